Source: an optimization exercise on an open RTL-to-GDS flow (aim: small area, a short achievable clock period and few clock cycles per item). Production flows keep margins and buffers that such runs may drop.
RTL that was checked went through simulation tests only; none was proved equivalent to the original.
Runs are listed by start time; runs that overlapped did not see each other's results, and the first one shown may already differ from the original design.
The series may have gaps, and a smaller design here may also do less where the tests do not look.
No functional check of the RTL was part of runs 2 to 4, 6 and 8 to 14.
Power is estimated from default activity; no workload was simulated.

<file path="flow/run.sh">
#!/bin/bash
# synth_recipe.tcl (not shown) runs the flow's synth.tcl, then flattens the netlist and writes it again
# the make line also repeats each setting of config.mk as NAME=value (left out here)
make -C /OpenROAD-flow-scripts/flow DESIGN_CONFIG=/design/flow/config.mk WORK_HOME=/design/flow/orfs CLKGATE_MAP_FILE= SYNTH_SCRIPT=/design/flow/synth_recipe.tcl finish
</file>
<file path="flow/config.mk">
export PLATFORM = sky130hd
export DESIGN_NAME = playfair_digraph_cipher_top
export DESIGN_NICKNAME = playfair_digraph_cipher_top
export VERILOG_FILES = /design/flow/design.v
export SDC_FILE = /design/flow/constraint.sdc
export NUM_CORES = 4
export LEC_CHECK = 0
export CAP_MARGIN = 20
export CORE_MARGIN = 2
export CORE_UTILIZATION = 25
export PLACE_DENSITY = 0.45
export SLEW_MARGIN = 20
</file>
<file path="flow/constraint.sdc">
create_clock -name core_clock -period 7.0 [get_ports {clk}]
set_input_delay 1.4000 -clock core_clock [delete_from_list [all_inputs] [get_ports {clk}]]
set_output_delay 1.4000 -clock core_clock [all_outputs]
set_load 0.01 [all_outputs]
</file>
<file path="flow/design.v">
module pfc_queue #(
  parameter int JW = 14
) (
  input  logic          clk,
  input  logic          rst_n,
  input  logic          push,
  input  logic [JW-1:0] push_data,
  output logic          full,
  input  logic          pop,
  output logic [JW-1:0] pop_data,
  output logic          empty
);
  localparam int QDEPTH = 4;
  localparam int QPTR_W = 2;
  localparam int QCNT_W = 3;
  logic [JW-1:0]       ent_r [QDEPTH];
  logic [QPTR_W-1:0]   wr_ptr_r;
  logic [QPTR_W-1:0]   rd_ptr_r;
  logic [QCNT_W-1:0]   cnt_r;
  logic                do_push;
  logic                do_pop;
  assign full     = (cnt_r == 3'd4);
  assign empty    = (cnt_r == 3'd0);
  assign pop_data = ent_r[rd_ptr_r];
  assign do_push  = push && !full;
  assign do_pop   = pop && !empty;
  always_ff @(posedge clk) begin
    if (do_push) begin
      ent_r[wr_ptr_r] <= push_data;
    end
  end
  always_ff @(posedge clk) begin
    if (!rst_n) begin
      wr_ptr_r <= '0;
      rd_ptr_r <= '0;
      cnt_r    <= '0;
    end else begin
      if (do_push) begin
        wr_ptr_r <= wr_ptr_r + 2'd1;
      end
      if (do_pop) begin
        rd_ptr_r <= rd_ptr_r + 2'd1;
      end
      if (do_push && !do_pop) begin
        cnt_r <= cnt_r + 3'd1;
      end else if (do_pop && !do_push) begin
        cnt_r <= cnt_r - 3'd1;
      end
    end
  end
endmodule
module pfc_front (
  input  logic        clk,
  input  logic        rst_n,
  input  logic        cfg_decrypt,
  input  logic [4:0]  cfg_filler,
  input  logic        in_valid,
  output logic        in_ready,
  input  logic [4:0]  in_letter,
  input  logic        in_final,
  output logic        q_push,
  output logic [13:0] q_data,
  input  logic        q_full
);
  localparam logic [1:0] JK_ENC  = 2'd0;
  localparam logic [1:0] JK_DEC  = 2'd1;
  localparam logic [1:0] JK_MARK = 2'd2;
  function automatic logic [4:0] fold_j(input logic [4:0] v);
    fold_j = (v == 5'd9) ? 5'd8 : v;
  endfunction
  function automatic logic [13:0] mk_job(input logic [1:0] kind, input logic [4:0] a,
                                         input logic [4:0] b, input logic last,
                                         input logic err);
    mk_job = {kind, a, b, last, err};
  endfunction
  logic        pend_v_r;
  logic [4:0]  pend_r;
  logic        extra_v_r;
  logic [13:0] extra_r;
  logic        accept;
  logic [4:0]  l;
  logic [4:0]  fill;
  logic        fin;
  logic        push_now;
  logic [13:0] job_now;
  logic        need_extra;
  logic [13:0] extra_job;
  logic        pend_v_nxt;
  logic [4:0]  pend_nxt;
  assign in_ready = !extra_v_r && !q_full;
  assign accept   = in_valid && in_ready;
  assign l        = fold_j(in_letter);
  assign fin      = in_final;
  assign fill     = fold_j(cfg_filler);
  always_comb begin
    push_now   = 1'b0;
    job_now    = '0;
    need_extra = 1'b0;
    extra_job  = '0;
    pend_v_nxt = pend_v_r;
    pend_nxt   = pend_r;
    if (!cfg_decrypt) begin
      if (!pend_v_r) begin
        if (fin) begin
          push_now = 1'b1;
          job_now  = mk_job(JK_ENC, l, fill, 1'b1, 1'b0);
        end else begin
          pend_v_nxt = 1'b1;
          pend_nxt   = l;
        end
      end else if (pend_r == l) begin
        push_now = 1'b1;
        job_now  = mk_job(JK_ENC, pend_r, fill, 1'b0, 1'b0);
        if (fin) begin
          need_extra = 1'b1;
          extra_job  = mk_job(JK_ENC, l, fill, 1'b1, 1'b0);
          pend_v_nxt = 1'b0;
        end
      end else begin
        push_now   = 1'b1;
        job_now    = mk_job(JK_ENC, pend_r, l, fin, 1'b0);
        pend_v_nxt = 1'b0;
      end
    end else begin
      if (!pend_v_r) begin
        if (fin) begin
          push_now = 1'b1;
          job_now  = mk_job(JK_MARK, 5'd0, 5'd0, 1'b1, 1'b1);
        end else begin
          pend_v_nxt = 1'b1;
          pend_nxt   = l;
        end
      end else begin
        push_now   = 1'b1;
        job_now    = mk_job(JK_DEC, pend_r, l, fin, 1'b0);
        pend_v_nxt = 1'b0;
      end
    end
    if (fin) begin
      pend_v_nxt = 1'b0;
    end
  end
  always_comb begin
    if (extra_v_r) begin
      q_push = !q_full;
      q_data = extra_r;
    end else begin
      q_push = accept && push_now;
      q_data = job_now;
    end
  end
  always_ff @(posedge clk) begin
    if (!rst_n) begin
      pend_v_r  <= 1'b0;
      pend_r    <= '0;
      extra_v_r <= 1'b0;
    end else begin
      if (accept) begin
        pend_v_r <= pend_v_nxt;
        pend_r   <= pend_nxt;
      end
      if (accept && need_extra) begin
        extra_v_r <= 1'b1;
      end else if (extra_v_r && !q_full) begin
        extra_v_r <= 1'b0;
      end
    end
  end
  always_ff @(posedge clk) begin
    if (accept && need_extra) begin
      extra_r <= extra_job;
    end
  end
endmodule
module pfc_back (
  input  logic         clk,
  input  logic         rst_n,
  input  logic [124:0] cfg_rows,
  input  logic [4:0]   cfg_filler,
  input  logic         q_empty,
  input  logic [13:0]  q_data,
  output logic         q_pop,
  output logic         out_valid,
  input  logic         out_ready,
  output logic [4:0]   out_letter,
  output logic         out_letter_valid,
  output logic         out_eom,
  output logic         out_odd_error
);
  localparam int         SIDE    = 5;
  localparam logic [1:0] JK_ENC  = 2'd0;
  localparam logic [1:0] JK_DEC  = 2'd1;
  localparam logic [1:0] JK_MARK = 2'd2;
  function automatic logic [4:0] fold_j(input logic [4:0] v);
    fold_j = (v == 5'd9) ? 5'd8 : v;
  endfunction
  function automatic logic [4:0] cell_at(input logic [124:0] rows, input logic [2:0] r,
                                         input logic [2:0] c);
    logic [4:0] res;
    res = '0;
    for (int i = 0; i < SIDE; i++) begin
      for (int j = 0; j < SIDE; j++) begin
        if (r == 3'(i) && c == 3'(j)) begin
          res = rows[i*25 + j*5 +: 5];
        end
      end
    end
    cell_at = res;
  endfunction
  function automatic logic [5:0] locate(input logic [124:0] rows, input logic [4:0] v);
    logic [5:0] p;
    logic       found;
    p     = '0;
    found = 1'b0;
    for (int r = 0; r < SIDE; r++) begin
      for (int c = 0; c < SIDE; c++) begin
        if (!found && rows[r*25 + c*5 +: 5] == v) begin
          p     = {3'(r), 3'(c)};
          found = 1'b1;
        end
      end
    end
    locate = p;
  endfunction
  function automatic logic [2:0] step_idx(input logic [2:0] i, input logic back);
    logic [2:0] res;
    if (back) begin
      res = (i == 3'd0) ? 3'(SIDE - 1) : i - 3'd1;
    end else begin
      res = (i == 3'(SIDE - 1)) ? 3'd0 : i + 3'd1;
    end
    step_idx = res;
  endfunction
  logic        loc_v_r;
  logic [13:0] loc_job_r;
  logic [2:0]  r1_r, c1_r, r2_r, c2_r;
  logic [1:0]  em_v_r;
  logic [7:0]  em0_r;
  logic [7:0]  em1_r;
  logic        out_v_r;
  logic [7:0]  out_r;
  logic [1:0]  kind;
  logic        last;
  logic        err;
  logic        out_load;
  logic        em_free;
  logic        em_load;
  logic        back;
  logic [4:0]  fill;
  logic [4:0]  x;
  logic [4:0]  y;
  logic        keep_x;
  logic        keep_y;
  logic [1:0]  em_v_nxt;
  logic [7:0]  em0_nxt;
  logic [7:0]  em1_nxt;
  logic [5:0]  p1;
  logic [5:0]  p2;
  assign kind     = loc_job_r[13:12];
  assign last     = loc_job_r[1];
  assign err      = loc_job_r[0];
  assign out_load = em_v_r[0] && (!out_v_r || out_ready);
  assign em_free  = (em_v_r == 2'b00) || (em_v_r == 2'b01 && out_load);
  assign em_load  = loc_v_r && em_free;
  assign q_pop    = !q_empty && (!loc_v_r || em_load);
  assign fill     = fold_j(cfg_filler);
  assign back     = (kind == JK_DEC);
  assign p1       = locate(cfg_rows, q_data[11:7]);
  assign p2       = locate(cfg_rows, q_data[6:2]);
  always_comb begin
    if (r1_r == r2_r) begin
      x = cell_at(cfg_rows, r1_r, step_idx(c1_r, back));
      y = cell_at(cfg_rows, r2_r, step_idx(c2_r, back));
    end else if (c1_r == c2_r) begin
      x = cell_at(cfg_rows, step_idx(r1_r, back), c1_r);
      y = cell_at(cfg_rows, step_idx(r2_r, back), c2_r);
    end else begin
      x = cell_at(cfg_rows, r1_r, c2_r);
      y = cell_at(cfg_rows, r2_r, c1_r);
    end
  end
  assign keep_x = (x != fill);
  assign keep_y = (y != fill);
  always_comb begin
    em_v_nxt = 2'b00;
    em0_nxt  = '0;
    em1_nxt  = '0;
    case (kind)
      JK_ENC: begin
        em_v_nxt = 2'b11;
        em0_nxt  = {x, 3'b100};
        em1_nxt  = {y, 3'b100};
      end
      JK_DEC: begin
        case ({keep_x, keep_y})
          2'b11: begin
            em_v_nxt = 2'b11;
            em0_nxt  = {x, 3'b100};
            em1_nxt  = {y, 3'b100};
          end
          2'b10: begin
            em_v_nxt = 2'b01;
            em0_nxt  = {x, 3'b100};
          end
          2'b01: begin
            em_v_nxt = 2'b01;
            em0_nxt  = {y, 3'b100};
          end
          default: begin
            em_v_nxt = last ? 2'b01 : 2'b00;
          end
        endcase
      end
      JK_MARK: begin
        em_v_nxt   = 2'b01;
        em0_nxt[0] = err;
      end
      default: begin
        em_v_nxt = 2'b00;
      end
    endcase
    if (last) begin
      if (em_v_nxt[1]) begin
        em1_nxt[1] = 1'b1;
      end else begin
        em0_nxt[1] = 1'b1;
      end
    end
  end
  always_ff @(posedge clk) begin
    if (!rst_n) begin
      loc_v_r <= 1'b0;
      em_v_r  <= 2'b00;
      out_v_r <= 1'b0;
    end else begin
      if (q_pop) begin
        loc_v_r <= 1'b1;
      end else if (em_load) begin
        loc_v_r <= 1'b0;
      end
      if (em_load) begin
        em_v_r <= em_v_nxt;
      end else if (out_load) begin
        em_v_r <= {1'b0, em_v_r[1]};
      end
      if (out_load) begin
        out_v_r <= 1'b1;
      end else if (out_ready) begin
        out_v_r <= 1'b0;
      end
    end
  end
  always_ff @(posedge clk) begin
    if (q_pop) begin
      loc_job_r     <= q_data;
      {r1_r, c1_r}  <= p1;
      {r2_r, c2_r}  <= p2;
    end
    if (em_load) begin
      em0_r <= em0_nxt;
      em1_r <= em1_nxt;
    end else if (out_load) begin
      em0_r <= em1_r;
    end
    if (out_load) begin
      out_r <= em0_r;
    end
  end
  assign out_valid        = out_v_r;
  assign out_letter       = out_r[7:3];
  assign out_letter_valid = out_r[2];
  assign out_eom          = out_r[1];
  assign out_odd_error    = out_r[0];
endmodule
module playfair_digraph_cipher_top (
  input  logic         clk,
  input  logic         rst_n,
  input  logic         cfg_we,
  input  logic [2:0]   cfg_index,
  input  logic [24:0]  cfg_data,
  input  logic         in_valid,
  output logic         in_ready,
  input  logic [4:0]   in_letter,
  input  logic         in_final,
  output logic         out_valid,
  input  logic         out_ready,
  output logic [4:0]   out_letter,
  output logic         out_letter_valid,
  output logic         out_eom,
  output logic         out_odd_error
);
  logic         decrypt_r;
  logic [4:0]   filler_r;
  logic [124:0] rows_r;
  logic         q_push;
  logic [13:0]  q_push_data;
  logic         q_full;
  logic         q_pop;
  logic [13:0]  q_pop_data;
  logic         q_empty;
  always_ff @(posedge clk) begin
    if (!rst_n) begin
      decrypt_r <= 1'b0;
      filler_r  <= 5'd23;
      rows_r    <= '0;
    end else if (cfg_we) begin
      case (cfg_index)
        3'd0: decrypt_r       <= cfg_data[0];
        3'd1: rows_r[24:0]    <= cfg_data;
        3'd2: rows_r[49:25]   <= cfg_data;
        3'd3: rows_r[74:50]   <= cfg_data;
        3'd4: rows_r[99:75]   <= cfg_data;
        3'd5: rows_r[124:100] <= cfg_data;
        3'd6: filler_r        <= cfg_data[4:0];
        default: begin
        end
      endcase
    end
  end
  pfc_front u_front (
    .clk         (clk),
    .rst_n       (rst_n),
    .cfg_decrypt (decrypt_r),
    .cfg_filler  (filler_r),
    .in_valid    (in_valid),
    .in_ready    (in_ready),
    .in_letter   (in_letter),
    .in_final    (in_final),
    .q_push      (q_push),
    .q_data      (q_push_data),
    .q_full      (q_full)
  );
  pfc_queue u_queue (
    .clk       (clk),
    .rst_n     (rst_n),
    .push      (q_push),
    .push_data (q_push_data),
    .full      (q_full),
    .pop       (q_pop),
    .pop_data  (q_pop_data),
    .empty     (q_empty)
  );
  pfc_back u_back (
    .clk              (clk),
    .rst_n            (rst_n),
    .cfg_rows         (rows_r),
    .cfg_filler       (filler_r),
    .q_empty          (q_empty),
    .q_data           (q_pop_data),
    .q_pop            (q_pop),
    .out_valid        (out_valid),
    .out_ready        (out_ready),
    .out_letter       (out_letter),
    .out_letter_valid (out_letter_valid),
    .out_eom          (out_eom),
    .out_odd_error    (out_odd_error)
  );
endmodule
</file>
==> results of run 1 <==
==> where the power goes <==
part,internal [mW],switching [mW],total (mW)
sequential,1.78,0.219,2.00
combinational,3.41,8.07,11.5
clock,0.902,0.675,1.58
total,6.10,8.97,15.1
==> flip-flops by register name, indices dropped and copies added (netlist names), 2 cells and up, named ones only <==
signal and flops:
u_queue.ent_r 52, u_queue.cnt_r 3, u_back.em1_r 7, u_back.r2_r 3, u_front.extra_r 11, u_queue.wr_ptr_r 2
u_back.r1_r 3, rows_r 125, u_back.c2_r 3, u_front.pend_r 5, u_back.c1_r 3, u_queue.rd_ptr_r 2
u_back.em0_r 8, u_back.em_v_r 2, u_back.loc_job_r 3, u_back.out_r 8, filler_r 5
==> cells in the mapped netlist, types with 25 or more instances <==
master	instances	area [µm²]
mux2i_1	31	310
nand2_1	497	1870
xor2_1	74	648
or3_1	25	156
ha_1	29	363
edfxtp_1	101	3030
nor2b_1	47	294
nor2_1	178	668
and2_1	26	163
a221oi_1	43	377
nor3_1	118	591
buf_1	48	180
a21boi_0	129	968
o21ai_0	187	936
o22ai_1	41	257
nor4_1	31	194
nand3_1	140	701
a21oi_1	223	1120
a211oi_1	58	435
xnor2_1	197	1730
o211ai_1	49	368
nand4_1	27	169
clkbuf_1	220	826
dfxtp_1	151	3020
buf_2	96	480
a31oi_1	57	357
inv_1	73	274
nand2b_1	45	282
==> per-layer routing <==
layer,share of wire (%),global-route usage (%)
met1,38,41.8
met2,39,46.4
met3,14,13.1
met4,8.3,22.0
met5,0.092,0.602
==> logic make-up after synthesis <==
| family | synth area share, % |
|---|---|
| compound gates | 31.3 |
| mux | 2.92 |
| simple gates | 23.1 |
| flops | 23.7 |
| fa+ha+maj | 1.50 |
| buf+inv | 8.16 |
| xor+xnor | 9.30 |
==> worst max-delay path, stage by stage (launching register included) <==
cell and delay, ps:
edfxtp_1 480, inv_1 250, ha_2 370, buf_4 340, nor2b_1 820, a221o_1 370, a32oi_1 270, o32a_1 370
o21ai_1 150, a21oi_1 120, a211oi_2 580, o31a_1 230, o22ai_1 100, or4_1 650, a21oi_2 420, nor4_1 120
==> worst min-delay path by stage <==
stage                                  startpoint                         to  slack, ps  cells past startpoint
finish                    rows_r[30]$_SDFFE_PN0P_    rows_r[30]$_SDFFE_PN0P_        460                      2
global route              rows_r[30]$_SDFFE_PN0P_    rows_r[30]$_SDFFE_PN0P_        480                      2
CTS                       rows_r[30]$_SDFFE_PN0P_    rows_r[30]$_SDFFE_PN0P_        470                      2
detailed placement        rows_r[30]$_SDFFE_PN0P_    rows_r[30]$_SDFFE_PN0P_        460                      2
global placement         rows_r[113]$_SDFFE_PN0P_   rows_r[113]$_SDFFE_PN0P_        450                      2
floorplan           u_back.em0_r[0]$_SDFFCE_PN0P_  u_back.out_r[0]$_DFFE_PP_        400                      0
==> stage by stage <==
stage | power (mW) | utilization [%] | worst slack (ps) | area, µm²
6_report | 15.1 | 28.2 | 1010 | 28700
5_1_grt | 15.4 | 28.2 | 1110 | 28600
4_1_cts | 14.5 | 28.2 | 1390 | 28600
3_5_place_dp | 12.8 | 27.2 | 1460 | 27700
3_3_place_gp | 13.0 | 27.2 | 1390 | 27700
2_1_floorplan | 9.14 | - | 2360 | 25500
==> final cells by class <==
type	instances	share of cell area, %
Antenna cell	8	0.0698
Tap cell	1368	5.97
Clock inverter	14	0.493
Sequential cell	252	21.1
Inverter	76	0.995
Clock buffer	40	2.89
Timing Repair Buffer	269	7.59
Multi-Input combinational cell	2731	60.9
==> cell usage in the layout (no fill, tap or decap), types with 19 or more instances in the layout <==
cell and count:
a221oi_1 43, a211oi_1 58, nand3_1 139, dfxtp_1 150
o221ai_1 19, o2111ai_1 22, a21boi_0 129, nor3_1 117
xor2_1 74, nor2_1 176, buf_4 219, clkdlybuf4s50_1 47
o21ai_0 187, a21oi_1 223, inv_1 72, edfxtp_1 101
nand2_1 497, nand2b_1 45, o22ai_1 41, nor4_1 31
ha_1 22, o21a_1 21, o31ai_1 23, or3_1 25
xnor2_1 197, clkbuf_16 29, nor2b_1 46, mux2i_1 31
a22oi_1 21, nand4_1 27, o211ai_1 49, a31oi_1 57
and2_1 26
==> flow_summary.yaml, run 1 <==
logic_synthesis:
  yosysSeqAreaShare_pct: 23.7
  async_flop_share_pct: 0
  yosysWarnings: 4
  synthCells: 3458
  synth_ff_type: "dfxtp_1"
  synth_edf_count: 101
  synth_area_um2: 25500
  ys_types: 114
  synth-seq-cells: 252
  syn_area_per_cell_um2: 7.38
timing:
  slew-limit-headroom_pct: 16.9
  hold_viol_final: 0
  tightest_slew_ps: 1240
  hold-worst-slack_ps: 463
  fin_skew_ps: 37.3
  slew_viol_final: 0
  setup_tns_ps: 0
  period_needed_ps: 5990
  fmax_mhz: 167
  rsz0062_at_grt: "no"
  fin_crit_sh_pct: 85.5
  setup_viol: 0
job:
  cap_violations: 0
cts:
  path_clk_slew_ps: 70
  cts_root_buf: "clkbuf_16"
  cts_buffers: 29
  cts_resized: 0
  cts_tree: "done"
  cts_max_level: 1
  cts.path.max_buffers: 3
  ctsHoldBuffers: 0
  cts_sinks: 252
  postCtsSetupBuffers: 0
  insertion_delay_ps: 600
critical_path:
  startpoint_type: "flop"
  regToRegEndpoint: "u_back.em1_r[4]$_DFFE_PP_"
  r2r_start: "u_back.c1_r[0]$_SDFFCE_PP0P_"
  critPathCapture: "u_back.em1_r[4]$_DFFE_PP_"
  reg2reg_slack_ps: 1010
  required_ps: 7280
  startpoint: "u_back.c1_r[0]$_SDFFCE_PP0P_"
  crit_type: "reg -> reg"
  r2r_cells: 15
  crit_arrival_ps: 6260
  cp_max_fo: 21
  cp-end-kind: "flop"
cells_and_area:
  instances_no_fill: 4758
  multi_input_area_um2: 17400
  regArea_um2: 6060
  final_nets: 3428
  nFillCells: 11300
  area_delta_synth_final_pct: 12.3
  layout-drive-gt1-share_pct: 11.1
routing:
  avgRoutedWirePerCell_um: 37.9
  first_iter_violations: 4820
  drc: 0
  vias_per_cell: 6.40
  vias: 30400
  wl_um: 180000
  drt_pass1_iterations: 9
  ant_nets: 0
outcome:
  outcome: "finished clean"
floorplan:
  core_um2: 102000
  io_pins: 49
  start_util_pct: 25.1
  dieArea_um2: 105000
  die_h_um: 324
  rows: 117
  die_w_um: 324
power:
  p_leak_nw: 9.12
  ir_drop_uv: 221
  power_per_cell_area_nw_per_um2: 526
grt:
  grt_pass1_wl_um: 241000
  grt_usage_pct: 33.2
  grt_overflow_total: 0
  grt_antenna_before_repair: 20
  grt_max_degree: 93
  first_global_vias: 27100
placement:
  port_buffers: 48
  hpwl_um: 128000
  gp_congestion: 1.09
  dpl.cell_count: 4696
hold_path:
  hp-class: "reg -> reg"
Testbench counts, summed over its fixed seeds: cycles 13,843, letters 12,800.
==> run 2: changes to the inputs <==
==> flow/design.v (replaced) <==
module playfair_digraph_cipher_top (
  input  logic         clk,
  input  logic         rst_n,
  input  logic         cfg_we,
  input  logic [2:0]   cfg_index,
  input  logic [24:0]  cfg_data,
  input  logic         in_valid,
  output logic         in_ready,
  input  logic [4:0]   in_letter,
  input  logic         in_final,
  output logic         out_valid,
  input  logic         out_ready,
  output logic [4:0]   out_letter,
  output logic         out_letter_valid,
  output logic         out_eom,
  output logic         out_odd_error
);
  function automatic logic [4:0] fold_j(input logic [4:0] v);
    fold_j = (v == 5'd9) ? 5'd8 : v;
  endfunction
  function automatic logic [2:0] step_idx(input logic [2:0] i, input logic back);
    logic [2:0] res;
    if (back) begin
      res = (i == 3'd0) ? 3'd4 : i - 3'd1;
    end else begin
      res = (i == 3'd4) ? 3'd0 : i + 3'd1;
    end
    step_idx = res;
  endfunction
  logic         dec_r;
  logic [4:0]   fill_r;      
  logic [124:0] sq_r;        
  always_ff @(posedge clk) begin
    if (!rst_n || (cfg_we && cfg_index == 3'd0)) begin
      dec_r <= cfg_data[0] & rst_n;
    end
    for (int r = 0; r < 5; r++) begin
      if (!rst_n || (cfg_we && cfg_index == 3'(r + 1))) begin
        sq_r[r*25 +: 25] <= cfg_data & {25{rst_n}};
      end
    end
    if (!rst_n || (cfg_we && cfg_index == 3'd6)) begin
      fill_r <= rst_n ? fold_j(cfg_data[4:0]) : 5'd23;
    end
  end
  logic [1:0] fx_r;
  always_ff @(posedge clk) begin
    if (!rst_n) begin
      fx_r <= 2'd0;
    end else if (cfg_we) begin
      fx_r <= 2'd1;
    end else if (fx_r != 2'd0) begin
      fx_r <= fx_r + 2'd1;
    end
  end
  logic       a_v_r, s_v_r;
  logic [4:0] a_let_r, s_let_r;
  logic       a_fin_r, s_fin_r;
  logic       accept;
  logic       cons;          
  logic [4:0] in_fold;
  assign in_ready = !s_v_r && (fx_r == 2'd0);
  assign accept   = in_valid && in_ready;
  assign in_fold  = fold_j(in_letter);
  logic [24:0] hit;
  logic [4:0]  rowhit;
  logic [2:0]  colidx [5];
  logic [2:0]  loc_r, loc_c;
  always_comb begin
    for (int i = 0; i < 25; i++) begin
      hit[i] = (sq_r[i*5 +: 5] == a_let_r);
    end
    for (int r = 0; r < 5; r++) begin
      rowhit[r] = |hit[r*5 +: 5];
      colidx[r] = 3'd0;
      for (int c = 4; c >= 0; c--) begin
        if (hit[r*5 + c]) colidx[r] = 3'(c);
      end
    end
    loc_r = 3'd0;
    for (int r = 4; r >= 0; r--) begin
      if (rowhit[r]) loc_r = 3'(r);
    end
    loc_c = colidx[0];
    for (int r = 4; r >= 0; r--) begin
      if (rowhit[r]) loc_c = colidx[r];
    end
  end
  logic       pend_v_r;
  logic [4:0] pend_let_r;
  logic [5:0] pend_pos_r;
  logic [5:0] fill_pos_r;
  logic       j_v_r;
  logic [5:0] j_p1_r, j_p2_r;
  logic       j_dec_r, j_mark_r, j_last_r, j_twice_r;
  logic       j_done;
  logic       need_job;
  logic       same;
  logic [5:0] nj_p1, nj_p2;
  logic       nj_mark, nj_twice;
  logic       pend_v_nxt;
  assign same     = (pend_let_r == a_let_r);
  assign need_job = a_fin_r || pend_v_r;
  assign cons     = a_v_r && (!need_job || !j_v_r || j_done);
  always_comb begin
    nj_p1      = pend_pos_r;
    nj_p2      = {loc_r, loc_c};
    nj_mark    = 1'b0;
    nj_twice   = 1'b0;
    pend_v_nxt = 1'b0;
    if (!pend_v_r) begin
      nj_p1 = {loc_r, loc_c};
      nj_p2 = fill_pos_r;
      if (!a_fin_r) pend_v_nxt = 1'b1;
      nj_mark = dec_r;
    end else if (!dec_r && same) begin
      nj_p2      = fill_pos_r;
      nj_twice   = a_fin_r;
      pend_v_nxt = !a_fin_r;
    end
  end
  always_ff @(posedge clk) begin
    if (!rst_n) begin
      a_v_r    <= 1'b0;
      s_v_r    <= 1'b0;
      pend_v_r <= 1'b0;
      fill_pos_r <= 6'd0;
    end else begin
      if (!a_v_r || cons) begin
        a_v_r <= s_v_r || accept;
        s_v_r <= 1'b0;
      end else if (accept) begin
        s_v_r <= 1'b1;
      end
      if (cons) begin
        pend_v_r <= pend_v_nxt;
      end
      if (fx_r == 2'd2) begin
        fill_pos_r <= {loc_r, loc_c};
      end
    end
  end
  always_ff @(posedge clk) begin
    if (fx_r == 2'd1) begin
      a_let_r <= fill_r;
    end else if (fx_r == 2'd2) begin
      a_let_r <= pend_let_r;
    end else if (!a_v_r || cons) begin
      a_let_r <= s_v_r ? s_let_r : in_fold;
      a_fin_r <= s_v_r ? s_fin_r : in_final;
    end
    if (a_v_r && !cons && accept) begin
      s_let_r <= in_fold;
      s_fin_r <= in_final;
    end
    if (cons && !pend_v_r) begin
      pend_let_r <= a_let_r;
    end
    if ((cons && !pend_v_r) || fx_r == 2'd3) begin
      pend_pos_r <= {loc_r, loc_c};
    end
  end
  logic       adv;           
  logic [1:0] s_r;           
  logic       yp_v_r;        
  logic [4:0] yp_let_r;
  logic       yp_lv_r, yp_eom_r;
  logic       yk_r;          
  logic       o_v_r;
  logic [7:0] o_r;           
  assign adv    = !o_v_r || out_ready;
  assign j_done = j_v_r && adv && s_r[0] && (!j_twice_r || s_r[1]);
  logic       eqr, eqc, back;
  logic [2:0] r1, c1, r2, c2;
  logic [2:0] rd_r, rd_c;
  logic [24:0] row_sel;
  logic [4:0] rd_let;
  logic       keep;
  logic       eff_last;
  assign {r1, c1} = j_p1_r;
  assign {r2, c2} = j_p2_r;
  assign eqr      = (r1 == r2);
  assign eqc      = (c1 == c2);
  assign back     = j_dec_r;
  assign eff_last = j_last_r && (!j_twice_r || s_r[1]);
  always_comb begin
    if (!s_r[0]) begin
      rd_r = (!eqr && eqc) ? step_idx(r2, back) : r2;
      rd_c = eqr ? step_idx(c2, back) : (eqc ? c2 : c1);
    end else begin
      rd_r = (!eqr && eqc) ? step_idx(r1, back) : r1;
      rd_c = eqr ? step_idx(c1, back) : (eqc ? c1 : c2);
    end
    case (rd_r)
      3'd0:    row_sel = sq_r[24:0];
      3'd1:    row_sel = sq_r[49:25];
      3'd2:    row_sel = sq_r[74:50];
      3'd3:    row_sel = sq_r[99:75];
      default: row_sel = sq_r[124:100];
    endcase
    case (rd_c)
      3'd0:    rd_let = row_sel[4:0];
      3'd1:    rd_let = row_sel[9:5];
      3'd2:    rd_let = row_sel[14:10];
      3'd3:    rd_let = row_sel[19:15];
      default: rd_let = row_sel[24:20];
    endcase
  end
  assign keep = (rd_let != fill_r);
  always_ff @(posedge clk) begin
    if (!rst_n) begin
      j_v_r  <= 1'b0;
      s_r    <= 2'd0;
      yp_v_r <= 1'b0;
      o_v_r  <= 1'b0;
    end else begin
      if (cons && need_job) begin
        j_v_r <= 1'b1;
      end else if (j_done) begin
        j_v_r <= 1'b0;
      end
      if (adv) begin
        if (j_v_r) begin
          s_r <= j_done ? 2'd0 : s_r + 2'd1;
        end
        if (!j_v_r || !s_r[0]) begin
          o_v_r  <= yp_v_r;
          yp_v_r <= 1'b0;
        end else if (j_mark_r) begin
          o_v_r  <= 1'b1;
          yp_v_r <= 1'b0;
        end else begin
          o_v_r  <= !j_dec_r || keep;
          yp_v_r <= !j_dec_r || yk_r || (eff_last && !keep);
        end
      end
    end
  end
  always_ff @(posedge clk) begin
    if (cons && need_job) begin
      j_p1_r    <= nj_p1;
      j_p2_r    <= nj_p2;
      j_dec_r   <= dec_r;
      j_mark_r  <= nj_mark;
      j_last_r  <= a_fin_r;
      j_twice_r <= nj_twice;
    end
    if (adv) begin
      if (!j_v_r || !s_r[0]) begin
        o_r <= {yp_let_r, yp_lv_r, yp_eom_r, 1'b0};
        if (j_v_r) begin
          yp_let_r <= rd_let;
          yk_r     <= keep;
        end
      end else if (j_mark_r) begin
        o_r <= 8'b00000_0_1_1;
      end else begin
        o_r <= {rd_let, 1'b1, eff_last && j_dec_r && !yk_r, 1'b0};
        if (!j_dec_r || yk_r) begin
          yp_lv_r  <= 1'b1;
          yp_eom_r <= eff_last;
        end else begin
          yp_let_r <= 5'd0;
          yp_lv_r  <= 1'b0;
          yp_eom_r <= 1'b1;
        end
      end
    end
  end
  assign out_valid        = o_v_r;
  assign out_letter       = o_r[7:3];
  assign out_letter_valid = o_r[2];
  assign out_eom          = o_r[1];
  assign out_odd_error    = o_r[0];
endmodule
==> flow_summary.yaml, run 2 <==
cells_and_area:
  regArea_um2: 5910
  final_nets: 1035
  multi_input_area_um2: 4900
  final_area_um2: 12900
  largest_register_ffs: 125
  diodes: 0
  nFillCells: 4570
  largestRegisters: "sq_r x125, o_r x8"
  layout-drive-gt1-share_pct: 10.5
  regMostFlops: "sq_r"
  area_delta_synth_final_pct: 16.1
  final_common_cell: "edfxtp_1"
  mostFrequentLayoutCells: "186 x edfxtp_1, 74 x xnor2_1, 69 x xor2_1"
floorplan:
  rows: 77
  dieArea_um2: 46300
  die_w_um: 215
  start_util_pct: 25.3
  core_um2: 44100
  die_h_um: 215
  io_pins: 49
logic_synthesis:
  async_flop_share_pct: 0
  synth_area_um2: 11100
  ys_types: 79
  syn_area_per_cell_um2: 11.8
  synth-seq-cells: 202
  synth_top_area_share_pct: 50.1
  yosysMostFrequentCell: "edfxtp_1"
  synth.area.top_cells: "edfxtp_1 50%, xnor2_1 5.8%, xor2_1 5.4%, mux2i_1 4.2%, dfxtp_1 2.9%"
  yosysWarnings: 2
  synthTopCellsByCount: "186 x edfxtp_1, 74 x xnor2_1, 69 x xor2_1"
  synth_ff_type: "edfxtp_1"
  synthCells: 946
  synth_edf_count: 186
  yosys.area.top_type: "edfxtp_1"
  yosysSeqAreaShare_pct: 53.0
grt:
  grt_pass1_wl_um: 49900
  grt_antenna_before_repair: 0
  grt_max_degree: 54
  grt_overflow_total: 0
  grt_usage_pct: 14.2
  first_global_vias: 7878
timing:
  final.setup.worst_slack_ps: 2090
  setup_viol: 0
  hold-worst-slack_ps: 492
  fin_crit_sh_pct: 70.2
  rsz0062_at_grt: "no"
  slew_viol_final: 0
  period_needed_ps: 4910
  setup_tns_ps: 0
  fmax_mhz: 204
  tightest_slew_ps: 1070
  slew-limit-headroom_pct: 28.2
  fin_skew_ps: 17.8
  hold_viol_final: 0
routing:
  drt_pass1_iterations: 6
  wl_um: 32800
  vias: 7427
  avgRoutedWirePerCell_um: 20.7
  ant_nets: 0
  drc: 0
  vias_per_cell: 4.68
  first_iter_violations: 503
hold_path:
  holdPathEnd: "s_r[1]$_SDFFE_PN0P_"
  hp-start: "s_r[1]$_SDFFE_PN0P_"
  hold_depth: 2
  hp-class: "reg -> reg"
placement:
  dp_slack_ps: 2030
  port_buffers: 48
  place_area_um2: 12200
  hpwl_um: 23000
  gp_congestion: 0.843
critical_path:
  startpoint: "s_r[0]$_SDFFE_PN0P_"
  reg2reg_slack_ps: 2090
  regToRegEndpoint: "yk_r$_DFFE_PP_"
  crit_type: "reg -> reg"
  crit_arrival_ps: 5190
  startpoint_type: "flop"
  cp_max_fo: 23
  cp-end-kind: "flop"
  r2r_start: "s_r[0]$_SDFFE_PN0P_"
  required_ps: 7280
  r2r_cells: 10
cts:
  cts_max_level: 1
  insertion_delay_ps: 530
  cts_root_buf: "clkbuf_16"
  cts_sinks: 202
  cts_resized: 0
  path_clk_slew_ps: 60
  cts.path.max_buffers: 3
  ctsHoldBuffers: 0
  cts_buffers: 23
  cts_tree: "done"
  postCtsSetupBuffers: 0
power:
  power_per_cell_area_nw_per_um2: 267
  power.total_mw: 3.45
  ir_drop_uv: 152
  p_leak_nw: 4.45
job:
  cap_violations: 0
outcome:
  outcome: "finished clean"
[run 2: cell count changes in the layout (fill, tap and decap cells not counted), moves of 86 or more]
cell      previous run  this run
a21oi_1            223        24
nor2_1             176        48
nand2_1            497        41
nor3_1             117        31
a21boi_0           129         2
nand3_1            139        45
buf_4              219        17
o21ai_0            187        35
dfxtp_1            150        16
xnor2_1            197        74
[run 2: power breakdown]
group	internal (mW)	switching (mW)
clock network	0.637	0.496
logic	0.314	0.462
registers	1.44	0.0956
[run 2: area by class of cell]
type | instances | area share, %
flip-flops and latches | 202 | 45.6
clock inverters | 16 | 0.822
well taps | 592 | 5.73
clock buffers | 25 | 4.51
repair buffers | 65 | 4.66
inverters | 26 | 0.754
multi-input cells | 662 | 37.9
[run 2: critical path, cell delays in order, from the launching register on]
cell      delay (ps)
dfxtp_1          950
mux4_2           620
nand3_1          560
nand2_1          690
mux2_1           520
a222oi_1         300
a21oi_1          150
nor4_4           380
xor2_1           230
o211a_1          200
nand2_1           50
[run 2: per-layer routing]
| metal | part of all wire [%] | vias to the layer above | global-route usage [%] | wire length (µm) |
|---|---|---|---|---|
| li1 | - | 3538 | - | - |
| met1 | 46 | 3700 | 19.1 | 15200 |
| met2 | 48 | 150 | 24.4 | 15900 |
| met3 | 3.2 | 39 | 1.26 | 1030 |
| met4 | 1.9 | 0 | 3.75 | 628 |
| met5 | 0 | - | 0 | 0 |
[run 2: how the worst max path moves through the flow]
stage / to / slack [ps] / cells after the start
floorplan: sq_r[75]$_DFFE_PP_ / 3170 / 2
global placement: yk_r$_DFFE_PP_ / 2200 / 9
detailed placement: yk_r$_DFFE_PP_ / 2030 / 9
CTS: yk_r$_DFFE_PP_ / 2030 / 9
global route: yk_r$_DFFE_PP_ / 1750 / 10
finish: yk_r$_DFFE_PP_ / 2090 / 10
[run 2: kinds of logic after synthesis]
group / share of synthesized area, %
and+or+nand+nor: 12.9
DFF: 53.0
AOI/OAI and AO/OA: 9.52
xor gates and xnor gates: 11.4
buffers and inverters: 3.31
muxes: 8.09
adders and majority gates: 1.80
[run 2: per-stage QoR]
step	std cells	utilization, %
after floorplan	946	-
after global placement	1547	27.8
after detailed placement	1547	27.8
after CTS	1588	29.3
after global routing	1588	29.3
final	1588	29.3
==> run 3: changes to the inputs <==
--- a/flow/config.mk
+++ b/flow/config.mk
@@ -8,5 +8,6 @@
 export CAP_MARGIN = 20
 export CORE_MARGIN = 2
-export CORE_UTILIZATION = 25
-export PLACE_DENSITY = 0.45
+export CORE_UTILIZATION = 50
+export PLACE_DENSITY = 0.7
+export SETUP_SLACK_MARGIN = 3.5
 export SLEW_MARGIN = 20
==> flow_summary.yaml, run 3 <==
critical_path:
  worst-path-buf-inv: 2
  critical-path-slowest-cell: "mux4_1"
  cp_max_fo: 6
  reg2reg_slack_ps: 3340
  r2r_cells: 12
  crit_arrival_ps: 3920
  crit_type: "reg -> reg"
  r2r_start: "j_dec_r$_DFFE_PP_"
  crit_cells: 12
  regToRegEndpoint: "yk_r$_DFFE_PP_"
  required_ps: 7250
  startpoint: "j_dec_r$_DFFE_PP_"
  startpoint_type: "flop"
  slowest_delay_ps: 710
  cp-end-kind: "flop"
  cpLargestDelayFamily: "simple AND/OR/NAND/NOR gates"
  crit_chain: "buf_6, or3_1, o21ai_2, a21oi_2, mux4_1, buf_4, o21ai_0, a21oi_1, nor4_4, xor2_1, o211a_1, nand2_1"
grt:
  grt_pass1_wl_um: 46300
  grtUsageMet3_pct: 4.45
  grt_max_degree: 54
  grt_busiest_layer: "met2"
  first_global_vias: 7900
  grt_overflow_total: 0
  grt_use_met1_pct: 35.6
  grt_usage_pct: 25.5
  grt_antenna_before_repair: 0
  met2_usage_pct: 41.0
floorplan:
  rows: 54
  dieArea_um2: 23500
  io_pins: 49
  die_h_um: 153
  start_util_pct: 51.1
  core_um2: 21800
  die_w_um: 153
timing:
  period_needed_ps: 3660
  slew_viol_final: 0
  hold-worst-slack_ps: 458
  fin_crit_sh_pct: 52.3
  setup_viol: 0
  slew-limit-headroom_pct: 33.7
  setup_tns_ps: 0
  fmax_mhz: 273
  hold_viol_final: 0
  rsz0062_at_grt: "yes"
  tightest_slew_ps: 994
  fin_skew_ps: 12.2
hold_path:
  hold_depth: 0
  hp-start: "a_let_r[4]$_DFFE_PP_"
  hp-class: "reg -> reg"
  holdPathEnd: "pend_let_r[4]$_DFFE_PP_"
cells_and_area:
  layout-drive-gt1-share_pct: 22.0
  final_nets: 1124
  diodes: 0
  regMostFlops: "sq_r"
  largest_register_ffs: 125
  mostFrequentLayoutCells: "186 x edfxtp_1, 94 x buf_4, 74 x xnor2_1"
  nFillCells: 1682
  area_delta_synth_final_pct: 22.9
  final_common_cell: "edfxtp_1"
  largestRegisters: "sq_r x125, o_r x8"
  instances_no_fill: 1364
logic_synthesis:
  yosysWarnings: 2
  synthCells: 946
  ys_types: 79
  async_flop_share_pct: 0
  syn_area_per_cell_um2: 11.8
  synth.area.top_cells: "edfxtp_1 50%, xnor2_1 5.8%, xor2_1 5.4%, mux2i_1 4.2%, dfxtp_1 2.9%"
  synth_edf_count: 186
  synth-seq-cells: 202
  yosysMostFrequentCell: "edfxtp_1"
  synthTopCellsByCount: "186 x edfxtp_1, 74 x xnor2_1, 69 x xor2_1"
  synth_ff_type: "edfxtp_1"
  synth_top_area_share_pct: 50.1
  synth_area_um2: 11100
  yosysSeqAreaShare_pct: 53.0
  yosys.area.top_type: "edfxtp_1"
cts:
  path_clk_slew_ps: 60
  cts_sinks: 202
  cts_max_level: 1
  cts.path.max_buffers: 3
  insertion_delay_ps: 510
  cts_tree: "done"
  cts_root_buf: "clkbuf_16"
  cts_buffers: 21
routing:
  first_iter_violations: 813
  wl_um: 31400
  ant_nets: 0
  vias: 8244
  drt_pass1_iterations: 5
  avgRoutedWirePerCell_um: 23.0
  vias_per_cell: 6.04
  drc: 0
placement:
  port_buffers: 48
  hpwl_um: 19700
  gp_congestion: 0.920
  dpl.cell_count: 1231
outcome:
  outcome: "finished clean"
power:
  power_per_cell_area_nw_per_um2: 261
  power.total_mw: 3.58
  p_leak_nw: 4.96
  ir_drop_uv: 212
job:
  cap_violations: 0
## run 3: cell counts after synthesis
Identical to the previous run, type by type.
## run 3: where the power goes
| group | internal (mW) | switching, mW |
|---|---|---|
| Combinational | 0.419 | 0.523 |
| Sequential | 1.44 | 0.0829 |
| Clock | 0.653 | 0.456 |
## run 3: cell type report
class                      count  area (µm²)  area share [%]
clock inverter                 7        91.3           0.666
tap                          280         350            2.56
timing repair buffer         151        1320            9.61
clock buffer                  31         583            4.25
multi-input combinational    667        5350            39.1
sequential                   202        5910            43.1
inverter                      26         103           0.749
## run 3: worst max path at each step
| stage | end | slack (ps) |
|---|---|---|
| floorplan | sq_r[50]$_DFFE_PP_ | 3170 |
| global placement | yk_r$_DFFE_PP_ | 2520 |
| detailed placement | yk_r$_DFFE_PP_ | 2400 |
| CTS | yp_v_r$_SDFFE_PN0N_ | 3430 |
| global route | yp_v_r$_SDFFE_PN0N_ | 3200 |
| finish | yk_r$_DFFE_PP_ | 3340 |
## run 3: stage by stage
stage               utilization (%)  instance area (µm²)  worst slack [ps]
floorplan                         -                11200              3170
global placement               54.2                11800              2520
detailed placement             54.2                11800              2400
CTS                            60.8                13300              3430
global route                   62.8                13700              3200
finish                         62.8                13700              3340
## run 3: kinds of logic after synthesis
kind of cell | after synthesis | synth area share (%)
and+or+nand+nor | 275 | 12.9
adders and majority gates | 16 | 1.80
muxes | 78 | 8.09
xor gates and xnor gates | 144 | 11.4
buffers and inverters | 82 | 3.31
DFF | 202 | 53.0
AOI/OAI and AO/OA | 149 | 9.52
## run 3: routing by layer
layer / wire, µm / part of all wire (%)
met5: 0 / 0
met4: 1080 / 3.4
met3: 2750 / 8.7
met2: 14400 / 46
met1: 13200 / 42
## run 3: timing repair
item                                    CTS  global route
hold buffers                              0             0
cloned                                    4             1
setup buffers                            55            35
pin swaps                                16            23
gates resized for setup                  46            34
endpoints found under the setup margin   27            27
## run 3: worst reg2reg max path, delay by kind of cell, from the launching register on
kind / cells / cell delay, ps
multiplexers: 1 / 710
AND/OR/NAND/NOR: 3 / 780
flip-flops: 1 / 530
XOR/XNOR: 1 / 270
AO/OA/AOI/OAI: 5 / 690
buffers and inverters: 2 / 430
==> run 4: changes to the inputs <==
--- a/flow/config.mk
+++ b/flow/config.mk
@@ -6,4 +6,5 @@
 export NUM_CORES = 4
 export LEC_CHECK = 0
+export ABC_AREA = 1
 export CAP_MARGIN = 20
 export CORE_MARGIN = 2
==> flow_summary.yaml, run 4 <==
outcome:
  outcome: "finished clean"
logic_synthesis:
  synth_comb_area_leader: "simple AND/OR/NAND/NOR gates"
  synth-seq-cells: 202
  synth-xor-area-share_pct: 8.00
  synth_edf_count: 186
  synth_compound_gate_area_share_pct: 8.82
  synth.area.top_cells: "edfxtp_1 50%, nand2_1 9.4%, nand3_1 4.8%, xnor2_1 4.7%, inv_1 4.2%"
  yosysMostFrequentCell: "nand2_1"
  synthTopCellsByCount: "280 x nand2_1, 186 x edfxtp_1, 124 x inv_1"
  synth_top_area_share_pct: 49.9
  synthCells: 1232
  yosysSeqAreaShare_pct: 52.8
  syn_area_per_cell_um2: 9.08
  synth_area_um2: 11200
  yosys.area_share.simple_pct: 21.6
  synth_ff_type: "edfxtp_1"
  yosysWarnings: 2
  async_flop_share_pct: 0
  synth_fa_ha_area_share_pct: 1.79
  synth_mux_area_share_pct: 0
  yosys.area.top_type: "edfxtp_1"
  ys_types: 48
power:
  p_leak_nw: 5.39
  internal_power_mw: 2.52
  power_per_cell_area_nw_per_um2: 274
  switchingPower_mw: 1.09
  pwr-share-comb_pct: 22.2
  ir_drop_uv: 227
  switching_share_pct: 30.2
  seqPwrFrac_pct: 42.3
  p_clk_share_pct: 35.5
routing:
  drc: 0
  first_iter_violations: 1247
  vias: 9122
  wl_um: 31000
  ant_nets: 0
  vias_per_cell: 5.73
  avgRoutedWirePerCell_um: 19.5
  drt_pass1_iterations: 7
critical_path:
  crit_arrival_ps: 1970
  critical-path-slowest-cell: "clkdlybuf4s50_1"
  reg2reg_slack_ps: 3650
  startpoint_type: "flop"
  crit_top_cell: "inv_1"
  cp_max_fo: 5
  slowest_delay_ps: 560
  cp-end-kind: "primary output"
  startpoint: "fx_r[0]$_SDFFE_PN0P_"
  crit_chain: "inv_1, ha_1, inv_1, nor2_1, clkdlybuf4s50_1"
  r2r_start: "a_let_r[1]$_DFFE_PP_"
  regToRegEndpoint: "j_p2_r[0]$_DFFE_PP_"
  r2r_cells: 16
  crit_type: "reg -> out"
  required_ps: 5600
hold_path:
  hold_depth: 2
  hp-start: "yp_v_r$_SDFFE_PN0N_"
  holdPathEnd: "yp_v_r$_SDFFE_PN0N_"
  hp-class: "reg -> reg"
grt:
  grt_antenna_before_repair: 0
  grt_pass1_wl_um: 47600
  grt_usage_pct: 25.6
  first_global_vias: 8599
  grt_max_degree: 49
  grt_overflow_total: 0
cts:
  cts_sinks: 202
  cts.path.max_buffers: 3
  ctsHoldBuffers: 0
  cts_buffers: 22
  cts_tree: "done"
  cts_max_level: 1
  cts_root_buf: "clkbuf_16"
  insertion_delay_ps: 510
  path_clk_slew_ps: 60
placement:
  port_buffers: 48
  gp_congestion: 0.929
  hpwl_um: 20900
  dp_slack_ps: 2710
floorplan:
  dieArea_um2: 23600
  io_pins: 49
  start_util_pct: 51.1
  rows: 54
  core_um2: 21900
  die_h_um: 154
  die_w_um: 154
timing:
  fin_crit_sh_pct: 48.1
  setup_viol: 0
  fmax_mhz: 297
  rsz0062_at_grt: "yes"
  final.setup.worst_slack_ps: 3630
  period_needed_ps: 3370
  tightest_slew_ps: 852
  fin_skew_ps: 11.2
  hold_viol_final: 0
  slew_viol_final: 0
  slew-limit-headroom_pct: 42.8
  setup_tns_ps: 0
cells_and_area:
  layout-drive-gt1-share_pct: 11.5
  largest_register_ffs: 125
  final_common_cell: "nand2_1"
  area_delta_synth_final_pct: 17.8
  final_nets: 1352
  nFillCells: 1882
  multi_input_area_um2: 4730
  mostFrequentLayoutCells: "277 x nand2_1, 186 x edfxtp_1, 118 x inv_1"
  regArea_um2: 5910
  diodes: 0
  largestRegisters: "sq_r x125, o_r x8"
  regMostFlops: "sq_r"
job:
  cap_violations: 0
==> run 4: worst max-delay path, delay by kind of cell, from the launching register on <==
kind,cells,cell delay (ps)
adders and majority gates,1,240
buffers and inverters,3,750
DFF,1,350
and+or+nand+nor,1,130
==> run 4: layer usage <==
metal	global-route usage, %	wire (µm)	share of wire (%)
met1	35.0	12500	40
met2	41.2	14100	46
met3	5.69	3310	11
met4	7.82	1120	3.6
met5	0	0	0
==> run 4: area by class of cell <==
cell class / instances / share of cell area (%)
Multi-Input combinational cell: 844 / 35.9
Timing Repair inverter: 2 / 0.104
Tap cell: 280 / 2.66
Clock inverter: 15 / 1.63
Sequential cell: 202 / 44.8
Timing Repair Buffer: 88 / 6.32
Clock buffer: 25 / 4.42
Inverter: 137 / 4.14
==> run 4: per-stage QoR <==
stage | utilization [%] | area (µm²) | total power [mW] | hold slack, ps | cells
after global routing | 60.2 | 13200 | 3.74 | 503 | 1593
after floorplan | - | 11200 | 2.04 | 421 | 1232
final | 60.2 | 13200 | 3.61 | 486 | 1593
after global placement | 54.2 | 11900 | 2.24 | 466 | 1521
after detailed placement | 54.2 | 11900 | 2.25 | 468 | 1521
after CTS | 58.5 | 12800 | 3.53 | 477 | 1572
==> run 4: what timing repair did <==
| action | CTS | global route |
|---|---|---|
| pin swaps | 4 | 9 |
| cloned | 2 | 4 |
| gates resized for setup | 14 | 43 |
| setup endpoints to repair | 14 | 7 |
| setup buffers | 9 | 17 |
==> run 4: power groups by stage <==
stage	Combinational, mW	Sequential (mW)	Clock (mW)
after floorplan	0.515	1.52	0
after global placement	0.691	1.55	0
after detailed placement	0.701	1.55	0
after CTS	0.724	1.52	1.29
after global routing	0.874	1.53	1.34
final	0.800	1.52	1.28
==> run 4: kinds of logic (layout without fill, tap and decap cells) <==
family | after synthesis | count (layout)
simple gates | 552 | 555
flops | 202 | 202
buf+inv | 189 | 267
compound gates | 173 | 173
xor+xnor | 100 | 100
fa+ha+maj | 16 | 16
==> run 4: worst max path at each step <==
| stage | end | slack [ps] | cells after the start |
|---|---|---|---|
| 4_1_cts | yp_v_r$_SDFFE_PN0N_ | 3500 | 22 |
| 5_1_grt | yp_v_r$_SDFFE_PN0N_ | 3430 | 25 |
| 3_3_place_gp | yp_v_r$_SDFFE_PN0N_ | 2820 | 24 |
| 2_1_floorplan | sq_r[25]$_DFFE_PP_ | 3210 | 3 |
| 3_5_place_dp | o_v_r$_SDFFE_PN0N_ | 2710 | 21 |
| 6_report | in_ready | 3630 | 5 |
==> run 5: changes to the inputs <==
--- a/flow/design.v
+++ b/flow/design.v
@@ -163,4 +163,6 @@
   logic       adv;           
   logic [1:0] s_r;           
+  logic       r_v_r, r_x_r, r_dec_r, r_mark_r, r_last_r;
+  logic [2:0] r_row_r, r_col_r;
   logic       yp_v_r;        
   logic [4:0] yp_let_r;
@@ -177,5 +179,4 @@
   logic [4:0] rd_let;
   logic       keep;
-  logic       eff_last;
   assign {r1, c1} = j_p1_r;
   assign {r2, c2} = j_p2_r;
@@ -183,5 +184,4 @@
   assign eqc      = (c1 == c2);
   assign back     = j_dec_r;
-  assign eff_last = j_last_r && (!j_twice_r || s_r[1]);
   always_comb begin
     if (!s_r[0]) begin
@@ -192,5 +192,7 @@
       rd_c = eqr ? step_idx(c1, back) : (eqc ? c1 : c2);
     end
-    case (rd_r)
+  end
+  always_comb begin
+    case (r_row_r)
       3'd0:    row_sel = sq_r[24:0];
       3'd1:    row_sel = sq_r[49:25];
@@ -199,5 +201,5 @@
       default: row_sel = sq_r[124:100];
     endcase
-    case (rd_c)
+    case (r_col_r)
       3'd0:    rd_let = row_sel[4:0];
       3'd1:    rd_let = row_sel[9:5];
@@ -212,4 +214,5 @@
       j_v_r  <= 1'b0;
       s_r    <= 2'd0;
+      r_v_r  <= 1'b0;
       yp_v_r <= 1'b0;
       o_v_r  <= 1'b0;
@@ -224,13 +227,14 @@
           s_r <= j_done ? 2'd0 : s_r + 2'd1;
         end
-        if (!j_v_r || !s_r[0]) begin
+        r_v_r <= j_v_r;
+        if (!r_v_r || !r_x_r) begin
           o_v_r  <= yp_v_r;
           yp_v_r <= 1'b0;
-        end else if (j_mark_r) begin
+        end else if (r_mark_r) begin
           o_v_r  <= 1'b1;
           yp_v_r <= 1'b0;
         end else begin
-          o_v_r  <= !j_dec_r || keep;
-          yp_v_r <= !j_dec_r || yk_r || (eff_last && !keep);
+          o_v_r  <= !r_dec_r || keep;
+          yp_v_r <= !r_dec_r || yk_r || (r_last_r && !keep);
         end
       end
@@ -247,17 +251,23 @@
     end
     if (adv) begin
-      if (!j_v_r || !s_r[0]) begin
+      r_x_r    <= s_r[0];
+      r_row_r  <= rd_r;
+      r_col_r  <= rd_c;
+      r_dec_r  <= j_dec_r;
+      r_mark_r <= j_mark_r;
+      r_last_r <= j_last_r && (!j_twice_r || s_r[1]);
+      if (!r_v_r || !r_x_r) begin
         o_r <= {yp_let_r, yp_lv_r, yp_eom_r, 1'b0};
-        if (j_v_r) begin
+        if (r_v_r) begin
           yp_let_r <= rd_let;
           yk_r     <= keep;
         end
-      end else if (j_mark_r) begin
+      end else if (r_mark_r) begin
         o_r <= 8'b00000_0_1_1;
       end else begin
-        o_r <= {rd_let, 1'b1, eff_last && j_dec_r && !yk_r, 1'b0};
-        if (!j_dec_r || yk_r) begin
+        o_r <= {rd_let, 1'b1, r_last_r && r_dec_r && !yk_r, 1'b0};
+        if (!r_dec_r || yk_r) begin
           yp_lv_r  <= 1'b1;
-          yp_eom_r <= eff_last;
+          yp_eom_r <= r_last_r;
         end else begin
           yp_let_r <= 5'd0;
--- a/flow/config.mk
+++ b/flow/config.mk
@@ -6,9 +6,8 @@
 export NUM_CORES = 4
 export LEC_CHECK = 0
-export ABC_AREA = 1
 export CAP_MARGIN = 20
 export CORE_MARGIN = 2
 export CORE_UTILIZATION = 50
 export PLACE_DENSITY = 0.7
-export SETUP_SLACK_MARGIN = 3.5
+export SETUP_SLACK_MARGIN = 4.3
 export SLEW_MARGIN = 20
==> flow_summary.yaml, run 5 <==
logic_synthesis:
  yosysWarnings: 2
  syn_area_per_cell_um2: 12.8
  ys_types: 79
  synth-seq-cells: 213
  async_flop_share_pct: 0
  synth_top_area_share_pct: 52.1
  synthCells: 886
  synth_edf_count: 196
  synthTopCellsByCount: "196 x edfxtp_1, 74 x xor2_1, 71 x xnor2_1"
  yosys.area.top_type: "edfxtp_1"
  synth.area.top_cells: "edfxtp_1 52%, xor2_1 5.7%, xnor2_1 5.5%, mux4_2 4.0%, dfxtp_1 3.0%"
  yosysMostFrequentCell: "edfxtp_1"
  synth_area_um2: 11300
  synth_ff_type: "edfxtp_1"
  yosysSeqAreaShare_pct: 55.1
cells_and_area:
  regMostFlops: "sq_r"
  area_delta_synth_final_pct: 27.8
  largestRegisters: "sq_r x125, o_r x8"
  mostFrequentLayoutCells: "196 x edfxtp_1, 70 x xnor2_1, 66 x xor2_1"
  final_common_cell: "edfxtp_1"
  instances_no_fill: 1307
  largest_register_ffs: 125
  final_area_um2: 14400
  layout-drive-gt1-share_pct: 26.3
  nFillCells: 1561
  diodes: 0
  final_nets: 1068
  multi_input_area_um2: 5340
  regArea_um2: 6230
timing:
  slew_viol_final: 0
  slew-limit-headroom_pct: 48.3
  fmax_mhz: 329
  setup_tns_ps: 0
  fin_skew_ps: 13.5
  rsz0062_at_grt: "yes"
  hold_viol_final: 0
  tightest_slew_ps: 776
  period_needed_ps: 3040
  fin_crit_sh_pct: 43.4
  setup_viol: 0
floorplan:
  rows: 54
  dieArea_um2: 23800
  io_pins: 49
  die_w_um: 154
  start_util_pct: 51.3
  core_um2: 22000
  die_h_um: 154
power:
  switchingPower_mw: 1.17
  ir_drop_uv: 240
  internal_power_mw: 2.84
  power_per_cell_area_nw_per_um2: 278
  p_leak_nw: 5.31
  pwr-share-comb_pct: 26.5
  switching_share_pct: 29.1
  p_clk_share_pct: 33.3
  seqPwrFrac_pct: 40.2
grt:
  first_global_vias: 7728
  grt_overflow_total: 0
  grt_usage_pct: 24.9
  grt_antenna_before_repair: 0
  grt_max_degree: 49
  grt_pass1_wl_um: 45100
placement:
  place_area_um2: 12000
  port_buffers: 48
  dpl.cell_count: 1178
  hpwl_um: 18300
  gp_congestion: 0.884
critical_path:
  crit_arrival_ps: 3450
  crit_chain: "nor3b_2, o21ai_0, o211ai_1, o41ai_4, xor2_1, nand4_1, nand2b_4, o221a_1"
  startpoint_type: "flop"
  critical-path-slowest-cell: "edfxtp_1"
  reg2reg_slack_ps: 3960
  crit_type: "reg -> reg"
  cp-end-kind: "flop"
  cpLargestDelayFamily: "simple AND/OR/NAND/NOR gates"
  required_ps: 7410
  cp_max_fo: 15
  slowest_delay_ps: 820
  worst-path-buf-inv: 0
routing:
  vias: 7994
  ant_nets: 0
  drt_pass1_iterations: 7
  avgRoutedWirePerCell_um: 23.6
  drc: 0
  vias_per_cell: 6.12
  wl_um: 30800
  first_iter_violations: 950
cts:
  cts_buffers: 24
  cts_sinks: 213
  cts.path.max_buffers: 3
  cts_tree: "done"
  insertion_delay_ps: 520
  path_clk_slew_ps: 60
  cts_max_level: 1
  cts_root_buf: "clkbuf_16"
job:
  cap_violations: 0
hold_path:
  hp-class: "reg -> reg"
outcome:
  outcome: "finished clean"
[run 5: what timing repair did]
action / CTS / global route
gates resized for setup: 84 / 69
gates cloned: 10 / 2
pin swaps: 20 / 47
endpoints found under the setup margin: 186 / 98
hold buffers: 0 / 0
setup buffers: 45 / 28
[run 5: routing by layer]
| layer | GRT usage (%) | share of wire (%) |
|---|---|---|
| met3 | 5.30 | 8.7 |
| met4 | 8.69 | 4.5 |
| met2 | 41.5 | 48 |
| met1 | 32.6 | 39 |
| met5 | 0 | 0 |
[run 5: worst paths after layout]
kind | start | end | cells after the start
setup / recovery | r_col_r[0]$_DFFE_PN_ | o_v_r$_SDFFE_PN0N_ | 8
hold / removal | j_mark_r$_SDFFCE_PP0P_ | r_mark_r$_DFFE_PN_ | 0
setup reg to reg | r_col_r[0]$_DFFE_PN_ | o_v_r$_SDFFE_PN0N_ | 8
hold reg to reg | j_mark_r$_SDFFCE_PP0P_ | r_mark_r$_DFFE_PN_ | 0
[run 5: cell families after synthesis]
logic type | count (synthesis) | share of synthesized area, %
compound gates | 117 | 7.24
xor+xnor | 145 | 11.2
fa+ha+maj | 20 | 2.22
buf+inv | 74 | 3.82
flops | 213 | 55.1
mux | 63 | 8.63
simple gates | 254 | 11.7
[run 5: cell type report]
class,count,area share [%]
inverter,28,0.780
sequential,213,43.1
multi-input combinational,603,37.0
clock inverter,13,1.23
clock buffer,31,4.63
timing repair inverter,1,0.0433
tap,280,2.43
timing repair buffer,138,10.8
[run 5: power groups by stage]
stage | logic (mW) | clock network, mW | registers, mW
finish | 1.06 | 1.33 | 1.61
global route | 1.12 | 1.38 | 1.62
CTS | 0.896 | 1.34 | 1.61
detailed placement | 0.703 | 0 | 1.64
global placement | 0.696 | 0 | 1.64
floorplan | 0.563 | 0 | 1.60
[run 5: through the flow]
stage / power [mW] / setup WS [ps] / hold slack [ps] / util, %
finish: 4.01 / 3960 / 466 / 65.6
global route: 4.12 / 3900 / 469 / 65.6
CTS: 3.85 / 4140 / 466 / 62.7
detailed placement: 2.35 / 3410 / 452 / 54.5
global placement: 2.34 / 3440 / 447 / 54.5
floorplan: 2.16 / 4260 / 400 / -
Testbench counts for the RTL of run 5, summed over its fixed seeds: cycles 13,875, letters 12,800.
==> run 6: changes to the inputs <==
--- a/flow/design.v
+++ b/flow/design.v
@@ -60,5 +60,7 @@
   logic       cons;          
   logic [4:0] in_fold;
-  assign in_ready = !s_v_r && (fx_r == 2'd0);
+  logic       in_ready_r;
+  logic       s_v_nxt;
+  assign in_ready = in_ready_r;
   assign accept   = in_valid && in_ready;
   assign in_fold  = fold_j(in_letter);
@@ -103,4 +105,5 @@
   assign need_job = a_fin_r || pend_v_r;
   assign cons     = a_v_r && (!need_job || !j_v_r || j_done);
+  assign s_v_nxt = (!a_v_r || cons) ? 1'b0 : (s_v_r || accept);
   always_comb begin
     nj_p1      = pend_pos_r;
@@ -124,4 +127,5 @@
       a_v_r    <= 1'b0;
       s_v_r    <= 1'b0;
+      in_ready_r <= 1'b1;
       pend_v_r <= 1'b0;
       fill_pos_r <= 6'd0;
@@ -129,8 +133,7 @@
       if (!a_v_r || cons) begin
         a_v_r <= s_v_r || accept;
-        s_v_r <= 1'b0;
-      end else if (accept) begin
-        s_v_r <= 1'b1;
-      end
+      end
+      s_v_r      <= s_v_nxt;
+      in_ready_r <= !s_v_nxt && !cfg_we && (fx_r == 2'd0 || fx_r == 2'd3);
       if (cons) begin
         pend_v_r <= pend_v_nxt;
--- a/flow/config.mk
+++ b/flow/config.mk
@@ -6,8 +6,9 @@
 export NUM_CORES = 4
 export LEC_CHECK = 0
+export ABC_AREA = 1
 export CAP_MARGIN = 20
 export CORE_MARGIN = 2
-export CORE_UTILIZATION = 50
-export PLACE_DENSITY = 0.7
-export SETUP_SLACK_MARGIN = 4.3
+export CORE_UTILIZATION = 60
+export PLACE_DENSITY = 0.75
+export SETUP_SLACK_MARGIN = 4.6
 export SLEW_MARGIN = 20
==> flow_summary.yaml, run 6 <==
floorplan:
  io_pins: 49
  rows: 50
  die_w_um: 143
  core_um2: 18800
  start_util_pct: 61.4
  die_h_um: 143
  dieArea_um2: 20300
hold_path:
  hp-start: "j_mark_r$_SDFFCE_PP0P_"
  hp-class: "reg -> reg"
  hold_depth: 0
routing:
  ant_nets: 0
  vias: 10400
  drt_pass1_iterations: 6
  avgRoutedWirePerCell_um: 23.6
  vias_per_cell: 6.39
  wl_um: 38500
  first_iter_violations: 1861
  drc: 0
timing:
  fin_skew_ps: 13.9
  tightest_slew_ps: 708
  fmax_mhz: 381
  setup_viol: 0
  period_needed_ps: 2630
  slew-limit-headroom_pct: 52.7
  fin_crit_sh_pct: 37.5
  hold-worst-slack_ps: 426
  rsz0062_at_grt: "yes"
  setup_tns_ps: 0
  slew_viol_final: 0
  hold_viol_final: 0
  final.setup.worst_slack_ps: 4370
logic_synthesis:
  synth-seq-cells: 214
  synthCells: 1217
  synth_ff_type: "edfxtp_1"
  yosysWarnings: 2
  syn_area_per_cell_um2: 9.47
  synth_top_area_share_pct: 51.1
  yosysSeqAreaShare_pct: 54.2
  async_flop_share_pct: 0
  yosys.area.top_type: "edfxtp_1"
  synth.area.top_cells: "edfxtp_1 51%, nand2_1 8.6%, xnor2_1 4.4%, inv_1 4.4%, nor2_1 4.0%"
  ys_types: 52
  synth_edf_count: 196
  synthTopCellsByCount: "264 x nand2_1, 196 x edfxtp_1, 134 x inv_1"
  yosysMostFrequentCell: "nand2_1"
  synth_area_um2: 11500
cells_and_area:
  diodes: 0
  final_nets: 1441
  instances_no_fill: 1631
  area_delta_synth_final_pct: 30.8
  final_util_pct: 80.3
  final_area_um2: 15100
  layout-drive-gt1-share_pct: 25.0
  regMostFlops: "sq_r"
  largestRegisters: "sq_r x125, o_r x8"
  mostFrequentLayoutCells: "236 x nand2_1, 196 x edfxtp_1, 116 x inv_1"
  final_common_cell: "nand2_1"
  largest_register_ffs: 125
grt:
  met2_usage_pct: 54.5
  grt_busiest_layer: "met2"
  grt_pass1_wl_um: 52800
  grtUsageMet3_pct: 7.17
  grt_max_degree: 50
  grt_overflow_total: 0
  grt_antenna_before_repair: 0
  grt_use_met1_pct: 47.9
  grt_usage_pct: 35.2
  first_global_vias: 9183
power:
  power.total_mw: 4.14
  power_per_cell_area_nw_per_um2: 275
  ir_drop_uv: 246
  p_leak_nw: 6.25
cts:
  cts_sinks: 214
  cts_root_buf: "clkbuf_16"
  ctsHoldBuffers: 0
  cts.path.max_buffers: 3
  cts_max_level: 1
  insertion_delay_ps: 520
  path_clk_slew_ps: 60
  cts_buffers: 22
  cts_tree: "done"
critical_path:
  reg2reg_slack_ps: 4370
  r2r_cells: 16
  crit_arrival_ps: 2890
  critPathCapture: "j_p2_r[0]$_DFFE_PP_"
  crit_type: "reg -> reg"
  crit_cells: 16
  regToRegEndpoint: "j_p2_r[0]$_DFFE_PP_"
  slowest_delay_ps: 410
  required_ps: 7260
  crit_chain: "buf_12, buf_12, clkinvlp_4, buf_4, nand2_1, nand4_1, nor3_2, nor2_2, nand2_2, nor3_4, nand3_1, nand3_1, nand2_2, nand3_2, o21ai_2, inv_1"
  cpLargestDelayFamily: "simple AND/OR/NAND/NOR gates"
  cp_max_fo: 6
  r2r_start: "a_let_r[3]$_DFFE_PP_"
  cp-end-kind: "flop"
  critical-path-slowest-cell: "edfxtp_1"
  startpoint: "a_let_r[3]$_DFFE_PP_"
  worst-path-buf-inv: 5
  startpoint_type: "flop"
placement:
  gp_congestion: 0.999
  dpl.cell_count: 1460
  hpwl_um: 20200
  port_buffers: 48
  place_area_um2: 12200
  dp_slack_ps: 3360
job:
  cap_violations: 0
outcome:
  outcome: "finished clean"
==> run 6: cell count changes in the layout (fill, tap and decap cells not counted), sizes merged, moves of 21 or more <==
cell	previous run	this run
buf	88	141
nor2	42	129
mux2i	28	0
xor2	74	52
a21oi	22	50
mux4	25	0
nand3	27	59
inv	29	133
o21ai	32	70
and2	29	1
nand4	6	30
nand2	62	271
nor3	33	12
==> run 6: kinds of logic (layout without fill, tap and decap cells) <==
logic type / count (synthesis) / count (layout) / share of synthesized area, %
AOI/OAI and AO/OA: 164 / 168 / 8.28
adders and majority gates: 20 / 20 / 2.17
DFF: 214 / 214 / 54.2
xor gates and xnor gates: 110 / 110 / 8.36
buffers and inverters: 188 / 363 / 7.46
and+or+nand+nor: 521 / 522 / 19.5
==> run 6: per-layer routing <==
| layer | wire [µm] | part of all wire [%] | vias up |
|---|---|---|---|
| li1 | - | - | 4435 |
| met1 | 13400 | 35 | 4791 |
| met2 | 16900 | 44 | 939 |
| met3 | 5420 | 14 | 254 |
| met4 | 2770 | 7.2 | 0 |
| met5 | 0 | 0 | - |
==> run 6: how the worst min path moves through the flow <==
| stage | slack [ps] | to |
|---|---|---|
| 6_report | 430 | r_mark_r$_DFFE_PN_ |
| 5_1_grt | 440 | r_mark_r$_DFFE_PN_ |
| 4_1_cts | 420 | r_mark_r$_DFFE_PN_ |
| 3_5_place_dp | 410 | r_mark_r$_DFFE_PN_ |
| 3_3_place_gp | 410 | r_mark_r$_DFFE_PN_ |
| 2_1_floorplan | 400 | r_mark_r$_DFFE_PN_ |
==> run 6: report_power, final <==
group,switching [mW],leakage [nW],internal (mW)
clock network,0.498,0.374,0.765
registers,0.0930,2.06,1.53
logic,0.752,3.81,0.503
total,1.34,6.25,2.80
==> run 6: worst register-to-register path, delay by kind of cell, from the launching register on <==
kind            cells  cell delay [ps]
compound gates      1               80
buf+inv             5              670
flops               1              410
simple gates       10             1220
==> run 6: layout make-up <==
class,count,area (µm²)
multi-input cells,820,5170
clock buffers,28,614
repair inverters,3,20.0
clock inverters,11,154
repair buffers,181,1970
well taps,234,293
fillers,1043,3690
flip-flops and latches,214,6250
inverters,140,608
==> run 6: timing repair <==
action | 4_1_cts | 5_1_grt
gates resized for setup | 157 | 108
pin swaps | 40 | 65
gates cloned | 14 | 2
setup buffers | 85 | 31
endpoints found under the setup margin | 228 | 97
==> run 7: changes to the inputs <==
--- a/flow/design.v
+++ b/flow/design.v
@@ -60,7 +60,5 @@
   logic       cons;          
   logic [4:0] in_fold;
-  logic       in_ready_r;
-  logic       s_v_nxt;
-  assign in_ready = in_ready_r;
+  assign in_ready = !s_v_r && (fx_r == 2'd0);
   assign accept   = in_valid && in_ready;
   assign in_fold  = fold_j(in_letter);
@@ -105,5 +103,4 @@
   assign need_job = a_fin_r || pend_v_r;
   assign cons     = a_v_r && (!need_job || !j_v_r || j_done);
-  assign s_v_nxt = (!a_v_r || cons) ? 1'b0 : (s_v_r || accept);
   always_comb begin
     nj_p1      = pend_pos_r;
@@ -127,5 +124,4 @@
       a_v_r    <= 1'b0;
       s_v_r    <= 1'b0;
-      in_ready_r <= 1'b1;
       pend_v_r <= 1'b0;
       fill_pos_r <= 6'd0;
@@ -133,7 +129,8 @@
       if (!a_v_r || cons) begin
         a_v_r <= s_v_r || accept;
-      end
-      s_v_r      <= s_v_nxt;
-      in_ready_r <= !s_v_nxt && !cfg_we && (fx_r == 2'd0 || fx_r == 2'd3);
+        s_v_r <= 1'b0;
+      end else if (accept) begin
+        s_v_r <= 1'b1;
+      end
       if (cons) begin
         pend_v_r <= pend_v_nxt;
--- a/flow/config.mk
+++ b/flow/config.mk
@@ -9,6 +9,6 @@
 export CAP_MARGIN = 20
 export CORE_MARGIN = 2
-export CORE_UTILIZATION = 60
-export PLACE_DENSITY = 0.75
-export SETUP_SLACK_MARGIN = 4.6
+export CORE_UTILIZATION = 50
+export PLACE_DENSITY = 0.7
+export SETUP_SLACK_MARGIN = 4.3
 export SLEW_MARGIN = 20
==> flow_summary.yaml, run 7 <==
timing:
  hold_viol_final: 0
  tightest_slew_ps: 621
  fin_skew_ps: 15.0
  fmax_mhz: 363
  rsz0062_at_grt: "yes"
  setup_tns_ps: 0
  period_needed_ps: 2760
  slew_viol_final: 0
  fin_crit_sh_pct: 39.4
  setup_viol: 0
  slew-limit-headroom_pct: 58.6
critical_path:
  crit_arrival_ps: 1360
  required_ps: 5600
  r2r_start: "a_let_r[2]$_DFFE_PP_"
  cp-end-kind: "primary output"
  cp_max_fo: 4
  crit_type: "reg -> out"
  startpoint_type: "flop"
  slowest_delay_ps: 360
  crit_top_cell: "inv_4"
  startpoint: "fx_r[0]$_SDFFE_PN0P_"
  critical-path-slowest-cell: "dfxtp_4"
  crit_chain: "inv_4, ha_4, inv_4, nor2_4, buf_6"
power:
  p_leak_nw: 5.41
  power_per_cell_area_nw_per_um2: 269
  ir_drop_uv: 207
floorplan:
  die_w_um: 155
  core_um2: 22600
  io_pins: 49
  start_util_pct: 50.7
  rows: 55
  dieArea_um2: 24100
  die_h_um: 155
cells_and_area:
  largest_register_ffs: 125
  final_nets: 1326
  nFillCells: 1865
  layout-drive-gt1-share_pct: 10.6
  largestRegisters: "sq_r x125, o_r x8"
  final_util_pct: 58.7
  regMostFlops: "sq_r"
  mostFrequentLayoutCells: "263 x nand2_1, 196 x edfxtp_1, 113 x inv_1"
  diodes: 0
  area_delta_synth_final_pct: 15.8
  final_common_cell: "nand2_1"
routing:
  vias: 8707
  avgRoutedWirePerCell_um: 19.3
  first_iter_violations: 974
  ant_nets: 0
  drt_pass1_iterations: 6
  vias_per_cell: 5.56
  wl_um: 30200
  drc: 0
logic_synthesis:
  synth_top_area_share_pct: 51.5
  yosysSeqAreaShare_pct: 54.5
  yosys.area.top_type: "edfxtp_1"
  synth_edf_count: 196
  synth.area.top_cells: "edfxtp_1 51%, nand2_1 8.7%, xnor2_1 4.1%, xor2_1 4.1%, inv_1 3.9%"
  synthTopCellsByCount: "264 x nand2_1, 196 x edfxtp_1, 120 x inv_1"
  synth_ff_type: "edfxtp_1"
  async_flop_share_pct: 0
  synthCells: 1203
  yosysWarnings: 2
  synth-seq-cells: 213
  synth_area_um2: 11400
  syn_area_per_cell_um2: 9.50
  yosysMostFrequentCell: "nand2_1"
  ys_types: 51
grt:
  grt_pass1_wl_um: 46400
  grt_overflow_total: 0
  grt_antenna_before_repair: 0
  first_global_vias: 8235
  grt_max_degree: 45
  grt_usage_pct: 25.1
job:
  cap_violations: 0
outcome:
  outcome: "finished clean"
cts:
  cts_max_level: 1
  cts_tree: "done"
  path_clk_slew_ps: 60
  insertion_delay_ps: 520
  cts_root_buf: "clkbuf_16"
  cts_sinks: 213
  cts.path.max_buffers: 3
  cts_buffers: 22
  ctsHoldBuffers: 0
placement:
  gp_congestion: 0.998
  port_buffers: 48
  hpwl_um: 21100
hold_path:
  hp-start: "j_mark_r$_SDFFCE_PP0P_"
  hp-class: "reg -> reg"
-- run 7: power by group --
part,switching (mW),internal (mW)
Sequential,0.0859,1.52
Combinational,0.523,0.294
Clock,0.463,0.677
Total,1.07,2.49
-- run 7: final cells by class --
class / count / area (µm²) / share of cell area [%]
inverter: 129 / 518 / 3.91
sequential: 213 / 6230 / 47.1
clock inverter: 7 / 86.3 / 0.652
clock buffer: 32 / 609 / 4.60
multi-input combinational: 813 / 4540 / 34.3
tap: 285 / 357 / 2.69
timing repair buffer: 88 / 897 / 6.78
-- run 7: cells by family after synthesis --
kind of cell / Yosys count / synth area share (%)
AOI/OAI and AO/OA: 160 / 8.00
xor gates and xnor gates: 108 / 8.27
DFF: 213 / 54.5
buffers and inverters: 178 / 7.22
adders and majority gates: 20 / 2.19
and+or+nand+nor: 524 / 19.9
-- run 7: worst max-delay path: cells and delay by family, from the launching register on --
family / cells / cell delay [ps]
fa+ha+maj: 1 / 160
buf+inv: 3 / 230
flops: 1 / 360
simple gates: 1 / 110
-- run 7: stage by stage --
stage	worst slack, ps	hold WS [ps]	instance area [µm²]	total power, mW	instances
floorplan	3880	400	11500	2.16	1203
global placement	3350	431	12100	2.36	1499
detailed placement	3310	443	12100	2.37	1499
CTS	4000	451	13000	3.53	1549
global route	4210	458	13200	3.71	1567
finish	4240	439	13200	3.57	1567
-- run 7: routing by layer --
layer / vias to the layer above / global-route usage (%) / wire length (µm)
met2: 385 / 40.8 / 14100
met1: 4079 / 34.3 / 12700
met4: 0 / 9.61 / 1030
met5: - / 0 / 0
li1: 4166 / - / -
met3: 77 / 3.73 / 2380
-- run 7: what timing repair did --
action | in CTS | in global routing
pin swaps | 6 | 10
gates resized for setup | 30 | 42
gates cloned | 3 | 0
setup buffers | 8 | 18
setup endpoints to repair | 79 | 64
endpoints found under the hold margin | 0 | 0
-- run 7: path summary, 6_finish.rpt --
kind | end | slack, ps | depth (start not counted)
hold reg to reg | r_mark_r$_DFFE_PN_ | 440 | 0
hold / removal | r_mark_r$_DFFE_PN_ | 440 | 0
setup reg to reg | j_p1_r[0]$_DFFE_PP_ | 4320 | 12
setup / recovery | in_ready | 4240 | 5
Testbench counts for the RTL of run 7, summed over its fixed seeds: cycles 13,875, letters 12,800.
==> run 8: changes to the inputs <==
--- a/flow/design.v
+++ b/flow/design.v
@@ -60,5 +60,7 @@
   logic       cons;          
   logic [4:0] in_fold;
-  assign in_ready = !s_v_r && (fx_r == 2'd0);
+  logic       in_ready_r;
+  logic       s_v_nxt;
+  assign in_ready = in_ready_r;
   assign accept   = in_valid && in_ready;
   assign in_fold  = fold_j(in_letter);
@@ -103,4 +105,5 @@
   assign need_job = a_fin_r || pend_v_r;
   assign cons     = a_v_r && (!need_job || !j_v_r || j_done);
+  assign s_v_nxt = (!a_v_r || cons) ? 1'b0 : (s_v_r || accept);
   always_comb begin
     nj_p1      = pend_pos_r;
@@ -124,4 +127,5 @@
       a_v_r    <= 1'b0;
       s_v_r    <= 1'b0;
+      in_ready_r <= 1'b1;
       pend_v_r <= 1'b0;
       fill_pos_r <= 6'd0;
@@ -129,8 +133,7 @@
       if (!a_v_r || cons) begin
         a_v_r <= s_v_r || accept;
-        s_v_r <= 1'b0;
-      end else if (accept) begin
-        s_v_r <= 1'b1;
-      end
+      end
+      s_v_r      <= s_v_nxt;
+      in_ready_r <= !s_v_nxt && !cfg_we && (fx_r == 2'd0 || fx_r == 2'd3);
       if (cons) begin
         pend_v_r <= pend_v_nxt;
==> flow_summary.yaml, run 8 <==
outcome:
  outcome: "finished clean"
timing:
  rsz0062_at_grt: "yes"
  hold-worst-slack_ps: 430
  fmax_mhz: 377
  setup_tns_ps: 0
  fin_crit_sh_pct: 37.9
  slew-limit-headroom_pct: 52.9
  period_needed_ps: 2650
  fin_skew_ps: 18.5
  slew_viol_final: 0
  setup_viol: 0
  tightest_slew_ps: 699
  hold_viol_final: 0
  final.setup.worst_slack_ps: 4350
routing:
  wl_um: 31200
  vias: 9050
  avgRoutedWirePerCell_um: 19.6
  drt_pass1_iterations: 5
  ant_nets: 0
  drc: 0
  first_iter_violations: 1138
  vias_per_cell: 5.68
cells_and_area:
  mostFrequentLayoutCells: "261 x nand2_1, 196 x edfxtp_1, 126 x inv_1"
  final_util_pct: 59.9
  layout-drive-gt1-share_pct: 12.3
  final_common_cell: "nand2_1"
  final_area_um2: 13600
  instances_no_fill: 1594
  final_nets: 1352
  largestRegisters: "sq_r x125, o_r x8"
  area_delta_synth_final_pct: 17.6
  diodes: 0
  regMostFlops: "sq_r"
  largest_register_ffs: 125
cts:
  cts_root_buf: "clkbuf_16"
  cts_sinks: 214
  cts.path.max_buffers: 3
  path_clk_slew_ps: 60
  cts_tree: "done"
  cts_max_level: 1
  ctsHoldBuffers: 0
  cts_buffers: 23
  insertion_delay_ps: 530
logic_synthesis:
  yosys.area.top_type: "edfxtp_1"
  synth.area.top_cells: "edfxtp_1 51%, nand2_1 8.6%, xnor2_1 4.4%, inv_1 4.4%, nor2_1 4.0%"
  ys_types: 52
  synth_area_um2: 11500
  synth-seq-cells: 214
  synthCells: 1217
  async_flop_share_pct: 0
  yosysSeqAreaShare_pct: 54.2
  yosysWarnings: 2
  synth_top_area_share_pct: 51.1
  syn_area_per_cell_um2: 9.47
  synthTopCellsByCount: "264 x nand2_1, 196 x edfxtp_1, 134 x inv_1"
  synth_ff_type: "edfxtp_1"
  yosysMostFrequentCell: "nand2_1"
  synth_edf_count: 196
power:
  switchingPower_mw: 1.16
  power_per_cell_area_nw_per_um2: 280
  switching_share_pct: 30.5
  ir_drop_uv: 218
  pwr-share-comb_pct: 23.0
  internal_power_mw: 2.64
  seqPwrFrac_pct: 42.7
  power.total_mw: 3.80
  p_clk_share_pct: 34.3
  p_leak_nw: 5.58
critical_path:
  r2r_start: "r_row_r[0]$_DFFE_PN_"
  slowest_delay_ps: 300
  worst-path-buf-inv: 4
  cp_max_fo: 6
  cp-end-kind: "flop"
  r2r_cells: 18
  crit_arrival_ps: 2920
  crit_cells: 13
  critical-path-slowest-cell: "or2_4"
  crit_top_cell: "nor2_4"
  startpoint_type: "primary input"
  crit_chain: "clkdlybuf4s15_1, nor2_4, nor2_4, inv_2, nor2_2, inv_1, a21oi_2, nor2_2, o21ai_2, nand2_2, buf_6, nor2_4, or2_4"
  crit_type: "in -> reg"
  cpLargestDelayFamily: "simple AND/OR/NAND/NOR gates"
  required_ps: 7270
  regToRegEndpoint: "o_v_r$_SDFFE_PN0N_"
  reg2reg_slack_ps: 4440
grt:
  grt_max_degree: 46
  first_global_vias: 8675
  grt_pass1_wl_um: 48200
  grt_usage_pct: 25.6
  grt_overflow_total: 0
  grt_antenna_before_repair: 0
hold_path:
  hold_depth: 0
  holdPathEnd: "r_mark_r$_DFFE_PN_"
  hp-start: "j_mark_r$_SDFFCE_PP0P_"
  hp-class: "reg -> reg"
floorplan:
  dieArea_um2: 24300
  die_w_um: 156
  start_util_pct: 50.9
  core_um2: 22600
  rows: 55
  io_pins: 49
  die_h_um: 156
job:
  cap_violations: 0
placement:
  gp_congestion: 0.912
  place_area_um2: 12200
  dp_slack_ps: 3320
  port_buffers: 48
  dpl.cell_count: 1514
  hpwl_um: 20900
==> run 8: cell count changes after synthesis, sizes merged, moves of 4 or more <==
cell	delta
xnor2	+4
nor4	+4
nor2	+7
o211ai	+4
inv	+11
nor3	-8
nand3	-4
==> run 8: what timing repair did <==
action | in CTS | in global routing
cloned | 1 | 2
resized for setup | 22 | 49
pin swaps | 7 | 9
endpoints found under the setup margin | 106 | 91
setup buffers | 21 | 15
==> run 8: routing by layer <==
layer  vias up  track usage (%)  share of wire, %
met2       431             41.2                46
met1      4304             36.1                42
met4         0             8.96               3.5
met5         -                0                 0
met3        87             3.19               8.4
li1       4228                -                 -
==> run 8: final cells by class <==
| cell class | instances | area, µm² |
|---|---|---|
| Clock buffer | 26 | 587 |
| Clock inverter | 15 | 210 |
| Fill cell | 1829 | 9080 |
| Inverter | 140 | 559 |
| Multi-Input combinational cell | 816 | 4620 |
| Sequential cell | 214 | 6250 |
| Tap cell | 285 | 357 |
| Timing Repair Buffer | 98 | 981 |
==> run 8: how the worst max path moves through the flow <==
stage          slack, ps            startpoint                       to
5_1_grt             4260  r_row_r[0]$_DFFE_PN_       o_v_r$_SDFFE_PN0N_
2_1_floorplan       3880          cfg_index[1]      sq_r[100]$_DFFE_PP_
3_3_place_gp        3310             out_ready      j_p2_r[2]$_DFFE_PP_
3_5_place_dp        3320             out_ready        j_dec_r$_DFFE_PP_
6_report            4350             out_ready  pend_pos_r[5]$_DFFE_PP_
4_1_cts             4300  r_row_r[0]$_DFFE_PN_       o_v_r$_SDFFE_PN0N_
==> run 8: logic make-up (layout without fill, tap and decap cells) <==
family / Yosys count / after routing / synth area share (%)
AND/OR/NAND/NOR: 521 / 522 / 19.5
flip-flops: 214 / 214 / 54.2
buffers and inverters: 188 / 279 / 7.46
AO/OA/AOI/OAI: 164 / 164 / 8.28
XOR/XNOR: 110 / 110 / 8.36
adder cells (fa/ha/maj): 20 / 20 / 2.17
==> run 8: power by group through the flow <==
| stage | clock, mW | sequential, mW | combinational, mW |
|---|---|---|---|
| final | 1.30 | 1.62 | 0.873 |
| after global placement | 0 | 1.65 | 0.731 |
| after detailed placement | 0 | 1.65 | 0.747 |
| after CTS | 1.31 | 1.61 | 0.804 |
| after floorplan | 0 | 1.61 | 0.567 |
| after global routing | 1.36 | 1.63 | 0.949 |
==> run 9: changes to the inputs <==
--- a/flow/config.mk
+++ b/flow/config.mk
@@ -10,4 +10,5 @@
 export CORE_MARGIN = 2
 export CORE_UTILIZATION = 50
+export CTS_BUF_LIST = sky130_fd_sc_hd__clkbuf_4 sky130_fd_sc_hd__clkbuf_8
 export PLACE_DENSITY = 0.7
 export SETUP_SLACK_MARGIN = 4.3
==> flow_summary.yaml, run 9 <==
outcome:
  outcome: "finished clean"
cts:
  cts_root_buf: "clkbuf_8"
  cts_buffers: 37
  ctsHoldBuffers: 0
  path_clk_slew_ps: 60
  cts_tree: "done"
  cts.path.max_buffers: 3
  cts_max_level: 2
  cts_sinks: 214
  insertion_delay_ps: 540
routing:
  vias_per_cell: 5.59
  avgRoutedWirePerCell_um: 19.1
  first_iter_violations: 924
  drt_pass1_iterations: 6
  drc: 0
  ant_nets: 0
  wl_um: 30800
  vias: 9009
critical_path:
  crit_arrival_ps: 2810
  reg2reg_slack_ps: 4370
  cp-end-kind: "flop"
  startpoint_type: "primary input"
  crit_type: "in -> reg"
  cp_max_fo: 25
  required_ps: 7160
power:
  power_per_cell_area_nw_per_um2: 273
  switchingPower_mw: 1.14
  internal_power_mw: 2.53
  ir_drop_uv: 224
  seqPwrFrac_pct: 44.1
  p_leak_nw: 5.57
  p_clk_share_pct: 32.4
  pwr-share-comb_pct: 23.4
  power.total_mw: 3.67
  switching_share_pct: 31.1
logic_synthesis:
  ys_types: 52
  yosys.area.top_type: "edfxtp_1"
  synth_edf_count: 196
  synth_top_area_share_pct: 51.1
  async_flop_share_pct: 0
  synthCells: 1217
  synth_ff_type: "edfxtp_1"
  yosysMostFrequentCell: "nand2_1"
  syn_area_per_cell_um2: 9.47
  synth_area_um2: 11500
  synth-seq-cells: 214
  synthTopCellsByCount: "264 x nand2_1, 196 x edfxtp_1, 134 x inv_1"
  yosysSeqAreaShare_pct: 54.2
  synth.area.top_cells: "edfxtp_1 51%, nand2_1 8.6%, xnor2_1 4.4%, inv_1 4.4%, nor2_1 4.0%"
  yosysWarnings: 2
hold_path:
  hp-class: "reg -> reg"
floorplan:
  io_pins: 49
  rows: 55
  die_h_um: 156
  dieArea_um2: 24300
  die_w_um: 156
  core_um2: 22600
  start_util_pct: 50.9
timing:
  setup_viol: 0
  hold_viol_final: 0
  rsz0062_at_grt: "yes"
  setup_tns_ps: 0
  slew-limit-headroom_pct: 53.5
  fin_skew_ps: 32.0
  fin_crit_sh_pct: 37.9
  tightest_slew_ps: 690
  slew_viol_final: 0
  fmax_mhz: 377
  period_needed_ps: 2650
placement:
  port_buffers: 48
  gp_congestion: 0.912
  hpwl_um: 20900
grt:
  grt_overflow_total: 0
  grt_antenna_before_repair: 0
  first_global_vias: 8707
  grt_usage_pct: 25.6
  grt_pass1_wl_um: 47600
  grt_max_degree: 46
cells_and_area:
  diodes: 0
  nFillCells: 1851
  layout-drive-gt1-share_pct: 13.4
  area_delta_synth_final_pct: 16.9
  regArea_um2: 6250
  largestRegisters: "sq_r x125, o_r x8"
  final_common_cell: "nand2_1"
  regMostFlops: "sq_r"
  largest_register_ffs: 125
  multi_input_area_um2: 4610
  mostFrequentLayoutCells: "262 x nand2_1, 196 x edfxtp_1, 126 x inv_1"
  final_nets: 1357
job:
  cap_violations: 0
run 9: area by class of cell:
| cell class | count | area share (%) |
|---|---|---|
| sequential | 214 | 46.4 |
| multi-input combinational | 816 | 34.2 |
| timing repair buffer | 89 | 6.83 |
| clock buffer | 55 | 4.97 |
| inverter | 140 | 4.12 |
| tap | 285 | 2.65 |
| clock inverter | 13 | 0.826 |
run 9: what timing repair did:
item	CTS	global route
resized for setup	24	46
pin swaps	7	7
setup buffers	18	10
gates cloned	1	1
endpoints found under the setup margin	111	86
run 9: kinds of logic after synthesis:
kind of cell / Yosys count / share of synthesized area (%)
xor+xnor: 110 / 8.36
flops: 214 / 54.2
simple gates: 521 / 19.5
fa+ha+maj: 20 / 2.17
buf+inv: 188 / 7.46
compound gates: 164 / 8.28
run 9: per-stage QoR:
stage	cell area (µm²)	std cells	setup slack [ps]	utilization (%)	hold WS, ps
finish	13500	1612	4350	59.5	428
global route	13500	1612	4240	59.5	456
CTS	13200	1601	4320	58.4	424
detailed placement	12200	1514	3320	53.9	411
global placement	12200	1514	3310	53.9	417
floorplan	11600	1217	3880	-	400
run 9: worst max-delay path, cell delays in order:
cell	delay, ps
clkdlybuf4s50_1	560
nand2_1	230
o21ai_2	200
buf_4	400
run 9: path summary, 6_finish.rpt:
kind	startpoint	endpoint	cells after the start
setup / recovery	cfg_we	sq_r[25]$_DFFE_PP_	4
hold / removal	j_mark_r$_SDFFCE_PP0P_	r_mark_r$_DFFE_PN_	0
setup reg to reg	a_let_r[4]$_DFFE_PP_	j_p1_r[1]$_DFFE_PP_	17
hold reg to reg	j_mark_r$_SDFFCE_PP0P_	r_mark_r$_DFFE_PN_	0
run 9: power groups by stage:
stage               Sequential [mW]  Clock (mW)  Combinational, mW
CTS                            1.62        1.20              0.799
floorplan                      1.61           0              0.567
detailed placement             1.65           0              0.747
finish                         1.62        1.19              0.861
global placement               1.65           0              0.731
global route                   1.63        1.27              0.937
run 9: metal layers:
metal,up-vias,part of all wire (%),track usage [%]
met2,424,45,40.4
met5,-,0,0
met1,4258,42,35.0
met3,76,9.0,5.33
met4,0,3.2,9.87
li1,4251,-,-
==> run 10: changes to the inputs <==
--- a/flow/config.mk
+++ b/flow/config.mk
@@ -10,5 +10,7 @@
 export CORE_MARGIN = 2
 export CORE_UTILIZATION = 50
-export CTS_BUF_LIST = sky130_fd_sc_hd__clkbuf_4 sky130_fd_sc_hd__clkbuf_8
+export CTS_BUF_LIST = sky130_fd_sc_hd__clkbuf_16
+export CTS_CLUSTER_DIAMETER = 120
+export CTS_CLUSTER_SIZE = 25
 export PLACE_DENSITY = 0.7
 export SETUP_SLACK_MARGIN = 4.3
==> flow_summary.yaml, run 10 <==
outcome:
  outcome: "finished clean"
cells_and_area:
  area_delta_synth_final_pct: 13.0
  regMostFlops: "sq_r"
  diodes: 0
  mostFrequentLayoutCells: "262 x nand2_1, 196 x edfxtp_1, 131 x inv_1"
  final_common_cell: "nand2_1"
  instances_no_fill: 1559
  largestRegisters: "sq_r x125, o_r x8"
  final_area_um2: 13000
  final_nets: 1329
  largest_register_ffs: 125
  layout-drive-gt1-share_pct: 9.89
timing:
  setup_viol: 0
  fin_crit_sh_pct: 37.8
  period_needed_ps: 2640
  hold_viol_final: 0
  rsz0062_at_grt: "yes"
  fmax_mhz: 378
  slew-limit-headroom_pct: 59.5
  slew_viol_final: 0
  hold-worst-slack_ps: 422
  fin_skew_ps: 18.3
  setup_tns_ps: 0
  tightest_slew_ps: 607
critical_path:
  cpLargestDelayFamily: "buffers and inverters"
  cp_max_fo: 25
  r2r_start: "r_row_r[0]$_DFFE_PN_"
  critical-path-slowest-cell: "clkdlybuf4s50_1"
  crit_arrival_ps: 2770
  crit_chain: "clkdlybuf4s50_1, nand2_1, o21ai_2, buf_4"
  cp-end-kind: "flop"
  startpoint: "cfg_we"
  slowest_delay_ps: 570
  startpoint_type: "primary input"
  crit_type: "in -> reg"
  worst-path-buf-inv: 2
  required_ps: 7120
hold_path:
  hp-start: "j_mark_r$_SDFFCE_PP0P_"
  hp-class: "reg -> reg"
floorplan:
  io_pins: 49
  die_h_um: 156
  core_um2: 22600
  dieArea_um2: 24300
  rows: 55
  start_util_pct: 50.9
  die_w_um: 156
routing:
  ant_nets: 0
  drt_pass1_iterations: 6
  vias_per_cell: 5.67
  wl_um: 30100
  avgRoutedWirePerCell_um: 19.3
  drc: 0
  vias: 8835
  first_iter_violations: 1065
grt:
  grt_usage_pct: 25.0
  grt_overflow_total: 0
  grt_max_degree: 46
  grt_pass1_wl_um: 46900
  grt_antenna_before_repair: 0
  first_global_vias: 8448
logic_synthesis:
  synth-seq-cells: 214
  yosysSeqAreaShare_pct: 54.2
  yosysMostFrequentCell: "nand2_1"
  synth_area_um2: 11500
  synth.area.top_cells: "edfxtp_1 51%, nand2_1 8.6%, xnor2_1 4.4%, inv_1 4.4%, nor2_1 4.0%"
  async_flop_share_pct: 0
  synth_top_area_share_pct: 51.1
  yosysWarnings: 2
  synth_edf_count: 196
  yosys.area.top_type: "edfxtp_1"
  synthTopCellsByCount: "264 x nand2_1, 196 x edfxtp_1, 134 x inv_1"
  synth_ff_type: "edfxtp_1"
  synthCells: 1217
  syn_area_per_cell_um2: 9.47
  ys_types: 52
placement:
  hpwl_um: 20900
  port_buffers: 48
  gp_congestion: 0.912
  place_area_um2: 12200
  dpl.cell_count: 1514
cts:
  cts_max_level: 1
  cts_tree: "done"
  insertion_delay_ps: 490
  cts_buffers: 12
  cts_root_buf: "clkbuf_16"
  path_clk_slew_ps: 100
  cts.path.max_buffers: 3
  cts_sinks: 214
power:
  power_per_cell_area_nw_per_um2: 248
  p_leak_nw: 5.33
  ir_drop_uv: 269
job:
  cap_violations: 0
-- run 10: cell counts after synthesis --
Identical to the previous run, type by type.
-- run 10: final timing paths --
check | to | slack [ps] | cells after the start
worst max register to register | yp_v_r$_SDFFE_PN0N_ | 4390 | 17
worst max-delay path | sq_r[91]$_DFFE_PP_ | 4360 | 4
worst min register to register | r_mark_r$_DFFE_PN_ | 420 | 0
worst min-delay path | r_mark_r$_DFFE_PN_ | 420 | 0
-- run 10: repair_timing --
item	CTS	global route
pin swaps	7	8
hold buffers	0	0
cloned	1	1
setup endpoints to repair	118	117
gates resized for setup	24	49
setup buffers	19	6
-- run 10: through the flow --
step           power [mW]  utilization, %  setup WS, ps
4_1_cts              3.16            56.6          4280
3_5_place_dp         2.40            53.9          3320
6_report             3.22            57.5          4360
5_1_grt              3.36            57.5          4260
2_1_floorplan        2.18               -          3880
3_3_place_gp         2.38            53.9          3310
-- run 10: area by class of cell --
class	instances	area [µm²]
Clock buffer	13	325
Timing Repair Buffer	86	881
Inverter	140	553
Clock inverter	5	31.3
Tap cell	285	357
Sequential cell	214	6250
Fill cell	1887	9620
Multi-Input combinational cell	816	4630
-- run 10: cell families (layout without fill, tap and decap cells) --
kind of cell / count (synthesis) / in the layout / synth area share (%)
buf+inv: 188 / 244 / 7.46
xor+xnor: 110 / 110 / 8.36
fa+ha+maj: 20 / 20 / 2.17
flops: 214 / 214 / 54.2
simple gates: 521 / 522 / 19.5
compound gates: 164 / 164 / 8.28
-- run 10: layer usage --
| layer | track usage (%) | routed length (µm) | part of all wire, % |
|---|---|---|---|
| met5 | 0 | 0 | 0 |
| met4 | 8.30 | 827 | 2.8 |
| met3 | 3.44 | 2580 | 8.6 |
| met2 | 39.9 | 13900 | 46 |
| met1 | 35.5 | 12800 | 43 |
-- run 10: power breakdown --
part,total (mW),switching [mW],internal [mW]
clock,0.751,0.410,0.341
combinational,0.855,0.546,0.309
sequential,1.62,0.0913,1.53
-- run 10: worst reg2reg max path: cells and delay by family (launching register included) --
kind | cells | cell delay [ps]
buffers and inverters | 4 | 640
and+or+nand+nor | 10 | 850
DFF | 1 | 390
AOI/OAI and AO/OA | 3 | 610
==> run 11: changes to the inputs <==
==> flow/flow/run.sh (new file) <==
#!/bin/bash
# Standard synthesis, then the combinational logic re-mapped by a stronger ABC script
# (flip-flops untouched), then the standard layout from floorplan to finish.
set -euo pipefail
W=$(pwd)
R=$W/orfs/results/$FLOW_PLATFORM/playfair_digraph_cipher_top/base
bash standard.sh synth > $W/std_synth.log 2>&1
cp $R/1_2_yosys.v $W/std_1_2_yosys.v
export REMAP_LIB=$FLOW_HOME/platforms/$FLOW_PLATFORM/lib/sky130_fd_sc_hd__tt_025C_1v80.lib
export REMAP_DONT_USE="$(sed -n '/^export DONT_USE_CELLS/,/^$/p' $FLOW_HOME/platforms/$FLOW_PLATFORM/config.mk | grep -o 'sky130_fd_sc_hd__[a-z0-9_]*' | sort -u | sed 's/^/-dont_use /' | tr '\n' ' ')"
export REMAP_IN=$W/std_1_2_yosys.v
export REMAP_OUT=$W/remap_1_2_yosys.v
export REMAP_SCRIPT=$W/flow/abc.script
export REMAP_DIR=$W
yosys -c $W/flow/remap.tcl > $W/remap.log 2>&1
if grep -q '[/:]' <(grep -oE '^\s*(wire|reg)\s.*' $REMAP_OUT | grep -v '^\s*//'); then
  echo "remap: a net name holds / or :" >&2
fi
cp $REMAP_OUT $R/1_2_yosys.v
rm -f $R/1_synth.odb $R/1_synth.sdc
bash standard.sh > $W/std_layout.log 2>&1
==> flow/flow/abc.script (new file) <==
strash
&get -n
&dch -f
&nf -R 1000
&put
topo
==> flow/flow/remap.tcl (new file) <==
# Re-map the standard synthesis's combinational logic with a stronger ABC script.
# The flip-flop instances keep the names and cell types the standard synthesis gave them.
yosys -import
set lib $::env(REMAP_LIB)
set top $::env(FLOW_TOP)
read_liberty -overwrite -ignore_miss_func $lib
read_verilog $::env(REMAP_IN)
hierarchy -top $top
set seq {}
foreach c [split [string trim [exec grep -o {sky130_fd_sc_hd__[a-z0-9_]*} $::env(REMAP_IN) | sort -u]] "\n"] {
  if {[regexp {__(df|edf|sdf|sedf|dl)} $c]} { lappend seq $c }
}
puts "sequential cells kept: $seq"
foreach c $seq { setattr -mod -set keep_hierarchy 1 $c }
flatten
opt_clean -purge
tee -o $::env(REMAP_DIR)/remap_before.txt stat -liberty $lib
abc -liberty $lib {*}$::env(REMAP_DONT_USE) -script $::env(REMAP_SCRIPT)
opt_clean -purge
splitnets
opt_clean -purge
hilomap -singleton -hicell sky130_fd_sc_hd__conb_1 HI -locell sky130_fd_sc_hd__conb_1 LO
insbuf -buf sky130_fd_sc_hd__buf_4 A X
opt_clean -purge
tee -o $::env(REMAP_DIR)/remap_after.txt stat -liberty $lib
select -module $top
write_verilog -noattr -nohex -nodec -selected $::env(REMAP_OUT)
==> flow/standard.sh (new file) <==
#!/bin/bash
# synth_recipe.tcl (not shown) runs the flow's synth.tcl, then flattens the netlist and writes it again
# the make line also repeats each setting of config.mk as NAME=value (left out here)
make -C /OpenROAD-flow-scripts/flow DESIGN_CONFIG=/design/flow/config.mk WORK_HOME=/design/flow/orfs CLKGATE_MAP_FILE= SYNTH_SCRIPT=/design/flow/synth_recipe.tcl "${@:-finish}"
--- a/flow/config.mk
+++ b/flow/config.mk
@@ -10,7 +10,4 @@
 export CORE_MARGIN = 2
 export CORE_UTILIZATION = 50
-export CTS_BUF_LIST = sky130_fd_sc_hd__clkbuf_16
-export CTS_CLUSTER_DIAMETER = 120
-export CTS_CLUSTER_SIZE = 25
 export PLACE_DENSITY = 0.7
 export SETUP_SLACK_MARGIN = 4.3
removed: flow/run.sh
==> flow_summary.yaml, run 11 <==
outcome:
  outcome: "finished clean"
hold_path:
  holdPathEnd: "r_mark_r$_DFFE_PN_"
  hp-class: "reg -> reg"
  hp-start: "j_mark_r$_SDFFCE_PP0P_"
  hold_depth: 0
critical_path:
  required_ps: 7450
  r2r_start: "r_row_r[0]$_DFFE_PN_"
  cp_max_fo: 5
  crit_type: "reg -> reg"
  startpoint_type: "flop"
  r2r_cells: 13
  reg2reg_slack_ps: 4090
  crit_arrival_ps: 3360
  cp-end-kind: "flop"
  regToRegEndpoint: "yp_v_r$_SDFFE_PN0N_"
floorplan:
  core_um2: 20200
  start_util_pct: 50.8
  dieArea_um2: 21700
  io_pins: 49
  die_h_um: 147
  die_w_um: 147
  rows: 52
cells_and_area:
  final_common_cell: "edfxtp_1"
  largestRegisters: "sq_r x125, o_r x8"
  instances_no_fill: 1308
  final_nets: 1061
  mostFrequentLayoutCells: "196 x edfxtp_1, 66 x xnor2_1, 65 x xor2_1"
  layout-drive-gt1-share_pct: 22.2
  final_area_um2: 13600
  diodes: 0
  area_delta_synth_final_pct: 31.8
  nFillCells: 1411
  regMostFlops: "sq_r"
  largest_register_ffs: 125
routing:
  vias_per_cell: 6.24
  first_iter_violations: 1094
  vias: 8159
  drc: 0
  wl_um: 31100
  drt_pass1_iterations: 8
  ant_nets: 0
  avgRoutedWirePerCell_um: 23.8
grt:
  grt_max_degree: 61
  grt_pass1_wl_um: 43600
  first_global_vias: 7441
  grt_usage_pct: 26.4
  grt_antenna_before_repair: 0
  grt_overflow_total: 0
timing:
  setup_tns_ps: 0
  slew_viol_final: 0
  period_needed_ps: 2910
  fin_skew_ps: 21.3
  setup_viol: 0
  hold-worst-slack_ps: 477
  hold_viol_final: 0
  slew-limit-headroom_pct: 51.2
  tightest_slew_ps: 732
  fmax_mhz: 344
  fin_crit_sh_pct: 41.5
  rsz0062_at_grt: "yes"
cts:
  insertion_delay_ps: 530
  path_clk_slew_ps: 60
  cts_tree: "done"
  cts.path.max_buffers: 3
  cts_sinks: 214
  cts_buffers: 22
  cts_root_buf: "clkbuf_16"
  cts_max_level: 1
  ctsHoldBuffers: 0
logic_synthesis:
  syn_area_per_cell_um2: 12.1
  yosysWarnings: 2
  synth_area_um2: 10300
  synthCells: 850
placement:
  hpwl_um: 17100
  port_buffers: 48
  place_area_um2: 11400
  dpl.cell_count: 1178
  gp_congestion: 0.923
power:
  power_per_cell_area_nw_per_um2: 263
  ir_drop_uv: 195
  power.total_mw: 3.56
  p_leak_nw: 4.76
job:
  cap_violations: 0
==> run 11: through the flow <==
stage	util [%]	worst slack [ps]
2_1_floorplan	-	4080
3_3_place_gp	56.2	3490
3_5_place_dp	56.2	3440
4_1_cts	63.1	4170
5_1_grt	67.0	3990
6_report	67.0	4090
==> run 11: final cells by class <==
type	count	area (µm²)	share of cell area [%]
multi-input combinational	621	4630	34.2
tap	270	338	2.49
inverter	21	111	0.822
timing repair inverter	1	8.76	0.0646
sequential	214	6250	46.1
timing repair buffer	141	1510	11.1
clock buffer	32	638	4.71
clock inverter	8	72.6	0.535
==> run 11: worst max-delay path by stage <==
stage,from,to,slack (ps),cells after the start
2_1_floorplan,r_row_r[2]$_DFFE_PN_,yp_v_r$_SDFFE_PN0N_,4080,12
3_3_place_gp,out_ready,pend_pos_r[3]$_DFFE_PP_,3490,9
3_5_place_dp,r_row_r[2]$_DFFE_PN_,yp_v_r$_SDFFE_PN0N_,3440,11
4_1_cts,r_row_r[1]$_DFFE_PN_,yp_v_r$_SDFFE_PN0N_,4170,13
5_1_grt,r_row_r[0]$_DFFE_PN_,yp_v_r$_SDFFE_PN0N_,3990,14
6_report,r_row_r[0]$_DFFE_PN_,yp_v_r$_SDFFE_PN0N_,4090,13
==> run 11: where the power goes <==
part	total (mW)	internal (mW)	switching, mW
Clock	1.15	0.669	0.477
Combinational	0.803	0.359	0.444
Sequential	1.61	1.52	0.0946
Total	3.56	2.55	1.02
==> run 11: routing by layer <==
layer	routed length (µm)	global-route usage, %	vias to the layer above
met3	3330	4.72	158
li1	-	-	3569
met5	0	0	-
met1	12000	36.5	3856
met4	1840	10.2	0
met2	13900	41.9	576
==> run 11: timing repair <==
item / CTS / global route
resized for setup: 56 / 87
gates cloned: 8 / 5
hold endpoints to repair: 0 / 0
setup endpoints to repair: 157 / 104
setup buffers: 43 / 34
pin swaps: 23 / 36
==> run 11: critical path, stage by stage, from the launching register on <==
cell	delay (ps)
edfxtp_1	480
buf_6	180
nor3b_4	150
buf_6	130
a221oi_2	260
a21oi_2	100
or4_4	560
o21bai_4	210
xor2_1	160
o2111a_1	230
nand3_4	100
o21ai_2	120
nand3_1	70
nand2_1	90
==> run 12: changes to the inputs <==
==> flow/run.sh (new file) <==
#!/bin/bash
# synth_recipe.tcl (not shown) runs the flow's synth.tcl, then flattens the netlist and writes it again
# the make line also repeats each setting of config.mk as NAME=value (left out here)
make -C /OpenROAD-flow-scripts/flow DESIGN_CONFIG=/design/flow/config.mk WORK_HOME=/design/flow/orfs CLKGATE_MAP_FILE= SYNTH_SCRIPT=/design/flow/synth_recipe.tcl finish
--- a/flow/config.mk
+++ b/flow/config.mk
@@ -7,8 +7,11 @@
 export LEC_CHECK = 0
 export ABC_AREA = 1
-export CAP_MARGIN = 20
+export CAP_MARGIN = 0
 export CORE_MARGIN = 2
 export CORE_UTILIZATION = 50
+export CTS_BUF_LIST = sky130_fd_sc_hd__clkbuf_16
+export CTS_CLUSTER_DIAMETER = 120
+export CTS_CLUSTER_SIZE = 25
 export PLACE_DENSITY = 0.7
 export SETUP_SLACK_MARGIN = 4.3
-export SLEW_MARGIN = 20
+export SLEW_MARGIN = 0
removed: flow/flow/run.sh
removed: flow/flow/abc.script
removed: flow/flow/remap.tcl
removed: flow/standard.sh
==> flow_summary.yaml, run 12 <==
cts:
  cts_max_level: 1
  path_clk_slew_ps: 100
  cts.path.max_buffers: 3
  insertion_delay_ps: 490
  cts_sinks: 214
  cts_tree: "done"
  cts_root_buf: "clkbuf_16"
  cts_buffers: 12
logic_synthesis:
  synthCells: 1217
  synth.area.top_cells: "edfxtp_1 51%, nand2_1 8.6%, xnor2_1 4.4%, inv_1 4.4%, nor2_1 4.0%"
  ys_types: 52
  synth_comb_area_leader: "simple AND/OR/NAND/NOR gates"
  yosysMostFrequentCell: "nand2_1"
  synth_top_area_share_pct: 51.1
  syn_area_per_cell_um2: 9.47
  synthTopCellsByCount: "264 x nand2_1, 196 x edfxtp_1, 134 x inv_1"
  synth_fa_ha_area_share_pct: 2.17
  synth_mux_area_share_pct: 0
  yosys.area.top_type: "edfxtp_1"
  synth_compound_gate_area_share_pct: 8.28
  yosys.area_share.simple_pct: 19.5
  yosysSeqAreaShare_pct: 54.2
  synth-seq-cells: 214
  synth_edf_count: 196
  yosysWarnings: 2
  synth_ff_type: "edfxtp_1"
  async_flop_share_pct: 0
  synth_area_um2: 11500
  synth-xor-area-share_pct: 8.36
routing:
  wl_um: 30100
  avgRoutedWirePerCell_um: 19.3
  vias: 8835
  drc: 0
  vias_per_cell: 5.67
  first_iter_violations: 1065
  drt_pass1_iterations: 6
  ant_nets: 0
cells_and_area:
  final_common_cell: "nand2_1"
  final_nets: 1329
  mostFrequentLayoutCells: "262 x nand2_1, 196 x edfxtp_1, 131 x inv_1"
  multi_input_area_um2: 4630
  regMostFlops: "sq_r"
  diodes: 0
  largest_register_ffs: 125
  area_delta_synth_final_pct: 13.0
  layout-drive-gt1-share_pct: 9.89
  nFillCells: 1887
  largestRegisters: "sq_r x125, o_r x8"
  regArea_um2: 6250
  instances_no_fill: 1559
timing:
  rsz0062_at_grt: "yes"
  period_needed_ps: 2640
  hold-worst-slack_ps: 422
  tightest_slew_ps: 607
  fmax_mhz: 378
  setup_tns_ps: 0
  fin_crit_sh_pct: 37.8
  hold_viol_final: 0
  setup_viol: 0
  slew_viol_final: 0
  fin_skew_ps: 18.3
  slew-limit-headroom_pct: 59.5
placement:
  port_buffers: 48
  hpwl_um: 20900
  dpl.cell_count: 1514
  gp_congestion: 0.912
critical_path:
  crit_arrival_ps: 2770
  startpoint_type: "primary input"
  required_ps: 7120
  cp-end-kind: "flop"
  cp_max_fo: 25
  crit_type: "in -> reg"
grt:
  grt_overflow_total: 0
  grt_pass1_wl_um: 46900
  grt_usage_pct: 25.0
  grt_max_degree: 46
  first_global_vias: 8448
  grt_antenna_before_repair: 0
floorplan:
  core_um2: 22600
  die_h_um: 156
  start_util_pct: 50.9
  io_pins: 49
  dieArea_um2: 24300
  die_w_um: 156
  rows: 55
power:
  p_leak_nw: 5.33
  ir_drop_uv: 269
  power_per_cell_area_nw_per_um2: 248
hold_path:
  hp-class: "reg -> reg"
job:
  cap_violations: 0
outcome:
  outcome: "finished clean"
[run 12: kinds of logic after synthesis]
kind of cell,after synthesis
AOI/OAI and AO/OA,164
xor gates and xnor gates,110
adders and majority gates,20
buffers and inverters,188
DFF,214
and+or+nand+nor,521
[run 12: stage by stage]
step	setup slack, ps	util, %	total power, mW	instance area, µm²
after floorplan	3880	-	2.18	11600
after global placement	3310	53.9	2.38	12200
after detailed placement	3320	53.9	2.40	12200
after CTS	4280	56.6	3.16	12800
after global routing	4260	57.5	3.36	13000
final	4360	57.5	3.22	13000
[run 12: final cells by class]
| cell class | count | area share (%) |
|---|---|---|
| Multi-Input combinational cell | 816 | 35.6 |
| Sequential cell | 214 | 48.0 |
| Tap cell | 285 | 2.74 |
| Clock buffer | 13 | 2.50 |
| Timing Repair Buffer | 86 | 6.76 |
| Clock inverter | 5 | 0.240 |
| Inverter | 140 | 4.25 |
[run 12: worst paths after layout]
path / to / slack, ps / start / depth (start not counted)
worst max register to register: yp_v_r$_SDFFE_PN0N_ / 4390 / r_row_r[0]$_DFFE_PN_ / 17
worst min-delay path: r_mark_r$_DFFE_PN_ / 420 / j_mark_r$_SDFFCE_PP0P_ / 0
worst min register to register: r_mark_r$_DFFE_PN_ / 420 / j_mark_r$_SDFFCE_PP0P_ / 0
worst max-delay path: sq_r[91]$_DFFE_PP_ / 4360 / cfg_we / 4
[run 12: what timing repair did]
item                       in CTS  in global routing
pin swaps                       7                  8
resized for setup              24                 49
setup buffers                  19                  6
hold buffers                    0                  0
cloned                          1                  1
setup endpoints to repair     118                117
[run 12: layer usage]
metal  wire length [µm]  GRT usage, %  vias up
met2              13900          39.9      420
met5                  0             0        -
met4                827          8.30        0
li1                   -             -     4172
met3               2580          3.44       60
met1              12800          35.5     4183
[run 12: critical path, stage by stage]
cell and delay (ps):
clkdlybuf4s50_1 570, nand2_1 180, o21ai_2 170, buf_4 430
[run 12: power by group]
part	switching [mW]	leakage [nW]	total (mW)	internal, mW
Clock	0.410	0.188	0.751	0.341
Sequential	0.0913	2.06	1.62	1.53
Combinational	0.546	3.08	0.855	0.309
==> run 13: changes to the inputs <==
--- a/flow/config.mk
+++ b/flow/config.mk
@@ -7,5 +7,5 @@
 export LEC_CHECK = 0
 export ABC_AREA = 1
-export CAP_MARGIN = 0
+export CAP_MARGIN = 20
 export CORE_MARGIN = 2
 export CORE_UTILIZATION = 50
@@ -14,4 +14,4 @@
 export CTS_CLUSTER_SIZE = 25
 export PLACE_DENSITY = 0.7
-export SETUP_SLACK_MARGIN = 4.3
-export SLEW_MARGIN = 0
+export SETUP_SLACK_MARGIN = 4.1
+export SLEW_MARGIN = 20
==> flow_summary.yaml, run 13 <==
logic_synthesis:
  syn_area_per_cell_um2: 9.47
  async_flop_share_pct: 0
  synth-seq-cells: 214
  yosys.area.top_type: "edfxtp_1"
  yosysSeqAreaShare_pct: 54.2
  synth_top_area_share_pct: 51.1
  yosysMostFrequentCell: "nand2_1"
  synth_edf_count: 196
  synthCells: 1217
  ys_types: 52
  yosys.area_share.simple_pct: 19.5
  synth_ff_type: "edfxtp_1"
  synth_mux_area_share_pct: 0
  synth_area_um2: 11500
  yosysWarnings: 2
  synth-xor-area-share_pct: 8.36
  synth.area.top_cells: "edfxtp_1 51%, nand2_1 8.6%, xnor2_1 4.4%, inv_1 4.4%, nor2_1 4.0%"
  synth_fa_ha_area_share_pct: 2.17
  synth_comb_area_leader: "simple AND/OR/NAND/NOR gates"
  synthTopCellsByCount: "264 x nand2_1, 196 x edfxtp_1, 134 x inv_1"
  synth_compound_gate_area_share_pct: 8.28
placement:
  hpwl_um: 20400
  port_buffers: 48
  gp_congestion: 0.905
hold_path:
  hp-class: "reg -> reg"
cts:
  cts_buffers: 12
  cts_tree: "done"
  cts.path.max_buffers: 3
  cts_root_buf: "clkbuf_16"
  ctsHoldBuffers: 0
  path_clk_slew_ps: 100
  insertion_delay_ps: 500
  cts_sinks: 214
  cts_max_level: 1
cells_and_area:
  final_nets: 1328
  final_common_cell: "nand2_1"
  largest_register_ffs: 125
  diodes: 0
  mostFrequentLayoutCells: "262 x nand2_1, 196 x edfxtp_1, 134 x inv_1"
  nFillCells: 1907
  final_util_pct: 57.0
  regMostFlops: "sq_r"
  largestRegisters: "sq_r x125, o_r x8"
  area_delta_synth_final_pct: 12.0
  layout-drive-gt1-share_pct: 8.49
timing:
  hold_viol_final: 0
  period_needed_ps: 2820
  fin_skew_ps: 23.2
  setup_viol: 0
  fmax_mhz: 354
  tightest_slew_ps: 745
  slew-limit-headroom_pct: 49.9
  hold-worst-slack_ps: 447
  setup_tns_ps: 0
  fin_crit_sh_pct: 40.4
  rsz0062_at_grt: "yes"
  slew_viol_final: 0
grt:
  first_global_vias: 8229
  grt_pass1_wl_um: 45800
  grt_overflow_total: 0
  grt_max_degree: 46
  grt_antenna_before_repair: 0
  grt_usage_pct: 24.7
critical_path:
  crit_chain: "dlygate4sd2_1, nor2_4, nor2_2, inv_1, nor2_2, inv_1, a21oi_2, nor2_2, o21ai_2, nand2_2, buf_4, a21oi_4, bufbuf_16"
  required_ps: 7210
  crit_top_cell: "nor2_2"
  cpLargestDelayFamily: "buffers and inverters"
  slowest_delay_ps: 290
  worst-path-buf-inv: 5
  critical-path-slowest-cell: "bufbuf_16"
  crit_type: "in -> reg"
  cp_max_fo: 8
  cp-end-kind: "flop"
  startpoint_type: "primary input"
  crit_arrival_ps: 3030
routing:
  wl_um: 29800
  route.met2.wl_um: 13500
  wl_met1_um: 12700
  drt_pass1_iterations: 8
  topRoutingLayerUsed: "met4"
  drc: 0
  vias_per_cell: 5.61
  avgRoutedWirePerCell_um: 19.2
  ant_nets: 0
  first_iter_violations: 1037
  met3WireLength_um: 2510
  vias: 8734
power:
  p_leak_nw: 5.30
  power_per_cell_area_nw_per_um2: 247
  ir_drop_uv: 248
  power.total_mw: 3.19
outcome:
  outcome: "finished clean"
floorplan:
  dieArea_um2: 24300
  core_um2: 22600
  die_h_um: 156
  start_util_pct: 50.9
  io_pins: 49
  die_w_um: 156
  rows: 55
job:
  cap_violations: 0
==> run 13: changes by cell type in the layout (fill, tap and decap cells not counted), moves of 2 or more <==
cell and change:
or2_4 -2, nor2_1 +3, o21ai_2 -2, inv_1 +3, o21ai_0 +3, or2_2 +2, nor4_1 +3, nor2_2 -2
buf_12 -5, nor4_4 -2, dlygate4sd2_1 -9, inv_2 -2, buf_8 +2, clkdlybuf4s50_1 +10
==> run 13: through the flow <==
| step | worst slack [ps] | cell area [µm²] | cells |
|---|---|---|---|
| 2_1_floorplan | 3880 | 11600 | 1217 |
| 3_3_place_gp | 3320 | 12200 | 1514 |
| 3_5_place_dp | 3250 | 12200 | 1514 |
| 4_1_cts | 4110 | 12800 | 1551 |
| 5_1_grt | 4040 | 12900 | 1557 |
| 6_report | 4180 | 12900 | 1557 |
==> run 13: report_power, final <==
| group | internal (mW) | switching (mW) | total [mW] | leakage, nW |
|---|---|---|---|---|
| Combinational | 0.292 | 0.535 | 0.826 | 3.05 |
| Sequential | 1.53 | 0.0869 | 1.61 | 2.06 |
| Clock | 0.340 | 0.407 | 0.747 | 0.183 |
==> run 13: repair_timing <==
item | in CTS | in global routing
pin swaps | 5 | 3
setup endpoints to repair | 65 | 51
gates cloned | 2 | 1
setup buffers | 18 | 5
resized for setup | 11 | 21
==> run 13: path summary, 6_finish.rpt <==
| path | start | to | slack, ps | cells after the start |
|---|---|---|---|---|
| max | out_ready | j_last_r$_DFFE_PP_ | 4180 | 13 |
| min | j_mark_r$_SDFFCE_PP0P_ | r_mark_r$_DFFE_PN_ | 450 | 0 |
| max reg2reg | a_let_r[1]$_DFFE_PP_ | j_p1_r[3]$_DFFE_PP_ | 4200 | 14 |
| min reg2reg | j_mark_r$_SDFFCE_PP0P_ | r_mark_r$_DFFE_PN_ | 450 | 0 |
==> run 13: cell type report <==
| cell class | instances | area [µm²] | area share [%] |
|---|---|---|---|
| sequential | 214 | 6250 | 48.4 |
| multi-input combinational | 816 | 4540 | 35.2 |
| timing repair buffer | 85 | 867 | 6.72 |
| inverter | 140 | 544 | 4.22 |
| tap | 285 | 357 | 2.76 |
| clock buffer | 13 | 325 | 2.52 |
| clock inverter | 4 | 27.5 | 0.213 |
==> run 13: cells by family after synthesis <==
group,after synthesis
AND/OR/NAND/NOR,521
flip-flops,214
buffers and inverters,188
AO/OA/AOI/OAI,164
XOR/XNOR,110
adder cells (fa/ha/maj),20
==> run 13: metal layers <==
metal / track usage [%] / vias up
met3: 3.53 / 74
met2: 39.4 / 440
li1: - / 4159
met4: 10.2 / 0
met1: 34.2 / 4061
met5: 0 / -
==> run 14: changes to the inputs <==
--- a/flow/config.mk
+++ b/flow/config.mk
@@ -9,9 +9,9 @@
 export CAP_MARGIN = 20
 export CORE_MARGIN = 2
-export CORE_UTILIZATION = 50
+export CORE_UTILIZATION = 65
 export CTS_BUF_LIST = sky130_fd_sc_hd__clkbuf_16
 export CTS_CLUSTER_DIAMETER = 120
 export CTS_CLUSTER_SIZE = 25
-export PLACE_DENSITY = 0.7
-export SETUP_SLACK_MARGIN = 4.1
+export PLACE_DENSITY = 0.85
+export SETUP_SLACK_MARGIN = 4.3
 export SLEW_MARGIN = 20
==> flow_summary.yaml, run 14 <==
critical_path:
  startpoint: "out_ready"
  crit_arrival_ps: 2910
  required_ps: 7250
  cp-end-kind: "flop"
  reg2reg_slack_ps: 4350
  r2r_cells: 12
  r2r_start: "a_let_r[4]$_DFFE_PP_"
  crit_type: "in -> reg"
  regToRegEndpoint: "j_p2_r[0]$_DFFE_PP_"
  startpoint_type: "primary input"
  cp_max_fo: 6
logic_synthesis:
  synth_edf_count: 196
  synth_compound_gate_area_share_pct: 8.28
  synthTopCellsByCount: "264 x nand2_1, 196 x edfxtp_1, 134 x inv_1"
  synth_ff_type: "edfxtp_1"
  synth_area_um2: 11500
  yosysSeqAreaShare_pct: 54.2
  synth_comb_area_leader: "simple AND/OR/NAND/NOR gates"
  syn_area_per_cell_um2: 9.47
  synth-xor-area-share_pct: 8.36
  yosysMostFrequentCell: "nand2_1"
  synth_fa_ha_area_share_pct: 2.17
  synth.area.top_cells: "edfxtp_1 51%, nand2_1 8.6%, xnor2_1 4.4%, inv_1 4.4%, nor2_1 4.0%"
  ys_types: 52
  yosys.area_share.simple_pct: 19.5
  yosys.area.top_type: "edfxtp_1"
  async_flop_share_pct: 0
  synth-seq-cells: 214
  synth_top_area_share_pct: 51.1
  synth_mux_area_share_pct: 0
  synthCells: 1217
  yosysWarnings: 2
timing:
  slew-limit-headroom_pct: 57.2
  period_needed_ps: 2660
  setup_tns_ps: 0
  slew_viol_final: 0
  rsz0062_at_grt: "yes"
  setup_viol: 0
  fmax_mhz: 377
  fin_crit_sh_pct: 37.9
  tightest_slew_ps: 642
  fin_skew_ps: 38.9
  hold_viol_final: 0
hold_path:
  hp-start: "j_mark_r$_SDFFCE_PP0P_"
  holdPathEnd: "r_mark_r$_DFFE_PN_"
  hp-class: "reg -> reg"
  hold_depth: 0
power:
  p_leak_nw: 5.37
  seqPwrFrac_pct: 49.7
  ir_drop_uv: 270
  p_clk_share_pct: 22.9
  power_per_cell_area_nw_per_um2: 249
  pwr-share-comb_pct: 27.3
  internal_power_mw: 2.19
  switchingPower_mw: 1.07
  switching_share_pct: 32.8
cells_and_area:
  regMostFlops: "sq_r"
  final_util_pct: 75.5
  regArea_um2: 6250
  largestRegisters: "sq_r x125, o_r x8"
  nFillCells: 1146
  multi_input_area_um2: 4630
  diodes: 0
  final_common_cell: "nand2_1"
  largest_register_ffs: 125
  final_nets: 1336
  area_delta_synth_final_pct: 13.3
  mostFrequentLayoutCells: "261 x nand2_1, 196 x edfxtp_1, 129 x inv_1"
  layout-drive-gt1-share_pct: 10.7
grt:
  grt_usage_pct: 32.7
  first_global_vias: 8680
  grt_pass1_wl_um: 46300
  grt_antenna_before_repair: 0
  grt_max_degree: 46
  grt_overflow_total: 0
cts:
  cts_max_level: 1
  insertion_delay_ps: 500
  cts_tree: "done"
  path_clk_slew_ps: 100
  cts_root_buf: "clkbuf_16"
  cts.path.max_buffers: 3
  cts_buffers: 12
  ctsHoldBuffers: 0
  cts_sinks: 214
routing:
  drc: 0
  wl_um: 31100
  drt_pass1_iterations: 6
  avgRoutedWirePerCell_um: 20.6
  vias: 9297
  vias_per_cell: 6.17
  ant_nets: 0
  first_iter_violations: 1276
floorplan:
  dieArea_um2: 18800
  die_h_um: 137
  io_pins: 49
  rows: 48
  die_w_um: 137
  core_um2: 17300
  start_util_pct: 66.6
placement:
  gp_congestion: 1.00
  port_buffers: 48
  hpwl_um: 20600
job:
  cap_violations: 0
outcome:
  outcome: "finished clean"
## run 14: worst max path at each step
| stage | end | cells past startpoint | slack, ps |
|---|---|---|---|
| floorplan | sq_r[100]$_DFFE_PP_ | 3 | 3880 |
| global placement | j_dec_r$_DFFE_PP_ | 11 | 3370 |
| detailed placement | j_p1_r[0]$_DFFE_PP_ | 11 | 3220 |
| CTS | j_p1_r[0]$_DFFE_PP_ | 12 | 4310 |
| global route | pend_pos_r[3]$_DFFE_PP_ | 13 | 4230 |
| finish | pend_pos_r[3]$_DFFE_PP_ | 13 | 4340 |
## run 14: power groups by stage
stage / clock, mW / sequential [mW] / combinational, mW
4_1_cts: 0.743 / 1.61 / 0.792
5_1_grt: 0.787 / 1.63 / 0.952
6_report: 0.746 / 1.62 / 0.889
3_3_place_gp: 0 / 1.64 / 0.728
3_5_place_dp: 0 / 1.64 / 0.753
2_1_floorplan: 0 / 1.61 / 0.567
## run 14: layout make-up
type / instances / area share [%]
flip-flops and latches: 214 / 47.8
multi-input cells: 815 / 35.5
well taps: 225 / 2.16
clock buffers: 13 / 2.49
clock inverters: 5 / 0.240
repair buffers: 94 / 7.49
inverters: 140 / 4.32
## run 14: metrics by stage
stage | area (µm²) | setup slack [ps] | std cells | total power, mW | hold slack, ps
after floorplan | 11600 | 3880 | 1217 | 2.18 | 400
after global placement | 12100 | 3370 | 1456 | 2.37 | 423
after detailed placement | 12100 | 3220 | 1456 | 2.40 | 440
after CTS | 12700 | 4310 | 1492 | 3.14 | 453
after global routing | 13100 | 4230 | 1506 | 3.37 | 455
final | 13100 | 4340 | 1506 | 3.25 | 426
## run 14: layer usage
metal	vias to the layer above	wire [µm]	GRT usage, %
met5	-	0	0
met4	0	1230	11.5
met3	141	3680	5.89
met2	641	14500	53.2
met1	4330	11600	44.4
li1	4185	-	-
## run 14: worst max-delay path, stage by stage
cell	delay (ps)
clkdlybuf4s15_1	200
nor2_4	170
nor2_4	50
inv_2	80
nor2_4	40
inv_2	70
a21oi_2	40
nor2_2	140
o21ai_2	110
nand2_2	130
buf_4	150
nor2_4	50
or2_4	280
## run 14: logic make-up (layout without fill, tap and decap cells)
| group | Yosys count | after routing |
|---|---|---|
| simple gates | 521 | 521 |
| flops | 214 | 214 |
| buf+inv | 188 | 252 |
| compound gates | 164 | 164 |
| xor+xnor | 110 | 110 |
| fa+ha+maj | 20 | 20 |
## run 14: what timing repair did
item	4_1_cts	5_1_grt
hold endpoints to repair	0	0
endpoints found under the setup margin	96	114
resized for setup	26	57
pin swaps	8	11
gates cloned	1	1
setup buffers	17	13
==> run 15: changes to the inputs <==
--- a/flow/design.v
+++ b/flow/design.v
@@ -95,5 +95,5 @@
   logic       j_v_r;
   logic [5:0] j_p1_r, j_p2_r;
-  logic       j_dec_r, j_mark_r, j_last_r, j_twice_r;
+  logic       j_mark_r, j_last_r, j_twice_r;
   logic       j_done;
   logic       need_job;
@@ -166,5 +166,5 @@
   logic       adv;           
   logic [1:0] s_r;           
-  logic       r_v_r, r_x_r, r_dec_r, r_mark_r, r_last_r;
+  logic       r_v_r, r_x_r, r_mark_r, r_last_r;
   logic [2:0] r_row_r, r_col_r;
   logic       yp_v_r;        
@@ -186,5 +186,5 @@
   assign eqr      = (r1 == r2);
   assign eqc      = (c1 == c2);
-  assign back     = j_dec_r;
+  assign back     = dec_r;
   always_comb begin
     if (!s_r[0]) begin
@@ -238,6 +238,6 @@
           yp_v_r <= 1'b0;
         end else begin
-          o_v_r  <= !r_dec_r || keep;
-          yp_v_r <= !r_dec_r || yk_r || (r_last_r && !keep);
+          o_v_r  <= !dec_r || keep;
+          yp_v_r <= !dec_r || yk_r || (r_last_r && !keep);
         end
       end
@@ -248,5 +248,4 @@
       j_p1_r    <= nj_p1;
       j_p2_r    <= nj_p2;
-      j_dec_r   <= dec_r;
       j_mark_r  <= nj_mark;
       j_last_r  <= a_fin_r;
@@ -257,5 +256,4 @@
       r_row_r  <= rd_r;
       r_col_r  <= rd_c;
-      r_dec_r  <= j_dec_r;
       r_mark_r <= j_mark_r;
       r_last_r <= j_last_r && (!j_twice_r || s_r[1]);
@@ -269,6 +267,6 @@
         o_r <= 8'b00000_0_1_1;
       end else begin
-        o_r <= {rd_let, 1'b1, r_last_r && r_dec_r && !yk_r, 1'b0};
-        if (!r_dec_r || yk_r) begin
+        o_r <= {rd_let, 1'b1, r_last_r && dec_r && !yk_r, 1'b0};
+        if (!dec_r || yk_r) begin
           yp_lv_r  <= 1'b1;
           yp_eom_r <= r_last_r;
--- a/flow/config.mk
+++ b/flow/config.mk
@@ -6,12 +6,12 @@
 export NUM_CORES = 4
 export LEC_CHECK = 0
-export ABC_AREA = 1
+export ABC_AREA = 0
 export CAP_MARGIN = 20
 export CORE_MARGIN = 2
-export CORE_UTILIZATION = 65
+export CORE_UTILIZATION = 50
 export CTS_BUF_LIST = sky130_fd_sc_hd__clkbuf_16
 export CTS_CLUSTER_DIAMETER = 120
 export CTS_CLUSTER_SIZE = 25
-export PLACE_DENSITY = 0.85
+export PLACE_DENSITY = 0.7
 export SETUP_SLACK_MARGIN = 4.3
 export SLEW_MARGIN = 20
==> flow_summary.yaml, run 15 <==
outcome:
  outcome: "finished clean"
critical_path:
  crit_type: "reg -> reg"
  required_ps: 7360
  regToRegEndpoint: "o_v_r$_SDFFE_PN0N_"
  critical-path-slowest-cell: "mux4_2"
  cp_max_fo: 16
  cp-end-kind: "flop"
  r2r_start: "r_row_r[0]$_DFFE_PN_"
  reg2reg_slack_ps: 4280
  slowest_delay_ps: 570
  crit_arrival_ps: 3080
  startpoint_type: "flop"
  r2r_cells: 9
  crit_chain: "buf_12, mux4_2, mux2_2, a22oi_1, a32o_2, xnor2_1, nor3_2, nand3_2, o221a_1"
cts:
  path_clk_slew_ps: 90
  cts.path.max_buffers: 3
  insertion_delay_ps: 480
  cts_root_buf: "clkbuf_16"
  cts_tree: "done"
  cts_buffers: 12
  cts_sinks: 212
  cts_max_level: 1
power:
  p_leak_nw: 4.46
  power.total_mw: 3.13
  switchingPower_mw: 0.938
  switching_share_pct: 30.0
  pwr-share-comb_pct: 25.1
  internal_power_mw: 2.19
  p_clk_share_pct: 23.6
  ir_drop_uv: 191
  power_per_cell_area_nw_per_um2: 245
  seqPwrFrac_pct: 51.3
routing:
  avgRoutedWirePerCell_um: 22.3
  drc: 0
  vias_per_cell: 5.94
  wl_um: 27400
  ant_nets: 0
  vias: 7275
  first_iter_violations: 758
  drt_pass1_iterations: 6
cells_and_area:
  largest_register_ffs: 125
  regMostFlops: "sq_r"
  diodes: 0
  area_delta_synth_final_pct: 15.0
  instances_no_fill: 1225
  mostFrequentLayoutCells: "194 x edfxtp_1, 74 x xnor2_1, 71 x xor2_1"
  largestRegisters: "sq_r x125, o_r x8"
  layout-drive-gt1-share_pct: 14.6
  final_nets: 998
  final_common_cell: "edfxtp_1"
logic_synthesis:
  synth_top_area_share_pct: 52.6
  async_flop_share_pct: 0
  yosysWarnings: 2
  yosys.area.top_type: "edfxtp_1"
  yosysSeqAreaShare_pct: 55.9
  synthCells: 890
  synth_ff_type: "edfxtp_1"
  synthTopCellsByCount: "194 x edfxtp_1, 74 x xnor2_1, 71 x xor2_1"
  synth-seq-cells: 212
  ys_types: 62
  synth_edf_count: 194
  yosysMostFrequentCell: "edfxtp_1"
  syn_area_per_cell_um2: 12.4
  synth_area_um2: 11100
  synth.area.top_cells: "edfxtp_1 53%, xnor2_1 5.9%, xor2_1 5.6%, mux4_2 4.3%, dfxtp_1 3.3%"
grt:
  first_global_vias: 7037
  grt_antenna_before_repair: 0
  grt_max_degree: 50
  grt_usage_pct: 23.1
  grt_pass1_wl_um: 41400
  grt_overflow_total: 0
timing:
  slew_viol_final: 0
  setup_viol: 0
  slew-limit-headroom_pct: 38.8
  rsz0062_at_grt: "yes"
  tightest_slew_ps: 918
  fin_skew_ps: 22.4
  setup_tns_ps: 0
  fmax_mhz: 368
  fin_crit_sh_pct: 38.8
  hold_viol_final: 0
  period_needed_ps: 2720
  hold-worst-slack_ps: 474
hold_path:
  hp-start: "j_mark_r$_SDFFCE_PP0P_"
  hp-class: "reg -> reg"
  holdPathEnd: "r_mark_r$_DFFE_PN_"
  hold_depth: 0
floorplan:
  die_h_um: 153
  io_pins: 49
  dieArea_um2: 23300
  rows: 54
  core_um2: 21800
  die_w_um: 153
  start_util_pct: 50.9
placement:
  dpl.cell_count: 1177
  port_buffers: 48
  hpwl_um: 18200
  gp_congestion: 0.896
job:
  cap_violations: 0
==> run 15: changes by cell type in the layout (fill, tap and decap cells not counted), moves of 27 or more <==
| cell | before | now |
|---|---|---|
| and2_1 | 1 | 32 |
| inv_1 | 129 | 29 |
| o21ai_0 | 48 | 17 |
| nand4_1 | 30 | 3 |
| nand2_1 | 261 | 56 |
| nor2_1 | 113 | 40 |
==> run 15: layout make-up <==
class	instances	area [µm²]
Clock buffer	13	325
Clock inverter	7	38.8
Fill cell	1731	9020
Inverter	25	103
Multi-Input combinational cell	607	4880
Sequential cell	212	6190
Tap cell	280	350
Timing Repair Buffer	80	842
Timing Repair inverter	1	6.26
==> run 15: cell families after synthesis <==
logic type | synth area share (%)
AO/OA/AOI/OAI | 7.54
AND/OR/NAND/NOR | 11.5
flip-flops | 55.9
buffers and inverters | 3.40
multiplexers | 7.99
XOR/XNOR | 11.5
adder cells (fa/ha/maj) | 2.26
==> run 15: repair_timing <==
action                                 in CTS  in global routing
endpoints found under the hold margin       0                  0
setup buffers                              17                  5
setup endpoints to repair                 206                110
hold buffers                                0                  0
pin swaps                                  10                  2
cloned                                      5                  1
gates resized for setup                    45                 24
==> run 15: how the worst max path moves through the flow <==
stage                                     from                       to  slack, ps
after floorplan                      out_ready  pend_pos_r[0]$_DFFE_PP_       4220
after global placement                  cfg_we       sq_r[32]$_DFFE_PP_       3490
after detailed placement                cfg_we       sq_r[34]$_DFFE_PP_       3460
after CTS                               cfg_we          dec_r$_DFFE_PP_       4180
after global routing      r_col_r[2]$_DFFE_PN_       o_v_r$_SDFFE_PN0N_       4230
final                     r_row_r[0]$_DFFE_PN_       o_v_r$_SDFFE_PN0N_       4280
==> run 15: power groups by stage <==
stage	combinational [mW]	sequential (mW)	clock [mW]
2_1_floorplan	0.538	1.59	0
3_3_place_gp	0.683	1.63	0
3_5_place_dp	0.691	1.63	0
4_1_cts	0.743	1.60	0.745
5_1_grt	0.838	1.61	0.792
6_report	0.785	1.60	0.737
==> run 15: per-stage QoR <==
step           instance area, µm²  util (%)  setup slack [ps]
6_report                    12700      58.5              4280
5_1_grt                     12700      58.5              4230
4_1_cts                     12600      57.7              4180
3_5_place_dp                11800      54.3              3460
3_3_place_gp                11800      54.3              3490
2_1_floorplan               11200         -              4220
==> run 15: worst max-delay path, delay by kind of cell (launching register included) <==
kind,cells,cell delay (ps)
and+or+nand+nor,2,300
DFF,1,430
muxes,2,860
AOI/OAI and AO/OA,3,710
buffers and inverters,1,200
xor gates and xnor gates,1,100
==> run 15: metal layers <==
layer / share of wire (%) / track usage (%) / routed length (µm) / vias to the layer above
met2: 46 / 37.1 / 12700 / 359
met5: 0 / 0 / 0 / -
met3: 9.0 / 2.96 / 2460 / 52
met4: 2.7 / 5.95 / 752 / 0
met1: 42 / 33.7 / 11400 / 3512
li1: - / - / - / 3352
Testbench counts for the RTL of run 15, summed over its fixed seeds: cycles 13,875, letters 12,800.
==> run 16: changes to the inputs <==
--- a/flow/config.mk
+++ b/flow/config.mk
@@ -6,5 +6,5 @@
 export NUM_CORES = 4
 export LEC_CHECK = 0
-export ABC_AREA = 0
+export ABC_AREA = 1
 export CAP_MARGIN = 20
 export CORE_MARGIN = 2
==> flow_summary.yaml, run 16 <==
grt:
  grt_max_degree: 46
  grt_usage_pct: 25.3
  grt_overflow_total: 0
  grt_antenna_before_repair: 0
  grt_pass1_wl_um: 47100
  first_global_vias: 8485
critical_path:
  cp-end-kind: "flop"
  startpoint_type: "primary input"
  startpoint: "out_ready"
  cp_max_fo: 6
  r2r_start: "a_let_r[3]$_DFFE_PP_"
  crit_type: "in -> reg"
  crit_arrival_ps: 2850
  required_ps: 7240
cells_and_area:
  mostFrequentLayoutCells: "281 x nand2_1, 194 x edfxtp_1, 133 x inv_1"
  regMostFlops: "sq_r"
  area_delta_synth_final_pct: 12.7
  final_util_pct: 57.2
  layout-drive-gt1-share_pct: 9.51
  largestRegisters: "sq_r x125, o_r x8"
  largest_register_ffs: 125
  final_common_cell: "nand2_1"
  diodes: 0
  final_nets: 1346
floorplan:
  core_um2: 22600
  die_w_um: 155
  dieArea_um2: 24100
  rows: 55
  die_h_um: 155
  io_pins: 49
  start_util_pct: 50.7
cts:
  cts_max_level: 1
  cts.path.max_buffers: 3
  ctsHoldBuffers: 0
  insertion_delay_ps: 490
  cts_sinks: 212
  cts_buffers: 12
  cts_tree: "done"
  path_clk_slew_ps: 100
  cts_root_buf: "clkbuf_16"
logic_synthesis:
  synth_edf_count: 194
  synthCells: 1231
  synth_area_um2: 11500
  yosysMostFrequentCell: "nand2_1"
  synth.area.top_cells: "edfxtp_1 51%, nand2_1 9.2%, inv_1 4.4%, nor2_1 4.2%, xnor2_1 3.7%"
  ys_types: 52
  syn_area_per_cell_um2: 9.30
  synth-seq-cells: 212
  yosys.area.top_type: "edfxtp_1"
  yosysWarnings: 2
  async_flop_share_pct: 0
  yosysSeqAreaShare_pct: 54.0
  synthTopCellsByCount: "282 x nand2_1, 194 x edfxtp_1, 133 x inv_1"
  synth_ff_type: "edfxtp_1"
  synth_top_area_share_pct: 50.9
routing:
  first_iter_violations: 949
  drc: 0
  vias: 8919
  avgRoutedWirePerCell_um: 19.2
  ant_nets: 0
  wl_um: 30300
  vias_per_cell: 5.65
  drt_pass1_iterations: 6
power:
  ir_drop_uv: 157
  p_leak_nw: 5.33
  power_per_cell_area_nw_per_um2: 247
placement:
  port_buffers: 48
  gp_congestion: 0.951
  hpwl_um: 21100
timing:
  slew-limit-headroom_pct: 54.9
  fin_crit_sh_pct: 37.4
  hold_viol_final: 0
  setup_viol: 0
  setup_tns_ps: 0
  period_needed_ps: 2620
  fin_skew_ps: 25.3
  fmax_mhz: 382
  tightest_slew_ps: 677
  rsz0062_at_grt: "yes"
  slew_viol_final: 0
hold_path:
  hp-class: "reg -> reg"
  hp-start: "j_mark_r$_SDFFCE_PP0P_"
outcome:
  outcome: "finished clean"
job:
  cap_violations: 0
==> run 16: cell types whose count changed in the layout (fill, tap and decap cells not counted), sizes merged, moves of 17 or more <==
cell	change
nand2	+227
mux2	-17
nand3	+21
xor2	-25
and2	-32
a21oi	+31
inv	+115
mux4	-21
mux2i	-22
nor3	-20
xnor2	-26
o21ai	+45
nor2	+91
nand4	+22
==> run 16: where the power goes <==
| group | total (mW) | leakage, nW | internal (mW) | switching, mW |
|---|---|---|---|---|
| Combinational | 0.830 | 3.09 | 0.293 | 0.536 |
| Sequential | 1.60 | 2.04 | 1.51 | 0.0871 |
| Clock | 0.750 | 0.199 | 0.342 | 0.408 |
| Total | 3.18 | 5.33 | 2.15 | 1.03 |
==> run 16: cell families after synthesis <==
group | share of synthesized area (%)
and+or+nand+nor | 20.1
xor gates and xnor gates | 7.19
adders and majority gates | 2.19
buffers and inverters | 7.60
DFF | 54.0
AOI/OAI and AO/OA | 8.92
==> run 16: timing repair <==
| item | 4_1_cts | 5_1_grt |
|---|---|---|
| setup endpoints to repair | 103 | 86 |
| pin swaps | 10 | 7 |
| resized for setup | 32 | 35 |
| gates cloned | 2 | 0 |
| setup buffers | 17 | 11 |
==> run 16: through the flow <==
stage	hold WS, ps	cell area (µm²)	power (mW)	instances	setup slack [ps]
finish	472	12900	3.18	1578	4380
global route	483	12900	3.32	1578	4230
CTS	476	12700	3.14	1567	4300
detailed placement	433	12100	2.37	1528	3320
global placement	429	12100	2.36	1528	3380
floorplan	400	11500	2.16	1231	3880
==> run 16: final timing paths <==
check / cells after the start / slack (ps) / endpoint
setup reg to reg: 17 / 4400 / j_p1_r[0]$_DFFE_PP_
hold / removal: 0 / 470 / r_mark_r$_DFFE_PN_
hold reg to reg: 0 / 470 / r_mark_r$_DFFE_PN_
setup / recovery: 13 / 4380 / pend_pos_r[2]$_DFFE_PP_
==> run 16: cell type report <==
cell class | instances | area (µm²)
Tap cell | 285 | 357
Clock inverter | 7 | 38.8
Fill cell | 1951 | 9670
Inverter | 143 | 578
Timing Repair Buffer | 89 | 875
Clock buffer | 13 | 325
Sequential cell | 212 | 6190
Multi-Input combinational cell | 829 | 4540
==> run 16: routing by layer <==
metal | share of wire, % | vias to the layer above | GRT usage [%]
li1 | - | 4222 | -
met1 | 42 | 4183 | 34.9
met2 | 47 | 443 | 41.8
met3 | 8.5 | 71 | 2.84
met4 | 3.2 | 0 | 8.78
met5 | 0 | - | 0
==> run 16: worst max-delay path: stages <==
cell             delay [ps]
clkdlybuf4s15_2         200
nor2_4                  150
nor2_2                   70
inv_2                    80
nor2_4                   40
inv_2                    60
a21oi_2                  40
nor2_2                  140
o21ai_2                 110
nand2_2                 140
buf_6                   120
nor2_4                   40
or2_4                   280
==> run 17: changes to the inputs <==
--- a/flow/config.mk
+++ b/flow/config.mk
@@ -9,9 +9,9 @@
 export CAP_MARGIN = 20
 export CORE_MARGIN = 2
-export CORE_UTILIZATION = 50
+export CORE_UTILIZATION = 40
 export CTS_BUF_LIST = sky130_fd_sc_hd__clkbuf_16
 export CTS_CLUSTER_DIAMETER = 120
 export CTS_CLUSTER_SIZE = 25
-export PLACE_DENSITY = 0.7
+export PLACE_DENSITY = 0.6
 export SETUP_SLACK_MARGIN = 4.3
 export SLEW_MARGIN = 20
==> flow_summary.yaml, run 17 <==
outcome:
  outcome: "finished clean"
grt:
  grt_antenna_before_repair: 0
  grt_max_degree: 46
  first_global_vias: 8210
  grt_usage_pct: 20.6
  grt_pass1_wl_um: 47800
  grt_overflow_total: 0
timing:
  rsz0062_at_grt: "yes"
  slew-limit-headroom_pct: 54.3
  tightest_slew_ps: 685
  slew_viol_final: 0
  fin_skew_ps: 21.3
  hold_viol_final: 0
  setup_viol: 0
  setup_tns_ps: 0
  period_needed_ps: 2690
  fmax_mhz: 372
  fin_crit_sh_pct: 38.5
hold_path:
  hp-class: "reg -> reg"
  hold_depth: 0
  hp-start: "j_mark_r$_SDFFCE_PP0P_"
  holdPathEnd: "r_mark_r$_DFFE_PN_"
critical_path:
  r2r_cells: 17
  crit_type: "reg -> reg"
  required_ps: 7330
  crit_chain: "buf_4, nand2_4, nor2_4, buf_12, buf_4, nand2_1, nand4_1, nand2_1, nand2_1, o21bai_2, nand2_1, nand2_1, nand2_1, nor2_2, nand2_1, o21bai_1, a21oi_1"
  crit_top_cell: "nand2_1"
  r2r_start: "r_row_r[1]$_DFFE_PN_"
  startpoint_type: "flop"
  crit_arrival_ps: 3020
  critical-path-slowest-cell: "edfxtp_1"
  cp_max_fo: 9
  cp-end-kind: "flop"
  regToRegEndpoint: "o_v_r$_SDFFE_PN0N_"
  slowest_delay_ps: 520
  reg2reg_slack_ps: 4310
  startpoint: "r_row_r[1]$_DFFE_PN_"
logic_synthesis:
  ys_types: 52
  synth_edf_count: 194
  yosysSeqAreaShare_pct: 54.0
  synth_ff_type: "edfxtp_1"
  yosysMostFrequentCell: "nand2_1"
  async_flop_share_pct: 0
  synth_top_area_share_pct: 50.9
  syn_area_per_cell_um2: 9.30
  synth.area.top_cells: "edfxtp_1 51%, nand2_1 9.2%, inv_1 4.4%, nor2_1 4.2%, xnor2_1 3.7%"
  yosysWarnings: 2
  yosys.area.top_type: "edfxtp_1"
  synthTopCellsByCount: "282 x nand2_1, 194 x edfxtp_1, 133 x inv_1"
  synth_area_um2: 11500
  synth-seq-cells: 212
  synthCells: 1231
routing:
  avgRoutedWirePerCell_um: 18.6
  first_iter_violations: 851
  vias: 8647
  drt_pass1_iterations: 6
  vias_per_cell: 5.20
  drc: 0
  ant_nets: 0
  wl_um: 31000
floorplan:
  die_h_um: 173
  start_util_pct: 40.9
  core_um2: 28000
  rows: 61
  die_w_um: 173
  dieArea_um2: 30000
  io_pins: 49
job:
  cap_violations: 0
cells_and_area:
  diodes: 0
  final_util_pct: 46.4
  area_delta_synth_final_pct: 13.6
  largestRegisters: "sq_r x125, o_r x8"
  largest_register_ffs: 125
  multi_input_area_um2: 4560
  mostFrequentLayoutCells: "281 x nand2_1, 194 x edfxtp_1, 137 x inv_1"
  final_nets: 1339
  regMostFlops: "sq_r"
  nFillCells: 2643
  final_area_um2: 13000
  layout-drive-gt1-share_pct: 8.79
  regArea_um2: 6190
  final_common_cell: "nand2_1"
cts:
  cts.path.max_buffers: 3
  cts_sinks: 212
  insertion_delay_ps: 490
  cts_tree: "done"
  cts_buffers: 12
  cts_max_level: 1
  path_clk_slew_ps: 100
  ctsHoldBuffers: 0
  cts_root_buf: "clkbuf_16"
placement:
  place_area_um2: 12200
  gp_congestion: 0.918
  hpwl_um: 21700
  port_buffers: 48
power:
  ir_drop_uv: 128
  power_per_cell_area_nw_per_um2: 245
  p_leak_nw: 5.31
-- run 17: cell count changes in the layout (fill, tap and decap cells not counted), sizes merged --
cell,delta
clkdlybuf4s15,-1
inv,+1
buf,-8
clkinvlp,-1
clkbuf,+2
-- run 17: through the flow --
step | std cells | setup slack [ps] | hold WS [ps] | power [mW]
floorplan | 1231 | 3880 | 400 | 2.16
global placement | 1621 | 3320 | 433 | 2.39
detailed placement | 1621 | 3280 | 427 | 2.39
CTS | 1661 | 4300 | 451 | 3.17
global route | 1664 | 4250 | 450 | 3.34
finish | 1664 | 4310 | 454 | 3.19
-- run 17: cells by family (layout without fill, tap and decap cells) --
logic type      count (synthesis)  count (layout)  synth area share, %
fa+ha+maj                      20              20                 2.19
flops                         212             212                 54.0
buf+inv                       191             245                 7.60
simple gates                  538             539                 20.1
compound gates                176             176                 8.92
xor+xnor                       94              94                 7.19
-- run 17: layer usage --
layer	GRT usage (%)	vias to the layer above	part of all wire, %
met4	6.14	0	2.8
met2	33.5	285	46
met1	29.4	4119	46
met3	1.47	43	5.7
met5	0	-	0
li1	-	4200	-
-- run 17: layout make-up --
| cell class | count | area share [%] |
|---|---|---|
| Tap cell | 378 | 3.64 |
| Timing Repair Buffer | 82 | 6.46 |
| Multi-Input combinational cell | 829 | 35.1 |
| Clock buffer | 13 | 2.50 |
| Inverter | 143 | 4.47 |
| Sequential cell | 212 | 47.6 |
| Clock inverter | 7 | 0.298 |
-- run 17: worst max-delay path by stage --
stage | to | slack, ps
detailed placement | sq_r[19]$_DFFE_PP_ | 3280
floorplan | sq_r[100]$_DFFE_PP_ | 3880
finish | o_v_r$_SDFFE_PN0N_ | 4310
global route | o_v_r$_SDFFE_PN0N_ | 4250
global placement | sq_r[19]$_DFFE_PP_ | 3320
CTS | pend_pos_r[2]$_DFFE_PP_ | 4300
-- run 17: repair_timing --
| action | 4_1_cts | 5_1_grt |
|---|---|---|
| resized for setup | 34 | 40 |
| endpoints found under the setup margin | 146 | 83 |
| pin swaps | 13 | 6 |
| cloned | 2 | 0 |
| setup buffers | 18 | 3 |
-- run 17: worst max-delay path, delay by kind of cell (launching register included) --
| kind | cells | cell delay [ps] |
|---|---|---|
| flip-flops | 1 | 520 |
| buffers and inverters | 3 | 540 |
| AND/OR/NAND/NOR | 11 | 960 |
| AO/OA/AOI/OAI | 3 | 520 |
-- run 17: power by group --
group          switching, mW  internal [mW]  leakage [nW]  total [mW]
logic                  0.546          0.292          3.07       0.838
clock network          0.413          0.343         0.199       0.755
registers             0.0861           1.51          2.04        1.60
total                   1.05           2.15          5.31        3.19
==> run 18: changes to the inputs <==
--- a/flow/config.mk
+++ b/flow/config.mk
@@ -9,9 +9,9 @@
 export CAP_MARGIN = 20
 export CORE_MARGIN = 2
-export CORE_UTILIZATION = 40
+export CORE_UTILIZATION = 50
 export CTS_BUF_LIST = sky130_fd_sc_hd__clkbuf_16
 export CTS_CLUSTER_DIAMETER = 120
 export CTS_CLUSTER_SIZE = 25
-export PLACE_DENSITY = 0.6
-export SETUP_SLACK_MARGIN = 4.3
+export PLACE_DENSITY = 0.7
+export SETUP_SLACK_MARGIN = 4.4
 export SLEW_MARGIN = 20
==> flow_summary.yaml, run 18 <==
routing:
  first_iter_violations: 1119
  ant_nets: 0
  avgRoutedWirePerCell_um: 20.4
  vias: 9316
  drt_pass1_iterations: 6
  drc: 0
  wl_um: 33100
  vias_per_cell: 5.74
outcome:
  outcome: "finished clean"
cts:
  insertion_delay_ps: 480
  cts_tree: "done"
  ctsHoldBuffers: 0
  cts_max_level: 1
  path_clk_slew_ps: 100
  cts_sinks: 212
  cts_buffers: 12
  cts_root_buf: "clkbuf_16"
  cts.path.max_buffers: 3
grt:
  grt_antenna_before_repair: 0
  grt_usage_pct: 26.5
  first_global_vias: 8764
  grt_max_degree: 50
  grt_pass1_wl_um: 49200
  grt_overflow_total: 0
hold_path:
  hp-class: "reg -> reg"
  hold_depth: 0
cells_and_area:
  layout-drive-gt1-share_pct: 15.6
  largestRegisters: "sq_r x125, o_r x8"
  regMostFlops: "sq_r"
  nFillCells: 1850
  final_util_pct: 60.7
  final_nets: 1390
  largest_register_ffs: 125
  instances_no_fill: 1622
  final_area_um2: 13700
  area_delta_synth_final_pct: 19.6
  final_common_cell: "nand2_1"
  mostFrequentLayoutCells: "265 x nand2_1, 194 x edfxtp_1, 132 x inv_1"
  diodes: 0
timing:
  hold_viol_final: 0
  rsz0062_at_grt: "yes"
  slew_viol_final: 0
  fin_crit_sh_pct: 37.1
  setup_viol: 0
  fin_skew_ps: 21.6
  period_needed_ps: 2600
  setup_tns_ps: 0
  fmax_mhz: 385
  slew-limit-headroom_pct: 57.9
  tightest_slew_ps: 632
power:
  p_leak_nw: 5.68
  power.total_mw: 3.33
  power_per_cell_area_nw_per_um2: 243
  ir_drop_uv: 229
logic_synthesis:
  synthTopCellsByCount: "282 x nand2_1, 194 x edfxtp_1, 133 x inv_1"
  synth_ff_type: "edfxtp_1"
  synth_top_area_share_pct: 50.9
  syn_area_per_cell_um2: 9.30
  synth_area_um2: 11500
  yosys.area.top_type: "edfxtp_1"
  ys_types: 52
  synth.area.top_cells: "edfxtp_1 51%, nand2_1 9.2%, inv_1 4.4%, nor2_1 4.2%, xnor2_1 3.7%"
  synth-seq-cells: 212
  yosysMostFrequentCell: "nand2_1"
  yosysSeqAreaShare_pct: 54.0
  async_flop_share_pct: 0
  yosysWarnings: 2
  synthCells: 1231
  synth_edf_count: 194
floorplan:
  dieArea_um2: 24100
  core_um2: 22600
  rows: 55
  die_w_um: 155
  die_h_um: 155
  start_util_pct: 50.7
  io_pins: 49
critical_path:
  crit_type: "in -> reg"
  crit_chain: "clkdlybuf4s50_1, inv_1, nand2_1, o21ai_0"
  required_ps: 7140
  crit_cells: 4
  startpoint_type: "primary input"
  r2r_cells: 14
  cpLargestDelayFamily: "buffers and inverters"
  cp_max_fo: 3
  worst-path-buf-inv: 2
  slowest_delay_ps: 480
  cp-end-kind: "flop"
  critical-path-slowest-cell: "clkdlybuf4s50_1"
  crit_arrival_ps: 2730
placement:
  port_buffers: 48
  hpwl_um: 21200
  gp_congestion: 0.937
  dpl.cell_count: 1524
  place_area_um2: 12200
job:
  cap_violations: 0
## run 18: cell types whose count changed in the layout (fill, tap and decap cells not counted), moves of 4 or more
| cell | delta |
|---|---|
| buf_4 | +35 |
| inv_1 | -5 |
| nand2_1 | -16 |
| nand2_2 | +12 |
| nand3_1 | -6 |
| nor2_1 | -6 |
| inv_4 | -4 |
| buf_12 | +11 |
| nand3_2 | +6 |
| o21ai_4 | +6 |
## run 18: path summary, 6_finish.rpt
path,from,end,slack [ps]
min reg2reg,j_mark_r$_SDFFCE_PP0P_,r_mark_r$_DFFE_PN_,440
max reg2reg,a_let_r[0]$_DFFE_PP_,j_p1_r[4]$_DFFE_PP_,4440
min,j_mark_r$_SDFFCE_PP0P_,r_mark_r$_DFFE_PN_,440
max,cfg_index[0],dec_r$_DFFE_PP_,4400
## run 18: final cells by class
cell class | instances | area (µm²) | share of cell area, %
flip-flops and latches | 212 | 6190 | 45.1
inverters | 143 | 618 | 4.51
repair buffers | 128 | 1330 | 9.67
repair inverters | 1 | 5.00 | 0.0365
well taps | 285 | 357 | 2.60
clock inverters | 7 | 38.8 | 0.283
clock buffers | 13 | 325 | 2.37
multi-input cells | 833 | 4850 | 35.4
## run 18: cells by family after synthesis
family | count (synthesis) | share of synthesized area (%)
and+or+nand+nor | 538 | 20.1
xor gates and xnor gates | 94 | 7.19
DFF | 212 | 54.0
buffers and inverters | 191 | 7.60
adders and majority gates | 20 | 2.19
AOI/OAI and AO/OA | 176 | 8.92
## run 18: metal layers
| metal | vias up | global-route usage, % | wire [µm] |
|---|---|---|---|
| li1 | 4328 | - | - |
| met1 | 4374 | 35.6 | 13200 |
| met2 | 494 | 42.6 | 15100 |
| met3 | 120 | 4.68 | 3290 |
| met4 | 0 | 11.0 | 1480 |
| met5 | - | 0 | 0 |
## run 18: where the power goes
| group | internal (mW) | switching, mW | total (mW) |
|---|---|---|---|
| Clock | 0.342 | 0.407 | 0.749 |
| Sequential | 1.51 | 0.0872 | 1.60 |
| Combinational | 0.369 | 0.614 | 0.983 |
## run 18: metrics by stage
stage	hold WS (ps)	worst slack [ps]
5_1_grt	441	4320
4_1_cts	440	4050
6_report	436	4400
3_5_place_dp	416	3220
3_3_place_gp	432	3270
2_1_floorplan	400	4140
## run 18: what timing repair did
item | 4_1_cts | 5_1_grt
setup buffers | 34 | 34
pin swaps | 12 | 26
cloned | 6 | 4
gates resized for setup | 41 | 94
endpoints found under the setup margin | 224 | 98
==> run 19: changes to the inputs <==
==> flow/flow/run.sh (new file) <==
#!/bin/bash
# The standard layout, except that the buffers ABC inserted during synthesis are removed
# at floorplan (ORFS's REMOVE_ABC_BUFFERS) so that repair_design buffers from placement.
set -euo pipefail
bash standard.sh REMOVE_ABC_BUFFERS=1 finish > "$(pwd)/standard_flow.log" 2>&1
==> flow/standard.sh (new file) <==
#!/bin/bash
# synth_recipe.tcl (not shown) runs the flow's synth.tcl, then flattens the netlist and writes it again
# the make line also repeats each setting of config.mk as NAME=value (left out here)
make -C /OpenROAD-flow-scripts/flow DESIGN_CONFIG=/design/flow/config.mk WORK_HOME=/design/flow/orfs CLKGATE_MAP_FILE= SYNTH_SCRIPT=/design/flow/synth_recipe.tcl "${@:-finish}"
--- a/flow/config.mk
+++ b/flow/config.mk
@@ -14,4 +14,4 @@
 export CTS_CLUSTER_SIZE = 25
 export PLACE_DENSITY = 0.7
-export SETUP_SLACK_MARGIN = 4.4
+export SETUP_SLACK_MARGIN = 4.3
 export SLEW_MARGIN = 20
removed: flow/run.sh
==> flow_summary.yaml, run 19 <==
cells_and_area:
  area_delta_synth_final_pct: 12.7
  final_common_cell: "nand2_1"
  diodes: 0
  largestRegisters: "sq_r x125, o_r x8"
  regMostFlops: "sq_r"
  nFillCells: 1984
  mostFrequentLayoutCells: "278 x nand2_1, 194 x edfxtp_1, 136 x inv_1"
  largest_register_ffs: 125
  layout-drive-gt1-share_pct: 9.58
  final_nets: 1348
grt:
  grt_max_degree: 46
  grt_pass1_wl_um: 46000
  first_global_vias: 8222
  grt_antenna_before_repair: 1
  grt_overflow_total: 0
  grt_usage_pct: 24.8
routing:
  met3WireLength_um: 2910
  topRoutingLayerUsed: "met5"
  wl_um: 30000
  drc: 0
  avgRoutedWirePerCell_um: 19.0
  route.met2.wl_um: 13600
  ant_nets: 0
  first_iter_violations: 1001
  vias_per_cell: 5.67
  wl_met1_um: 12500
  vias: 8954
  drt_pass1_iterations: 5
cts:
  insertion_delay_ps: 500
  cts_max_level: 1
  cts_root_buf: "clkbuf_16"
  cts_buffers: 12
  cts.path.max_buffers: 3
  cts_tree: "done"
  cts_sinks: 212
  path_clk_slew_ps: 100
outcome:
  outcome: "finished clean"
critical_path:
  crit_type: "in -> reg"
  startpoint_type: "primary input"
  cp_max_fo: 19
  required_ps: 7140
  critical-path-slowest-cell: "inv_1"
  startpoint: "out_ready"
  crit_arrival_ps: 2770
  slowest_delay_ps: 510
  r2r_start: "r_row_r[0]$_DFFE_PN_"
  cpLargestDelayFamily: "buffers and inverters"
  worst-path-buf-inv: 2
  cp-end-kind: "flop"
  crit_chain: "clkdlybuf4s15_1, nor2_4, inv_1, nand2_1, a211oi_2"
logic_synthesis:
  synth.area.top_cells: "edfxtp_1 51%, nand2_1 9.2%, inv_1 4.4%, nor2_1 4.2%, xnor2_1 3.7%"
  syn_area_per_cell_um2: 9.30
  yosysSeqAreaShare_pct: 54.0
  synthTopCellsByCount: "282 x nand2_1, 194 x edfxtp_1, 133 x inv_1"
  synthCells: 1231
  yosysWarnings: 2
  synth_area_um2: 11500
  synth_ff_type: "edfxtp_1"
  synth_top_area_share_pct: 50.9
  yosys.area.top_type: "edfxtp_1"
  yosysMostFrequentCell: "nand2_1"
  ys_types: 52
  synth_edf_count: 194
  async_flop_share_pct: 0
  synth-seq-cells: 212
floorplan:
  start_util_pct: 50.7
  io_pins: 49
  dieArea_um2: 24100
  rows: 55
  core_um2: 22600
  die_w_um: 155
  die_h_um: 155
hold_path:
  hp-start: "j_mark_r$_SDFFCE_PP0P_"
  hp-class: "reg -> reg"
timing:
  slew-limit-headroom_pct: 53.3
  rsz0062_at_grt: "yes"
  setup_tns_ps: 0
  fmax_mhz: 380
  slew_viol_final: 0
  tightest_slew_ps: 699
  fin_skew_ps: 23.6
  fin_crit_sh_pct: 37.6
  period_needed_ps: 2630
  final.setup.worst_slack_ps: 4370
  setup_viol: 0
  hold_viol_final: 0
job:
  cap_violations: 0
power:
  power_per_cell_area_nw_per_um2: 247
  p_leak_nw: 5.34
  ir_drop_uv: 196
placement:
  dp_slack_ps: 3170
  gp_congestion: 0.967
  hpwl_um: 20400
  port_buffers: 48
run 19: cell counts after synthesis:
No cell type changed its count.
run 19: timing repair:
action	4_1_cts	5_1_grt
pin swaps	8	8
cloned	2	1
resized for setup	39	48
setup buffers	13	15
setup endpoints to repair	140	114
hold buffers	0	0
run 19: area by class of cell:
| cell class | instances | area, µm² | area share (%) |
|---|---|---|---|
| Sequential cell | 212 | 6190 | 47.9 |
| Multi-Input combinational cell | 829 | 4560 | 35.3 |
| Timing Repair Buffer | 90 | 858 | 6.65 |
| Inverter | 143 | 579 | 4.49 |
| Tap cell | 285 | 357 | 2.76 |
| Clock buffer | 13 | 325 | 2.52 |
| Clock inverter | 7 | 38.8 | 0.301 |
| Timing Repair inverter | 1 | 5.00 | 0.0388 |
run 19: cells by family after synthesis:
logic type	Yosys count	synth area share (%)
adders and majority gates	20	2.19
xor gates and xnor gates	94	7.19
DFF	212	54.0
buffers and inverters	191	7.60
AOI/OAI and AO/OA	176	8.92
and+or+nand+nor	538	20.1
run 19: final timing paths:
kind                                             endpoint  slack, ps  cells after the start
worst max register to register         o_v_r$_SDFFE_PN0N_       4430                     15
worst max-delay path            yp_let_r[2]$_SDFFCE_PP0P_       4370                      5
worst min-delay path                   r_mark_r$_DFFE_PN_        460                      0
worst min register to register         r_mark_r$_DFFE_PN_        460                      0
run 19: per-layer routing:
layer / vias to the layer above / global-route usage [%]
li1: 4220 / -
met1: 4215 / 35.6
met2: 454 / 39.4
met3: 63 / 3.57
met4: 2 / 7.60
met5: - / 0
run 19: metrics by stage:
| step | utilization [%] | hold slack (ps) | total power [mW] | instance area (µm²) | cells |
|---|---|---|---|---|---|
| 4_1_cts | 56.0 | 450 | 3.13 | 12600 | 1564 |
| 3_5_place_dp | 53.5 | 429 | 2.37 | 12100 | 1529 |
| 6_report | 57.2 | 456 | 3.19 | 12900 | 1580 |
| 5_1_grt | 57.2 | 464 | 3.33 | 12900 | 1580 |
| 3_3_place_gp | 53.5 | 430 | 2.36 | 12100 | 1529 |
| 2_1_floorplan | - | 400 | 2.11 | 11100 | 1183 |
run 19: power by group:
part,leakage (nW),internal (mW),switching [mW]
logic,3.10,0.298,0.545
clock network,0.199,0.342,0.408
registers,2.04,1.51,0.0856
run 19: worst reg2reg max path: stages (launching register included):
cell and delay, ps:
edfxtp_1 570, clkinv_4 180, nand2_4 120, nor2_4 50
buf_4 180, buf_12 130, nand2_1 50, nand2_1 50
a221oi_1 290, nand2_1 180, nand3b_1 120, nand2_1 60
nor2_1 150, nand2_1 100, o21bai_1 130, a21oi_1 80
==> run 20: changes to the inputs <==
==> flow/run.sh (new file) <==
#!/bin/bash
# synth_recipe.tcl (not shown) runs the flow's synth.tcl, then flattens the netlist and writes it again
# the make line also repeats each setting of config.mk as NAME=value (left out here)
make -C /OpenROAD-flow-scripts/flow DESIGN_CONFIG=/design/flow/config.mk WORK_HOME=/design/flow/orfs CLKGATE_MAP_FILE= SYNTH_SCRIPT=/design/flow/synth_recipe.tcl finish
--- a/flow/config.mk
+++ b/flow/config.mk
@@ -11,6 +11,7 @@
 export CORE_UTILIZATION = 50
 export CTS_BUF_LIST = sky130_fd_sc_hd__clkbuf_16
-export CTS_CLUSTER_DIAMETER = 120
-export CTS_CLUSTER_SIZE = 25
+export CTS_CLUSTER_DIAMETER = 140
+export CTS_CLUSTER_SIZE = 28
+export GPL_TIMING_DRIVEN = 0
 export PLACE_DENSITY = 0.7
 export SETUP_SLACK_MARGIN = 4.3
removed: flow/flow/run.sh
removed: flow/standard.sh
==> flow_summary.yaml, run 20 <==
logic_synthesis:
  synth_mux_area_share_pct: 0
  synth-xor-area-share_pct: 7.19
  synth_fa_ha_area_share_pct: 2.19
  synth_area_um2: 11500
  synth.area.top_cells: "edfxtp_1 51%, nand2_1 9.2%, inv_1 4.4%, nor2_1 4.2%, xnor2_1 3.7%"
  synth-seq-cells: 212
  yosys.area.top_type: "edfxtp_1"
  ys_types: 52
  synth_comb_area_leader: "simple AND/OR/NAND/NOR gates"
  syn_area_per_cell_um2: 9.30
  synthCells: 1231
  yosysSeqAreaShare_pct: 54.0
  async_flop_share_pct: 0
  synth_compound_gate_area_share_pct: 8.92
  yosysMostFrequentCell: "nand2_1"
  synth_edf_count: 194
  synth_top_area_share_pct: 50.9
  yosysWarnings: 2
  synthTopCellsByCount: "282 x nand2_1, 194 x edfxtp_1, 133 x inv_1"
  synth_ff_type: "edfxtp_1"
  yosys.area_share.simple_pct: 20.1
cells_and_area:
  mostFrequentLayoutCells: "273 x nand2_1, 194 x edfxtp_1, 133 x inv_1"
  nFillCells: 1928
  final_nets: 1387
  final_area_um2: 13400
  layout-drive-gt1-share_pct: 12.3
  regMostFlops: "sq_r"
  instances_no_fill: 1615
  largest_register_ffs: 125
  multi_input_area_um2: 4720
  regArea_um2: 6190
  diodes: 0
  largestRegisters: "sq_r x125, o_r x8"
  area_delta_synth_final_pct: 17.0
  final_util_pct: 59.4
  final_common_cell: "nand2_1"
routing:
  vias: 9158
  avgRoutedWirePerCell_um: 20.6
  drt_pass1_iterations: 6
  wl_um: 33200
  vias_per_cell: 5.67
  drc: 0
  first_iter_violations: 932
  ant_nets: 0
timing:
  slew-limit-headroom_pct: 48.8
  slew_viol_final: 0
  fin_skew_ps: 21.1
  setup_viol: 0
  fmax_mhz: 377
  tightest_slew_ps: 768
  hold-worst-slack_ps: 452
  period_needed_ps: 2650
  fin_crit_sh_pct: 37.9
  hold_viol_final: 0
  setup_tns_ps: 0
  rsz0062_at_grt: "yes"
  final.setup.worst_slack_ps: 4350
power:
  ir_drop_uv: 202
  p_leak_nw: 5.55
  power_per_cell_area_nw_per_um2: 242
  power.total_mw: 3.25
placement:
  hpwl_um: 24300
  dpl.cell_count: 1569
  port_buffers: 47
  place_area_um2: 12500
  dp_slack_ps: 3250
  gp_congestion: 0.976
cts:
  cts_root_buf: "clkbuf_16"
  cts_max_level: 1
  cts_sinks: 212
  path_clk_slew_ps: 110
  insertion_delay_ps: 490
  cts_tree: "done"
  cts_buffers: 11
  cts.path.max_buffers: 3
floorplan:
  start_util_pct: 50.7
  core_um2: 22600
  die_h_um: 155
  rows: 55
  die_w_um: 155
  io_pins: 49
  dieArea_um2: 24100
critical_path:
  r2r_cells: 14
  cp-end-kind: "flop"
  crit_arrival_ps: 2840
  r2r_start: "a_let_r[4]$_DFFE_PP_"
  crit_type: "in -> reg"
  cp_max_fo: 12
  regToRegEndpoint: "j_p1_r[0]$_DFFE_PP_"
  startpoint_type: "primary input"
  required_ps: 7180
  reg2reg_slack_ps: 4400
job:
  cap_violations: 0
hold_path:
  hp-start: "j_mark_r$_SDFFCE_PP0P_"
  hold_depth: 0
  holdPathEnd: "r_mark_r$_DFFE_PN_"
  hp-class: "reg -> reg"
grt:
  first_global_vias: 8597
  grt_usage_pct: 27.2
  grt_pass1_wl_um: 49500
  grt_max_degree: 30
  grt_antenna_before_repair: 0
  grt_overflow_total: 0
outcome:
  outcome: "finished clean"
[run 20: cell types whose count changed in the layout (fill, tap and decap cells not counted), moves of 4 or more]
cell,before,now
buf_12,2,7
buf_6,7,15
clkbuf_1,0,17
inv_2,3,9
nand2_1,278,273
nand2_2,5,9
nor2_1,121,117
[run 20: cell type report]
cell class / instances / area share (%)
plain buffers: 48 / 2.75
well taps: 285 / 2.66
clock buffers: 11 / 2.05
multi-input cells: 828 / 35.2
flip-flops and latches: 212 / 46.2
inverters: 143 / 4.06
clock inverters: 4 / 0.205
repair buffers: 84 / 6.88
[run 20: power breakdown]
group          switching (mW)  internal, mW
combinational           0.598         0.349
clock                   0.405         0.292
sequential             0.0903          1.51
total                    1.09          2.15
[run 20: worst max path at each step]
stage | start | to | slack (ps) | cells past startpoint
finish | cfg_we | sq_r[66]$_DFFE_PP_ | 4350 | 4
global route | a_let_r[1]$_DFFE_PP_ | j_p2_r[1]$_DFFE_PP_ | 4240 | 15
CTS | out_ready | s_let_r[2]$_DFFE_PP_ | 4310 | 12
detailed placement | out_ready | j_p2_r[3]$_DFFE_PP_ | 3250 | 11
global placement | cfg_we | sq_r[111]$_DFFE_PP_ | 2160 | 3
floorplan | cfg_index[1] | sq_r[100]$_DFFE_PP_ | 3880 | 3
[run 20: metal layers]
metal | vias up | routed length (µm) | global-route usage (%)
met5 | - | 0 | 0
met4 | 0 | 1190 | 10.1
met3 | 85 | 3010 | 3.93
met2 | 433 | 15300 | 43.7
met1 | 4338 | 13700 | 37.8
li1 | 4302 | - | -
[run 20: cells by family after synthesis]
family / Yosys count
DFF: 212
xor gates and xnor gates: 94
adders and majority gates: 20
AOI/OAI and AO/OA: 176
buffers and inverters: 191
and+or+nand+nor: 538
[run 20: critical path, stage by stage]
cell and delay (ps):
clkdlybuf4s50_1 590, nand2_2 170, o31ai_4 430, buf_6 240
[run 20: what timing repair did]
item | 4_1_cts | 5_1_grt
setup endpoints to repair | 136 | 86
gates cloned | 1 | 0
hold buffers | 0 | 0
pin swaps | 11 | 13
gates resized for setup | 23 | 51
endpoints found under the hold margin | 0 | 0
setup buffers | 15 | 15
==> run 21: changes to the inputs <==
--- a/flow/config.mk
+++ b/flow/config.mk
@@ -11,7 +11,6 @@
 export CORE_UTILIZATION = 50
 export CTS_BUF_LIST = sky130_fd_sc_hd__clkbuf_16
-export CTS_CLUSTER_DIAMETER = 140
-export CTS_CLUSTER_SIZE = 28
-export GPL_TIMING_DRIVEN = 0
+export CTS_CLUSTER_DIAMETER = 150
+export CTS_CLUSTER_SIZE = 30
 export PLACE_DENSITY = 0.7
 export SETUP_SLACK_MARGIN = 4.3
==> flow_summary.yaml, run 21 <==
hold_path:
  hold_depth: 0
  hp-class: "reg -> reg"
power:
  switchingPower_mw: 1.02
  seqPwrFrac_pct: 51.3
  ir_drop_uv: 234
  pwr-share-comb_pct: 26.3
  p_clk_share_pct: 22.4
  p_leak_nw: 5.30
  internal_power_mw: 2.10
  power_per_cell_area_nw_per_um2: 243
  switching_share_pct: 32.6
grt:
  grt_max_degree: 46
  grt_overflow_total: 0
  first_global_vias: 8382
  grt_usage_pct: 25.0
  grt_pass1_wl_um: 46700
  grt_antenna_before_repair: 0
timing:
  period_needed_ps: 2600
  rsz0062_at_grt: "yes"
  fin_skew_ps: 45.2
  slew_viol_final: 0
  hold_viol_final: 0
  slew-limit-headroom_pct: 56.3
  setup_tns_ps: 0
  fin_crit_sh_pct: 37.1
  tightest_slew_ps: 655
  fmax_mhz: 385
  setup_viol: 0
critical_path:
  crit_type: "in -> reg"
  reg2reg_slack_ps: 4440
  slowest_delay_ps: 540
  crit_cells: 4
  r2r_cells: 17
  cp-end-kind: "flop"
  regToRegEndpoint: "o_v_r$_SDFFE_PN0N_"
  required_ps: 7110
  r2r_start: "r_row_r[2]$_DFFE_PN_"
  cpLargestDelayFamily: "buffers and inverters"
  critPathCapture: "sq_r[57]$_DFFE_PP_"
  startpoint: "cfg_we"
  cp_max_fo: 25
  crit_arrival_ps: 2710
  startpoint_type: "primary input"
  worst-path-buf-inv: 2
  crit_chain: "clkdlybuf4s50_1, nand2_1, o31ai_4, buf_6"
  critical-path-slowest-cell: "clkdlybuf4s50_1"
floorplan:
  io_pins: 49
  rows: 55
  die_h_um: 155
  core_um2: 22600
  die_w_um: 155
  start_util_pct: 50.7
  dieArea_um2: 24100
placement:
  port_buffers: 48
  gp_congestion: 0.951
  place_area_um2: 12100
  hpwl_um: 21100
logic_synthesis:
  synth_ff_type: "edfxtp_1"
  ys_types: 52
  async_flop_share_pct: 0
  synth_area_um2: 11500
  synth-seq-cells: 212
  synth_top_area_share_pct: 50.9
  syn_area_per_cell_um2: 9.30
  yosysWarnings: 2
  synthCells: 1231
  yosysMostFrequentCell: "nand2_1"
  yosysSeqAreaShare_pct: 54.0
  yosys.area.top_type: "edfxtp_1"
  synthTopCellsByCount: "282 x nand2_1, 194 x edfxtp_1, 133 x inv_1"
  synth.area.top_cells: "edfxtp_1 51%, nand2_1 9.2%, inv_1 4.4%, nor2_1 4.2%, xnor2_1 3.7%"
  synth_edf_count: 194
cells_and_area:
  final_common_cell: "nand2_1"
  layout-drive-gt1-share_pct: 9.15
  largest_register_ffs: 125
  area_delta_synth_final_pct: 12.1
  nFillCells: 1980
  final_area_um2: 12800
  mostFrequentLayoutCells: "281 x nand2_1, 194 x edfxtp_1, 133 x inv_1"
  diodes: 0
  largestRegisters: "sq_r x125, o_r x8"
  final_nets: 1344
  regMostFlops: "sq_r"
routing:
  drt_pass1_iterations: 5
  first_iter_violations: 1033
  topRoutingLayerUsed: "met4"
  vias_per_cell: 5.61
  vias: 8830
  route.met2.wl_um: 13800
  met3WireLength_um: 2470
  wl_um: 30000
  ant_nets: 0
  drc: 0
  wl_met1_um: 12700
  avgRoutedWirePerCell_um: 19.1
cts:
  cts_root_buf: "clkbuf_16"
  cts.path.max_buffers: 3
  cts_max_level: 1
  cts_buffers: 11
  cts_tree: "done"
  ctsHoldBuffers: 0
  cts_sinks: 212
  path_clk_slew_ps: 120
  insertion_delay_ps: 480
job:
  cap_violations: 0
outcome:
  outcome: "finished clean"
==> run 21: cell counts after synthesis <==
No cell type changed its count.
==> run 21: metrics by stage <==
stage	setup slack, ps	hold slack [ps]	power [mW]	instances	utilization (%)
detailed placement	3320	433	2.37	1528	53.7
global placement	3380	429	2.36	1528	53.7
floorplan	3880	400	2.16	1231	-
finish	4400	469	3.12	1574	56.9
global route	4250	480	3.26	1574	56.9
CTS	4310	467	3.08	1564	56.1
==> run 21: what timing repair did <==
item                                    CTS  global route
pin swaps                                11             8
endpoints found under the setup margin   97            91
setup buffers                            17            10
resized for setup                        28            36
gates cloned                              2             0
==> run 21: final cells by class <==
type | instances | area, µm² | area share [%]
Multi-Input combinational cell | 829 | 4530 | 35.3
Tap cell | 285 | 357 | 2.78
Timing Repair Buffer | 88 | 861 | 6.70
Clock inverter | 6 | 48.8 | 0.380
Sequential cell | 212 | 6190 | 48.2
Inverter | 143 | 578 | 4.50
Clock buffer | 11 | 275 | 2.14
==> run 21: worst min-delay path by stage <==
stage                          to  slack, ps                   start
4_1_cts        r_mark_r$_DFFE_PN_        470  j_mark_r$_SDFFCE_PP0P_
3_3_place_gp   r_mark_r$_DFFE_PN_        430  j_mark_r$_SDFFCE_PP0P_
5_1_grt        r_mark_r$_DFFE_PN_        480  j_mark_r$_SDFFCE_PP0P_
3_5_place_dp   r_mark_r$_DFFE_PN_        430  j_mark_r$_SDFFCE_PP0P_
6_report       r_mark_r$_DFFE_PN_        470  j_mark_r$_SDFFCE_PP0P_
2_1_floorplan  r_mark_r$_DFFE_PN_        400  j_mark_r$_SDFFCE_PP0P_
==> run 21: power groups by stage <==
stage | Combinational, mW | Clock (mW) | Sequential, mW
floorplan | 0.566 | 0 | 1.60
global placement | 0.733 | 0 | 1.63
detailed placement | 0.745 | 0 | 1.63
CTS | 0.779 | 0.710 | 1.60
global route | 0.904 | 0.743 | 1.61
finish | 0.822 | 0.698 | 1.60
==> run 21: logic make-up (layout without fill, tap and decap cells) <==
group | count (synthesis) | count (layout) | synth area share (%)
AOI/OAI and AO/OA | 176 | 176 | 8.92
buffers and inverters | 191 | 248 | 7.60
xor gates and xnor gates | 94 | 94 | 7.19
DFF | 212 | 212 | 54.0
and+or+nand+nor | 538 | 539 | 20.1
adders and majority gates | 20 | 20 | 2.19
==> run 21: per-layer routing <==
metal / up-vias / GRT usage [%]
met5: - / 0
met4: 0 / 9.57
met3: 63 / 2.92
met2: 410 / 40.5
met1: 4150 / 34.8
li1: 4207 / -
==> run 22: changes to the inputs <==
--- a/flow/config.mk
+++ b/flow/config.mk
@@ -11,6 +11,6 @@
 export CORE_UTILIZATION = 50
 export CTS_BUF_LIST = sky130_fd_sc_hd__clkbuf_16
-export CTS_CLUSTER_DIAMETER = 150
-export CTS_CLUSTER_SIZE = 30
+export CTS_CLUSTER_DIAMETER = 140
+export CTS_CLUSTER_SIZE = 28
 export PLACE_DENSITY = 0.7
 export SETUP_SLACK_MARGIN = 4.3
==> flow_summary.yaml, run 22 <==
critical_path:
  crit_top_cell: "nor2_4"
  cp-end-kind: "flop"
  crit_cells: 13
  cpLargestDelayFamily: "simple AND/OR/NAND/NOR gates"
  required_ps: 7240
  crit_arrival_ps: 2880
  reg2reg_slack_ps: 4400
  slowest_delay_ps: 280
  regToRegEndpoint: "j_p1_r[0]$_DFFE_PP_"
  crit_chain: "clkdlybuf4s15_2, nor2_4, nor2_2, inv_2, nor2_4, inv_2, a21oi_2, nor2_2, o21ai_2, nand2_2, buf_6, nor2_4, or2_4"
  r2r_start: "a_let_r[0]$_DFFE_PP_"
  critical-path-slowest-cell: "or2_4"
  r2r_cells: 16
  startpoint_type: "primary input"
  worst-path-buf-inv: 4
  crit_type: "in -> reg"
  cp_max_fo: 6
logic_synthesis:
  synth_ff_type: "edfxtp_1"
  synthTopCellsByCount: "282 x nand2_1, 194 x edfxtp_1, 133 x inv_1"
  synth.area.top_cells: "edfxtp_1 51%, nand2_1 9.2%, inv_1 4.4%, nor2_1 4.2%, xnor2_1 3.7%"
  synth_top_area_share_pct: 50.9
  yosysSeqAreaShare_pct: 54.0
  yosysWarnings: 2
  ys_types: 52
  synth_edf_count: 194
  yosys.area.top_type: "edfxtp_1"
  async_flop_share_pct: 0
  synthCells: 1231
  synth_area_um2: 11500
  synth-seq-cells: 212
  yosysMostFrequentCell: "nand2_1"
  syn_area_per_cell_um2: 9.30
routing:
  drc: 0
  drt_pass1_iterations: 6
  vias_per_cell: 5.65
  first_iter_violations: 1135
  ant_nets: 0
  vias: 8878
  avgRoutedWirePerCell_um: 19.2
  wl_um: 30100
cts:
  cts_root_buf: "clkbuf_16"
  insertion_delay_ps: 470
  path_clk_slew_ps: 110
  cts_buffers: 11
  ctsHoldBuffers: 0
  cts.path.max_buffers: 3
  cts_sinks: 212
  cts_max_level: 1
  cts_tree: "done"
timing:
  period_needed_ps: 2640
  tightest_slew_ps: 672
  fin_skew_ps: 21.7
  hold_viol_final: 0
  setup_viol: 0
  rsz0062_at_grt: "yes"
  setup_tns_ps: 0
  fmax_mhz: 378
  slew-limit-headroom_pct: 55.2
  fin_crit_sh_pct: 37.8
  slew_viol_final: 0
grt:
  grt_max_degree: 46
  grt_overflow_total: 0
  grt_pass1_wl_um: 46500
  grt_usage_pct: 25.0
  grt_antenna_before_repair: 0
  first_global_vias: 8377
floorplan:
  rows: 55
  core_um2: 22600
  die_w_um: 155
  start_util_pct: 50.7
  io_pins: 49
  die_h_um: 155
  dieArea_um2: 24100
hold_path:
  holdPathEnd: "r_mark_r$_DFFE_PN_"
  hp-start: "j_mark_r$_SDFFCE_PP0P_"
  hold_depth: 0
  hp-class: "reg -> reg"
job:
  cap_violations: 0
power:
  seqPwrFrac_pct: 51.6
  switching_share_pct: 32.5
  p_leak_nw: 5.27
  p_clk_share_pct: 21.9
  ir_drop_uv: 177
  power_per_cell_area_nw_per_um2: 242
  internal_power_mw: 2.09
  switchingPower_mw: 1.01
  pwr-share-comb_pct: 26.5
  power.total_mw: 3.10
cells_and_area:
  layout-drive-gt1-share_pct: 9.25
  nFillCells: 1970
  largest_register_ffs: 125
  diodes: 0
  final_nets: 1343
  final_common_cell: "nand2_1"
  regMostFlops: "sq_r"
  mostFrequentLayoutCells: "281 x nand2_1, 194 x edfxtp_1, 130 x inv_1"
  largestRegisters: "sq_r x125, o_r x8"
  area_delta_synth_final_pct: 11.8
placement:
  gp_congestion: 0.951
  hpwl_um: 21100
  port_buffers: 48
outcome:
  outcome: "finished clean"
==> run 22: how the worst max path moves through the flow <==
stage                    startpoint                       to  slack, ps
2_1_floorplan          cfg_index[1]      sq_r[100]$_DFFE_PP_       3880
3_3_place_gp              out_ready      j_p2_r[4]$_DFFE_PP_       3380
3_5_place_dp              out_ready      j_p2_r[5]$_DFFE_PP_       3320
4_1_cts                      cfg_we  fill_r[2]$_SDFFCE_PN1P_       4300
5_1_grt        a_let_r[3]$_DFFE_PP_      j_p1_r[0]$_DFFE_PP_       4240
6_report                  out_ready  pend_pos_r[0]$_DFFE_PP_       4360
==> run 22: cell families after synthesis <==
logic type | Yosys count | share of synthesized area [%]
xor gates and xnor gates | 94 | 7.19
AOI/OAI and AO/OA | 176 | 8.92
DFF | 212 | 54.0
and+or+nand+nor | 538 | 20.1
adders and majority gates | 20 | 2.19
buffers and inverters | 191 | 7.60
==> run 22: what timing repair did <==
item | in CTS | in global routing
pin swaps | 11 | 8
setup buffers | 17 | 9
setup endpoints to repair | 97 | 92
gates resized for setup | 30 | 34
cloned | 2 | 0
==> run 22: final cells by class <==
cell class / instances / area (µm²) / area share, %
clock buffers: 11 / 275 / 2.15
clock inverters: 4 / 27.5 / 0.215
inverters: 143 / 578 / 4.52
multi-input cells: 829 / 4540 / 35.5
flip-flops and latches: 212 / 6190 / 48.3
well taps: 285 / 357 / 2.79
repair buffers: 87 / 837 / 6.54
==> run 22: worst reg2reg max path, stage by stage, from the launching register on <==
cell and delay [ps]:
edfxtp_1 400, buf_6 210, inv_4 210, or2_2 150, nand4_1 150, nor4_2 330, inv_1 90, nand2_1 80
inv_1 60, nand2_1 80, nor2_1 50, inv_1 120, a21oi_1 70, nand2_1 130, nand2_1 110, nand2_1 90
nand2_1 50
==> run 22: power groups by stage <==
| stage | registers [mW] | logic (mW) | clock network, mW |
|---|---|---|---|
| 2_1_floorplan | 1.60 | 0.566 | 0 |
| 3_3_place_gp | 1.63 | 0.733 | 0 |
| 3_5_place_dp | 1.63 | 0.745 | 0 |
| 4_1_cts | 1.60 | 0.780 | 0.688 |
| 5_1_grt | 1.61 | 0.900 | 0.728 |
| 6_report | 1.60 | 0.821 | 0.679 |
==> run 22: per-stage QoR <==
step                      setup WS, ps  instance area, µm²  std cells  util (%)  hold WS [ps]
final                             4360               12800       1571      56.7           457
after global routing              4240               12800       1571      56.7           471
after CTS                         4300               12600       1562      56.0           460
after detailed placement          3320               12100       1528      53.7           433
after global placement            3380               12100       1528      53.7           429
after floorplan                   3880               11500       1231         -           400
==> run 22: metal layers <==
layer / GRT usage, % / vias up / wire length, µm
li1: - / 4208 / -
met5: 0 / - / 0
met2: 41.1 / 394 / 13900
met1: 34.7 / 4210 / 13000
met4: 8.65 / 0 / 978
met3: 2.87 / 66 / 2220
==> run 23: changes to the inputs <==
--- a/flow/config.mk
+++ b/flow/config.mk
@@ -11,7 +11,7 @@
 export CORE_UTILIZATION = 50
 export CTS_BUF_LIST = sky130_fd_sc_hd__clkbuf_16
-export CTS_CLUSTER_DIAMETER = 140
-export CTS_CLUSTER_SIZE = 28
+export CTS_CLUSTER_DIAMETER = 150
+export CTS_CLUSTER_SIZE = 30
 export PLACE_DENSITY = 0.7
-export SETUP_SLACK_MARGIN = 4.3
+export SETUP_SLACK_MARGIN = 4.2
 export SLEW_MARGIN = 20
==> flow_summary.yaml, run 23 <==
critical_path:
  worst-path-buf-inv: 1
  cpLargestDelayFamily: "buffers and inverters"
  crit_arrival_ps: 1380
  cp-end-kind: "primary output"
  r2r_start: "a_let_r[4]$_DFFE_PP_"
  crit_chain: "clkdlybuf4s50_1"
  regToRegEndpoint: "j_p1_r[0]$_DFFE_PP_"
  critical-path-slowest-cell: "clkdlybuf4s50_1"
  r2r_cells: 15
  crit_type: "reg -> out"
  required_ps: 5600
  reg2reg_slack_ps: 4340
  cp_max_fo: 2
  startpoint_type: "flop"
  slowest_delay_ps: 540
logic_synthesis:
  yosys.area.top_type: "edfxtp_1"
  synth_edf_count: 194
  yosysSeqAreaShare_pct: 54.0
  synth.area.top_cells: "edfxtp_1 51%, nand2_1 9.2%, inv_1 4.4%, nor2_1 4.2%, xnor2_1 3.7%"
  synthTopCellsByCount: "282 x nand2_1, 194 x edfxtp_1, 133 x inv_1"
  syn_area_per_cell_um2: 9.30
  async_flop_share_pct: 0
  synth_top_area_share_pct: 50.9
  synth_ff_type: "edfxtp_1"
  synthCells: 1231
  yosysMostFrequentCell: "nand2_1"
  synth-seq-cells: 212
  synth_area_um2: 11500
  ys_types: 52
  yosysWarnings: 2
timing:
  setup_tns_ps: 0
  slew_viol_final: 0
  slew-limit-headroom_pct: 47.2
  rsz0062_at_grt: "no"
  fin_crit_sh_pct: 39.7
  tightest_slew_ps: 784
  hold_viol_final: 0
  period_needed_ps: 2780
  fmax_mhz: 359
  fin_skew_ps: 48.4
  setup_viol: 0
  hold-worst-slack_ps: 467
routing:
  first_iter_violations: 984
  avgRoutedWirePerCell_um: 19.2
  drc: 0
  ant_nets: 0
  wl_um: 30300
  vias: 8865
  drt_pass1_iterations: 6
  vias_per_cell: 5.64
power:
  ir_drop_uv: 203
  power_per_cell_area_nw_per_um2: 244
  p_leak_nw: 5.27
cells_and_area:
  diodes: 0
  layout-drive-gt1-share_pct: 8.62
  largest_register_ffs: 125
  area_delta_synth_final_pct: 11.7
  final_common_cell: "nand2_1"
  mostFrequentLayoutCells: "281 x nand2_1, 194 x edfxtp_1, 135 x inv_1"
  largestRegisters: "sq_r x125, o_r x8"
  regMostFlops: "sq_r"
  final_nets: 1344
grt:
  grt_antenna_before_repair: 0
  grt_overflow_total: 0
  first_global_vias: 8301
  grt_max_degree: 46
  grt_pass1_wl_um: 46300
  grt_usage_pct: 24.8
hold_path:
  hold_depth: 0
  holdPathEnd: "r_mark_r$_DFFE_PN_"
  hp-class: "reg -> reg"
  hp-start: "j_mark_r$_SDFFCE_PP0P_"
cts:
  cts_tree: "done"
  path_clk_slew_ps: 110
  cts.path.max_buffers: 3
  cts_buffers: 11
  cts_max_level: 1
  cts_root_buf: "clkbuf_16"
  insertion_delay_ps: 480
  cts_sinks: 212
placement:
  port_buffers: 48
  hpwl_um: 20700
  gp_congestion: 0.951
job:
  cap_violations: 0
floorplan:
  start_util_pct: 50.7
  rows: 55
  core_um2: 22600
  die_w_um: 155
  dieArea_um2: 24100
  die_h_um: 155
  io_pins: 49
outcome:
  outcome: "finished clean"
run 23: cell counts after synthesis:
Identical to the previous run, type by type.
run 23: layer usage:
metal	GRT usage (%)	part of all wire (%)	vias to the layer above	wire length (µm)
met3	2.56	8.3	69	2500
met5	0	0	-	0
met1	35.0	42	4167	12800
li1	-	-	4207	-
met4	10.1	4.1	0	1250
met2	39.5	45	422	13700
run 23: final cells by class:
| class | instances | area (µm²) |
|---|---|---|
| flip-flops and latches | 212 | 6190 |
| clock buffers | 11 | 275 |
| well taps | 285 | 357 |
| repair buffers | 87 | 851 |
| clock inverters | 5 | 45.0 |
| inverters | 143 | 564 |
| multi-input cells | 830 | 4520 |
| fillers | 1950 | 9780 |
run 23: what timing repair did:
item	4_1_cts	5_1_grt
endpoints found under the hold margin	0	0
endpoints found under the setup margin	63	46
gates cloned	2	1
hold buffers	0	0
resized for setup	11	24
pin swaps	4	5
setup buffers	12	13
run 23: kinds of logic after synthesis:
kind of cell / Yosys count / synth area share [%]
AO/OA/AOI/OAI: 176 / 8.92
XOR/XNOR: 94 / 7.19
adder cells (fa/ha/maj): 20 / 2.19
buffers and inverters: 191 / 7.60
flip-flops: 212 / 54.0
AND/OR/NAND/NOR: 538 / 20.1
run 23: where the power goes:
| part | internal, mW | switching, mW |
|---|---|---|
| clock network | 0.297 | 0.405 |
| registers | 1.51 | 0.0882 |
| logic | 0.290 | 0.531 |
run 23: stage by stage:
stage	area (µm²)	total power, mW	instances	util (%)	setup WS, ps
finish	12800	3.12	1573	56.7	4220
global route	12800	3.26	1573	56.7	4200
CTS	12600	3.08	1559	55.9	4210
detailed placement	12100	2.38	1529	53.7	3300
global placement	12100	2.36	1529	53.7	3370
floorplan	11500	2.16	1231	-	3880
run 23: worst max-delay path by stage:
stage | cells past startpoint | to | startpoint | slack [ps]
after floorplan | 3 | sq_r[100]$_DFFE_PP_ | cfg_index[1] | 3880
after detailed placement | 5 | yp_let_r[3]$_SDFFCE_PP0P_ | out_ready | 3300
after global routing | 15 | j_p1_r[0]$_DFFE_PP_ | a_let_r[4]$_DFFE_PP_ | 4200
after global placement | 11 | j_p2_r[4]$_DFFE_PP_ | out_ready | 3370
after CTS | 1 | in_ready | in_ready_r$_SDFF_PN1_ | 4210
final | 1 | out_valid | o_v_r$_SDFFE_PN0N_ | 4220
==> run 24: changes to the inputs <==
--- a/flow/config.mk
+++ b/flow/config.mk
@@ -9,9 +9,9 @@
 export CAP_MARGIN = 20
 export CORE_MARGIN = 2
-export CORE_UTILIZATION = 50
+export CORE_UTILIZATION = 55
 export CTS_BUF_LIST = sky130_fd_sc_hd__clkbuf_16
 export CTS_CLUSTER_DIAMETER = 150
 export CTS_CLUSTER_SIZE = 30
-export PLACE_DENSITY = 0.7
-export SETUP_SLACK_MARGIN = 4.2
+export PLACE_DENSITY = 0.75
+export SETUP_SLACK_MARGIN = 4.3
 export SLEW_MARGIN = 20
==> flow_summary.yaml, run 24 <==
cts:
  path_clk_slew_ps: 110
  cts_max_level: 1
  insertion_delay_ps: 470
  cts.path.max_buffers: 3
  cts_sinks: 212
  cts_buffers: 11
  cts_tree: "done"
  cts_root_buf: "clkbuf_16"
grt:
  grt_overflow_total: 0
  grt_pass1_wl_um: 46100
  grt_antenna_before_repair: 0
  grt_usage_pct: 27.1
  first_global_vias: 8567
  grt_max_degree: 46
power:
  switching_share_pct: 32.8
  p_leak_nw: 5.31
  internal_power_mw: 2.10
  ir_drop_uv: 253
  power_per_cell_area_nw_per_um2: 243
  seqPwrFrac_pct: 51.1
  switchingPower_mw: 1.02
  p_clk_share_pct: 22.1
  pwr-share-comb_pct: 26.7
critical_path:
  critical-path-slowest-cell: "or2_4"
  worst-path-buf-inv: 4
  crit_arrival_ps: 2890
  startpoint_type: "primary input"
  slowest_delay_ps: 280
  crit_top_cell: "nor2_4"
  reg2reg_slack_ps: 4380
  crit_type: "in -> reg"
  cpLargestDelayFamily: "simple AND/OR/NAND/NOR gates"
  cp_max_fo: 6
  crit_chain: "clkdlybuf4s15_1, nor2_4, nor2_2, inv_2, nor2_4, inv_2, a21oi_4, nor2_4, o21ai_2, nand2_2, buf_6, nor2_4, or2_4"
  required_ps: 7240
  cp-end-kind: "flop"
cells_and_area:
  final_common_cell: "nand2_1"
  largestRegisters: "sq_r x125, o_r x8"
  largest_register_ffs: 125
  area_delta_synth_final_pct: 12.4
  regMostFlops: "sq_r"
  diodes: 0
  layout-drive-gt1-share_pct: 9.08
  final_util_pct: 63.2
  mostFrequentLayoutCells: "280 x nand2_1, 194 x edfxtp_1, 133 x inv_1"
  nFillCells: 1591
  final_nets: 1344
logic_synthesis:
  yosysWarnings: 2
  async_flop_share_pct: 0
  synth_top_area_share_pct: 50.9
  yosysSeqAreaShare_pct: 54.0
  syn_area_per_cell_um2: 9.30
  yosys.area.top_type: "edfxtp_1"
  synth.area.top_cells: "edfxtp_1 51%, nand2_1 9.2%, inv_1 4.4%, nor2_1 4.2%, xnor2_1 3.7%"
  synth-seq-cells: 212
  synth_area_um2: 11500
  synthCells: 1231
  synthTopCellsByCount: "282 x nand2_1, 194 x edfxtp_1, 133 x inv_1"
  ys_types: 52
  yosysMostFrequentCell: "nand2_1"
  synth_ff_type: "edfxtp_1"
  synth_edf_count: 194
floorplan:
  start_util_pct: 56.2
  die_h_um: 148
  dieArea_um2: 22000
  io_pins: 49
  rows: 52
  die_w_um: 148
  core_um2: 20400
timing:
  setup_tns_ps: 0
  slew_viol_final: 0
  fmax_mhz: 378
  period_needed_ps: 2650
  rsz0062_at_grt: "yes"
  tightest_slew_ps: 659
  slew-limit-headroom_pct: 56.1
  fin_skew_ps: 37.9
  final.setup.worst_slack_ps: 4350
  hold_viol_final: 0
  setup_viol: 0
  hold-worst-slack_ps: 434
  fin_crit_sh_pct: 37.8
routing:
  wl_um: 29900
  avgRoutedWirePerCell_um: 19.2
  vias_per_cell: 5.71
  ant_nets: 0
  first_iter_violations: 1067
  drc: 0
  drt_pass1_iterations: 5
  vias: 8906
placement:
  port_buffers: 48
  gp_congestion: 0.972
  hpwl_um: 20600
  dp_slack_ps: 3340
hold_path:
  hp-class: "reg -> reg"
outcome:
  outcome: "finished clean"
job:
  cap_violations: 0
## run 24: cells by family after synthesis
family,synth area share (%)
compound gates,8.92
xor+xnor,7.19
fa+ha+maj,2.19
buf+inv,7.60
flops,54.0
simple gates,20.1
## run 24: through the flow
stage          power (mW)  cells  area, µm²
2_1_floorplan        2.16   1231      11500
3_3_place_gp         2.36   1513      12100
3_5_place_dp         2.38   1513      12100
4_1_cts              3.07   1552      12700
5_1_grt              3.26   1559      12900
6_report             3.13   1559      12900
## run 24: worst paths after layout
kind | start | endpoint | cells after the start
min reg2reg | j_mark_r$_SDFFCE_PP0P_ | r_mark_r$_DFFE_PN_ | 0
max | out_ready | pend_pos_r[1]$_DFFE_PP_ | 13
max reg2reg | a_let_r[3]$_DFFE_PP_ | j_p2_r[1]$_DFFE_PP_ | 14
min | j_mark_r$_SDFFCE_PP0P_ | r_mark_r$_DFFE_PN_ | 0
## run 24: cell type report
cell class	count	area [µm²]	share of cell area, %
multi-input cells	829	4570	35.5
clock buffers	11	275	2.14
repair buffers	88	865	6.72
clock inverters	6	48.8	0.379
inverters	143	589	4.58
flip-flops and latches	212	6190	48.1
well taps	270	338	2.62
## run 24: metal layers
layer	up-vias	part of all wire [%]	global-route usage, %
met4	0	3.3	10.5
met1	4156	42	37.9
met5	-	0	0
li1	4208	-	-
met3	66	9.1	4.69
met2	476	46	42.8
## run 24: what timing repair did
| item | in CTS | in global routing |
|---|---|---|
| hold buffers | 0 | 0 |
| setup buffers | 20 | 7 |
| endpoints found under the setup margin | 155 | 86 |
| pin swaps | 13 | 7 |
| gates cloned | 2 | 0 |
| resized for setup | 26 | 53 |
## run 24: power groups by stage
stage / combinational (mW) / clock (mW) / sequential, mW
floorplan: 0.566 / 0 / 1.60
global placement: 0.739 / 0 / 1.62
detailed placement: 0.755 / 0 / 1.62
CTS: 0.783 / 0.700 / 1.59
global route: 0.911 / 0.742 / 1.61
finish: 0.835 / 0.692 / 1.60

==> static timing again, ports no longer ideal <==
The flow's constraints put no driver on any port. The routed layouts listed below were extracted and timed again, unchanged, in two steps. Step 1 sets driving cells, clkbuf_16 on the clock port and buf_2 on the other inputs (assumed; they add their load-dependent delay and slew). Step 2 moves the port delays by t, midway between the first and last clock arrival at a register: inputs arrive t later, outputs are due t later. That takes back most of the time a late clock gives input paths. a / b / c = ideal / step 1 / step 2; a / b = the first two.
run	shift t [ns]	slack for setup (ns)	worst setup path after step 2	clock arrival spread, ns	worst register clock-pin slew, ns
run 1	0.639	1.014 / 1.014 / 1.014	register to register	0.037 / 0.037	0.07 / 0.07
run 2	0.573	2.087 / 2.087 / 2.087	register to register	0.018 / 0.018	0.06 / 0.06
run 3	0.545	3.337 / 3.337 / 3.085	input to register	0.013 / 0.014	0.07 / 0.07
run 4	0.553	3.633 / 3.586 / 3.347	input to register	0.012 / 0.012	0.07 / 0.07
run 5	0.562	3.961 / 3.961 / 3.568	input to register	0.014 / 0.014	0.06 / 0.06
run 6	0.552	4.373 / 4.373 / 3.940	input to register	0.016 / 0.016	0.07 / 0.07
run 7	0.554	4.243 / 4.197 / 3.819	input to register	0.016 / 0.016	0.07 / 0.07
run 8	0.564	4.349 / 4.371 / 3.807	input to register	0.018 / 0.018	0.07 / 0.07
run 9	0.562	4.350 / 4.370 / 3.808	input to register	0.032 / 0.033	0.07 / 0.07
run 10	0.527	4.356 / 4.381 / 3.854	input to register	0.022 / 0.022	0.11 / 0.11
run 11	0.559	4.092 / 4.092 / 3.771	input to register	0.021 / 0.022	0.07 / 0.07
run 12	0.527	4.356 / 4.381 / 3.854	input to register	0.022 / 0.022	0.11 / 0.11
run 13	0.532	4.175 / 4.135 / 3.671	input to register	0.026 / 0.026	0.10 / 0.10
run 14	0.524	4.344 / 4.348 / 3.845	input to register	0.039 / 0.039	0.10 / 0.10
run 15	0.514	4.283 / 4.283 / 3.885	input to register	0.029 / 0.028	0.10 / 0.10
run 16	0.525	4.382 / 4.400 / 3.880	input to register	0.030 / 0.030	0.11 / 0.11
run 17	0.524	4.308 / 4.308 / 3.839	input to register	0.031 / 0.032	0.11 / 0.11
run 18	0.522	4.404 / 4.402 / 3.908	input to register	0.021 / 0.021	0.10 / 0.10
run 19	0.528	4.366 / 4.388 / 3.860	input to register	0.029 / 0.029	0.11 / 0.11
run 20	0.532	4.345 / 4.373 / 3.842	input to register	0.023 / 0.023	0.12 / 0.12
run 21	0.505	4.404 / 4.408 / 3.923	input to register	0.050 / 0.050	0.12 / 0.12
run 22	0.514	4.356 / 4.380 / 3.866	input to register	0.027 / 0.027	0.12 / 0.12
run 23	0.502	4.218 / 4.175 / 3.847	input to register	0.052 / 0.051	0.12 / 0.12
run 24	0.499	4.351 / 4.368 / 3.869	input to register	0.046 / 0.046	0.12 / 0.12
After both steps setup and hold are still met in every run listed.
